This is an optimization exercise on Yosys and OpenROAD, whose aim is small area, not a production implementation.
At most, simulation tests tie the RTL to the original design; equivalence was not proved.
Order is by start time. A run may have started before the one above it ended, and the first run may already hold edits.
Some runs may be left out. An edit can pass the tests and still lose a function that they never use.
Function not checked in runs 2 to 9 and 19: the RTL went through the layout flow alone.

===== config.mk =====
export PLATFORM = sky130hd
export DESIGN_NAME = beam_tx
export DESIGN_NICKNAME = beam_tx
export VERILOG_FILES = /design/flow/design.v
export SDC_FILE = /design/flow/constraint.sdc
export NUM_CORES = 4
export LEC_CHECK = 0
export CAP_MARGIN = 20
export CORE_MARGIN = 2
export CORE_UTILIZATION = 40
export SLEW_MARGIN = 20

===== constraint.sdc =====
create_clock -name core_clock -period 8.0 [get_ports {clk}]
set_input_delay 1.6000 -clock core_clock [delete_from_list [all_inputs] [get_ports {clk}]]
set_output_delay 1.6000 -clock core_clock [all_outputs]
set_load 0.01 [all_outputs]

===== design.v =====
`timescale 1ns/1ns
module beam_tx (
    input  logic                          clk,
    input  logic                          rst,
    input  logic                          psel,
    input  logic                          penable,
    input  logic                          pwrite,
    input  logic [3:0]                    paddr,
    input  logic [31:0]                   pwdata,
    output logic [31:0]                   prdata,
    output logic                          pready,
    output logic                          pslverr,
    output logic [16-1:0]  tx_array,
    output logic                          scan_done
);
    logic        access, wr_en;
    logic [7:0]  r_0;
    logic [7:0]  step;
    logic [12:0] num_points;
    logic        start;
    logic        done_flag;
    logic        busy;
    assign access = psel && penable;
    assign wr_en  = access && pwrite;
    always_ff @(posedge clk) begin
        if (rst) begin
            r_0        <= '0;
            step       <= '0;
            num_points <= '0;
        end else if (wr_en) begin
            if (paddr == 4'h0) begin
                r_0  <= pwdata[7:0];
                step <= pwdata[15:8];
            end
            if (paddr == 4'h4) begin
                num_points <= pwdata[12:0];
            end
        end
    end
    always_ff @(posedge clk) begin
        if (rst) begin
            start     <= 1'b0;
            done_flag <= 1'b0;
        end else begin
            start <= wr_en && (paddr == 4'h8) && pwdata[0] && !busy;
            if (start) begin
                done_flag <= 1'b0;
            end else if (scan_done) begin
                done_flag <= 1'b1;
            end
        end
    end
    assign pready  = 1'b1;
    assign pslverr = access && (paddr[1:0] != 2'b00);
    always_comb begin
        prdata = '0;
        if (access && !pwrite) begin
            case (paddr)
                4'h0:    prdata = {16'b0, step, r_0};
                4'h4: prdata = {19'b0, num_points};
                4'hC: prdata = {30'b0, done_flag, busy};
                default:          prdata = '0;
            endcase
        end
    end
    localparam logic [1:0] ST_IDLE  = 2'd0;
    localparam logic [1:0] ST_WAIT  = 2'd1;    
    localparam logic [1:0] ST_FIRST = 2'd2;    
    localparam logic [1:0] ST_TX    = 2'd3;    
    logic [1:0]  state;
    logic [12:0] pts_left;    
    logic [4:0]  p;           
    logic [7:0]  acc;         
    logic [7:0]  u;           
    logic        dir;         
    logic [3:0]  j;           
    logic [9:0]  v;           
    assign busy = (state != ST_IDLE);
    function automatic logic [8:0] small_step(input logic [7:0] key);
        case (key)
            8'h00: small_step = {5'd16, 4'd0};
            8'h10: small_step = {5'd16, 4'd0};
            8'h20: small_step = {5'd8, 4'd0};
            8'h30: small_step = {5'd6, 4'd2};
            8'h40: small_step = {5'd4, 4'd0};
            8'h50: small_step = {5'd4, 4'd4};
            8'h60: small_step = {5'd3, 4'd2};
            8'h70: small_step = {5'd3, 4'd5};
            8'h80: small_step = {5'd2, 4'd0};
            8'h90: small_step = {5'd2, 4'd2};
            8'ha0: small_step = {5'd2, 4'd4};
            8'hb0: small_step = {5'd2, 4'd6};
            8'hc0: small_step = {5'd2, 4'd8};
            8'hd0: small_step = {5'd2, 4'd10};
            8'he0: small_step = {5'd2, 4'd12};
            8'hf0: small_step = {5'd2, 4'd14};
            8'h01: small_step = {5'd16, 4'd0};
            8'h11: small_step = {5'd15, 4'd0};
            8'h21: small_step = {5'd8, 4'd1};
            8'h31: small_step = {5'd5, 4'd0};
            8'h41: small_step = {5'd4, 4'd1};
            8'h51: small_step = {5'd3, 4'd0};
            8'h61: small_step = {5'd3, 4'd3};
            8'h71: small_step = {5'd3, 4'd6};
            8'h81: small_step = {5'd2, 4'd1};
            8'h91: small_step = {5'd2, 4'd3};
            8'ha1: small_step = {5'd2, 4'd5};
            8'hb1: small_step = {5'd2, 4'd7};
            8'hc1: small_step = {5'd2, 4'd9};
            8'hd1: small_step = {5'd2, 4'd11};
            8'he1: small_step = {5'd2, 4'd13};
            8'hf1: small_step = {5'd1, 4'd0};
            8'h02: small_step = {5'd16, 4'd0};
            8'h12: small_step = {5'd14, 4'd0};
            8'h22: small_step = {5'd7, 4'd0};
            8'h32: small_step = {5'd5, 4'd1};
            8'h42: small_step = {5'd4, 4'd2};
            8'h52: small_step = {5'd3, 4'd1};
            8'h62: small_step = {5'd3, 4'd4};
            8'h72: small_step = {5'd2, 4'd0};
            8'h82: small_step = {5'd2, 4'd2};
            8'h92: small_step = {5'd2, 4'd4};
            8'ha2: small_step = {5'd2, 4'd6};
            8'hb2: small_step = {5'd2, 4'd8};
            8'hc2: small_step = {5'd2, 4'd10};
            8'hd2: small_step = {5'd2, 4'd12};
            8'he2: small_step = {5'd1, 4'd0};
            8'hf2: small_step = {5'd1, 4'd1};
            8'h03: small_step = {5'd16, 4'd0};
            8'h13: small_step = {5'd13, 4'd0};
            8'h23: small_step = {5'd7, 4'd1};
            8'h33: small_step = {5'd5, 4'd2};
            8'h43: small_step = {5'd4, 4'd3};
            8'h53: small_step = {5'd3, 4'd2};
            8'h63: small_step = {5'd3, 4'd5};
            8'h73: small_step = {5'd2, 4'd1};
            8'h83: small_step = {5'd2, 4'd3};
            8'h93: small_step = {5'd2, 4'd5};
            8'ha3: small_step = {5'd2, 4'd7};
            8'hb3: small_step = {5'd2, 4'd9};
            8'hc3: small_step = {5'd2, 4'd11};
            8'hd3: small_step = {5'd1, 4'd0};
            8'he3: small_step = {5'd1, 4'd1};
            8'hf3: small_step = {5'd1, 4'd2};
            8'h04: small_step = {5'd16, 4'd0};
            8'h14: small_step = {5'd12, 4'd0};
            8'h24: small_step = {5'd6, 4'd0};
            8'h34: small_step = {5'd4, 4'd0};
            8'h44: small_step = {5'd3, 4'd0};
            8'h54: small_step = {5'd3, 4'd3};
            8'h64: small_step = {5'd2, 4'd0};
            8'h74: small_step = {5'd2, 4'd2};
            8'h84: small_step = {5'd2, 4'd4};
            8'h94: small_step = {5'd2, 4'd6};
            8'ha4: small_step = {5'd2, 4'd8};
            8'hb4: small_step = {5'd2, 4'd10};
            8'hc4: small_step = {5'd1, 4'd0};
            8'hd4: small_step = {5'd1, 4'd1};
            8'he4: small_step = {5'd1, 4'd2};
            8'hf4: small_step = {5'd1, 4'd3};
            8'h05: small_step = {5'd16, 4'd0};
            8'h15: small_step = {5'd11, 4'd0};
            8'h25: small_step = {5'd6, 4'd1};
            8'h35: small_step = {5'd4, 4'd1};
            8'h45: small_step = {5'd3, 4'd1};
            8'h55: small_step = {5'd3, 4'd4};
            8'h65: small_step = {5'd2, 4'd1};
            8'h75: small_step = {5'd2, 4'd3};
            8'h85: small_step = {5'd2, 4'd5};
            8'h95: small_step = {5'd2, 4'd7};
            8'ha5: small_step = {5'd2, 4'd9};
            8'hb5: small_step = {5'd1, 4'd0};
            8'hc5: small_step = {5'd1, 4'd1};
            8'hd5: small_step = {5'd1, 4'd2};
            8'he5: small_step = {5'd1, 4'd3};
            8'hf5: small_step = {5'd1, 4'd4};
            8'h06: small_step = {5'd16, 4'd0};
            8'h16: small_step = {5'd10, 4'd0};
            8'h26: small_step = {5'd5, 4'd0};
            8'h36: small_step = {5'd4, 4'd2};
            8'h46: small_step = {5'd3, 4'd2};
            8'h56: small_step = {5'd2, 4'd0};
            8'h66: small_step = {5'd2, 4'd2};
            8'h76: small_step = {5'd2, 4'd4};
            8'h86: small_step = {5'd2, 4'd6};
            8'h96: small_step = {5'd2, 4'd8};
            8'ha6: small_step = {5'd1, 4'd0};
            8'hb6: small_step = {5'd1, 4'd1};
            8'hc6: small_step = {5'd1, 4'd2};
            8'hd6: small_step = {5'd1, 4'd3};
            8'he6: small_step = {5'd1, 4'd4};
            8'hf6: small_step = {5'd1, 4'd5};
            8'h07: small_step = {5'd16, 4'd0};
            8'h17: small_step = {5'd9, 4'd0};
            8'h27: small_step = {5'd5, 4'd1};
            8'h37: small_step = {5'd3, 4'd0};
            8'h47: small_step = {5'd3, 4'd3};
            8'h57: small_step = {5'd2, 4'd1};
            8'h67: small_step = {5'd2, 4'd3};
            8'h77: small_step = {5'd2, 4'd5};
            8'h87: small_step = {5'd2, 4'd7};
            8'h97: small_step = {5'd1, 4'd0};
            8'ha7: small_step = {5'd1, 4'd1};
            8'hb7: small_step = {5'd1, 4'd2};
            8'hc7: small_step = {5'd1, 4'd3};
            8'hd7: small_step = {5'd1, 4'd4};
            8'he7: small_step = {5'd1, 4'd5};
            8'hf7: small_step = {5'd1, 4'd6};
            8'h08: small_step = {5'd16, 4'd0};
            8'h18: small_step = {5'd8, 4'd0};
            8'h28: small_step = {5'd4, 4'd0};
            8'h38: small_step = {5'd3, 4'd1};
            8'h48: small_step = {5'd2, 4'd0};
            8'h58: small_step = {5'd2, 4'd2};
            8'h68: small_step = {5'd2, 4'd4};
            8'h78: small_step = {5'd2, 4'd6};
            8'h88: small_step = {5'd1, 4'd0};
            8'h98: small_step = {5'd1, 4'd1};
            8'ha8: small_step = {5'd1, 4'd2};
            8'hb8: small_step = {5'd1, 4'd3};
            8'hc8: small_step = {5'd1, 4'd4};
            8'hd8: small_step = {5'd1, 4'd5};
            8'he8: small_step = {5'd1, 4'd6};
            8'hf8: small_step = {5'd1, 4'd7};
            8'h09: small_step = {5'd16, 4'd0};
            8'h19: small_step = {5'd7, 4'd0};
            8'h29: small_step = {5'd4, 4'd1};
            8'h39: small_step = {5'd3, 4'd2};
            8'h49: small_step = {5'd2, 4'd1};
            8'h59: small_step = {5'd2, 4'd3};
            8'h69: small_step = {5'd2, 4'd5};
            8'h79: small_step = {5'd1, 4'd0};
            8'h89: small_step = {5'd1, 4'd1};
            8'h99: small_step = {5'd1, 4'd2};
            8'ha9: small_step = {5'd1, 4'd3};
            8'hb9: small_step = {5'd1, 4'd4};
            8'hc9: small_step = {5'd1, 4'd5};
            8'hd9: small_step = {5'd1, 4'd6};
            8'he9: small_step = {5'd1, 4'd7};
            8'hf9: small_step = {5'd1, 4'd8};
            8'h0a: small_step = {5'd16, 4'd0};
            8'h1a: small_step = {5'd6, 4'd0};
            8'h2a: small_step = {5'd3, 4'd0};
            8'h3a: small_step = {5'd2, 4'd0};
            8'h4a: small_step = {5'd2, 4'd2};
            8'h5a: small_step = {5'd2, 4'd4};
            8'h6a: small_step = {5'd1, 4'd0};
            8'h7a: small_step = {5'd1, 4'd1};
            8'h8a: small_step = {5'd1, 4'd2};
            8'h9a: small_step = {5'd1, 4'd3};
            8'haa: small_step = {5'd1, 4'd4};
            8'hba: small_step = {5'd1, 4'd5};
            8'hca: small_step = {5'd1, 4'd6};
            8'hda: small_step = {5'd1, 4'd7};
            8'hea: small_step = {5'd1, 4'd8};
            8'hfa: small_step = {5'd1, 4'd9};
            8'h0b: small_step = {5'd16, 4'd0};
            8'h1b: small_step = {5'd5, 4'd0};
            8'h2b: small_step = {5'd3, 4'd1};
            8'h3b: small_step = {5'd2, 4'd1};
            8'h4b: small_step = {5'd2, 4'd3};
            8'h5b: small_step = {5'd1, 4'd0};
            8'h6b: small_step = {5'd1, 4'd1};
            8'h7b: small_step = {5'd1, 4'd2};
            8'h8b: small_step = {5'd1, 4'd3};
            8'h9b: small_step = {5'd1, 4'd4};
            8'hab: small_step = {5'd1, 4'd5};
            8'hbb: small_step = {5'd1, 4'd6};
            8'hcb: small_step = {5'd1, 4'd7};
            8'hdb: small_step = {5'd1, 4'd8};
            8'heb: small_step = {5'd1, 4'd9};
            8'hfb: small_step = {5'd1, 4'd10};
            8'h0c: small_step = {5'd16, 4'd0};
            8'h1c: small_step = {5'd4, 4'd0};
            8'h2c: small_step = {5'd2, 4'd0};
            8'h3c: small_step = {5'd2, 4'd2};
            8'h4c: small_step = {5'd1, 4'd0};
            8'h5c: small_step = {5'd1, 4'd1};
            8'h6c: small_step = {5'd1, 4'd2};
            8'h7c: small_step = {5'd1, 4'd3};
            8'h8c: small_step = {5'd1, 4'd4};
            8'h9c: small_step = {5'd1, 4'd5};
            8'hac: small_step = {5'd1, 4'd6};
            8'hbc: small_step = {5'd1, 4'd7};
            8'hcc: small_step = {5'd1, 4'd8};
            8'hdc: small_step = {5'd1, 4'd9};
            8'hec: small_step = {5'd1, 4'd10};
            8'hfc: small_step = {5'd1, 4'd11};
            8'h0d: small_step = {5'd16, 4'd0};
            8'h1d: small_step = {5'd3, 4'd0};
            8'h2d: small_step = {5'd2, 4'd1};
            8'h3d: small_step = {5'd1, 4'd0};
            8'h4d: small_step = {5'd1, 4'd1};
            8'h5d: small_step = {5'd1, 4'd2};
            8'h6d: small_step = {5'd1, 4'd3};
            8'h7d: small_step = {5'd1, 4'd4};
            8'h8d: small_step = {5'd1, 4'd5};
            8'h9d: small_step = {5'd1, 4'd6};
            8'had: small_step = {5'd1, 4'd7};
            8'hbd: small_step = {5'd1, 4'd8};
            8'hcd: small_step = {5'd1, 4'd9};
            8'hdd: small_step = {5'd1, 4'd10};
            8'hed: small_step = {5'd1, 4'd11};
            8'hfd: small_step = {5'd1, 4'd12};
            8'h0e: small_step = {5'd16, 4'd0};
            8'h1e: small_step = {5'd2, 4'd0};
            8'h2e: small_step = {5'd1, 4'd0};
            8'h3e: small_step = {5'd1, 4'd1};
            8'h4e: small_step = {5'd1, 4'd2};
            8'h5e: small_step = {5'd1, 4'd3};
            8'h6e: small_step = {5'd1, 4'd4};
            8'h7e: small_step = {5'd1, 4'd5};
            8'h8e: small_step = {5'd1, 4'd6};
            8'h9e: small_step = {5'd1, 4'd7};
            8'hae: small_step = {5'd1, 4'd8};
            8'hbe: small_step = {5'd1, 4'd9};
            8'hce: small_step = {5'd1, 4'd10};
            8'hde: small_step = {5'd1, 4'd11};
            8'hee: small_step = {5'd1, 4'd12};
            8'hfe: small_step = {5'd1, 4'd13};
            8'h0f: small_step = {5'd16, 4'd0};
            8'h1f: small_step = {5'd1, 4'd0};
            8'h2f: small_step = {5'd1, 4'd1};
            8'h3f: small_step = {5'd1, 4'd2};
            8'h4f: small_step = {5'd1, 4'd3};
            8'h5f: small_step = {5'd1, 4'd4};
            8'h6f: small_step = {5'd1, 4'd5};
            8'h7f: small_step = {5'd1, 4'd6};
            8'h8f: small_step = {5'd1, 4'd7};
            8'h9f: small_step = {5'd1, 4'd8};
            8'haf: small_step = {5'd1, 4'd9};
            8'hbf: small_step = {5'd1, 4'd10};
            8'hcf: small_step = {5'd1, 4'd11};
            8'hdf: small_step = {5'd1, 4'd12};
            8'hef: small_step = {5'd1, 4'd13};
            8'hff: small_step = {5'd1, 4'd14};
            default: small_step = '0;
        endcase
    endfunction
    logic        u_small;
    logic [4:0]  n_fire;
    logic [7:0]  acc_next;
    logic [8:0]  rom;
    logic [5:0]  p_sum;
    logic        last;
    logic [4:0]  p_new;
    logic [15:0] fire;
    assign u_small = (u[7:4] == 4'd0);
    assign rom     = small_step({u[3:0], acc[3:0]});
    always_comb begin
        if (acc[7:4] != 4'd0) begin
            n_fire   = 5'd0;
            acc_next = acc - 8'd16;
        end else if (!u_small) begin
            n_fire   = 5'd1;
            acc_next = acc + u - 8'd16;
        end else begin
            n_fire   = rom[8:4];
            acc_next = {4'd0, rom[3:0]};
        end
    end
    assign p_sum = {1'b0, p} + {1'b0, n_fire};
    assign last  = (p_sum >= 6'd16);
    assign p_new = last ? 5'd16 : p_sum[4:0];
    always_comb begin
        for (int k = 0; k < 16; k++) begin
            fire[k] = (6'(k) < p_sum) && ((state == ST_FIRST) || (5'(k) >= p));
        end
    end
    always_comb begin
        for (int i = 0; i < 16; i++) begin
            tx_array[i] = state[1] && (dir ? fire[15-i] : fire[i]);
        end
    end
    logic [10:0] v_dec;
    assign v_dec = {1'b0, v} - {3'b0, u};
    always_ff @(posedge clk) begin
        if (state == ST_WAIT && p == 5'd10) begin
            dir <= step[7];
            u   <= step[7] ? (8'd0 - step) : step;
            j   <= (r_0[7:2] == 6'd0) ? (step[7] ? 4'd8 : 4'd7) : 4'd0;
            case (r_0[1:0])
                2'd0: v <= 10'd0;
                2'd1: v <= 10'd259;
                2'd2: v <= 10'd519;
                default: v <= 10'd779;
            endcase
        end else if (j != 4'd0 && !v_dec[10] && v_dec[9:0] != 10'd0) begin
            v <= v_dec[9:0];
            j <= j - 4'd1;
        end
    end
    always_ff @(posedge clk) begin
        if (rst) begin
            state     <= ST_IDLE;
            scan_done <= 1'b0;
        end else begin
            scan_done <= 1'b0;
            case (state)
                ST_IDLE: begin
                    if (start) begin
                        state    <= ST_WAIT;
                        p        <= 5'd10;
                        pts_left <= num_points;
                    end
                end
                ST_WAIT: begin
                    p <= p + 5'd1;
                    if (p == 5'd21) begin
                        state <= ST_FIRST;
                        p     <= {1'b0, j};
                        acc   <= (j == 4'd0) ? 8'd0 : v[7:0];
                    end
                end
                default: begin
                    p     <= p_new;
                    acc   <= acc_next;
                    state <= ST_TX;
                    if (last) begin
                        if (pts_left[12:1] == 12'd0) begin
                            state     <= ST_IDLE;
                            scan_done <= 1'b1;
                        end else begin
                            state    <= ST_WAIT;
                            pts_left <= pts_left - 13'd1;
                        end
                    end
                end
            endcase
        end
    end
endmodule

===== run.sh =====
#!/bin/bash
# synth_recipe.tcl (not shown) runs the flow's synth.tcl, then flattens the netlist and writes it again
# the make line also repeats each setting of config.mk as NAME=value (left out here)
make -C /OpenROAD-flow-scripts/flow DESIGN_CONFIG=/design/flow/config.mk WORK_HOME=/design/flow/orfs CLKGATE_MAP_FILE= SYNTH_SCRIPT=/design/flow/synth_recipe.tcl finish

==> metrics.md, run 1 <==
| Metric | Value |
|---|---|
| Status | timing/DRC/antenna clean |
| Final net count | 1,027 |
| CP Capture Type | output port |
| Syn Area/Cell | 7.73 um^2 |
| Syn Std Cell Area | 7000 um^2 |
| DP HPWL | 13.7 mm |
| Initial DRC Count | 407 |
| Latest clock arrival within the worst-skew pair | 0.34 ns |
| Period utilisation layout | 88.0% |
| Maximum clock rate | 142 MHz |
| Crit path kind | reg2out |
| Top cells by area, synth | edfxtp_1 21%, dfxtp_1 9.7%, ha_1 8.6% |
| Routability congestion estimate | 0.826 |
| Area growth syn-to-layout | 14.2% |
| Post-synthesis register bit count | 83 |
| Post-synth EDFFs | 49 |
| Synth area leader | edfxtp_1 |
| TritonCTS clock tree | done |
| Port Buf Inserts | 58 |
| H-tree depth reported by CTS | 3 |
| First-pass GRT wire length | 31.2 mm |
| Worst hold slack | 0.441 ns |
| Sequential area share after synthesis | 30.7% |
| Most used flip-flop cell after synthesis | edfxtp_1 |
| Row count | 48 |
| Core area | 17,200 um^2 |
| Clock skew | 0.00626 ns |
| WL/cell | 16.4 um |
| Finished Layout Cells | 1,165 |
| I/O pins | 92 |
| # DRC | 0 |
| CTS sink count | 83 |
| CTS Root Cell | clkbuf_16 |
| Clock Tree Buf Depth | 2 |
| Setup TNS | 0 ns |
| Hold Buf Count CTS | 0 |
| Total grt overflow | 0 |
| Ys async rst share | 0% |
| Post_cts resized | 0 |
| Crit start category | register |
| Min-Delay Path Class | reg2reg |
| R2R depth | 18 |
| Cell depth of the worst hold path | 1 |
| Total CTS buffers | 9 |
| Die area | 18,600 um^2 |
| CP Max Fanout | 11 |
| Synth warn | 1 |
| Vias | 6,666 |
| Final setup violation count | 0 |
| Initial antenna violation count | 0 |
| Placed cells | 1,149 |
| Cells after Synth | 906 |
| Die X | 136 um |
| Largest net degree at the start of global routing | 47 |
| DRT Pass-1 Iters | 5 |
| RSZ-0062 raised after global routing | no |
| Critical Path RT | 6.40 ns |
| Slew @ Worst Pin | 1.08 ns |
| Post-CTS setup buffer count | 0 |
| Pins Over Slew Limit | 0 |
| Crit path time final | 7.04 ns |
| Post-synth top cells | 121 x nand2_1, 100 x a21oi_1, 93 x nor2_1 |
| Gr usage total | 20.7% |
| Post-route ant nets | 0 |
| Crit path DAT | 5.44 ns |
| Clock-pin slew on the worst setup and hold paths | 0.07 ns |
| Max_slew headroom | 27.8% |
| Share of the synthesized area in the top cell type | 21.0% |
| Max cap viols | 0 |
| Layout cell share with drive strength beyond 1 | 4.57% |
| Number of diodes | 0 |
| Vias/cell | 5.72 |
| Yosys cell types | 69 |
| Most common cell in the netlist | nand2_1 |
| Vias in the first global route | 6,151 |
| Starting Density | 40.7% |
| Die Span Y | 136 um |
| Final hold viol count | 0 |
| Final WL | 19.1 mm |
==> layout by cell type, fill, tap and decap left out, drive strengths merged, types with 13 or more instances in the layout <==
cell           count
dfxtp             34
nor2b             15
nor3              32
conb              17
nand3             33
xnor2             25
nand2            121
xor2              14
a22oi             15
clkdlybuf4s50     58
ha                48
a31oi             13
edfxtp            49
inv               47
nor2              93
o21ai             53
a21oi            100
==> critical path, cell delays in order (launching register included) <==
cell	delay [ns]
edfxtp_1	0.66
inv_1	0.25
ha_1	0.39
nor2b_1	0.22
a21oi_1	0.23
nand2_1	0.09
o211ai_1	0.11
o211ai_1	0.14
a31oi_1	0.24
ha_1	0.19
inv_1	0.05
fa_1	0.41
and2b_1	0.23
nand3_1	0.08
o32a_1	0.32
nor3_1	0.37
nand2_1	0.13
o21ai_0	0.33
a211oi_1	0.13
clkdlybuf4s50_1	0.51
==> cell type report <==
class | count | area [um^2]
multi-input cells | 729 | 4410
inverters | 45 | 169
clock buffers | 10 | 250
repair buffers | 67 | 648
well taps | 225 | 282
fillers | 1767 | 9190
flip-flops and latches | 83 | 2150
clock inverters | 6 | 76.3
==> registers in the layout, summed over array words and instances, names as in the netlist <==
signal / flops
acc: 8
dir: 1
done_flag: 1
j: 4
num_points: 13
p: 5
pts_left: 13
r_0: 8
scan_done: 1
start: 1
state: 2
step: 8
u: 8
v: 10
==> logic make-up after synthesis <==
group / count (synthesis) / share of synthesized area (%)
AO/OA/AOI/OAI: 269 / 23.9
buffers and inverters: 109 / 6.99
adder cells (fa/ha/maj): 51 / 9.44
AND/OR/NAND/NOR: 344 / 22.6
XOR/XNOR: 39 / 4.88
other: 2 / 0.107
multiplexers: 9 / 1.38
flip-flops: 83 / 30.7
==> metrics by stage <==
stage                     setup WS, ns  util (%)  area [um^2]
final                            0.956      46.5         7990
after global routing             0.544      46.5         7990
after CTS                         1.03      46.5         7990
after detailed placement          1.44      44.6         7660
after global placement            1.45      44.6         7660
after floorplan                   2.60         -         7060
==> layer usage <==
layer	vias to the layer above	GRT usage [%]	share of wire (%)
met5	-	0	0
met4	0	5.84	1.2
met3	18	2.24	4.7
met2	190	31.6	45
met1	3152	30.7	49
li1	3306	-	-
==> path summary, 6_finish.rpt <==
kind               start          end  slack, ns
hold / removal     start    done_flag       0.44
hold reg to reg    start    done_flag       0.44
setup / recovery  acc[1]  tx_array[7]       0.96
setup reg to reg  acc[1]  pts_left[4]       3.26
Power of run 1 is not shown: the default activity estimate is doubtful for this run.
==> run 2: changes to the inputs <==
==> design.v (replaced) <==
`timescale 1ns/1ns
module beam_tx (
    input  logic                          clk,
    input  logic                          rst,
    input  logic                          psel,
    input  logic                          penable,
    input  logic                          pwrite,
    input  logic [3:0]                    paddr,
    input  logic [31:0]                   pwdata,
    output logic [31:0]                   prdata,
    output logic                          pready,
    output logic                          pslverr,
    output logic [16-1:0]  tx_array,
    output logic                          scan_done
);
    function automatic logic [10:0] radd10(input logic [9:0] a, input logic [9:0] b, input logic ci);
        logic c;
        c = ci;
        for (int i = 0; i < 10; i++) begin
            radd10[i] = a[i] ^ b[i] ^ c;
            c = (a[i] & b[i]) | (c & (a[i] ^ b[i]));
        end
        radd10[10] = c;
    endfunction
    function automatic logic [12:0] rdec13(input logic [12:0] a);
        logic b;
        b = 1'b1;
        for (int i = 0; i < 13; i++) begin
            rdec13[i] = a[i] ^ b;
            b = b & ~a[i];
        end
    endfunction
    logic        access, wr_en;
    logic [7:0]  r_0;
    logic [7:0]  step;
    logic [12:0] num_points;
    logic        start;
    logic        done_flag;
    logic        busy;
    assign access = psel && penable;
    assign wr_en  = access && pwrite;
    always_ff @(posedge clk) begin
        if (rst) begin
            r_0        <= '0;
            step       <= '0;
            num_points <= '0;
        end else if (wr_en) begin
            if (paddr == 4'h0) begin
                r_0  <= pwdata[7:0];
                step <= pwdata[15:8];
            end
            if (paddr == 4'h4) begin
                num_points <= pwdata[12:0];
            end
        end
    end
    always_ff @(posedge clk) begin
        if (rst) begin
            start     <= 1'b0;
            done_flag <= 1'b0;
        end else begin
            start <= wr_en && (paddr == 4'h8) && pwdata[0] && !busy;
            if (start) begin
                done_flag <= 1'b0;
            end else if (scan_done) begin
                done_flag <= 1'b1;
            end
        end
    end
    assign pready  = 1'b1;
    assign pslverr = access && (paddr[1:0] != 2'b00);
    always_comb begin
        prdata = '0;
        if (access && !pwrite) begin
            case (paddr)
                4'h0:    prdata = {16'b0, step, r_0};
                4'h4: prdata = {19'b0, num_points};
                4'hC: prdata = {30'b0, done_flag, busy};
                default:          prdata = '0;
            endcase
        end
    end
    localparam logic [1:0] ST_IDLE  = 2'd0;
    localparam logic [1:0] ST_WAIT  = 2'd1;    
    localparam logic [1:0] ST_FIRST = 2'd2;    
    localparam logic [1:0] ST_TX    = 2'd3;    
    logic [1:0]  state;
    logic [12:0] pts_left;    
    logic [4:0]  p;           
    logic [6:0]  acc;         
    logic [6:0]  w;           
    logic        dir;         
    logic [3:0]  j;           
    logic [9:0]  v;           
    assign busy = (state != ST_IDLE);
    logic [4:0]  q;
    logic [2:0]  r;
    logic        big;
    assign big = (w[6:5] != 2'd0) || (w[4] && (w[3:0] != 4'd0 || dir));
    always_comb begin
        q = 5'd0;
        r = 3'd0;
        if ({dir, w} == 8'd0) begin q = 5'd16; r = 3'd0; end
        if ({dir, w} == 8'd1) begin q = 5'd16; r = 3'd0; end
        if ({dir, w} == 8'd128) begin q = 5'd16; r = 3'd0; end
        if ({dir, w} == 8'd2) begin q = 5'd8; r = 3'd0; end
        if ({dir, w} == 8'd129) begin q = 5'd8; r = 3'd0; end
        if ({dir, w} == 8'd3) begin q = 5'd5; r = 3'd1; end
        if ({dir, w} == 8'd130) begin q = 5'd5; r = 3'd1; end
        if ({dir, w} == 8'd4) begin q = 5'd4; r = 3'd0; end
        if ({dir, w} == 8'd131) begin q = 5'd4; r = 3'd0; end
        if ({dir, w} == 8'd5) begin q = 5'd3; r = 3'd1; end
        if ({dir, w} == 8'd132) begin q = 5'd3; r = 3'd1; end
        if ({dir, w} == 8'd6) begin q = 5'd2; r = 3'd4; end
        if ({dir, w} == 8'd133) begin q = 5'd2; r = 3'd4; end
        if ({dir, w} == 8'd7) begin q = 5'd2; r = 3'd2; end
        if ({dir, w} == 8'd134) begin q = 5'd2; r = 3'd2; end
        if ({dir, w} == 8'd8) begin q = 5'd2; r = 3'd0; end
        if ({dir, w} == 8'd135) begin q = 5'd2; r = 3'd0; end
        if ({dir, w} == 8'd9) begin q = 5'd1; r = 3'd7; end
        if ({dir, w} == 8'd136) begin q = 5'd1; r = 3'd7; end
        if ({dir, w} == 8'd10) begin q = 5'd1; r = 3'd6; end
        if ({dir, w} == 8'd137) begin q = 5'd1; r = 3'd6; end
        if ({dir, w} == 8'd11) begin q = 5'd1; r = 3'd5; end
        if ({dir, w} == 8'd138) begin q = 5'd1; r = 3'd5; end
        if ({dir, w} == 8'd12) begin q = 5'd1; r = 3'd4; end
        if ({dir, w} == 8'd139) begin q = 5'd1; r = 3'd4; end
        if ({dir, w} == 8'd13) begin q = 5'd1; r = 3'd3; end
        if ({dir, w} == 8'd140) begin q = 5'd1; r = 3'd3; end
        if ({dir, w} == 8'd14) begin q = 5'd1; r = 3'd2; end
        if ({dir, w} == 8'd141) begin q = 5'd1; r = 3'd2; end
        if ({dir, w} == 8'd15) begin q = 5'd1; r = 3'd1; end
        if ({dir, w} == 8'd142) begin q = 5'd1; r = 3'd1; end
        if ({dir, w} == 8'd16) begin q = 5'd1; r = 3'd0; end
        if ({dir, w} == 8'd143) begin q = 5'd1; r = 3'd0; end
    end
    logic        lt;
    logic [10:0] s;
    logic [10:0] s_lo;
    logic [10:0] s_hi;
    logic [6:0]  acc_next;
    logic        wait_st;
    logic [10:0] p_sum;
    logic        last;
    function automatic logic lt3(input logic [2:0] a, input logic [2:0] b);
        logic l;
        l = 1'b0;
        for (int i = 0; i < 3; i++) begin
            l = (~a[i] & b[i]) | (~(a[i] ^ b[i]) & l);
        end
        lt3 = l;
    endfunction
    assign lt       = (acc[6:4] == 3'd0) && (big || (!acc[3] && lt3(acc[2:0], r)));
    assign s        = radd10({3'd0, acc}, lt ? {3'd0, w} : 10'd0, lt && dir);
    assign s_lo     = radd10({6'd0, s[3:0]}, {7'h7f, ~r}, 1'b1);
    assign s_hi     = radd10({6'd0, s[7:4]}, 10'h3ff, 1'b0);
    assign acc_next = big ? {s_hi[2:0], s[3:0]} : {3'd0, s_lo[3:0]};
    assign wait_st  = (state == ST_WAIT);
    assign p_sum    = radd10({5'd0, p}, {5'd0, q[4:1] & {4{!wait_st}}, q[0] | wait_st}, lt && !wait_st);
    assign last     = p_sum[4] | p_sum[5];
    function automatic logic [15:0] therm(input logic [4:0] x);
        for (int k = 0; k < 16; k++) begin
            logic g;
            g = 1'b0;
            for (int b = 0; b < 4; b++) begin
                if (((k >> b) & 1) == 0) g = x[b] | g;
                else                     g = x[b] & g;
            end
            therm[k] = x[4] | g;
        end
    endfunction
    logic [15:0] fire;
    assign fire = therm({last, p_sum[3:0]}) & ~therm((state == ST_FIRST) ? 5'd0 : p);
    always_comb begin
        for (int i = 0; i < 16; i++) begin
            tx_array[i] = state[1] && (dir ? fire[15-i] : fire[i]);
        end
    end
    logic [10:0] v_dec;
    assign v_dec = radd10(v, {3'b111, ~w}, !dir);    
    always_ff @(posedge clk) begin
        if (wait_st && p == 5'd10) begin
            dir <= step[7];
            w   <= step[6:0] ^ {7{step[7]}};
            j   <= (r_0[7:2] == 6'd0) ? {step[7], ~step[7], ~step[7], ~step[7]} : 4'd0;
            case (r_0[1:0])
                2'd0: v <= 10'd0;
                2'd1: v <= 10'd259;
                2'd2: v <= 10'd519;
                default: v <= 10'd779;
            endcase
        end else if (j != 4'd0 && v_dec[10]) begin
            v <= v_dec[9:0];
            j <= {j[3] & (j[2:0] != 3'd0), j[2] ^ (j[1:0] == 2'd0), j[1] ^ ~j[0], ~j[0]};
        end
    end
    always_ff @(posedge clk) begin
        if (rst) begin
            state     <= ST_IDLE;
            scan_done <= 1'b0;
        end else begin
            scan_done <= 1'b0;
            case (state)
                ST_IDLE: begin
                    if (start) begin
                        state    <= ST_WAIT;
                        p        <= 5'd10;
                        pts_left <= num_points;
                    end
                end
                ST_WAIT: begin
                    p <= p_sum[4:0];
                    if (p == 5'd21) begin
                        state <= ST_FIRST;
                        p     <= {1'b0, j};
                        acc   <= (j == 4'd0) ? 7'd0 : v[6:0];
                    end
                end
                default: begin
                    p     <= last ? 5'd16 : p_sum[4:0];
                    acc   <= acc_next;
                    state <= ST_TX;
                    if (last) begin
                        if (pts_left[12:1] == 12'd0) begin
                            state     <= ST_IDLE;
                            scan_done <= 1'b1;
                        end else begin
                            state    <= ST_WAIT;
                            pts_left <= rdec13(pts_left);
                        end
                    end
                end
            endcase
        end
    end
endmodule
==> run 2 against run 1 <==
  * Setup slack worse by 0.72 ns
  * Synthesized cell count is 33% lower
  * Synthesized area is 24% lower
  * First-iteration DRC count is 19% lower
  * Final area is 19% lower
  * Worst hold slack better by 0.020 ns
  * Critical path depth stayed put
  * Sequential share of layout area is 5.6 points higher
  * Still clean on timing, DRC and antenna
==> metrics.md, run 2 <==
| Metric | Value |
|---|---|
| Multi-input logic area | 2920 um^2 (-34%) |
| Min-Delay Path Class | reg2reg |
| Maximum clock rate | 129 MHz (-9.2%) |
| Routability congestion estimate | 0.862 (+4.3%) |
| Clock skew | 0.00804 ns (+0.00177 ns) |
| Post-synthesis register bit count | 81 (-2.4%) |
| Crit path kind | reg2out |
| Die Span Y | 120 um (-12%) |
| Area growth syn-to-layout | 20.6% |
| Starting Density | 40.6% (-0.13 points) |
| Largest net degree at the start of global routing | 37 (-21%) |
| Die X | 120 um (-12%) |
| Cells after Synth | 606 (-33%) |
| Crit path time final | 7.76 ns (+0.718 ns) |
| Die area | 14,300 um^2 (-23%) |
| Crit-path cells | or2_4 > mux2i_1 > nand2_1 > a31oi_2 > ha_1 > nor4bb_1 > o2111a_1 > o31a_1 > and2_1 > fa_1 > fa_2 > fa_1 > fa_1 > fa_1 > or4_4 > nand2b_1 > a41oi_1 > nor2b_1 > clkdlybuf4s50_1 |
| Clock Tree Buf Depth | 2 (unchanged) |
| Period utilisation layout | 97.0% (+9.0 points) |
| Vias in the first global route | 4,388 (-29%) |
| CP Max Fanout | 6 (-5) |
| Number of diodes | 0 (unchanged) |
| Placed cells | 819 (-29%) |
| Status | timing/DRC/antenna clean |
| Hold Buf Count CTS | 0 (unchanged) |
| CTS sink count | 81 (-2.4%) |
| Cell mode on critical path | fa_1 |
| Worst path max stage delay | 0.59 ns (-0.07 ns) |
| Critical Path RT | 6.40 ns (about the same) |
| Top cells by area, synth | edfxtp_1 26%, dfxtp_1 13%, fa_1 7.5% |
| CTS Root Cell | clkbuf_16 |
| Crit start category | register |
| Total CTS buffers | 9 (unchanged) |
| Row count | 42 (-13%) |
| Most common cell after layout, fill and taps aside | nand2_1 |
| Initial DRC Count | 329 (-19%) |
| Area post-placement | 6050 um^2 (-21%) |
| Post-synth top cells | 93 x nand2_1, 60 x nor2_1, 55 x a21oi_1 |
| Max cap viols | 0 (unchanged) |
| Slew @ Worst Pin | 0.795 ns (-0.284 ns) |
| Final Cell Area | 6430 um^2 (-19%) |
| I/O pins | 92 (unchanged) |
| Final core occ | 49.0% (+2.4 points) |
| Most frequent cells in the layout | 93 x nand2_1, 59 x nor2_1, 58 x clkdlybuf4s50_1 |
| CP Capture Type | output port |
| DP HPWL | 9.61 mm (-30%) |
| Share of the synthesized area in the top cell type | 26.4% (+5.4 points) |
| Latest clock arrival within the worst-skew pair | 0.33 ns (about the same) |
| Core area | 13,100 um^2 (-24%) |
| Syn Area/Cell | 8.81 um^2 (+14%) |
| # DRC | 0 (unchanged) |
| Post-synth EDFFs | 47 (-4.1%) |
| First-pass GRT wire length | 21.7 mm (-31%) |
| Largest regs | num_points: 13 flops, pts_left: 13 flops, v: 10 flops |
| TritonCTS clock tree | done |
| Crit path DAT | 6.16 ns (+0.72 ns) |
| Final WS setup | 0.238 ns (-0.718 ns) |
| Vias | 4,478 (-33%) |
| Final WL | 13.1 mm (-31%) |
| Final hold viol count | 0 (unchanged) |
| Clock-pin slew on the worst setup and hold paths | 0.06 ns (about the same) |
| Slowest-stage cell, CP | or4_4 |
| Vias/cell | 5.31 (-7.2%) |
| Pre-CTS setup slack | 0.442 ns (-0.995 ns) |
| Max_slew headroom | 46.9% (+19 points) |
| Total grt overflow | 0 (unchanged) |
| Final setup violation count | 0 (unchanged) |
| Post-route ant nets | 0 (unchanged) |
| Gr usage total | 18.8% (-1.9 points) |
| Most used flip-flop cell after synthesis | edfxtp_1 |
| Yosys cell types | 62 (-10%) |
| Synth warn | 1 (unchanged) |
| H-tree depth reported by CTS | 3 (unchanged) |
| Sequential area share after synthesis | 39.2% (+8.5 points) |
| Layout cell share with drive strength beyond 1 | 9.00% (+4.4 points) |
| Final net count | 743 (-28%) |
| Finished Layout Cells | 843 (-28%) |
| Most common cell in the netlist | nand2_1 |
| Pins Over Slew Limit | 0 (unchanged) |
| DRT Pass-1 Iters | 5 (unchanged) |
| Ys async rst share | 0% (unchanged) |
| Fill cells | 1,238 (-30%) |
| Syn Std Cell Area | 5340 um^2 (-24%) |
| Initial antenna violation count | 0 (unchanged) |
| FF+latch area | 2090 um^2 (-2.8%) |
| Synth area leader | edfxtp_1 |
| WL/cell | 15.5 um (-5.2%) |
| Port Buf Inserts | 58 (unchanged) |
-- run 2: cell types whose count changed after synthesis, sizes merged, moves of 24 or more --
| cell | change |
|---|---|
| nand3 | -26 |
| nand2 | -28 |
| ha | -28 |
| a21oi | -45 |
| nor2 | -33 |
| nor3 | -24 |
| o21ai | -37 |
-- run 2: final timing paths --
| check | startpoint | endpoint | slack [ns] | cells after the start |
|---|---|---|---|---|
| max | w[0] | tx_array[15] | 0.24 | 19 |
| max reg2reg | w[0] | pts_left[12] | 2.24 | 20 |
| min | start | done_flag | 0.46 | 1 |
| min reg2reg | start | done_flag | 0.46 | 1 |
-- run 2: cell type report --
type,instances,share of cell area (%)
multi-input cells,444,45.4
flip-flops and latches,81,32.5
repair buffers,82,11.9
clock buffers,12,3.83
well taps,176,3.42
inverters,44,2.57
clock inverters,4,0.408
-- run 2: cell families after synthesis --
group                    count (synthesis)  share of synthesized area, %
AND/OR/NAND/NOR                        225                          19.6
AO/OA/AOI/OAI                          139                          16.6
buffers and inverters                   96                          8.21
flip-flops                              81                          39.2
adder cells (fa/ha/maj)                 40                          12.2
XOR/XNOR                                12                          1.97
multiplexers                            11                          2.06
other                                    2                         0.141
-- run 2: what timing repair did --
| action | 4_1_cts | 5_1_grt |
|---|---|---|
| setup buffers | 0 | 8 |
| gates resized for setup | 0 | 11 |
| endpoints found under the setup margin | 0 | 14 |
-- run 2: critical path: cells and delay by family (launching register included) --
kind	cells	cell delay [ns]
adder cells (fa/ha/maj)	6	2.29
AND/OR/NAND/NOR	7	1.60
AO/OA/AOI/OAI	4	0.81
flip-flops	1	0.53
buffers and inverters	1	0.47
multiplexers	1	0.14
-- run 2: metal layers --
layer,track usage (%),part of all wire [%],vias up
li1,-,-,2204
met1,25.5,46,2113
met2,30.6,47,152
met3,3.52,5.3,9
met4,5.81,1.1,0
met5,0,0,-
-- run 2: metrics by stage --
step	hold slack (ns)	setup TNS, ns
after CTS	0.475	0
after global routing	0.494	-0.00490
after global placement	0.462	0
final	0.461	0
after detailed placement	0.467	0
after floorplan	0.398	0
Power of run 2 is not shown: the default activity estimate is doubtful for this run.
==> run 3: changes to the inputs <==
--- a/design.v
+++ b/design.v
@@ -195,6 +195,25 @@
         end
     end
     always_ff @(posedge clk) begin
+        case (state)
+            ST_IDLE: begin
+                p        <= 5'd10;
+                pts_left <= num_points;
+            end
+            ST_WAIT: begin
+                p   <= (p == 5'd21) ? {1'b0, j} : p_sum[4:0];
+                acc <= (j == 4'd0) ? 7'd0 : v[6:0];
+            end
+            default: begin
+                p   <= last ? 5'd16 : p_sum[4:0];
+                acc <= acc_next;
+                if (last) begin
+                    pts_left <= rdec13(pts_left);
+                end
+            end
+        endcase
+    end
+    always_ff @(posedge clk) begin
         if (rst) begin
             state     <= ST_IDLE;
             scan_done <= 1'b0;
@@ -203,30 +222,22 @@
             case (state)
                 ST_IDLE: begin
                     if (start) begin
-                        state    <= ST_WAIT;
-                        p        <= 5'd10;
-                        pts_left <= num_points;
+                        state <= ST_WAIT;
                     end
                 end
                 ST_WAIT: begin
-                    p <= p_sum[4:0];
                     if (p == 5'd21) begin
                         state <= ST_FIRST;
-                        p     <= {1'b0, j};
-                        acc   <= (j == 4'd0) ? 7'd0 : v[6:0];
                     end
                 end
                 default: begin
-                    p     <= last ? 5'd16 : p_sum[4:0];
-                    acc   <= acc_next;
                     state <= ST_TX;
                     if (last) begin
                         if (pts_left[12:1] == 12'd0) begin
                             state     <= ST_IDLE;
                             scan_done <= 1'b1;
                         end else begin
-                            state    <= ST_WAIT;
-                            pts_left <= rdec13(pts_left);
+                            state <= ST_WAIT;
                         end
                     end
                 end
==> run 3 against run 2 <==
  * Still clean
  * Die area shrank 0.63%
  * Global-route usage is 0.14 points lower
  * Utilization about the same
  * Fmax is 0.84% lower
  * Synthesized area fell by 0.66%
  * Setup slack got worse by 0.066 ns
  * Critical path type unchanged
  * Critical endpoint unchanged
  * Highest routed layer unchanged
==> metrics.md, run 3 <==
| Metric | Value |
|---|---|
| Latest clock arrival within the worst-skew pair | 0.34 ns (about the same) |
| # DRC | 0 (unchanged) |
| Final WL | 13.2 mm (+0.80%) |
| CP Capture Type | output port |
| Worst path max stage delay | 0.60 ns (about the same) |
| Cell mode on critical path | fa_1 |
| Largest regs | num_points: 13 flops, pts_left: 13 flops, v: 10 flops |
| CP Max Fanout | 7 (+1) |
| Post-synth EDFFs | 42 (-11%) |
| Crit path kind | reg2out |
| Fill cells | 1,242 (+0.32%) |
| Period utilisation layout | 97.8% (+0.82 points) |
| Final setup violation count | 0 (unchanged) |
| Total grt overflow | 0 (unchanged) |
| Maximum clock rate | 128 MHz (-0.84%) |
| Most common cell after layout, fill and taps aside | nand2_1 |
| Port Buf Inserts | 58 (unchanged) |
| Top cells by area, synth | edfxtp_1 24%, dfxtp_1 15%, fa_1 7.6% |
| DRT Pass-1 Iters | 5 (unchanged) |
| Crit start category | register |
| Initial antenna violation count | 0 (unchanged) |
| Critical Path RT | 6.40 ns (about the same) |
| Layout cell share with drive strength beyond 1 | 9.47% (+0.48 points) |
| Starting Density | 40.5% (-0.10 points) |
| Post-synthesis register bit count | 81 (unchanged) |
| Yosys cell types | 56 (-9.7%) |
| Syn Std Cell Area | 5300 um^2 (-0.66%) |
| FF+latch area | 2040 um^2 (-2.4%) |
| Die Span Y | 119 um (-0.31%) |
| Final net count | 741 (-0.27%) |
| Area growth syn-to-layout | 20.9% |
| Core area | 13,100 um^2 (-0.40%) |
| Slowest-stage cell, CP | or4_4 |
| I/O pins | 92 (unchanged) |
| CTS Root Cell | clkbuf_16 |
| Post-synth top cells | 85 x nand2_1, 56 x nor2_1, 54 x a21oi_1 |
| Largest net degree at the start of global routing | 37 (unchanged) |
| Final hold viol count | 0 (unchanged) |
| Most frequent cells in the layout | 85 x nand2_1, 55 x clkdlybuf4s50_1, 54 x nor2_1, 54 x a21oi_1, 42 x edfxtp_1 |
| Share of the synthesized area in the top cell type | 23.8% (-2.7 points) |
| Die area | 14,200 um^2 (-0.63%) |
| Status | timing/DRC/antenna clean |
| TritonCTS clock tree | done |
| Clock skew | 0.0105 ns (+0.00250 ns) |
| Vias/cell | 5.39 (+1.5%) |
| Slew @ Worst Pin | 0.894 ns (+0.0996 ns) |
| Crit-path cells | buf_4 > and3b_1 > o21ai_1 > o21ai_0 > and2_1 > ha_1 > a21oi_1 > nor2_1 > a211o_1 > and3_1 > fa_1 > fa_1 > fa_1 > fa_2 > fa_2 > or4_4 > nor3_4 > nor3_1 > o21a_1 > clkdlybuf4s50_1 |
| First-pass GRT wire length | 21.3 mm (-1.8%) |
| H-tree depth reported by CTS | 3 (unchanged) |
| Most common cell in the netlist | nand2_1 |
| WL/cell | 15.7 um (+1.0%) |
| Gr usage total | 18.7% (-0.14 points) |
| Sequential area share after synthesis | 38.5% (-0.68 points) |
| Most used flip-flop cell after synthesis | edfxtp_1 |
| Worst hold slack | 0.459 ns (-0.00167 ns) |
| Vias in the first global route | 4,270 (-2.7%) |
| Vias | 4,533 (+1.2%) |
| Ys async rst share | 0% (unchanged) |
| Max cap viols | 0 (unchanged) |
| Initial DRC Count | 339 (+3.0%) |
| Clock-pin slew on the worst setup and hold paths | 0.06 ns (about the same) |
| Crit path time final | 7.83 ns (+0.0655 ns) |
| Syn Area/Cell | 8.84 um^2 (+0.34%) |
| Pins Over Slew Limit | 0 (unchanged) |
| Synth warn | 1 (unchanged) |
| Final Cell Area | 6410 um^2 (-0.35%) |
| Total CTS buffers | 9 (unchanged) |
| Number of diodes | 0 (unchanged) |
| Clock Tree Buf Depth | 2 (unchanged) |
| Routability congestion estimate | 0.845 (-1.9%) |
| Post-route ant nets | 0 (unchanged) |
| Area post-placement | 5960 um^2 (-1.5%) |
| Row count | 42 (unchanged) |
| Crit path DAT | 6.23 ns (+0.07 ns) |
| CTS sink count | 81 (unchanged) |
| Die X | 119 um (-0.31%) |
| Multi-input logic area | 2930 um^2 (+0.51%) |
| Max_slew headroom | 39.9% (-6.9 points) |
| DP HPWL | 9.49 mm (-1.3%) |
| Cells after Synth | 600 (-0.99%) |
| Min-Delay Path Class | reg2reg |
| Synth area leader | edfxtp_1 |
## run 3: layout make-up
| type | count | area share (%) |
|---|---|---|
| Clock buffer | 11 | 3.79 |
| Clock inverter | 5 | 0.488 |
| Inverter | 40 | 2.34 |
| Multi-Input combinational cell | 443 | 45.8 |
| Sequential cell | 81 | 31.9 |
| Tap cell | 176 | 3.43 |
| Timing Repair Buffer | 85 | 12.3 |
## run 3: worst paths after layout
path / slack, ns / to / startpoint / cells past startpoint
worst min-delay path: 0.46 / done_flag / start / 1
worst max-delay path: 0.17 / tx_array[15] / w[0] / 20
worst max register to register: 2.28 / state[1] / w[0] / 19
worst min register to register: 0.46 / done_flag / start / 1
## run 3: logic make-up (layout without fill, tap and decap cells)
logic type	count (synthesis)	in the layout	synth area share, %
DFF	81	81	38.5
AOI/OAI and AO/OA	132	132	15.9
xor gates and xnor gates	11	11	1.82
other	2	17	0.142
muxes	9	9	1.75
adders and majority gates	40	40	12.3
and+or+nand+nor	234	234	21.5
buffers and inverters	91	141	8.12
## run 3: what timing repair did
action | CTS | global route
resized for setup | 3 | 14
pin swaps | 0 | 4
cloned | 0 | 0
endpoints found under the setup margin | 10 | 16
hold buffers | 0 | 0
setup buffers | 6 | 10
hold endpoints to repair | 0 | 0
## run 3: critical path: cells and delay by family, from the launching register on
family          cells  cell delay, ns
compound gates      5            0.96
simple gates        7            1.46
buf+inv             2            0.67
fa+ha+maj           6            2.30
flops               1            0.48
## run 3: metrics by stage
step                setup WS, ns  util, %  setup TNS (ns)  std cells
detailed placement         0.192     45.6               0        809
finish                     0.173     49.0               0        841
CTS                       0.0385     48.1               0        831
floorplan                   1.06        -               0        615
global route            -0.00955     49.0        -0.00955        841
global placement           0.249     45.6               0        809
## run 3: routing by layer
layer  track usage [%]  vias up  part of all wire (%)
li1                  -     2208                     -
met2              29.5      158                    46
met5                 0        -                     0
met4              6.92        0                   2.0
met1              25.7     2148                    47
met3              3.21       19                   5.3
Power of run 3 is not shown: the default activity estimate is doubtful for this run.
==> run 4: changes to the inputs <==
--- a/design.v
+++ b/design.v
@@ -34,7 +34,6 @@
     logic [7:0]  r_0;
     logic [7:0]  step;
     logic [12:0] num_points;
-    logic        start;
     logic        done_flag;
     logic        busy;
     assign access = psel && penable;
@@ -54,19 +53,6 @@
             end
         end
     end
-    always_ff @(posedge clk) begin
-        if (rst) begin
-            start     <= 1'b0;
-            done_flag <= 1'b0;
-        end else begin
-            start <= wr_en && (paddr == 4'h8) && pwdata[0] && !busy;
-            if (start) begin
-                done_flag <= 1'b0;
-            end else if (scan_done) begin
-                done_flag <= 1'b1;
-            end
-        end
-    end
     assign pready  = 1'b1;
     assign pslverr = access && (paddr[1:0] != 2'b00);
     always_comb begin
@@ -80,19 +66,38 @@
             endcase
         end
     end
-    localparam logic [1:0] ST_IDLE  = 2'd0;
-    localparam logic [1:0] ST_WAIT  = 2'd1;    
-    localparam logic [1:0] ST_FIRST = 2'd2;    
-    localparam logic [1:0] ST_TX    = 2'd3;    
+    localparam logic [1:0] ST_IDLE = 2'd0;
+    localparam logic [1:0] ST_WAIT = 2'd1;    
+    localparam logic [1:0] ST_ARM  = 2'd2;    
+    localparam logic [1:0] ST_ACT  = 2'd3;    
     logic [1:0]  state;
     logic [12:0] pts_left;    
     logic [4:0]  p;           
+    logic [4:0]  lo;          
     logic [6:0]  acc;         
     logic [6:0]  w;           
     logic        dir;         
     logic [3:0]  j;           
     logic [9:0]  v;           
-    assign busy = (state != ST_IDLE);
+    logic        idle;
+    logic        wait_st;
+    logic        pre;         
+    logic        reload;
+    logic        capture;
+    assign idle      = (state == ST_IDLE);
+    assign wait_st   = (state == ST_WAIT);
+    assign pre       = wait_st && (p == 5'd4);
+    assign capture   = wait_st && (p == 5'd5);
+    assign reload    = wait_st && (p[3:0] == 4'hf);
+    assign busy      = !idle && !pre;
+    assign scan_done = idle && (p == 5'd27);
+    always_ff @(posedge clk) begin
+        if (rst || pre) begin
+            done_flag <= 1'b0;
+        end else if (scan_done) begin
+            done_flag <= 1'b1;
+        end
+    end
     logic [4:0]  q;
     logic [2:0]  r;
     logic        big;
@@ -134,30 +139,26 @@
         if ({dir, w} == 8'd16) begin q = 5'd1; r = 3'd0; end
         if ({dir, w} == 8'd143) begin q = 5'd1; r = 3'd0; end
     end
+    function automatic logic lt3(input logic [2:0] a, input logic [2:0] b);
+        logic l;
+        l = 1'b0;
+        for (int i = 0; i < 3; i++) begin
+            l = (~a[i] & b[i]) | (~(a[i] ^ b[i]) & l);
+        end
+        lt3 = l;
+    endfunction
     logic        lt;
     logic [10:0] s;
     logic [10:0] s_lo;
     logic [10:0] s_hi;
     logic [6:0]  acc_next;
-    logic        wait_st;
     logic [10:0] p_sum;
-    logic        last;
-    function automatic logic lt3(input logic [2:0] a, input logic [2:0] b);
-        logic l;
-        l = 1'b0;
-        for (int i = 0; i < 3; i++) begin
-            l = (~a[i] & b[i]) | (~(a[i] ^ b[i]) & l);
-        end
-        lt3 = l;
-    endfunction
     assign lt       = (acc[6:4] == 3'd0) && (big || (!acc[3] && lt3(acc[2:0], r)));
     assign s        = radd10({3'd0, acc}, lt ? {3'd0, w} : 10'd0, lt && dir);
     assign s_lo     = radd10({6'd0, s[3:0]}, {7'h7f, ~r}, 1'b1);
     assign s_hi     = radd10({6'd0, s[7:4]}, 10'h3ff, 1'b0);
     assign acc_next = big ? {s_hi[2:0], s[3:0]} : {3'd0, s_lo[3:0]};
-    assign wait_st  = (state == ST_WAIT);
     assign p_sum    = radd10({5'd0, p}, {5'd0, q[4:1] & {4{!wait_st}}, q[0] | wait_st}, lt && !wait_st);
-    assign last     = p_sum[4] | p_sum[5];
     function automatic logic [15:0] therm(input logic [4:0] x);
         for (int k = 0; k < 16; k++) begin
             logic g;
@@ -170,16 +171,16 @@
         end
     endfunction
     logic [15:0] fire;
-    assign fire = therm({last, p_sum[3:0]}) & ~therm((state == ST_FIRST) ? 5'd0 : p);
+    assign fire = therm(p) & ~therm(lo);
     always_comb begin
         for (int i = 0; i < 16; i++) begin
-            tx_array[i] = state[1] && (dir ? fire[15-i] : fire[i]);
+            tx_array[i] = (state == ST_ACT) && (dir ? fire[15-i] : fire[i]);
         end
     end
     logic [10:0] v_dec;
     assign v_dec = radd10(v, {3'b111, ~w}, !dir);    
     always_ff @(posedge clk) begin
-        if (wait_st && p == 5'd10) begin
+        if (capture) begin
             dir <= step[7];
             w   <= step[6:0] ^ {7{step[7]}};
             j   <= (r_0[7:2] == 6'd0) ? {step[7], ~step[7], ~step[7], ~step[7]} : 4'd0;
@@ -195,50 +196,47 @@
         end
     end
     always_ff @(posedge clk) begin
-        case (state)
-            ST_IDLE: begin
-                p        <= 5'd10;
-                pts_left <= num_points;
-            end
-            ST_WAIT: begin
-                p   <= (p == 5'd21) ? {1'b0, j} : p_sum[4:0];
-                acc <= (j == 4'd0) ? 7'd0 : v[6:0];
-            end
-            default: begin
-                p   <= last ? 5'd16 : p_sum[4:0];
-                acc <= acc_next;
-                if (last) begin
-                    pts_left <= rdec13(pts_left);
-                end
-            end
-        endcase
+        if (rst || idle) begin
+            p <= 5'd4;
+        end else if (wait_st) begin
+            p   <= reload ? {1'b0, j} : p_sum[4:0];
+            acc <= (j == 4'd0) ? 7'd0 : v[6:0];
+        end else if (state == ST_ACT && p[4]) begin
+            p <= 5'd27;
+        end else begin
+            lo  <= (state == ST_ARM) ? 5'd0 : p;
+            p   <= (p_sum[4] | p_sum[5]) ? 5'd16 : p_sum[4:0];
+            acc <= acc_next;
+        end
+    end
+    always_ff @(posedge clk) begin
+        if (pre) begin
+            pts_left <= num_points;
+        end else if (state == ST_ACT && p[4]) begin
+            pts_left <= rdec13(pts_left);
+        end
     end
     always_ff @(posedge clk) begin
         if (rst) begin
-            state     <= ST_IDLE;
-            scan_done <= 1'b0;
+            state <= ST_IDLE;
         end else begin
-            scan_done <= 1'b0;
             case (state)
                 ST_IDLE: begin
-                    if (start) begin
+                    if (wr_en && (paddr == 4'h8) && pwdata[0]) begin
                         state <= ST_WAIT;
                     end
                 end
                 ST_WAIT: begin
-                    if (p == 5'd21) begin
-                        state <= ST_FIRST;
+                    if (reload) begin
+                        state <= ST_ARM;
                     end
                 end
+                ST_ARM: begin
+                    state <= ST_ACT;
+                end
                 default: begin
-                    state <= ST_TX;
-                    if (last) begin
-                        if (pts_left[12:1] == 12'd0) begin
-                            state     <= ST_IDLE;
-                            scan_done <= 1'b1;
-                        end else begin
-                            state <= ST_WAIT;
-                        end
+                    if (p[4]) begin
+                        state <= (pts_left[12:1] == 12'd0) ? ST_IDLE : ST_WAIT;
                     end
                 end
             endcase
==> run 4 against run 3 <==
  * Worst hold slack better by 0.018 ns
  * Final cell count shrank 0.95%
  * Via count down 2.0%
  * Routed wire length is 2.9% lower
  * Largest cell class unchanged
  * Die area grew 5.1%
  * First-iteration DRC count rose by 10%
  * Utilization fell by 1.9 points
  * Synthesized area increased by 5.3%
  * Sequential cell count grew 3
  * Count of clock-buffer cells in the layout rose by 3
  * Still clean on timing, DRC and antenna
  * Global-route usage is 0.55 points lower
  * Non-clock buffer count shrank 24
==> metrics.md, run 4 <==
| Metric | Value |
|---|---|
| Slew @ Worst Pin | 0.909 ns (+0.0143 ns) |
| Routability congestion estimate | 0.840 (-0.60%) |
| Largest regs | num_points: 13 flops, pts_left: 13 flops, v: 10 flops |
| Cells after Synth | 616 (+2.7%) |
| H-tree depth reported by CTS | 3 (unchanged) |
| Crit-path cells | clkdlybuf4s50_1 > nor4_4 > nor3b_1 > and2_1 > clkdlybuf4s50_1 |
| Sequential area share after synthesis | 38.6% (+0.047 points) |
| Row count | 43 (+2.4%) |
| Slowest-stage cell, CP | nor4_4 |
| Total CTS buffers | 9 (unchanged) |
| Final WL | 12.8 mm (-2.9%) |
| Crit start category | input pin |
| CTS sink count | 84 (+3.7%) |
| Compound-Gate Fraction of Synth Area | 15.3% (-0.61 points) |
| Pins Over Slew Limit | 0 (unchanged) |
| TritonCTS clock tree | done |
| Port Buf Inserts | 58 (unchanged) |
| Ys async rst share | 0% (unchanged) |
| First-pass GRT wire length | 21.4 mm (+0.58%) |
| Die X | 122 um (+2.5%) |
| Cell mode on critical path | clkdlybuf4s50_1 |
| # DRC | 0 (unchanged) |
| Status | timing/DRC/antenna clean |
| WL/cell | 15.4 um (-2.0%) |
| Layout cell share with drive strength beyond 1 | 4.59% (-4.9 points) |
| Most used flip-flop cell after synthesis | edfxtp_1 |
| Post_cts resized | 0 (-3) |
| Final hold viol count | 0 (unchanged) |
| Total grt overflow | 0 (unchanged) |
| Min-Delay Path Class | reg2reg |
| Post-synth top cells | 64 x nor2_1, 57 x nand2_1, 56 x a21oi_1 |
| CP Capture Type | output port |
| Adder-Cell Fraction of Synth Area | 12.6% (+0.28 points) |
| Initial antenna violation count | 0 (unchanged) |
| Final net count | 733 (-1.1%) |
| Crit path DAT | 4.21 ns (-2.02 ns) |
| Post-CTS setup buffer count | 0 (-6) |
| Most frequent cells in the layout | 64 x nor2_1, 58 x clkdlybuf4s50_1, 57 x nand2_1 |
| Hold Buf Count CTS | 0 (unchanged) |
| Syn Std Cell Area | 5580 um^2 (+5.3%) |
| Maximum clock rate | 172 MHz (+35%) |
| RSZ-0062 raised after global routing | no |
| Latest clock arrival within the worst-skew pair | 0.34 ns (about the same) |
| Core area | 13,800 um^2 (+5.3%) |
| Vias/cell | 5.33 (-1.1%) |
| Synth area leader | edfxtp_1 |
| Post-synthesis register bit count | 84 (+3.7%) |
| Critical Path RT | 6.40 ns (about the same) |
| DP HPWL | 9.36 mm (-1.4%) |
| CTS Root Cell | clkbuf_16 |
| Post-synthesis mux area share | 4.13% (+2.4 points) |
| I/O pins | 92 (unchanged) |
| Top cells by area, synth | edfxtp_1 25%, dfxtp_1 13%, fa_1 7.2% |
| DRT Pass-1 Iters | 5 (unchanged) |
| Post-synth EDFFs | 47 (+12%) |
| Yosys cell types | 63 (+13%) |
| Largest family of logic cells by synthesized area | simple AND/OR/NAND/NOR gates |
| Clock skew | 0.00919 ns (-0.00135 ns) |
| Crit path time final | 5.81 ns (-2.01 ns) |
| Syn Area/Cell | 9.06 um^2 (+2.5%) |
| Placed cells | 817 (+0.99%) |
| Crit path kind | in2out |
| Finished Layout Cells | 833 (-0.95%) |
| Largest net degree at the start of global routing | 34 (-8.1%) |
| Simple-Gate Fraction of Synth Area | 19.1% (-2.4 points) |
| Clock-pin slew on the worst setup and hold paths | 0.06 ns (about the same) |
| Share of the synthesized area in the top cell type | 25.3% (+1.5 points) |
| Clock Tree Buf Depth | 2 (unchanged) |
| CP Max Fanout | 14 (+7) |
| Period utilisation layout | 72.7% (-25 points) |
| Area growth syn-to-layout | 16.2% |
| Synth warn | 1 (unchanged) |
| Initial DRC Count | 373 (+10%) |
| Final setup violation count | 0 (unchanged) |
| Worst path max stage delay | 0.79 ns (+0.19 ns) |
| Most common cell after layout, fill and taps aside | nor2_1 |
| Xor and xnor area share after synthesis | 1.88% (+0.066 points) |
| Starting Density | 40.5% (about the same) |
| Number of diodes | 0 (unchanged) |
| Vias in the first global route | 4,273 (+0.070%) |
| Setup TNS | 0 ns (unchanged) |
| Vias | 4,441 (-2.0%) |
| Gr usage total | 18.1% (-0.55 points) |
| Most common cell in the netlist | nor2_1 |
| Max cap viols | 0 (unchanged) |
| Post-route ant nets | 0 (unchanged) |
| Die area | 14,900 um^2 (+5.1%) |
| Die Span Y | 122 um (+2.5%) |
| Max_slew headroom | 39.0% (-0.96 points) |
run 4: cell families after synthesis:
family	Yosys count
xor+xnor	12
buf+inv	104
flops	84
mux	23
fa+ha+maj	44
compound gates	132
other cells	2
simple gates	215
run 4: per-stage QoR:
step | area [um^2] | hold WS [ns] | util (%) | setup WS [ns]
CTS | 6470 | 0.478 | 47.0 | 2.06
detailed placement | 6200 | 0.469 | 45.0 | 2.07
global placement | 6190 | 0.458 | 45.0 | 1.93
floorplan | 5640 | 0.422 | - | 3.07
global route | 6480 | 0.513 | 47.1 | 1.83
finish | 6480 | 0.477 | 47.1 | 2.19
run 4: layout make-up:
type	count	area, um^2
fill	1315	7290
multi-input combinational	443	3050
tap	180	225
clock buffer	14	264
inverter	49	184
clock inverter	2	10.0
sequential	84	2150
timing repair buffer	61	603
run 4: final timing paths:
path	from	end	slack, ns	depth (start not counted)
setup / recovery	paddr[3]	prdata[14]	2.19	5
hold / removal	r_0[7]	r_0[7]	0.48	2
setup reg to reg	dir	acc[6]	2.29	20
hold reg to reg	r_0[7]	r_0[7]	0.48	2
run 4: metal layers:
| metal | routed length (um) | track usage [%] | part of all wire [%] |
|---|---|---|---|
| met3 | 543 | 3.32 | 4.2 |
| met5 | 0 | 0 | 0 |
| met1 | 6200 | 25.1 | 48 |
| met2 | 5920 | 29.3 | 46 |
| met4 | 135 | 4.60 | 1.1 |
run 4: worst max-delay path: cells and delay by family:
| kind | cells | cell delay (ns) |
|---|---|---|
| buf+inv | 2 | 1.21 |
| simple gates | 3 | 1.40 |
Power of run 4 is not shown: the default activity estimate is doubtful for this run.
==> run 5: changes to the inputs <==
--- a/design.v
+++ b/design.v
@@ -36,6 +36,8 @@
     logic [12:0] num_points;
     logic        done_flag;
     logic        busy;
+    logic        pre;         
+    logic        idle;
     assign access = psel && penable;
     assign wr_en  = access && pwrite;
     always_ff @(posedge clk) begin
@@ -51,6 +53,15 @@
             if (paddr == 4'h4) begin
                 num_points <= pwdata[12:0];
             end
+        end
+    end
+    always_ff @(posedge clk) begin
+        if (rst) begin
+            done_flag <= 1'b0;
+        end else if (pre) begin
+            done_flag <= 1'b0;
+        end else if (scan_done) begin
+            done_flag <= 1'b1;
         end
     end
     assign pready  = 1'b1;
@@ -66,38 +77,28 @@
             endcase
         end
     end
-    localparam logic [1:0] ST_IDLE = 2'd0;
-    localparam logic [1:0] ST_WAIT = 2'd1;    
-    localparam logic [1:0] ST_ARM  = 2'd2;    
-    localparam logic [1:0] ST_ACT  = 2'd3;    
+    localparam logic [1:0] ST_IDLE  = 2'd0;
+    localparam logic [1:0] ST_WAIT  = 2'd1;    
+    localparam logic [1:0] ST_FIRST = 2'd2;    
+    localparam logic [1:0] ST_TX    = 2'd3;    
     logic [1:0]  state;
     logic [12:0] pts_left;    
     logic [4:0]  p;           
-    logic [4:0]  lo;          
-    logic [6:0]  acc;         
+    logic [9:0]  acc;         
     logic [6:0]  w;           
     logic        dir;         
     logic [3:0]  j;           
-    logic [9:0]  v;           
-    logic        idle;
+    logic [6:0]  v;           
     logic        wait_st;
-    logic        pre;         
+    logic        search;
     logic        reload;
-    logic        capture;
     assign idle      = (state == ST_IDLE);
     assign wait_st   = (state == ST_WAIT);
-    assign pre       = wait_st && (p == 5'd4);
-    assign capture   = wait_st && (p == 5'd5);
+    assign pre       = wait_st && (p == 5'd3);
+    assign busy      = !idle && !pre;
+    assign scan_done = idle && (p == 5'd26);
+    assign search    = wait_st && !p[4];
     assign reload    = wait_st && (p[3:0] == 4'hf);
-    assign busy      = !idle && !pre;
-    assign scan_done = idle && (p == 5'd27);
-    always_ff @(posedge clk) begin
-        if (rst || pre) begin
-            done_flag <= 1'b0;
-        end else if (scan_done) begin
-            done_flag <= 1'b1;
-        end
-    end
     logic [4:0]  q;
     logic [2:0]  r;
     logic        big;
@@ -148,17 +149,22 @@
         lt3 = l;
     endfunction
     logic        lt;
+    logic        add_u;
     logic [10:0] s;
     logic [10:0] s_lo;
     logic [10:0] s_hi;
     logic [6:0]  acc_next;
     logic [10:0] p_sum;
-    assign lt       = (acc[6:4] == 3'd0) && (big || (!acc[3] && lt3(acc[2:0], r)));
-    assign s        = radd10({3'd0, acc}, lt ? {3'd0, w} : 10'd0, lt && dir);
+    logic        last;
+    assign lt    = (acc[6:4] == 3'd0) && (big || (!acc[3] && lt3(acc[2:0], r)));
+    assign add_u = lt && !search;
+    assign s        = radd10(acc, search ? {3'b111, ~w} : (add_u ? {3'd0, w} : 10'd0),
+                             search ? !dir : (add_u && dir));
     assign s_lo     = radd10({6'd0, s[3:0]}, {7'h7f, ~r}, 1'b1);
     assign s_hi     = radd10({6'd0, s[7:4]}, 10'h3ff, 1'b0);
     assign acc_next = big ? {s_hi[2:0], s[3:0]} : {3'd0, s_lo[3:0]};
     assign p_sum    = radd10({5'd0, p}, {5'd0, q[4:1] & {4{!wait_st}}, q[0] | wait_st}, lt && !wait_st);
+    assign last     = p_sum[4] | p_sum[5];
     function automatic logic [15:0] therm(input logic [4:0] x);
         for (int k = 0; k < 16; k++) begin
             logic g;
@@ -171,71 +177,88 @@
         end
     endfunction
     logic [15:0] fire;
-    assign fire = therm(p) & ~therm(lo);
+    assign fire = therm({last, p_sum[3:0]}) & ~therm((state == ST_FIRST) ? 5'd0 : p);
     always_comb begin
         for (int i = 0; i < 16; i++) begin
-            tx_array[i] = (state == ST_ACT) && (dir ? fire[15-i] : fire[i]);
-        end
-    end
-    logic [10:0] v_dec;
-    assign v_dec = radd10(v, {3'b111, ~w}, !dir);    
-    always_ff @(posedge clk) begin
-        if (capture) begin
+            tx_array[i] = state[1] && (dir ? fire[15-i] : fire[i]);
+        end
+    end
+    logic        jz;
+    assign jz = (j == 4'd0);
+    always_ff @(posedge clk) begin
+        if (wait_st && p == 5'd4) begin
             dir <= step[7];
             w   <= step[6:0] ^ {7{step[7]}};
-            j   <= (r_0[7:2] == 6'd0) ? {step[7], ~step[7], ~step[7], ~step[7]} : 4'd0;
-            case (r_0[1:0])
-                2'd0: v <= 10'd0;
-                2'd1: v <= 10'd259;
-                2'd2: v <= 10'd519;
-                default: v <= 10'd779;
-            endcase
-        end else if (j != 4'd0 && v_dec[10]) begin
-            v <= v_dec[9:0];
+        end
+    end
+    always_ff @(posedge clk) begin
+        if (wait_st && p == 5'd4) begin
+            j <= (r_0[7:2] == 6'd0) ? {step[7], ~step[7], ~step[7], ~step[7]} : 4'd0;
+        end else if (search && !jz && s[10]) begin
             j <= {j[3] & (j[2:0] != 3'd0), j[2] ^ (j[1:0] == 2'd0), j[1] ^ ~j[0], ~j[0]};
         end
     end
     always_ff @(posedge clk) begin
+        if (reload && !p[4]) begin
+            v <= jz ? 7'd0 : acc[6:0];
+        end
+    end
+    always_ff @(posedge clk) begin
+        if (state[1]) begin
+            acc <= {3'd0, acc_next};
+        end else if (reload) begin
+            acc <= p[4] ? {3'd0, v} : (jz ? 10'd0 : acc);
+        end else if (wait_st && p == 5'd4) begin
+            if (r_0[7:2] != 6'd0) begin
+                acc <= 10'd0;
+            end else begin
+                case (r_0[1:0])
+                    2'd0: acc <= 10'd0;
+                    2'd1: acc <= 10'd259;
+                    2'd2: acc <= 10'd519;
+                    default: acc <= 10'd779;
+                endcase
+            end
+        end else if (search && !jz && s[10]) begin
+            acc <= s[9:0];
+        end
+    end
+    always_ff @(posedge clk) begin
         if (rst || idle) begin
-            p <= 5'd4;
+            p <= 5'd3;
         end else if (wait_st) begin
-            p   <= reload ? {1'b0, j} : p_sum[4:0];
-            acc <= (j == 4'd0) ? 7'd0 : v[6:0];
-        end else if (state == ST_ACT && p[4]) begin
-            p <= 5'd27;
+            p <= reload ? {1'b0, j} : p_sum[4:0];
         end else begin
-            lo  <= (state == ST_ARM) ? 5'd0 : p;
-            p   <= (p_sum[4] | p_sum[5]) ? 5'd16 : p_sum[4:0];
-            acc <= acc_next;
+            p <= last ? 5'd26 : p_sum[4:0];
         end
     end
     always_ff @(posedge clk) begin
         if (pre) begin
             pts_left <= num_points;
-        end else if (state == ST_ACT && p[4]) begin
+        end else if (state[1] && last) begin
             pts_left <= rdec13(pts_left);
         end
     end
+    logic go;
+    assign go = wr_en && (paddr == 4'h8) && pwdata[0];
     always_ff @(posedge clk) begin
         if (rst) begin
             state <= ST_IDLE;
         end else begin
             case (state)
                 ST_IDLE: begin
-                    if (wr_en && (paddr == 4'h8) && pwdata[0]) begin
+                    if (go) begin
                         state <= ST_WAIT;
                     end
                 end
                 ST_WAIT: begin
                     if (reload) begin
-                        state <= ST_ARM;
+                        state <= ST_FIRST;
                     end
                 end
-                ST_ARM: begin
-                    state <= ST_ACT;
-                end
                 default: begin
-                    if (p[4]) begin
+                    state <= ST_TX;
+                    if (last) begin
                         state <= (pts_left[12:1] == 12'd0) ? ST_IDLE : ST_WAIT;
                     end
                 end
==> run 5 against run 4 <==
  * Still clean
  * Sequential share of layout area fell by 3.2 points
  * Routed wire length up 8.7%
  * Final cell count is 2.3% higher
  * Fmax shrank 25%
  * Clock skew is 0.0023 ns lower
  * Critical path depth increased by 17
  * Utilization up 2.1 points
  * Setup slack worse by 1.9 ns
  * Critical path type is now reg2out
  * Highest routed layer unchanged
==> metrics.md, run 5 <==
| Metric | Value |
|---|---|
| Final net count | 746 (+1.8%) |
| Pins Over Slew Limit | 0 (unchanged) |
| Die Span Y | 122 um (-0.44%) |
| I/O pins | 92 (unchanged) |
| Total grt overflow | 0 (unchanged) |
| CP Max Fanout | 8 (-6) |
| Crit path kind | reg2out |
| Clock-pin slew on the worst setup and hold paths | 0.06 ns (about the same) |
| Gr busiest metal | met2 |
| Post-synth EDFFs | 39 (-17%) |
| Crit start category | register |
| # DRC | 0 (unchanged) |
| Met3 Usage GRT | 2.34% (-0.98 points) |
| RR Endpoint | acc[0] |
| Worst hold start | r_0[3] |
| Crit-path cells | buf_4 > xor2_1 > nand3_1 > o211ai_1 > and2_1 > ha_1 > a21oi_1 > nor2_1 > o311a_1 > fa_1 > fa_1 > fa_1 > fa_1 > fa_1 > nor3_2 > a21oi_2 > buf_4 > buf_4 > nand3_1 > o21ai_0 > and2_1 > clkdlybuf4s50_1 |
| Gr usage total | 19.4% (+1.3 points) |
| R2R depth | 27 (+35%) |
| Die area | 14,800 um^2 (-0.87%) |
| Cell mode on critical path | fa_1 |
| Cell family with most CP delay | adder cells |
| Total CTS buffers | 9 (unchanged) |
| Yosys cell types | 72 (+14%) |
| CP Capture Type | output port |
| First-pass GRT wire length | 22.9 mm (+6.7%) |
| Largest regs | num_points: 13 flops, pts_left: 13 flops, acc: 10 flops |
| CTS Root Cell | clkbuf_16 |
| Cell depth of the worst hold path | 2 (unchanged) |
| Vias | 4,647 (+4.6%) |
| Critical Path RT | 6.40 ns (about the same) |
| Crit path time final | 7.74 ns (+1.92 ns) |
| Syn Std Cell Area | 5530 um^2 (-0.90%) |
| CTS sink count | 79 (-6.0%) |
| Multi-input logic area | 3200 um^2 (+5.0%) |
| TritonCTS clock tree | done |
| H-tree depth reported by CTS | 3 (unchanged) |
| Setup TNS | 0 ns (unchanged) |
| FF+latch area | 1970 um^2 (-8.4%) |
| Layout cell share with drive strength beyond 1 | 9.32% (+4.7 points) |
| Slew @ Worst Pin | 0.995 ns (+0.0867 ns) |
| Hold Path End | r_0[3] |
| DRT Pass-1 Iters | 5 (unchanged) |
| Ys async rst share | 0% (unchanged) |
| Syn Area/Cell | 8.85 um^2 (-2.3%) |
| Most common cell in the netlist | nor2_1 |
| Period utilisation layout | 96.7% (+24 points) |
| Max_slew headroom | 33.6% (-5.3 points) |
| Sequential area share after synthesis | 35.7% (-2.9 points) |
| Worst path max stage delay | 0.55 ns (-0.24 ns) |
| Final hold viol count | 0 (unchanged) |
| Post-route ant nets | 0 (unchanged) |
| DP HPWL | 10.3 mm (+10%) |
| R2R Setup Slk | 1.29 ns (-1.00 ns) |
| Post-synthesis register bit count | 79 (-6.0%) |
| Most used flip-flop cell after synthesis | dfxtp_1 |
| Synth area leader | edfxtp_1 |
| Die X | 122 um (-0.44%) |
| Met2 usage in global routing | 32.0% (+2.7 points) |
| Initial DRC Count | 431 (+16%) |
| Final setup violation count | 0 (unchanged) |
| Met1 usage | 26.5% (+1.4 points) |
| Initial antenna violation count | 0 (unchanged) |
| Latest clock arrival within the worst-skew pair | 0.34 ns (about the same) |
| Row count | 42 (-2.3%) |
| Most common cell after layout, fill and taps aside | nor2_1 |
| Status | timing/DRC/antenna clean |
| Synth warn | 1 (unchanged) |
| Hold Buf Count CTS | 0 (unchanged) |
| Number of diodes | 0 (unchanged) |
| Crit Reg-Reg Startpoint | w[3] |
| WL/cell | 16.3 um (+6.3%) |
| Slowest-stage cell, CP | fa_1 |
| Max cap viols | 0 (unchanged) |
| Crit path DAT | 6.14 ns (+1.93 ns) |
| Port Buf Inserts | 58 (unchanged) |
| Largest net degree at the start of global routing | 39 (+15%) |
| Vias/cell | 5.45 (+2.3%) |
| Core area | 13,300 um^2 (-3.1%) |
| Vias in the first global route | 4,562 (+6.8%) |
| Area growth syn-to-layout | 18.7% |
| Cells after Synth | 625 (+1.5%) |
| Fill cells | 1,289 (-2.0%) |
| Starting Density | 41.4% (+0.92 points) |
| Post-synth top cells | 78 x nor2_1, 67 x nand2_1, 48 x a21oi_1 |
| Top cells by area, synth | edfxtp_1 21%, dfxtp_1 14%, fa_1 6.2% |
| Buf/Inv on CP | 4 (+2) |
| Clock skew | 0.00692 ns (-0.00226 ns) |
| Final WL | 13.9 mm (+8.7%) |
| RSZ-0062 raised after global routing | no |
| Maximum clock rate | 129 MHz (-25%) |
| Min-Delay Path Class | reg2reg |
| Clock Tree Buf Depth | 2 (unchanged) |
| Routability congestion estimate | 0.909 (+8.2%) |
| Share of the synthesized area in the top cell type | 21.2% (-4.1 points) |
| Most frequent cells in the layout | 78 x nor2_1, 67 x nand2_1, 58 x clkdlybuf4s50_1 |
-- run 5: area by class of cell --
| cell class | count | share of cell area, % |
|---|---|---|
| well taps | 176 | 3.35 |
| clock inverters | 1 | 0.457 |
| repair buffers | 74 | 10.7 |
| clock buffers | 15 | 4.73 |
| inverters | 36 | 2.06 |
| flip-flops and latches | 79 | 30.0 |
| multi-input cells | 471 | 48.7 |
-- run 5: worst reg2reg max path, cell delays in order (launching register included) --
cell and delay (ns):
edfxtp_1 0.54, buf_4 0.24, xor2_1 0.14, nand3_1 0.11, o211ai_1 0.13, and2_1 0.19
ha_1 0.28, a21oi_1 0.14, nor2_1 0.07, o31a_1 0.36, mux2i_1 0.21, fa_1 0.21
inv_1 0.05, fa_1 0.37, fa_1 0.37, inv_1 0.08, fa_1 0.21, fa_1 0.19
fa_1 0.16, inv_1 0.05, fa_1 0.39, fa_1 0.39, fa_1 0.39, fa_1 0.38
nand3b_1 0.15, a31oi_1 0.10, nor2_1 0.27, inv_1 0.25
-- run 5: metal layers --
layer / up-vias / wire length (um)
met1: 2219 / 6510
met3: 18 / 699
met4: 0 / 248
met2: 150 / 6460
met5: - / 0
li1: 2260 / -
-- run 5: cells by family after synthesis --
logic type / after synthesis / share of synthesized area (%)
multiplexers: 29 / 5.36
flip-flops: 79 / 35.7
buffers and inverters: 90 / 7.99
XOR/XNOR: 12 / 1.90
AND/OR/NAND/NOR: 236 / 21.8
other: 2 / 0.136
AO/OA/AOI/OAI: 142 / 17.0
adder cells (fa/ha/maj): 35 / 10.2
-- run 5: timing repair --
action                     4_1_cts  5_1_grt
setup buffers                    2        6
setup endpoints to repair        2       16
gates resized for setup          0        7
-- run 5: stage by stage --
stage	hold slack (ns)	utilization (%)	cell area [um^2]	cells	worst slack (ns)
after floorplan	0.420	-	5590	640	1.27
after global routing	0.507	49.2	6570	852	0.00759
after detailed placement	0.464	46.0	6140	828	0.360
after CTS	0.473	48.7	6500	846	0.0206
after global placement	0.457	46.0	6140	828	0.413
final	0.470	49.2	6570	852	0.262
-- run 5: worst max-delay path by stage --
stage / to / cells after the start / startpoint / slack (ns)
floorplan: tx_array[14] / 20 / w[2] / 1.27
global placement: tx_array[10] / 20 / w[3] / 0.41
detailed placement: tx_array[14] / 19 / w[0] / 0.36
CTS: tx_array[14] / 20 / w[3] / 0.02
global route: tx_array[2] / 20 / w[2] / 0.008
finish: tx_array[4] / 22 / w[3] / 0.26
Power of run 5 is not shown: the default activity estimate is doubtful for this run.
==> run 6: changes to the inputs <==
==> design.v: back to that of run 4 <==
--- a/config.mk
+++ b/config.mk
@@ -8,4 +8,7 @@
 export CAP_MARGIN = 20
 export CORE_MARGIN = 2
 export CORE_UTILIZATION = 40
+export CTS_BUF_LIST = sky130_fd_sc_hd__clkbuf_8
+export CTS_CLUSTER_DIAMETER = 100
+export CTS_CLUSTER_SIZE = 30
 export SLEW_MARGIN = 20
==> run 6 against run 5 <==
  * Still clean on timing, DRC and antenna
  * Sequential cell count up 5
  * Clock skew up 0.0084 ns
  * Utilization down 2.8 points
  * Critical path depth down 17
  * Global-route usage down 1.5 points
  * Largest cell class unchanged
==> metrics.md, run 6 <==
| Metric | Value |
|---|---|
| Starting Density | 40.5% (-0.92 points) |
| Share of the synthesized area in the top cell type | 25.3% (+4.1 points) |
| First-pass GRT wire length | 21.3 mm (-6.9%) |
| Yosys cell types | 63 (-13%) |
| CTS Root Cell | clkbuf_8 |
| Post-synthesis register bit count | 84 (+6.3%) |
| RR Endpoint | acc[6] |
| Uppermost layer routed | met4 |
| Initial DRC Count | 395 (-8.4%) |
| Worst hold slack | 0.482 ns (+0.0127 ns) |
| Period utilisation layout | 72.6% (-24 points) |
| Hold Buf Count CTS | 0 (unchanged) |
| Clock skew | 0.0153 ns (+0.00838 ns) |
| Synth area leader | edfxtp_1 |
| Pins Over Slew Limit | 0 (unchanged) |
| DRT Pass-1 Iters | 6 (+1) |
| Crit path time final | 5.81 ns (-1.93 ns) |
| Cells after Synth | 616 (-1.4%) |
| Most used flip-flop cell after synthesis | edfxtp_1 |
| Row count | 43 (+2.4%) |
| Status | timing/DRC/antenna clean |
| Vias | 4,405 (-5.2%) |
| Final setup violation count | 0 (unchanged) |
| Most frequent cells in the layout | 64 x nor2_1, 58 x clkdlybuf4s50_1, 57 x nand2_1 |
| R2R Setup Slk | 2.32 ns (+1.03 ns) |
| Initial antenna violation count | 0 (unchanged) |
| Total CTS buffers | 9 (unchanged) |
| Ys async rst share | 0% (unchanged) |
| Largest regs | num_points: 13 flops, pts_left: 13 flops, v: 10 flops |
| Layout cell share with drive strength beyond 1 | 4.59% (-4.7 points) |
| Crit Reg-Reg Startpoint | dir |
| Routability congestion estimate | 0.840 (-7.6%) |
| Worst path max stage delay | 0.78 ns (+0.23 ns) |
| Total grt overflow | 0 (unchanged) |
| DP HPWL | 9.36 mm (-9.3%) |
| Die Span Y | 122 um (+0.44%) |
| CP startpoint | paddr[3] |
| Slew @ Worst Pin | 0.905 ns (-0.0903 ns) |
| CP Max Fanout | 14 (+6) |
| Most common cell after layout, fill and taps aside | nor2_1 |
| CTS sink count | 84 (+6.3%) |
| Final net count | 733 (-1.7%) |
| # DRC | 0 (unchanged) |
| Die X | 122 um (+0.44%) |
| Core area | 13,800 um^2 (+3.2%) |
| Post-synth top cells | 64 x nor2_1, 57 x nand2_1, 56 x a21oi_1 |
| WL met2 | 5.83 mm (-9.7%) |
| Hold Path End | r_0[7] |
| Cell mode on critical path | clkdlybuf4s50_1 |
| Slowest-stage cell, CP | nor4_4 |
| Final WL | 12.7 mm (-8.9%) |
| Maximum clock rate | 172 MHz (+33%) |
| Final hold viol count | 0 (unchanged) |
| Post-CTS setup buffer count | 0 (-2) |
| Crit path kind | in2out |
| Cell depth of the worst hold path | 2 (unchanged) |
| Synth warn | 1 (unchanged) |
| TritonCTS clock tree | done |
| Area growth syn-to-layout | 14.4% |
| Clock-pin slew on the worst setup and hold paths | 0.08 ns (+0.02 ns) |
| Post-synth EDFFs | 47 (+21%) |
| Latest clock arrival within the worst-skew pair | 0.35 ns (about the same) |
| Met3 WL | 604 um (-14%) |
| Setup TNS | 0 ns (unchanged) |
| Post-Route M1 WL | 6.11 mm (-6.1%) |
| Max_slew headroom | 39.2% (+5.6 points) |
| Die area | 14,900 um^2 (+0.88%) |
| Crit start category | input pin |
| I/O pins | 92 (unchanged) |
| Vias/cell | 5.29 (-3.0%) |
| Crit-path cells | clkdlybuf4s50_1 > nor4_4 > nor3b_1 > and2_1 > clkdlybuf4s50_1 |
| Crit path DAT | 4.21 ns (-1.93 ns) |
| Number of diodes | 0 (unchanged) |
| Post-route ant nets | 0 (unchanged) |
| H-tree depth reported by CTS | 3 (unchanged) |
| Syn Area/Cell | 9.06 um^2 (+2.4%) |
| Sequential area share after synthesis | 38.6% (+2.9 points) |
| Worst hold start | r_0[7] |
| Syn Std Cell Area | 5580 um^2 (+0.90%) |
| Largest net degree at the start of global routing | 34 (-13%) |
| Min-Delay Path Class | reg2reg |
| Critical Path RT | 6.40 ns (about the same) |
| Max cap viols | 0 (unchanged) |
| Most common cell in the netlist | nor2_1 |
| WL/cell | 15.2 um (-6.8%) |
| Gr usage total | 18.0% (-1.5 points) |
| CP Capture Type | output port |
| Port Buf Inserts | 58 (unchanged) |
| R2R depth | 20 (-26%) |
| Clock Tree Buf Depth | 2 (unchanged) |
| RSZ-0062 raised after global routing | no |
| Vias in the first global route | 4,242 (-7.0%) |
| Post_cts resized | 0 (unchanged) |
| Top cells by area, synth | edfxtp_1 25%, dfxtp_1 13%, fa_1 7.2% |
-- run 6: changes by cell type after synthesis, sizes merged, moves of 6 or more --
cell,before,now
a21oi,50,56
clkbuf,17,31
nand2,67,57
nor2,78,64
buf,37,24
edfxtp,39,47
ha,17,24
a22oi,21,11
o21ai,26,17
inv,36,48
nor3,11,18
-- run 6: critical path, delay by kind of cell --
family,cells,cell delay (ns)
and+or+nand+nor,3,1.39
buffers and inverters,2,1.21
-- run 6: logic make-up after synthesis --
kind of cell | Yosys count | share of synthesized area [%]
AND/OR/NAND/NOR | 215 | 19.1
AO/OA/AOI/OAI | 132 | 15.3
buffers and inverters | 104 | 8.34
flip-flops | 84 | 38.6
adder cells (fa/ha/maj) | 44 | 12.6
multiplexers | 23 | 4.13
XOR/XNOR | 12 | 1.88
other | 2 | 0.135
-- run 6: layout make-up --
type	count	area [um^2]
fillers	1323	7390
clock inverters	5	21.3
multi-input cells	443	3050
well taps	180	225
clock buffers	11	151
inverters	49	184
repair buffers	61	603
flip-flops and latches	84	2150
-- run 6: how the worst max path moves through the flow --
| stage | end | slack, ns | cells past startpoint |
|---|---|---|---|
| finish | prdata[14] | 2.19 | 5 |
| global route | acc[6] | 1.84 | 20 |
| CTS | prdata[0] | 2.06 | 5 |
| detailed placement | prdata[0] | 2.07 | 5 |
| global placement | prdata[14] | 1.93 | 5 |
| floorplan | j[0] | 3.07 | 13 |
-- run 6: metrics by stage --
step | worst slack, ns | instance area, um^2 | utilization (%) | cells
after detailed placement | 2.07 | 6200 | 45.0 | 817
after global placement | 1.93 | 6190 | 45.0 | 817
after floorplan | 3.07 | 5640 | - | 631
after global routing | 1.84 | 6380 | 46.3 | 833
final | 2.19 | 6380 | 46.3 | 833
after CTS | 2.06 | 6370 | 46.3 | 833
-- run 6: routing by layer --
layer | GRT usage (%) | up-vias
met5 | 0 | -
met4 | 4.81 | 0
met3 | 2.62 | 10
met2 | 29.1 | 125
met1 | 25.1 | 2088
li1 | - | 2182
Power of run 6 is not shown: the default activity estimate is doubtful for this run.
==> run 7: changes to the inputs <==
--- a/design.v
+++ b/design.v
@@ -139,25 +139,15 @@
         if ({dir, w} == 8'd16) begin q = 5'd1; r = 3'd0; end
         if ({dir, w} == 8'd143) begin q = 5'd1; r = 3'd0; end
     end
-    function automatic logic lt3(input logic [2:0] a, input logic [2:0] b);
-        logic l;
-        l = 1'b0;
-        for (int i = 0; i < 3; i++) begin
-            l = (~a[i] & b[i]) | (~(a[i] ^ b[i]) & l);
-        end
-        lt3 = l;
-    endfunction
     logic        lt;
+    logic [10:0] t;
     logic [10:0] s;
-    logic [10:0] s_lo;
-    logic [10:0] s_hi;
     logic [6:0]  acc_next;
     logic [10:0] p_sum;
-    assign lt       = (acc[6:4] == 3'd0) && (big || (!acc[3] && lt3(acc[2:0], r)));
-    assign s        = radd10({3'd0, acc}, lt ? {3'd0, w} : 10'd0, lt && dir);
-    assign s_lo     = radd10({6'd0, s[3:0]}, {7'h7f, ~r}, 1'b1);
-    assign s_hi     = radd10({6'd0, s[7:4]}, 10'h3ff, 1'b0);
-    assign acc_next = big ? {s_hi[2:0], s[3:0]} : {3'd0, s_lo[3:0]};
+    assign t        = radd10({3'd0, acc}, {5'h1f, ~big, 1'b1, ~r}, 1'b1);
+    assign lt       = !t[10];
+    assign s        = radd10({3'd0, t[6:0]}, lt ? {3'd0, w} : 10'd0, lt && dir);
+    assign acc_next = s[6:0];
     assign p_sum    = radd10({5'd0, p}, {5'd0, q[4:1] & {4{!wait_st}}, q[0] | wait_st}, lt && !wait_st);
     function automatic logic [15:0] therm(input logic [4:0] x);
         for (int k = 0; k < 16; k++) begin
==> flow/run.sh (new file) <==
#!/bin/bash
# Own layout flow: the standard flow (standard.sh) with two changes that
# only affect buffer choice:
#  - port buffers use the smallest buffer cell (buf_1) instead of the
#    default pick (clkdlybuf4s50_1);
#  - clock tree synthesis uses clkbuf_8 buffers and no dummy loads.
# make's full output goes to flow_make.log here; ORFS keeps each step's log
# under orfs/logs.
set -euo pipefail
bash standard.sh \
    "BUFFER_PORTS_ARGS=-buffer_cell sky130_fd_sc_hd__buf_1" \
    "CTS_ARGS=-sink_clustering_enable -repair_clock_nets -buf_list sky130_fd_sc_hd__clkbuf_8 -dont_use_dummy_load" \
    finish > flow_make.log 2>&1
==> standard.sh (new file) <==
#!/bin/bash
# synth_recipe.tcl (not shown) runs the flow's synth.tcl, then flattens the netlist and writes it again
# the make line also repeats each setting of config.mk as NAME=value (left out here)
make -C /OpenROAD-flow-scripts/flow DESIGN_CONFIG=/design/flow/config.mk WORK_HOME=/design/flow/orfs CLKGATE_MAP_FILE= SYNTH_SCRIPT=/design/flow/synth_recipe.tcl "${@:-finish}"
--- a/config.mk
+++ b/config.mk
@@ -8,7 +8,4 @@
 export CAP_MARGIN = 20
 export CORE_MARGIN = 2
 export CORE_UTILIZATION = 40
-export CTS_BUF_LIST = sky130_fd_sc_hd__clkbuf_8
-export CTS_CLUSTER_DIAMETER = 100
-export CTS_CLUSTER_SIZE = 30
 export SLEW_MARGIN = 20
removed: run.sh
==> run 7 against run 6 <==
  * Still clean on timing, DRC and antenna
  * First-iteration DRC count shrank 29%
  * Sequential share of layout area grew 2.9 points
  * Synthesized area shrank 0.92%
  * Critical path depth grew 20
  * Non-clock buffer count grew 2
  * Register-to-register slack lost 0.51 ns
  * Worst hold slack lost 0.0043 ns
  * Global-route usage shrank 0.50 points
  * Clock skew grew 0.0087 ns
  * Via count shrank 3.2%
  * Synthesized cell count shrank 1.3%
  * Final cell count shrank 1.6%
==> metrics.md, run 7 <==
| Metric | Value |
|---|---|
| Status | timing/DRC/antenna clean |
| Synth area leader | edfxtp_1 |
| Most common cell after layout, fill and taps aside | nand2_1 |
| Post-route ant nets | 0 (unchanged) |
| Met1 usage | 23.7% (-1.4 points) |
| Initial antenna violation count | 0 (unchanged) |
| Largest net degree at the start of global routing | 34 (unchanged) |
| CTS Root Cell | clkbuf_8 |
| Worst hold start | r_0[3] |
| Crit path kind | reg2reg |
| DP HPWL | 9.35 mm (-0.11%) |
| Vias | 4,264 (-3.2%) |
| Maximum clock rate | 162 MHz (-6.2%) |
| Vias/cell | 5.20 (-1.7%) |
| Final setup violation count | 0 (unchanged) |
| Final WL | 12.3 mm (-3.3%) |
| WL/cell | 14.9 um (-1.8%) |
| Die area | 14,800 um^2 (-0.89%) |
| DRT Pass-1 Iters | 5 (-1) |
| Total CTS buffers | 9 (unchanged) |
| Crit start category | register |
| Max cap viols | 0 (unchanged) |
| H-tree depth reported by CTS | 3 (unchanged) |
| Initial DRC Count | 281 (-29%) |
| Worst path max stage delay | 0.81 ns (+0.03 ns) |
| Final hold viol count | 0 (unchanged) |
| Clock skew | 0.0240 ns (+0.00872 ns) |
| Buf/Inv on CP | 6 (+4) |
| Area post-placement | 5750 um^2 (-7.2%) |
| Slew @ Worst Pin | 0.800 ns (-0.105 ns) |
| First-pass GRT wire length | 20.4 mm (-4.3%) |
| Latest clock arrival within the worst-skew pair | 0.36 ns (about the same) |
| Hold Buf Count CTS | 0 (unchanged) |
| Die Span Y | 122 um (-0.45%) |
| Number of diodes | 0 (unchanged) |
| Cell mode on critical path | fa_1 |
| Min-Delay Path Class | reg2reg |
| Final Cell Area | 5880 um^2 (-7.8%) |
| Syn Std Cell Area | 5530 um^2 (-0.92%) |
| Clock Tree Buf Depth | 2 (unchanged) |
| Most frequent cells in the layout | 74 x nand2_1, 66 x nor2_1, 58 x buf_1 |
| Top cells by area, synth | edfxtp_1 26%, dfxtp_1 13%, fa_1 7.6% |
| Largest regs | num_points: 13 flops, pts_left: 13 flops, v: 10 flops |
| Post-CTS setup buffer count | 0 (unchanged) |
| Crit path DAT | 6.29 ns (+2.08 ns) |
| Routability congestion estimate | 0.853 (+1.6%) |
| Yosys cell types | 61 (-3.2%) |
| Syn Area/Cell | 9.09 um^2 (+0.38%) |
| Crit path time final | 6.19 ns (+0.381 ns) |
| Clock-pin slew on the worst setup and hold paths | 0.08 ns (about the same) |
| Post-synth EDFFs | 47 (unchanged) |
| TritonCTS clock tree | done |
| Vias in the first global route | 4,103 (-3.3%) |
| CP startpoint | dir |
| Synth warn | 1 (unchanged) |
| Critical Path RT | 8.11 ns (+1.71 ns) |
| Most used flip-flop cell after synthesis | edfxtp_1 |
| Max_slew headroom | 46.7% (+7.5 points) |
| Slowest-stage cell, CP | edfxtp_1 |
| Port Buf Inserts | 58 (unchanged) |
| Fill cells | 1,339 (+1.2%) |
| Cells after Synth | 608 (-1.3%) |
| Post-synth top cells | 74 x nand2_1, 66 x nor2_1, 52 x inv_1 |
| Crit Reg-Reg Startpoint | dir |
| Post-synthesis register bit count | 84 (unchanged) |
| I/O pins | 92 (unchanged) |
| Cell family with most CP delay | adder cells |
| CP Capture Type | register |
| Starting Density | 41.4% (+0.91 points) |
| Pins Over Slew Limit | 0 (unchanged) |
| Most common cell in the netlist | nand2_1 |
| Post_cts resized | 0 (unchanged) |
| Share of the synthesized area in the top cell type | 25.5% (+0.23 points) |
| Layout cell share with drive strength beyond 1 | 4.19% (-0.40 points) |
| Sequential area share after synthesis | 38.9% (+0.36 points) |
| # DRC | 0 (unchanged) |
| Met2 usage in global routing | 28.5% (-0.54 points) |
| RSZ-0062 raised after global routing | no |
| Total grt overflow | 0 (unchanged) |
| Area growth syn-to-layout | 6.43% |
| Met3 Usage GRT | 3.09% (+0.47 points) |
| Row count | 42 (-2.3%) |
| Die X | 122 um (-0.45%) |
| Core area | 13,300 um^2 (-3.1%) |
| CP Max Fanout | 19 (+5) |
| Period utilisation layout | 77.3% (+4.8 points) |
| CTS sink count | 84 (unchanged) |
| Setup TNS | 0 ns (unchanged) |
| Gr busiest metal | met2 |
| Ys async rst share | 0% (unchanged) |
| Gr usage total | 17.4% (-0.50 points) |
| Final net count | 732 (-0.14%) |
[run 7: stage by stage]
stage / util [%] / worst slack [ns] / hold slack, ns / instances
2_1_floorplan: - / 2.23 / 0.422 / 623
3_3_place_gp: 43.1 / 1.80 / 0.458 / 811
3_5_place_dp: 43.1 / 1.75 / 0.467 / 811
4_1_cts: 44.0 / 1.75 / 0.477 / 820
5_1_grt: 44.1 / 1.33 / 0.498 / 820
6_report: 44.1 / 1.81 / 0.478 / 820
[run 7: routing by layer]
layer	part of all wire, %	up-vias
met3	5.1	11
li1	-	2108
met1	47	2008
met2	47	137
met4	0.90	0
met5	0	-
[run 7: tightest hold or removal path, stage by stage, from the launching register on]
cell and delay, ns:
dfxtp_1 0.32, nand2_1 0.05, a21oi_1 0.06
[run 7: final timing paths]
| path | endpoint | slack, ns | cells after the start |
|---|---|---|---|
| worst min register to register | r_0[3] | 0.48 | 2 |
| worst min-delay path | r_0[3] | 0.48 | 2 |
| worst max register to register | acc[6] | 1.81 | 25 |
| worst max-delay path | acc[6] | 1.81 | 25 |
[run 7: logic make-up (layout without fill, tap and decap cells)]
kind of cell    Yosys count  after routing  synth area share (%)
fa+ha+maj                45             45                  13.0
mux                      21             21                  3.80
buf+inv                 105            126                  9.26
flops                    84             84                  38.9
xor+xnor                 13             13                  2.06
compound gates          118            118                  13.2
simple gates            220            220                  19.6
other cells               2             17                 0.136
[run 7: layout make-up]
cell class	count	area (um^2)	area share [%]
Multi-Input combinational cell	434	2930	49.8
Clock buffer	9	124	2.11
Sequential cell	84	2150	36.6
Timing Repair Buffer	63	255	4.34
Tap cell	176	220	3.74
Inverter	54	203	3.44
Power of run 7 is not shown: the default activity estimate is doubtful for this run.
==> run 8: changes to the inputs <==
==> run.sh (new file) <==
#!/bin/bash
# synth_recipe.tcl (not shown) runs the flow's synth.tcl, then flattens the netlist and writes it again
# the make line also repeats each setting of config.mk as NAME=value (left out here)
make -C /OpenROAD-flow-scripts/flow DESIGN_CONFIG=/design/flow/config.mk WORK_HOME=/design/flow/orfs CLKGATE_MAP_FILE= SYNTH_SCRIPT=/design/flow/synth_recipe.tcl finish
removed: flow/run.sh
removed: standard.sh
==> run 8 against run 7 <==
  * Still clean on timing, DRC and antenna
  * Die area stayed put
  * First-iteration DRC count rose by 6.8%
  * Final cell count increased by 0.73%
  * Routed wire length is 2.2% higher
  * Fmax barely moved
  * Synthesized cell count unchanged
  * Non-clock buffer count is 1 lower
  * Sequential share of layout area fell by 3.0 points
  * Worst hold slack improved by 0.0046 ns
  * Critical path depth is the same
  * Final area increased by 8.9%
  * Register-to-register slack about the same
  * Largest cell class unchanged
==> metrics.md, run 8 <==
| Metric | Value |
|---|---|
| Max_slew headroom | 45.3% (-1.4 points) |
| Largest net degree at the start of global routing | 34 (unchanged) |
| Routability congestion estimate | 0.904 (+6.0%) |
| RSZ-0062 raised after global routing | no |
| Slew @ Worst Pin | 0.820 ns (+0.0204 ns) |
| CP startpoint | dir |
| Area growth syn-to-layout | 15.9% |
| Crit path time final | 6.18 ns (-0.00393 ns) |
| Post-synth EDFFs | 47 (unchanged) |
| Critical Path RT | 8.08 ns (-0.03 ns) |
| Buf/Inv on CP | 6 (unchanged) |
| Status | timing/DRC/antenna clean |
| Port Buf Inserts | 58 (unchanged) |
| TritonCTS clock tree | done |
| Cell family with most CP delay | adder cells |
| Latest clock arrival within the worst-skew pair | 0.33 ns (-0.03 ns) |
| CP Max Fanout | 19 (unchanged) |
| Yosys cell types | 61 (unchanged) |
| Final hold viol count | 0 (unchanged) |
| Core area | 13,300 um^2 (unchanged) |
| Starting Density | 41.4% (unchanged) |
| Syn Area/Cell | 9.09 um^2 (unchanged) |
| Most used flip-flop cell after synthesis | edfxtp_1 |
| Die X | 122 um (unchanged) |
| Maximum clock rate | 162 MHz (about the same) |
| Synth area leader | edfxtp_1 |
| Crit path DAT | 6.26 ns (-0.03 ns) |
| Clock Tree Buf Depth | 2 (unchanged) |
| Crit Reg-Reg Startpoint | dir |
| DP HPWL | 9.61 mm (+2.9%) |
| Synth warn | 1 (unchanged) |
| CTS sink count | 84 (unchanged) |
| Row count | 42 (unchanged) |
| Worst path max stage delay | 0.82 ns (about the same) |
| Period utilisation layout | 77.3% (about the same) |
| Hold Buf Count CTS | 0 (unchanged) |
| Pins Over Slew Limit | 0 (unchanged) |
| Setup TNS | 0 ns (unchanged) |
| Final core occ | 48.0% (+3.9 points) |
| Crit start category | register |
| Post-route ant nets | 0 (unchanged) |
| Multi-input logic area | 2930 um^2 (+0.13%) |
| Final WS setup | 1.82 ns (+0.00393 ns) |
| H-tree depth reported by CTS | 3 (unchanged) |
| Die Span Y | 122 um (unchanged) |
| I/O pins | 92 (unchanged) |
| Clock skew | 0.00811 ns (-0.0159 ns) |
| Vias | 4,308 (+1.0%) |
| Final net count | 731 (-0.14%) |
| Worst hold start | r_0[7] |
| First-pass GRT wire length | 20.6 mm (+1.3%) |
| CP Capture Type | register |
| # DRC | 0 (unchanged) |
| FF+latch area | 2150 um^2 (unchanged) |
| Fill cells | 1,296 (-3.2%) |
| DRT Pass-1 Iters | 5 (unchanged) |
| Final WL | 12.5 mm (+2.2%) |
| Most frequent cells in the layout | 74 x nand2_1, 66 x nor2_1, 58 x clkdlybuf4s50_1 |
| Top cells by area, synth | edfxtp_1 26%, dfxtp_1 13%, fa_1 7.6% |
| Gr usage total | 17.6% (+0.13 points) |
| Sequential area share after synthesis | 38.9% (unchanged) |
| Slowest-stage cell, CP | edfxtp_1 |
| Post_cts resized | 0 (unchanged) |
| Total grt overflow | 0 (unchanged) |
| CTS Root Cell | clkbuf_16 |
| Layout cell share with drive strength beyond 1 | 5.08% (+0.88 points) |
| Final setup violation count | 0 (unchanged) |
| WL/cell | 15.2 um (+1.5%) |
| Final Cell Area | 6410 um^2 (+8.9%) |
| Share of the synthesized area in the top cell type | 25.5% (unchanged) |
| Initial antenna violation count | 0 (unchanged) |
| Max cap viols | 0 (unchanged) |
| Initial DRC Count | 300 (+6.8%) |
| Die area | 14,800 um^2 (unchanged) |
| Post-synth top cells | 74 x nand2_1, 66 x nor2_1, 52 x inv_1 |
| Clock-pin slew on the worst setup and hold paths | 0.06 ns (-0.02 ns) |
| Syn Std Cell Area | 5530 um^2 (unchanged) |
| Vias in the first global route | 4,164 (+1.5%) |
| Area post-placement | 6110 um^2 (+6.2%) |
| Most common cell in the netlist | nand2_1 |
| Total CTS buffers | 9 (unchanged) |
| Number of diodes | 0 (unchanged) |
| Most common cell after layout, fill and taps aside | nand2_1 |
| Crit path kind | reg2reg |
| Vias/cell | 5.22 (+0.30%) |
| Ys async rst share | 0% (unchanged) |
| Post-synthesis register bit count | 84 (unchanged) |
| Post-CTS setup buffer count | 0 (unchanged) |
| Cells after Synth | 608 (unchanged) |
| Pre-CTS setup slack | 1.80 ns (+0.0506 ns) |
| Cell mode on critical path | fa_1 |
| Largest regs | num_points: 13 flops, pts_left: 13 flops, v: 10 flops |
| Min-Delay Path Class | reg2reg |
## run 8: worst min-delay path, stage by stage, from the launching register on
cell     delay (ns)
dfxtp_1        0.32
nand2_1        0.06
a21oi_1        0.06
## run 8: layer usage
metal	GRT usage, %	vias to the layer above	wire [um]
li1	-	2115	-
met1	24.0	2049	5780
met2	28.2	127	5980
met3	2.76	17	597
met4	6.90	0	169
met5	0	-	0
## run 8: worst paths after layout
path,endpoint,slack (ns),cells after the start
worst max-delay path,acc[6],1.82,25
worst min-delay path,r_0[7],0.48,2
worst max register to register,acc[6],1.82,25
worst min register to register,r_0[7],0.48,2
## run 8: cell type report
type | count | share of cell area (%)
Clock inverter | 3 | 0.293
Inverter | 54 | 3.16
Clock buffer | 13 | 4.22
Tap cell | 176 | 3.44
Multi-Input combinational cell | 434 | 45.8
Sequential cell | 84 | 33.6
Timing Repair Buffer | 62 | 9.53
## run 8: kinds of logic after synthesis
logic type / after synthesis / share of synthesized area [%]
xor+xnor: 13 / 2.06
flops: 84 / 38.9
buf+inv: 105 / 9.26
fa+ha+maj: 45 / 13.0
mux: 21 / 3.80
compound gates: 118 / 13.2
other cells: 2 / 0.136
simple gates: 220 / 19.6
## run 8: per-stage QoR
step | hold slack [ns] | cells
after detailed placement | 0.465 | 810
after global placement | 0.459 | 810
after CTS | 0.474 | 826
after global routing | 0.505 | 826
final | 0.483 | 826
after floorplan | 0.422 | 623
Power of run 8 is not shown: the default activity estimate is doubtful for this run.
==> run 9: changes to the inputs <==
==> flow/run.sh (new file) <==
#!/bin/bash
# Own layout flow: the standard flow (standard.sh) with two changes that
# only affect buffer choice:
#  - port buffers use the smallest buffer cell (buf_1) instead of the
#    default pick (clkdlybuf4s50_1);
#  - clock tree synthesis uses clkbuf_8 buffers and no dummy loads.
# make's full output goes to flow_make.log here; ORFS keeps each step's log
# under orfs/logs.
set -euo pipefail
bash standard.sh \
    "BUFFER_PORTS_ARGS=-buffer_cell sky130_fd_sc_hd__buf_1" \
    "CTS_ARGS=-sink_clustering_enable -repair_clock_nets -buf_list sky130_fd_sc_hd__clkbuf_16 -sink_clustering_size 100 -sink_clustering_max_diameter 1000 -dont_use_dummy_load" \
    finish > flow_make.log 2>&1
==> standard.sh (new file) <==
#!/bin/bash
# synth_recipe.tcl (not shown) runs the flow's synth.tcl, then flattens the netlist and writes it again
# the make line also repeats each setting of config.mk as NAME=value (left out here)
make -C /OpenROAD-flow-scripts/flow DESIGN_CONFIG=/design/flow/config.mk WORK_HOME=/design/flow/orfs CLKGATE_MAP_FILE= SYNTH_SCRIPT=/design/flow/synth_recipe.tcl "${@:-finish}"
removed: run.sh
==> run 9 against run 8 <==
  * Critical path depth did not move
  * Final area fell by 6.6%
  * Routed wire length fell by 2.7%
==> metrics.md, run 9 <==
| Metric | Value |
|---|---|
| Crit Reg-Reg Startpoint | dir |
| Crit start category | register |
| Multi-input logic area | 2930 um^2 (-0.13%) |
| Cell mode on critical path | fa_1 |
| Largest family of logic cells by synthesized area | simple AND/OR/NAND/NOR gates |
| Post-synth top cells | 74 x nand2_1, 66 x nor2_1, 52 x inv_1 |
| Sequential area share after synthesis | 38.9% (unchanged) |
| Clock Tree Buf Depth | 2 (unchanged) |
| CP Max Fanout | 19 (unchanged) |
| Gr usage total | 17.4% (-0.20 points) |
| # DRC | 0 (unchanged) |
| Final WS setup | 1.81 ns (-0.00496 ns) |
| Max cap viols | 0 (unchanged) |
| Largest net degree at the start of global routing | 34 (unchanged) |
| Post-synthesis register bit count | 84 (unchanged) |
| Top cells by area, synth | edfxtp_1 26%, dfxtp_1 13%, fa_1 7.6% |
| Vias | 4,251 (-1.3%) |
| DP HPWL | 9.35 mm (-2.8%) |
| H-tree depth reported by CTS | 3 (unchanged) |
| Number of diodes | 0 (unchanged) |
| Worst path max stage delay | 0.80 ns (-0.02 ns) |
| Most frequent cells in the layout | 74 x nand2_1, 66 x nor2_1, 58 x buf_1 |
| Gr busiest metal | met2 |
| Post-synthesis mux area share | 3.80% (unchanged) |
| Met3 Usage GRT | 3.04% (+0.28 points) |
| Simple-Gate Fraction of Synth Area | 19.6% (unchanged) |
| Die X | 122 um (unchanged) |
| Pins Over Slew Limit | 0 (unchanged) |
| Maximum clock rate | 162 MHz (about the same) |
| Cells after Synth | 608 (unchanged) |
| FF+latch area | 2150 um^2 (unchanged) |
| Met1 usage | 23.8% (-0.16 points) |
| Compound-Gate Fraction of Synth Area | 13.2% (unchanged) |
| CP Capture Type | register |
| Clock-pin slew on the worst setup and hold paths | 0.06 ns (about the same) |
| Ys async rst share | 0% (unchanged) |
| Period utilisation layout | 77.4% (about the same) |
| Most used flip-flop cell after synthesis | edfxtp_1 |
| Die area | 14,800 um^2 (unchanged) |
| Total grt overflow | 0 (unchanged) |
| Syn Area/Cell | 9.09 um^2 (unchanged) |
| Port Buf Inserts | 58 (unchanged) |
| Cell family with most CP delay | adder cells |
| Critical Path RT | 8.07 ns (about the same) |
| Yosys cell types | 61 (unchanged) |
| Min-Delay Path Class | reg2reg |
| Vias/cell | 5.18 (-0.60%) |
| Area growth syn-to-layout | 8.26% |
| CP startpoint | dir |
| Xor and xnor area share after synthesis | 2.06% (unchanged) |
| Total CTS buffers | 9 (unchanged) |
| RSZ-0062 raised after global routing | no |
| Worst hold start | r_0[7] |
| TritonCTS clock tree | done |
| Synth warn | 1 (unchanged) |
| Syn Std Cell Area | 5530 um^2 (unchanged) |
| Pre-CTS setup slack | 1.75 ns (-0.0506 ns) |
| Area post-placement | 5750 um^2 (-5.9%) |
| Starting Density | 41.4% (unchanged) |
| Post-CTS setup buffer count | 0 (unchanged) |
| Worst hold slack | 0.476 ns (-0.00669 ns) |
| CTS sink count | 84 (unchanged) |
| Crit path DAT | 6.26 ns (about the same) |
| Largest regs | num_points: 13 flops, pts_left: 13 flops, v: 10 flops |
| Initial antenna violation count | 0 (unchanged) |
| Post_cts resized | 0 (unchanged) |
| First-pass GRT wire length | 20.4 mm (-1.0%) |
| Most common cell after layout, fill and taps aside | nand2_1 |
| Vias in the first global route | 4,107 (-1.4%) |
| Latest clock arrival within the worst-skew pair | 0.33 ns (about the same) |
| Fill cells | 1,325 (+2.2%) |
| Row count | 42 (unchanged) |
| Final setup violation count | 0 (unchanged) |
| Post-synth EDFFs | 47 (unchanged) |
| Final Cell Area | 5990 um^2 (-6.6%) |
| Max_slew headroom | 46.0% (+0.72 points) |
| Crit path time final | 6.19 ns (+0.00496 ns) |
| Slowest-stage cell, CP | edfxtp_1 |
| Setup TNS | 0 ns (unchanged) |
| Buf/Inv on CP | 6 (unchanged) |
| DRT Pass-1 Iters | 5 (unchanged) |
| Crit path kind | reg2reg |
| Die Span Y | 122 um (unchanged) |
| Final net count | 732 (+0.14%) |
| Post-route ant nets | 0 (unchanged) |
| Adder-Cell Fraction of Synth Area | 13.0% (unchanged) |
| Most common cell in the netlist | nand2_1 |
| Synth area leader | edfxtp_1 |
| Layout cell share with drive strength beyond 1 | 4.19% (-0.88 points) |
| Met2 usage in global routing | 28.4% (+0.25 points) |
| Initial DRC Count | 255 (-15%) |
| Clock skew | 0.0132 ns (+0.00513 ns) |
| I/O pins | 92 (unchanged) |
| Hold Buf Count CTS | 0 (unchanged) |
| Core area | 13,300 um^2 (unchanged) |
| Share of the synthesized area in the top cell type | 25.5% (unchanged) |
| Status | timing/DRC/antenna clean |
| CTS Root Cell | clkbuf_16 |
| Slew @ Worst Pin | 0.809 ns (-0.0108 ns) |
| Routability congestion estimate | 0.853 (-5.6%) |
| WL/cell | 14.9 um (-2.0%) |
| Final hold viol count | 0 (unchanged) |
| Final WL | 12.2 mm (-2.7%) |
-- run 9: cell families after synthesis --
logic type               Yosys count
AND/OR/NAND/NOR                  220
XOR/XNOR                          13
multiplexers                      21
adder cells (fa/ha/maj)           45
AO/OA/AOI/OAI                    118
flip-flops                        84
other                              2
buffers and inverters            105
-- run 9: layout make-up --
class / instances / area share, %
inverter: 54 / 3.39
sequential: 84 / 36.0
clock buffer: 9 / 3.76
timing repair buffer: 63 / 4.26
multi-input combinational: 434 / 49.0
tap: 176 / 3.68
-- run 9: final timing paths --
kind	end	cells past startpoint	slack, ns
setup / recovery	acc[6]	25	1.81
hold / removal	r_0[7]	2	0.48
setup reg to reg	acc[6]	25	1.81
hold reg to reg	r_0[7]	2	0.48
-- run 9: tightest hold or removal path: stages (launching register included) --
cell and delay, ns:
dfxtp_1 0.32, nand2_1 0.06, a21oi_1 0.05
-- run 9: stage by stage --
step                instances  utilization, %
global placement          811            43.1
floorplan                 623               -
detailed placement        811            43.1
finish                    820            44.8
global route              820            44.8
CTS                       820            44.8
-- run 9: layer usage --
metal | up-vias | part of all wire [%]
met5 | - | 0
met4 | 0 | 1.0
met3 | 12 | 5.0
met2 | 130 | 47
met1 | 2002 | 47
li1 | 2107 | -
Power of run 9 is not shown: the default activity estimate is doubtful for this run.
==> run 10: changes to the inputs <==
--- a/design.v
+++ b/design.v
@@ -22,12 +22,12 @@
         end
         radd10[10] = c;
     endfunction
-    function automatic logic [12:0] rdec13(input logic [12:0] a);
-        logic b;
-        b = 1'b1;
+    function automatic logic [12:0] rinc13(input logic [12:0] a);
+        logic c;
+        c = 1'b1;
         for (int i = 0; i < 13; i++) begin
-            rdec13[i] = a[i] ^ b;
-            b = b & ~a[i];
+            rinc13[i] = a[i] ^ c;
+            c = c & a[i];
         end
     endfunction
     logic        access, wr_en;
@@ -71,11 +71,12 @@
     localparam logic [1:0] ST_ARM  = 2'd2;    
     localparam logic [1:0] ST_ACT  = 2'd3;    
     logic [1:0]  state;
-    logic [12:0] pts_left;    
+    logic [12:0] pts_n;       
     logic [4:0]  p;           
     logic [4:0]  lo;          
     logic [6:0]  acc;         
-    logic [6:0]  w;           
+    logic [6:0]  wn;          
+    logic [6:0]  w;
     logic        dir;         
     logic [3:0]  j;           
     logic [9:0]  v;           
@@ -101,6 +102,7 @@
     logic [4:0]  q;
     logic [2:0]  r;
     logic        big;
+    assign w   = ~wn;
     assign big = (w[6:5] != 2'd0) || (w[4] && (w[3:0] != 4'd0 || dir));
     always_comb begin
         q = 5'd0;
@@ -168,11 +170,11 @@
         end
     end
     logic [10:0] v_dec;
-    assign v_dec = radd10(v, {3'b111, ~w}, !dir);    
+    assign v_dec = radd10(v, {3'b111, wn}, !dir);    
     always_ff @(posedge clk) begin
         if (capture) begin
             dir <= step[7];
-            w   <= step[6:0] ^ {7{step[7]}};
+            wn  <= step[6:0] ^ {7{!step[7]}};
             j   <= (r_0[7:2] == 6'd0) ? {step[7], ~step[7], ~step[7], ~step[7]} : 4'd0;
             case (r_0[1:0])
                 2'd0: v <= 10'd0;
@@ -201,9 +203,9 @@
     end
     always_ff @(posedge clk) begin
         if (pre) begin
-            pts_left <= num_points;
+            pts_n <= ~num_points;
         end else if (state == ST_ACT && p[4]) begin
-            pts_left <= rdec13(pts_left);
+            pts_n <= rinc13(pts_n);
         end
     end
     always_ff @(posedge clk) begin
@@ -226,7 +228,7 @@
                 end
                 default: begin
                     if (p[4]) begin
-                        state <= (pts_left[12:1] == 12'd0) ? ST_IDLE : ST_WAIT;
+                        state <= (pts_n[12:1] == 12'hfff) ? ST_IDLE : ST_WAIT;
                     end
                 end
             endcase
==> flow/run.sh (replaced) <==
#!/bin/bash
# Own layout flow: the standard flow (standard.sh) with changes that only
# affect buffer and tie cell choice:
#  - port buffers use the smallest buffer cell (buf_1) instead of the
#    default pick (clkdlybuf4s50_1);
#  - clock tree synthesis uses clkbuf_8 buffers and no dummy loads;
#  - SKIP_REPAIR_TIE_FANOUT=1 (1: one tie cell drives all constant outputs).
# make's full output goes to flow_make.log here; ORFS keeps each step's log
# under orfs/logs.
set -euo pipefail
bash standard.sh \
    "BUFFER_PORTS_ARGS=-buffer_cell sky130_fd_sc_hd__buf_1" \
    "CTS_ARGS=-sink_clustering_enable -repair_clock_nets -buf_list sky130_fd_sc_hd__clkbuf_8 -dont_use_dummy_load" \
    "SKIP_REPAIR_TIE_FANOUT=1" \
    finish > flow_make.log 2>&1
==> run 10 against run 9 <==
  * Final cell count down 5.0%
  * First-iteration DRC count rose by 31%
  * Register-to-register slack improved by 0.06 ns
  * Fmax grew 0.95%
  * Sequential share of layout area increased by 1.4 points
  * Utilization decreased by 1.5 points
  * Die area decreased by 0.76%
  * Global-route usage increased by 0.35 points
  * Worst hold slack improved by 0.0035 ns
==> metrics.md, run 10 <==
| Metric | Value |
|---|---|
| Pre-CTS setup slack | 1.84 ns (+0.0933 ns) |
| Crit-path cells | inv_1 > and3_1 > o21ai_0 > and3_1 > fa_1 > ha_1 > inv_1 > fa_1 > inv_1 > ha_1 > ha_1 > nand2b_1 > fa_1 > fa_1 > fa_1 > inv_1 > fa_1 > inv_1 > fa_1 > fa_1 > xor2_1 > xnor2_1 > o21ai_0 |
| Synth area leader | edfxtp_1 |
| Worst hold start | r_0[7] |
| Port Buf Inserts | 58 (unchanged) |
| Crit start category | register |
| CP startpoint | dir |
| Core area | 13,300 um^2 (-0.39%) |
| DRT Pass-1 Iters | 5 (unchanged) |
| Layout cell share with drive strength beyond 1 | 3.81% (-0.38 points) |
| Cell family with most CP delay | adder cells |
| Post-CTS setup buffer count | 0 (unchanged) |
| Slew @ Worst Pin | 0.957 ns (+0.147 ns) |
| Status | timing/DRC/antenna clean |
| Vias | 4,172 (-1.9%) |
| Clock skew | 0.0291 ns (+0.0158 ns) |
| Post_cts resized | 0 (unchanged) |
| Max cap viols | 0 (unchanged) |
| Period utilisation layout | 76.6% (-0.72 points) |
| Number of diodes | 0 (unchanged) |
| Final setup violation count | 0 (unchanged) |
| Ys async rst share | 0% (unchanged) |
| Buf/Inv on CP | 5 (-1) |
| Most common cell in the netlist | nand2_1 |
| Gr busiest metal | met2 |
| Vias/cell | 5.36 (+3.3%) |
| Final hold viol count | 0 (unchanged) |
| Post-synth top cells | 81 x nand2_1, 47 x edfxtp_1, 43 x nor2_1 |
| Vias in the first global route | 4,124 (+0.41%) |
| Yosys cell types | 61 (unchanged) |
| H-tree depth reported by CTS | 3 (unchanged) |
| Sequential area share after synthesis | 39.2% (+0.31 points) |
| Setup TNS | 0 ns (unchanged) |
| Clock-pin slew on the worst setup and hold paths | 0.09 ns (+0.03 ns) |
| WL/cell | 15.6 um (+4.8%) |
| Clock Tree Buf Depth | 2 (unchanged) |
| Final core occ | 43.4% (-1.5 points) |
| Syn Std Cell Area | 5490 um^2 (-0.79%) |
| Share of the synthesized area in the top cell type | 25.7% (+0.20 points) |
| CP Max Fanout | 17 (-2) |
| Total CTS buffers | 9 (unchanged) |
| Cell mode on critical path | fa_1 |
| Row count | 42 (unchanged) |
| Largest regs | num_points: 13 flops, pts_n: 13 flops, v: 10 flops |
| Largest net degree at the start of global routing | 35 (+2.9%) |
| Cells after Synth | 588 (-3.3%) |
| Pins Over Slew Limit | 0 (unchanged) |
| Met3 Usage GRT | 1.88% (-1.2 points) |
| Die area | 14,700 um^2 (-0.76%) |
| Final WL | 12.1 mm (-0.48%) |
| Post-synth EDFFs | 47 (unchanged) |
| Min-Delay Path Class | reg2reg |
| Final WS setup | 1.87 ns (+0.0579 ns) |
| Slowest-stage cell, CP | edfxtp_1 |
| Post-synthesis register bit count | 84 (unchanged) |
| Gr usage total | 17.7% (+0.35 points) |
| Most used flip-flop cell after synthesis | edfxtp_1 |
| Die X | 121 um (-0.38%) |
| Crit path time final | 6.13 ns (-0.0579 ns) |
| Crit path DAT | 6.21 ns (-0.05 ns) |
| Met2 usage in global routing | 28.5% (+0.035 points) |
| RSZ-0062 raised after global routing | no |
| TritonCTS clock tree | done |
| Synth warn | 1 (unchanged) |
| Hold Buf Count CTS | 0 (unchanged) |
| Initial antenna violation count | 0 (unchanged) |
| Max_slew headroom | 35.9% (-10 points) |
| R2R Setup Slk | 1.87 ns (+0.06 ns) |
| Total grt overflow | 0 (unchanged) |
| Placed cells | 770 (-5.1%) |
| Worst path max stage delay | 0.72 ns (-0.08 ns) |
| Initial DRC Count | 333 (+31%) |
| Met1 usage | 24.8% (+0.99 points) |
| Final net count | 691 (-5.6%) |
| Die Span Y | 121 um (-0.38%) |
| DP HPWL | 9.02 mm (-3.5%) |
| Syn Area/Cell | 9.33 um^2 (+2.6%) |
| Fill cells | 1,294 (-2.3%) |
| CP Capture Type | register |
| Maximum clock rate | 163 MHz (+0.95%) |
| I/O pins | 92 (unchanged) |
| Most frequent cells in the layout | 81 x nand2_1, 58 x buf_1, 47 x edfxtp_1 |
| Routability congestion estimate | 0.846 (-0.80%) |
| Starting Density | 41.3% (-0.17 points) |
| Crit Reg-Reg Startpoint | dir |
| Post-route ant nets | 0 (unchanged) |
| CTS sink count | 84 (unchanged) |
| Area growth syn-to-layout | 5.11% |
| # DRC | 0 (unchanged) |
| Critical Path RT | 8.08 ns (about the same) |
| First-pass GRT wire length | 20.7 mm (+1.2%) |
| Crit path kind | reg2reg |
| CTS Root Cell | clkbuf_8 |
| Top cells by area, synth | edfxtp_1 26%, dfxtp_1 14%, fa_1 7.7% |
| Latest clock arrival within the worst-skew pair | 0.36 ns (+0.03 ns) |
| Finished Layout Cells | 779 (-5.0%) |
| Most common cell after layout, fill and taps aside | nand2_1 |
[run 10: worst register-to-register path, stage by stage, from the launching register on]
cell and delay [ns]:
edfxtp_1 0.72, inv_1 0.40, and3_1 0.31, o21ai_0 0.19, and3_1 0.24, fa_1 0.20, ha_1 0.15, inv_1 0.05
fa_1 0.35, inv_1 0.06, ha_1 0.13, ha_1 0.32, nand2b_1 0.12, fa_1 0.42, fa_1 0.40, fa_1 0.37
inv_1 0.07, fa_1 0.16, inv_1 0.05, fa_1 0.37, fa_1 0.38, xor2_1 0.18, xnor2_1 0.13, o21ai_0 0.08
[run 10: worst paths after layout]
check            to  cells past startpoint
max          acc[6]                     23
min reg2reg  r_0[7]                      2
min          r_0[7]                      2
max reg2reg  acc[6]                     23
[run 10: per-layer routing]
layer | wire [um] | vias to the layer above
met5 | 0 | -
met1 | 5800 | 1964
li1 | - | 2075
met2 | 5550 | 121
met3 | 585 | 12
met4 | 199 | 0
[run 10: stage by stage]
stage | cell area [um^2] | hold WS, ns
3_3_place_gp | 5640 | 0.458
2_1_floorplan | 5490 | 0.422
6_report | 5770 | 0.480
4_1_cts | 5770 | 0.478
3_5_place_dp | 5640 | 0.464
5_1_grt | 5770 | 0.506
[run 10: kinds of logic after synthesis]
kind of cell | count (synthesis) | share of synthesized area (%)
AND/OR/NAND/NOR | 213 | 19.5
flip-flops | 84 | 39.2
multiplexers | 21 | 3.83
AO/OA/AOI/OAI | 123 | 14.4
XOR/XNOR | 12 | 1.92
adder cells (fa/ha/maj) | 45 | 13.1
other | 2 | 0.137
buffers and inverters | 88 | 7.80
[run 10: layout make-up]
class	instances	area, um^2	share of cell area (%)
well taps	176	220	3.82
flip-flops and latches	84	2150	37.3
multi-input cells	416	2910	50.5
clock buffers	9	124	2.15
repair buffers	60	233	4.04
inverters	34	128	2.21
Power of run 10 is not shown: the default activity estimate is doubtful for this run.
==> run 11: changes to the inputs <==
--- a/design.v
+++ b/design.v
@@ -166,7 +166,7 @@
     assign fire = therm(p) & ~therm(lo);
     always_comb begin
         for (int i = 0; i < 16; i++) begin
-            tx_array[i] = (state == ST_ACT) && (dir ? fire[15-i] : fire[i]);
+            tx_array[i] = dir ? fire[15-i] : fire[i];
         end
     end
     logic [10:0] v_dec;
@@ -191,15 +191,19 @@
         if (rst || idle) begin
             p <= 5'd4;
         end else if (wait_st) begin
-            p   <= reload ? {1'b0, j} : p_sum[4:0];
-            acc <= (j == 4'd0) ? 7'd0 : v[6:0];
+            p <= reload ? {1'b0, j} : p_sum[4:0];
         end else if (state == ST_ACT && p[4]) begin
             p <= 5'd27;
         end else begin
-            lo  <= (state == ST_ARM) ? 5'd0 : p;
-            p   <= (p_sum[4] | p_sum[5]) ? 5'd16 : p_sum[4:0];
-            acc <= acc_next;
-        end
+            p <= (p_sum[4] | p_sum[5]) ? 5'd16 : p_sum[4:0];
+        end
+    end
+    always_ff @(posedge clk) begin
+        acc <= wait_st ? ((j == 4'd0) ? 7'd0 : v[6:0]) : acc_next;
+    end
+    always_ff @(posedge clk) begin
+        lo[4]   <= rst || !state[1] || p[4];
+        lo[3:0] <= p[3:0] & {4{state[0]}};    
     end
     always_ff @(posedge clk) begin
         if (pre) begin
==> flow/run.sh (replaced) <==
#!/bin/bash
# Own layout flow: the standard flow (standard.sh) with changes that only
# affect buffer and tie cell choice:
#  - port buffers use the smallest buffer cell (buf_1) instead of the
#    default pick (clkdlybuf4s50_1);
#  - clock tree synthesis uses clkbuf_8 buffers and no dummy loads;
#  - SKIP_REPAIR_TIE_FANOUT=1: one tie cell drives all constant outputs;
#  - RECOVER_POWER=100: downsize gates off the critical paths after routing.
# make's full output goes to flow_make.log here; ORFS keeps each step's log
# under orfs/logs.
set -euo pipefail
bash standard.sh \
    "BUFFER_PORTS_ARGS=-buffer_cell sky130_fd_sc_hd__buf_1" \
    "CTS_ARGS=-sink_clustering_enable -repair_clock_nets -buf_list sky130_fd_sc_hd__clkbuf_8 -dont_use_dummy_load" \
    "SKIP_REPAIR_TIE_FANOUT=1" \
    "RECOVER_POWER=100" \
    finish > flow_make.log 2>&1
==> run 11 against run 10 <==
  * Now fails the layout checks on capacitance limit, slew limit
  * Sequential cell count did not move
  * Final cell count rose by 0.90%
  * Routed wire length fell by 5.0%
  * Via count fell by 3.0%
  * Utilization fell by 0.80 points
  * Worst hold slack got worse by 0.0032 ns
  * Die area fell by 2.7%
  * Synthesized cell count rose by 0.34%
  * Non-clock buffer count rose by 1
  * Critical path type unchanged
  * Critical endpoint is now acc[6]
==> metrics.md, run 11 <==
| Metric | Value |
|---|---|
| Simple-Gate Fraction of Synth Area | 19.9% (+0.43 points) |
| Vias/cell | 5.15 (-3.9%) |
| Cells after Synth | 590 (+0.34%) |
| Clock Tree Buf Depth | 2 (unchanged) |
| Final WS setup | 1.24 ns (-0.627 ns) |
| Largest family of logic cells by synthesized area | simple AND/OR/NAND/NOR gates |
| Total CTS buffers | 9 (unchanged) |
| Layout cell share with drive strength beyond 1 | 2.79% (-1.0 points) |
| TritonCTS clock tree | done |
| Max_slew headroom | -76.2% (-110 points) |
| Top cells by area, synth | edfxtp_1 20%, dfxtp_1 18%, fa_1 7.9% |
| RR Endpoint | acc[6] |
| Initial antenna violation count | 0 (unchanged) |
| Buf/Inv on CP | 8 (+3) |
| Gr busiest metal | met2 |
| Largest net degree at the start of global routing | 35 (unchanged) |
| Hold Buf Count CTS | 0 (unchanged) |
| Port Buf Inserts | 58 (unchanged) |
| Worst hold start | r_0[3] |
| Post-synth EDFFs | 35 (-26%) |
| Number of diodes | 0 (unchanged) |
| Final WL | 11.5 mm (-5.0%) |
| Post_cts resized | 0 (unchanged) |
| Crit path DAT | 6.96 ns (+0.75 ns) |
| Met2 usage in global routing | 27.9% (-0.53 points) |
| Worst hold slack | 0.476 ns (-0.00318 ns) |
| DP HPWL | 8.54 mm (-5.4%) |
| CP startpoint | dir |
| Core area | 13,100 um^2 (-1.2%) |
| RSZ-0062 raised after global routing | no |
| Pins Over Slew Limit | 64 (+64) |
| Crit path kind | reg2reg |
| Setup TNS | 0 ns (unchanged) |
| Die Span Y | 119 um (-1.4%) |
| Yosys cell types | 56 (-8.2%) |
| Syn Std Cell Area | 5330 um^2 (-2.8%) |
| Routability congestion estimate | 0.821 (-3.0%) |
| Crit start category | register |
| # DRC | 0 (unchanged) |
| Syn Area/Cell | 9.03 um^2 (-3.2%) |
| Latest clock arrival within the worst-skew pair | 0.35 ns (about the same) |
| Post-synthesis mux area share | 5.14% (+1.3 points) |
| WL/cell | 14.7 um (-5.8%) |
| CP Capture Type | register |
| Final hold viol count | 0 (unchanged) |
| Die area | 14,300 um^2 (-2.7%) |
| Critical Path RT | 8.21 ns (+0.13 ns) |
| Post-route ant nets | 0 (unchanged) |
| Most frequent cells in the layout | 82 x nand2_1, 59 x nor2_1, 57 x buf_1 |
| Post-CTS setup buffer count | 0 (unchanged) |
| Compound-Gate Fraction of Synth Area | 13.2% (-1.2 points) |
| Status | complete, but fails checks |
| Post-synth top cells | 82 x nand2_1, 58 x nor2_1, 49 x dfxtp_1 |
| Final core occ | 42.6% (-0.80 points) |
| R2R depth | 27 (+17%) |
| Met3 Usage GRT | 2.54% (+0.66 points) |
| Starting Density | 40.6% (-0.69 points) |
| Slew @ Worst Pin | 2.61 ns (+1.65 ns) |
| Min-Delay Path Class | reg2reg |
| H-tree depth reported by CTS | 3 (unchanged) |
| Synth warn | 1 (unchanged) |
| Vias | 4,045 (-3.0%) |
| Crit Reg-Reg Startpoint | dir |
| Area growth syn-to-layout | 4.91% |
| Cell family with most CP delay | adder cells |
| SO Viols | capacitance limit, slew limit |
| Total grt overflow | 0 (unchanged) |
| Xor and xnor area share after synthesis | 1.97% (+0.056 points) |
| CTS sink count | 84 (unchanged) |
| Vias in the first global route | 4,105 (-0.46%) |
| Period utilisation layout | 84.5% (+7.8 points) |
| Cell mode on critical path | fa_1 |
| Most common cell after layout, fill and taps aside | nand2_1 |
| Most common cell in the netlist | nand2_1 |
| Hold Path End | r_0[3] |
| Max cap viols | 3 (+3) |
| Pre-CTS setup slack | 1.57 ns (-0.269 ns) |
| Clock skew | 0.0237 ns (-0.00535 ns) |
| Synth area leader | edfxtp_1 |
| CTS Root Cell | clkbuf_8 |
| Largest regs | num_points: 13 flops, pts_n: 13 flops, v: 10 flops |
| Crit path time final | 6.76 ns (+0.627 ns) |
| Clock-pin slew on the worst setup and hold paths | 0.08 ns (about the same) |
| Row count | 42 (unchanged) |
| Final net count | 699 (+1.2%) |
| Die X | 119 um (-1.4%) |
| Most used flip-flop cell after synthesis | dfxtp_1 |
| Maximum clock rate | 148 MHz (-9.3%) |
| Gr usage total | 17.3% (-0.42 points) |
| Final setup violation count | 0 (unchanged) |
| Met1 usage | 24.0% (-0.83 points) |
| Adder-Cell Fraction of Synth Area | 13.8% (+0.62 points) |
| I/O pins | 92 (unchanged) |
| Worst path max stage delay | 0.54 ns (-0.18 ns) |
| DRT Pass-1 Iters | 4 (-1) |
| R2R Setup Slk | 1.24 ns (-0.63 ns) |
| Ys async rst share | 0% (unchanged) |
| Sequential area share after synthesis | 38.1% (-1.1 points) |
| Fill cells | 1,359 (+5.0%) |
| Cell depth of the worst hold path | 2 (unchanged) |
| Slowest-stage cell, CP | inv_1 |
| Initial DRC Count | 298 (-11%) |
| CP Max Fanout | 22 (+5) |
| First-pass GRT wire length | 19.9 mm (-3.5%) |
| Post-synthesis register bit count | 84 (unchanged) |
| Share of the synthesized area in the top cell type | 19.7% (-6.0 points) |
[run 11: stage by stage]
stage / instance area, um^2 / cells
3_5_place_dp: 5510 / 777
2_1_floorplan: 5330 / 590
5_1_grt: 5590 / 786
3_3_place_gp: 5500 / 777
4_1_cts: 5630 / 786
6_report: 5590 / 786
[run 11: how the worst max path moves through the flow]
stage | end | depth (start not counted) | slack [ns]
6_report | acc[6] | 27 | 1.24
5_1_grt | acc[6] | 27 | 0.69
4_1_cts | acc[6] | 27 | 1.56
3_5_place_dp | acc[6] | 27 | 1.57
3_3_place_gp | acc[6] | 27 | 1.63
2_1_floorplan | acc[6] | 26 | 2.40
[run 11: cell families (layout without fill, tap and decap cells)]
family / count (synthesis) / count (layout)
xor+xnor: 12 / 12
flops: 84 / 84
other cells: 2 / 2
mux: 27 / 27
compound gates: 114 / 114
fa+ha+maj: 46 / 46
simple gates: 222 / 222
buf+inv: 83 / 103
[run 11: per-layer routing]
layer	wire, um	vias to the layer above
li1	-	2044
met1	5630	1916
met2	5400	76
met3	361	9
met4	130	0
met5	0	-
[run 11: tightest hold or removal path, cell delays in order, from the launching register on]
cell and delay, ns:
dfxtp_1 0.32, nand2_1 0.06, a21oi_1 0.05
[run 11: cell type report]
class | count | area, um^2 | share of cell area [%]
inverters | 33 | 124 | 2.22
clock buffers | 9 | 124 | 2.22
well taps | 176 | 220 | 3.94
flip-flops and latches | 84 | 2030 | 36.3
repair buffers | 61 | 229 | 4.09
multi-input cells | 423 | 2860 | 51.2
Power of run 11 is not shown: the default activity estimate is doubtful for this run.
==> run 12: changes to the inputs <==
==> flow/run.sh (replaced) <==
#!/bin/bash
# Own layout flow: the standard flow (standard.sh) with changes that only
# affect buffer and tie cell choice:
#  - port buffers use the smallest buffer cell (buf_1) instead of the
#    default pick (clkdlybuf4s50_1);
#  - clock tree synthesis uses clkbuf_8 buffers and no dummy loads;
#  - SKIP_REPAIR_TIE_FANOUT=1 (1: one tie cell drives all constant outputs).
# make's full output goes to flow_make.log here; ORFS keeps each step's log
# under orfs/logs.
set -euo pipefail
bash standard.sh \
    "BUFFER_PORTS_ARGS=-buffer_cell sky130_fd_sc_hd__buf_1" \
    "CTS_ARGS=-sink_clustering_enable -repair_clock_nets -buf_list sky130_fd_sc_hd__clkbuf_8 -dont_use_dummy_load" \
    "SKIP_REPAIR_TIE_FANOUT=1" \
    finish > flow_make.log 2>&1
==> run 12 against run 11 <==
  * Clock skew is essentially flat
  * Now clean on timing, DRC and antenna
  * Final area rose by 0.72%
  * Routed wire length grew 0.20%
  * Register-to-register slack gained 0.36 ns
  * Count of clock-buffer cells in the layout stayed put
  * Critical path depth is the same
  * Setup slack improved by 0.36 ns
==> metrics.md, run 12 <==
| Metric | Value |
|---|---|
| Top cells by area, synth | edfxtp_1 20%, dfxtp_1 18%, fa_1 7.9% |
| Die area | 14,300 um^2 (unchanged) |
| Clock Tree Buf Depth | 2 (unchanged) |
| Slew @ Worst Pin | 0.874 ns (-1.73 ns) |
| Share of the synthesized area in the top cell type | 19.7% (unchanged) |
| Max cap viols | 0 (-3) |
| Clock-pin slew on the worst setup and hold paths | 0.08 ns (about the same) |
| Synth area leader | edfxtp_1 |
| I/O pins | 92 (unchanged) |
| Initial antenna violation count | 0 (unchanged) |
| Die X | 119 um (unchanged) |
| Most used flip-flop cell after synthesis | dfxtp_1 |
| Pins Over Slew Limit | 0 (-100%) |
| H-tree depth reported by CTS | 3 (unchanged) |
| Ys async rst share | 0% (unchanged) |
| # DRC | 0 (unchanged) |
| Vias/cell | 5.16 (+0.17%) |
| Crit path DAT | 6.60 ns (-0.36 ns) |
| Layout cell share with drive strength beyond 1 | 4.10% (+1.3 points) |
| Gr usage total | 17.3% (unchanged) |
| WL/cell | 14.7 um (+0.20%) |
| Core area | 13,100 um^2 (unchanged) |
| Post-synth EDFFs | 35 (unchanged) |
| Post-synth top cells | 82 x nand2_1, 58 x nor2_1, 49 x dfxtp_1 |
| DRT Pass-1 Iters | 5 (+1) |
| Final setup violation count | 0 (unchanged) |
| Most common cell after layout, fill and taps aside | nand2_1 |
| Maximum clock rate | 156 MHz (+5.7%) |
| Period utilisation layout | 79.9% (-4.6 points) |
| Largest regs | num_points: 13 flops, pts_n: 13 flops, v: 10 flops |
| Syn Area/Cell | 9.03 um^2 (unchanged) |
| Post-CTS setup buffer count | 0 (unchanged) |
| Total CTS buffers | 9 (unchanged) |
| Largest net degree at the start of global routing | 35 (unchanged) |
| CTS Root Cell | clkbuf_8 |
| TritonCTS clock tree | done |
| First-pass GRT wire length | 19.9 mm (unchanged) |
| Post-route ant nets | 0 (unchanged) |
| Worst hold slack | 0.474 ns (-0.00187 ns) |
| Latest clock arrival within the worst-skew pair | 0.35 ns (about the same) |
| Setup TNS | 0 ns (unchanged) |
| CP Capture Type | register |
| Vias | 4,052 (+0.17%) |
| Port Buf Inserts | 58 (unchanged) |
| Vias in the first global route | 4,105 (unchanged) |
| Crit path time final | 6.39 ns (-0.365 ns) |
| Critical Path RT | 8.21 ns (about the same) |
| Most common cell in the netlist | nand2_1 |
| Post_cts resized | 0 (unchanged) |
| Row count | 42 (unchanged) |
| CTS sink count | 84 (unchanged) |
| Final hold viol count | 0 (unchanged) |
| Die Span Y | 119 um (unchanged) |
| Crit start category | register |
| Final net count | 699 (unchanged) |
| DP HPWL | 8.54 mm (unchanged) |
| Synth warn | 1 (unchanged) |
| RSZ-0062 raised after global routing | no |
| Min-Delay Path Class | reg2reg |
| Final WL | 11.5 mm (+0.20%) |
| Routability congestion estimate | 0.821 (unchanged) |
| Status | timing/DRC/antenna clean |
| CP Max Fanout | 22 (unchanged) |
| Area growth syn-to-layout | 5.66% |
| Crit path kind | reg2reg |
| Hold Buf Count CTS | 0 (unchanged) |
| Total grt overflow | 0 (unchanged) |
| Syn Std Cell Area | 5330 um^2 (unchanged) |
| Most frequent cells in the layout | 82 x nand2_1, 58 x nor2_1, 58 x buf_1 |
| Cells after Synth | 590 (unchanged) |
| Number of diodes | 0 (unchanged) |
| Clock skew | 0.0235 ns (-0.000197 ns) |
| Yosys cell types | 56 (unchanged) |
| Initial DRC Count | 353 (+18%) |
| Starting Density | 40.6% (unchanged) |
| Max_slew headroom | 41.5% (+120 points) |
| Post-synthesis register bit count | 84 (unchanged) |
| Sequential area share after synthesis | 38.1% (unchanged) |
==> run 12: cell counts after synthesis <==
Identical to the previous run, type by type.
==> run 12: area by class of cell <==
cell class	instances	area [um^2]
repair buffers	61	240
well taps	176	220
inverters	33	124
multi-input cells	423	2890
fillers	1353	7510
flip-flops and latches	84	2030
clock buffers	9	124
==> run 12: logic make-up after synthesis <==
family,after synthesis,synth area share (%)
and+or+nand+nor,222,19.9
xor gates and xnor gates,12,1.97
adders and majority gates,46,13.8
AOI/OAI and AO/OA,114,13.2
buffers and inverters,83,7.70
other,2,0.141
DFF,84,38.1
muxes,27,5.14
==> run 12: per-stage QoR <==
step | instance area, um^2 | utilization, % | cells | setup slack [ns]
after floorplan | 5330 | - | 590 | 2.40
after global placement | 5500 | 41.9 | 777 | 1.63
after detailed placement | 5510 | 41.9 | 777 | 1.57
after CTS | 5630 | 42.9 | 786 | 1.56
after global routing | 5630 | 42.9 | 786 | 1.12
final | 5630 | 42.9 | 786 | 1.61
==> run 12: final timing paths <==
check          from  endpoint  slack, ns  depth (start not counted)
max             dir    acc[6]       1.61                         27
max reg2reg     dir    acc[6]       1.61                         27
min          r_0[3]    r_0[3]       0.47                          2
min reg2reg  r_0[3]    r_0[3]       0.47                          2
==> run 12: routing by layer <==
metal	routed length (um)	global-route usage [%]	share of wire (%)	vias to the layer above
met3	398	2.54	3.4	9
li1	-	-	-	2044
met1	5660	24.0	49	1912
met2	5360	27.9	46	87
met4	129	5.59	1.1	0
met5	0	0	0	-
==> run 12: critical path: stages (launching register included) <==
cell and delay, ns:
edfxtp_1 0.36, buf_4 0.21, inv_1 0.39, nor2_1 0.11, a2111oi_0 0.46, ha_1 0.23
inv_1 0.05, fa_1 0.36, inv_1 0.08, fa_1 0.16, ha_1 0.14, inv_1 0.05
fa_1 0.35, inv_1 0.06, ha_1 0.14, ha_1 0.33, nand2b_1 0.13, fa_1 0.43
fa_1 0.40, fa_1 0.38, inv_1 0.08, fa_1 0.16, inv_1 0.05, fa_1 0.39
fa_1 0.39, xor2_1 0.18, xnor2_1 0.13, o21ai_0 0.08
Power of run 12 is not shown: the default activity estimate is doubtful for this run.
==> run 13: changes to the inputs <==
--- a/design.v
+++ b/design.v
@@ -91,7 +91,7 @@
     assign capture   = wait_st && (p == 5'd5);
     assign reload    = wait_st && (p[3:0] == 4'hf);
     assign busy      = !idle && !pre;
-    assign scan_done = idle && (p == 5'd27);
+    assign scan_done = idle && p[4];
     always_ff @(posedge clk) begin
         if (rst || pre) begin
             done_flag <= 1'b0;
==> flow/run.sh (replaced) <==
#!/bin/bash
# Own layout flow: the standard flow (standard.sh) with changes that only
# affect buffer and tie cell choice:
#  - port buffers use the smallest buffer cell (buf_1) instead of the
#    default pick (clkdlybuf4s50_1);
#  - clock tree synthesis uses clkbuf_4 buffers and no dummy loads;
#  - SKIP_REPAIR_TIE_FANOUT=1 (1: one tie cell drives all constant outputs).
# make's full output goes to flow_make.log here; ORFS keeps each step's log
# under orfs/logs.
set -euo pipefail
bash standard.sh \
    "BUFFER_PORTS_ARGS=-buffer_cell sky130_fd_sc_hd__buf_1" \
    "CTS_ARGS=-sink_clustering_enable -repair_clock_nets -buf_list \"sky130_fd_sc_hd__clkbuf_4 sky130_fd_sc_hd__clkbuf_8\" -dont_use_dummy_load" \
    "SKIP_REPAIR_TIE_FANOUT=1" \
    finish > flow_make.log 2>&1
==> run 13 against run 12 <==
  * The flow now stops in 4_1_cts
  * Synthesized area down 2.0%
  * Synthesized cell count down 2.2%
==> metrics.md, run 13 <==
| Metric | Value |
|---|---|
| Status | did not finish |
| Fail Step | 4_1_cts |
| Error Message | [ERROR STA-0564] clock_tree_synthesis positional arguments not supported. |
| Sequential area share after synthesis | 38.9% (+0.79 points) |
| Post-synthesis register bit count | 84 (unchanged) |
| DP HPWL | 8.55 mm (+0.19%) |
| Post-synth EDFFs | 35 (unchanged) |
| Synth warn | 1 (unchanged) |
| Most used flip-flop cell after synthesis | dfxtp_1 |
| Most common cell in the netlist | nand2_1 |
| Row count | 41 (-2.4%) |
| Port Buf Inserts | 58 (unchanged) |
| Share of the synthesized area in the top cell type | 20.1% (+0.41 points) |
| I/O pins | 92 (unchanged) |
| Die X | 118 um (-0.99%) |
| Cells after Synth | 577 (-2.2%) |
| Syn Std Cell Area | 5220 um^2 (-2.0%) |
| Yosys cell types | 60 (+7.1%) |
| Starting Density | 41.2% (+0.64 points) |
| Die Span Y | 118 um (-0.99%) |
| Top cells by area, synth | edfxtp_1 20%, dfxtp_1 19%, fa_1 8.1% |
| Synth area leader | edfxtp_1 |
| Syn Area/Cell | 9.05 um^2 (+0.16%) |
| Routability congestion estimate | 0.877 (+6.8%) |
| Post-synth top cells | 86 x nand2_1, 50 x nor2_1, 49 x dfxtp_1 |
| Ys async rst share | 0% (unchanged) |
run 13: cells by family after synthesis:
kind of cell    count (synthesis)  share of synthesized area [%]
compound gates                113                           13.4
buf+inv                        83                           7.48
mux                            24                           4.65
fa+ha+maj                      46                           14.0
simple gates                  213                           19.3
other cells                     2                          0.144
xor+xnor                       12                           2.01
flops                          84                           38.9
run 13: worst min-delay path by stage:
stage	from	end	slack, ns	cells after the start
detailed placement	r_0[5]	r_0[5]	0.47	2
global placement	r_0[2]	r_0[2]	0.46	2
floorplan	step[7]	dir	0.42	0
run 13: per-stage QoR:
step                area [um^2]  hold WS, ns  instances  utilization, %  worst slack, ns
floorplan                  5220        0.422        577               -             2.60
global placement           5410        0.459        761            42.7             2.09
detailed placement         5420        0.467        761            42.8             1.88
==> run 14: changes to the inputs <==
==> flow/run.sh (replaced) <==
#!/bin/bash
# Own layout flow: the standard flow (standard.sh) with changes that only
# affect buffer and tie cell choice:
#  - port buffers use the smallest buffer cell (buf_1) instead of the
#    default pick (clkdlybuf4s50_1);
#  - clock tree synthesis uses clkbuf_8 buffers and no dummy loads;
#  - SKIP_REPAIR_TIE_FANOUT=1 (1: one tie cell drives all constant outputs).
# make's full output goes to flow_make.log here; ORFS keeps each step's log
# under orfs/logs.
set -euo pipefail
bash standard.sh \
    "BUFFER_PORTS_ARGS=-buffer_cell sky130_fd_sc_hd__buf_1" \
    "CTS_ARGS=-sink_clustering_enable -repair_clock_nets -buf_list sky130_fd_sc_hd__clkbuf_8 -dont_use_dummy_load" \
    "SKIP_REPAIR_TIE_FANOUT=1" \
    finish > flow_make.log 2>&1
==> run 14 against run 13 <==
  * Now clean on timing, DRC and antenna
  * Synthesized area unchanged
  * Synthesized cell count unchanged
==> metrics.md, run 14 <==
| Metric | Value |
|---|---|
| Initial antenna violation count | 0 |
| Top cells by area, synth | edfxtp_1 20%, dfxtp_1 19%, fa_1 8.1% |
| Share of the synthesized area in the top cell type | 20.1% (unchanged) |
| Worst hold slack | 0.476 ns |
| Largest regs | num_points: 13 flops, pts_n: 13 flops, v: 10 flops |
| Post-synthesis register bit count | 84 (unchanged) |
| Multi-input logic area | 2800 um^2 |
| Most used flip-flop cell after synthesis | dfxtp_1 |
| Vias/cell | 5.28 |
| RSZ-0062 raised after global routing | no |
| Layout cell share with drive strength beyond 1 | 3.68% |
| Met1 usage | 22.9% |
| Final net count | 687 |
| Met3 Usage GRT | 3.04% |
| CTS sink count | 84 |
| FF+latch area | 2030 um^2 |
| Clock skew | 0.0201 ns |
| Finished Layout Cells | 770 |
| Crit path time final | 6.08 ns |
| Row count | 41 (unchanged) |
| Maximum clock rate | 164 MHz |
| CP Capture Type | register |
| Number of diodes | 0 |
| Post-route ant nets | 0 |
| Status | timing/DRC/antenna clean |
| CTS Root Cell | clkbuf_8 |
| DRT Pass-1 Iters | 5 |
| Placed cells | 761 (unchanged) |
| Latest clock arrival within the worst-skew pair | 0.35 ns |
| Sequential area share after synthesis | 38.9% (unchanged) |
| Hold Buf Count CTS | 0 |
| Initial DRC Count | 283 |
| Crit start category | register |
| Ys async rst share | 0% (unchanged) |
| Post_cts resized | 0 |
| Die Span Y | 118 um (unchanged) |
| Die area | 14,000 um^2 |
| Slew @ Worst Pin | 0.855 ns |
| Vias in the first global route | 4,059 |
| Clock Tree Buf Depth | 2 |
| Setup TNS | 0 ns |
| WL/cell | 15.1 um |
| Die X | 118 um (unchanged) |
| Synth area leader | edfxtp_1 |
| Clock-pin slew on the worst setup and hold paths | 0.08 ns |
| Min-Delay Path Class | reg2reg |
| Largest net degree at the start of global routing | 41 |
| Gr usage total | 17.4% |
| I/O pins | 92 (unchanged) |
| Met2 usage in global routing | 29.2% |
| Most common cell in the netlist | nand2_1 |
| Final WL | 11.7 mm |
| Synth warn | 1 (unchanged) |
| H-tree depth reported by CTS | 3 |
| TritonCTS clock tree | done |
| Critical Path RT | 8.21 ns |
| Crit path kind | reg2reg |
| # DRC | 0 |
| Vias | 4,067 |
| Pins Over Slew Limit | 0 |
| Gr busiest metal | met2 |
| Final hold viol count | 0 |
| Syn Std Cell Area | 5220 um^2 (unchanged) |
| Syn Area/Cell | 9.05 um^2 (unchanged) |
| Max_slew headroom | 43.0% |
| Post-synth EDFFs | 35 (unchanged) |
| Post-synth top cells | 86 x nand2_1, 50 x nor2_1, 49 x dfxtp_1 |
| Core area | 12,700 um^2 |
| Total CTS buffers | 9 |
| Cells after Synth | 577 (unchanged) |
| Post-CTS setup buffer count | 0 |
| Period utilisation layout | 76.1% |
| CP Max Fanout | 18 |
| Total grt overflow | 0 |
| Most common cell after layout, fill and taps aside | nand2_1 |
| Final setup violation count | 0 |
| Fill cells | 1,264 |
| Most frequent cells in the layout | 86 x nand2_1, 58 x buf_1, 50 x nor2_1 |
| Max cap viols | 0 |
| Crit path DAT | 6.29 ns |
| Port Buf Inserts | 58 (unchanged) |
| First-pass GRT wire length | 19.9 mm |
| Yosys cell types | 60 (unchanged) |
| Area growth syn-to-layout | 6.13% |
| Routability congestion estimate | 0.877 (unchanged) |
| Starting Density | 41.2% (unchanged) |
| DP HPWL | 8.55 mm (unchanged) |
[run 14: cells by family after synthesis]
group / share of synthesized area (%)
AND/OR/NAND/NOR: 19.3
adder cells (fa/ha/maj): 14.0
flip-flops: 38.9
multiplexers: 4.65
buffers and inverters: 7.48
XOR/XNOR: 2.01
other: 0.144
AO/OA/AOI/OAI: 13.4
[run 14: per-layer routing]
metal  part of all wire (%)  routed length (um)
met1                     46                5410
met2                     47                5470
met3                    5.9                 685
met4                   0.87                 101
met5                      0                   0
[run 14: path summary, 6_finish.rpt]
path                from      to  slack [ns]  cells after the start
hold / removal    r_0[4]  r_0[4]        0.48                      2
hold reg to reg   r_0[4]  r_0[4]        0.48                      2
setup / recovery     dir    p[0]        1.92                     22
setup reg to reg     dir    p[0]        1.92                     22
[run 14: per-stage QoR]
stage	area [um^2]	utilization (%)	setup slack (ns)
after global routing	5540	43.7	1.46
after global placement	5410	42.7	2.09
after floorplan	5220	-	2.60
final	5540	43.7	1.92
after detailed placement	5420	42.8	1.88
after CTS	5540	43.7	1.88
[run 14: area by class of cell]
type	instances	share of cell area (%)
tap	172	3.88
multi-input combinational	410	50.6
sequential	84	36.7
inverter	34	2.30
timing repair buffer	61	4.34
clock buffer	9	2.24
[run 14: critical path, cell delays in order, from the launching register on]
cell       delay (ns)
edfxtp_1         0.74
nor2b_1          0.19
a22oi_1          0.22
o22ai_1          0.10
nand2_1          0.12
fa_1             0.17
inv_1            0.05
fa_1             0.37
ha_1             0.18
inv_1            0.06
fa_1             0.15
inv_1            0.04
ha_1             0.17
ha_1             0.28
nor2b_1          0.18
fa_1             0.40
fa_1             0.39
fa_1             0.39
fa_1             0.41
fa_1             0.49
nor2_1           0.28
a21oi_1          0.11
a2111oi_0        0.46
Power of run 14 is not shown: the default activity estimate is doubtful for this run.
==> run 15: changes to the inputs <==
==> flow/run.sh (replaced) <==
#!/bin/bash
# Own layout flow: the standard flow (standard.sh) with changes that only
# affect buffer and tie cell choice:
#  - port buffers use the smallest buffer cell (buf_1) instead of the
#    default pick (clkdlybuf4s50_1);
#  - clock tree synthesis uses clkbuf_4 buffers and no dummy loads;
#  - SKIP_REPAIR_TIE_FANOUT=1 (1: one tie cell drives all constant outputs).
# make's full output goes to flow_make.log here; ORFS keeps each step's log
# under orfs/logs.
set -euo pipefail
bash standard.sh \
    "BUFFER_PORTS_ARGS=-buffer_cell sky130_fd_sc_hd__buf_1" \
    "CTS_ARGS=-sink_clustering_enable -repair_clock_nets -buf_list {sky130_fd_sc_hd__clkbuf_4 sky130_fd_sc_hd__clkbuf_8} -dont_use_dummy_load" \
    "SKIP_REPAIR_TIE_FANOUT=1" \
    finish > flow_make.log 2>&1
==> run 15 against run 14 <==
  * Non-clock buffer count is the same
  * First-iteration DRC count is the same
  * Routed wire length is the same
  * Largest cell class unchanged
==> metrics.md, run 15 <==
| Metric | Value |
|---|---|
| Status | timing/DRC/antenna clean |
| Clock-pin slew on the worst setup and hold paths | 0.08 ns (about the same) |
| WL/cell | 15.1 um (unchanged) |
| Synth warn | 1 (unchanged) |
| Max_slew headroom | 43.0% (unchanged) |
| Vias in the first global route | 4,059 (unchanged) |
| Die Span Y | 118 um (unchanged) |
| Most frequent cells in the layout | 86 x nand2_1, 58 x buf_1, 50 x nor2_1 |
| Initial DRC Count | 283 (unchanged) |
| Clock skew | 0.0201 ns (unchanged) |
| CP Max Fanout | 18 (unchanged) |
| Maximum clock rate | 164 MHz (unchanged) |
| RR Endpoint | p[0] |
| H-tree depth reported by CTS | 3 (unchanged) |
| Area growth syn-to-layout | 6.13% (unchanged) |
| Post-synth top cells | 86 x nand2_1, 50 x nor2_1, 49 x dfxtp_1 |
| Total CTS buffers | 9 (unchanged) |
| Starting Density | 41.2% (unchanged) |
| Post-Route M1 WL | 5.41 mm (unchanged) |
| Setup TNS | 0 ns (unchanged) |
| Row count | 41 (unchanged) |
| Yosys cell types | 60 (unchanged) |
| Crit path kind | reg2reg |
| Cells after Synth | 577 (unchanged) |
| Met3 WL | 685 um (unchanged) |
| Initial antenna violation count | 0 (unchanged) |
| Die X | 118 um (unchanged) |
| Crit start category | register |
| Total grt overflow | 0 (unchanged) |
| RSZ-0062 raised after global routing | no |
| # DRC | 0 (unchanged) |
| Hold Path End | r_0[4] |
| Gr usage total | 17.4% (unchanged) |
| Pins Over Slew Limit | 0 (unchanged) |
| CTS Root Cell | clkbuf_8 |
| Final net count | 687 (unchanged) |
| TritonCTS clock tree | done |
| First-pass GRT wire length | 19.9 mm (unchanged) |
| Top cells by area, synth | edfxtp_1 20%, dfxtp_1 19%, fa_1 8.1% |
| Final hold viol count | 0 (unchanged) |
| Min-Delay Path Class | reg2reg |
| Vias | 4,067 (unchanged) |
| DRT Pass-1 Iters | 5 (unchanged) |
| Cell depth of the worst hold path | 2 (unchanged) |
| Layout cell share with drive strength beyond 1 | 3.68% (unchanged) |
| Port Buf Inserts | 58 (unchanged) |
| Post-CTS setup buffer count | 0 (unchanged) |
| Fill cells | 1,264 (unchanged) |
| Max cap viols | 0 (unchanged) |
| CP Capture Type | register |
| Sequential area share after synthesis | 38.9% (unchanged) |
| Final setup violation count | 0 (unchanged) |
| Uppermost layer routed | met4 |
| Crit Reg-Reg Startpoint | dir |
| Syn Std Cell Area | 5220 um^2 (unchanged) |
| Syn Area/Cell | 9.05 um^2 (unchanged) |
| R2R depth | 22 (unchanged) |
| Post_cts resized | 0 (unchanged) |
| Die area | 14,000 um^2 (unchanged) |
| Critical Path RT | 8.21 ns (about the same) |
| Crit path time final | 6.08 ns (unchanged) |
| DP HPWL | 8.55 mm (unchanged) |
| Most common cell in the netlist | nand2_1 |
| R2R Setup Slk | 1.92 ns (about the same) |
| Post-synthesis register bit count | 84 (unchanged) |
| CTS sink count | 84 (unchanged) |
| Most common cell after layout, fill and taps aside | nand2_1 |
| Post-route ant nets | 0 (unchanged) |
| Latest clock arrival within the worst-skew pair | 0.35 ns (about the same) |
| Routability congestion estimate | 0.877 (unchanged) |
| Vias/cell | 5.28 (unchanged) |
| Number of diodes | 0 (unchanged) |
| Most used flip-flop cell after synthesis | dfxtp_1 |
| Share of the synthesized area in the top cell type | 20.1% (unchanged) |
| Ys async rst share | 0% (unchanged) |
| I/O pins | 92 (unchanged) |
| Crit path DAT | 6.29 ns (about the same) |
| Post-synth EDFFs | 35 (unchanged) |
| Hold Buf Count CTS | 0 (unchanged) |
| Slew @ Worst Pin | 0.855 ns (unchanged) |
| Period utilisation layout | 76.1% (unchanged) |
| Final WL | 11.7 mm (unchanged) |
| Worst hold start | r_0[4] |
| Core area | 12,700 um^2 (unchanged) |
| Largest net degree at the start of global routing | 41 (unchanged) |
| Synth area leader | edfxtp_1 |
| WL met2 | 5.47 mm (unchanged) |
| Largest regs | num_points: 13 flops, pts_n: 13 flops, v: 10 flops |
| Clock Tree Buf Depth | 2 (unchanged) |
-- run 15: worst max-delay path by stage --
stage | cells after the start | from | to | slack (ns)
floorplan | 23 | wn[1] | p[0] | 2.60
global placement | 25 | dir | acc[6] | 2.09
global route | 22 | dir | p[0] | 1.46
finish | 22 | dir | p[0] | 1.92
detailed placement | 22 | dir | p[0] | 1.88
CTS | 22 | dir | p[0] | 1.88
-- run 15: metrics by stage --
step | cell area (um^2) | utilization [%] | hold WS (ns) | setup slack, ns | std cells
final | 5540 | 43.7 | 0.476 | 1.92 | 770
after CTS | 5540 | 43.7 | 0.478 | 1.88 | 770
after detailed placement | 5420 | 42.8 | 0.467 | 1.88 | 761
after global routing | 5540 | 43.7 | 0.502 | 1.46 | 770
after floorplan | 5220 | - | 0.422 | 2.60 | 577
after global placement | 5410 | 42.7 | 0.459 | 2.09 | 761
-- run 15: per-layer routing --
layer / GRT usage [%] / vias to the layer above
met5: 0 / -
li1: - / 2018
met1: 22.9 / 1912
met3: 3.04 / 7
met4: 5.50 / 0
met2: 29.2 / 130
-- run 15: cell families after synthesis --
group / count (synthesis) / share of synthesized area, %
other: 2 / 0.144
AND/OR/NAND/NOR: 213 / 19.3
adder cells (fa/ha/maj): 46 / 14.0
XOR/XNOR: 12 / 2.01
multiplexers: 24 / 4.65
flip-flops: 84 / 38.9
buffers and inverters: 83 / 7.48
AO/OA/AOI/OAI: 113 / 13.4
-- run 15: cell type report --
| class | count | area (um^2) | share of cell area (%) |
|---|---|---|---|
| Clock buffer | 9 | 124 | 2.24 |
| Multi-Input combinational cell | 410 | 2800 | 50.6 |
| Timing Repair Buffer | 61 | 240 | 4.34 |
| Inverter | 34 | 128 | 2.30 |
| Tap cell | 172 | 215 | 3.88 |
| Sequential cell | 84 | 2030 | 36.7 |
-- run 15: worst max-delay path, cell delays in order (launching register included) --
cell	delay, ns
edfxtp_1	0.74
nor2b_1	0.19
a22oi_1	0.22
o22ai_1	0.10
nand2_1	0.12
fa_1	0.17
inv_1	0.05
fa_1	0.37
ha_1	0.18
inv_1	0.06
fa_1	0.15
inv_1	0.04
ha_1	0.17
ha_1	0.28
nor2b_1	0.18
fa_1	0.40
fa_1	0.39
fa_1	0.39
fa_1	0.41
fa_1	0.49
nor2_1	0.28
a21oi_1	0.11
a2111oi_0	0.46
Power of run 15 is not shown: the default activity estimate is doubtful for this run.
==> run 16: changes to the inputs <==
==> flow/run.sh (replaced) <==
#!/bin/bash
# Own layout flow: the standard flow (standard.sh) with changes that only
# affect buffer and tie cell choice:
#  - port buffers use the smallest buffer cell (buf_1) instead of the
#    default pick (clkdlybuf4s50_1);
#  - clock tree synthesis uses clkbuf_8 buffers and no dummy loads;
#  - SKIP_REPAIR_TIE_FANOUT=1 (1: one tie cell drives all constant outputs).
# make's full output goes to flow_make.log here; ORFS keeps each step's log
# under orfs/logs.
set -euo pipefail
bash standard.sh \
    "BUFFER_PORTS_ARGS=-buffer_cell sky130_fd_sc_hd__buf_1" \
    "CTS_ARGS=-sink_clustering_enable -repair_clock_nets -buf_list sky130_fd_sc_hd__clkbuf_8 -dont_use_dummy_load" \
    "SKIP_REPAIR_TIE_FANOUT=1" \
    finish > flow_make.log 2>&1
--- a/config.mk
+++ b/config.mk
@@ -5,7 +5,8 @@
 export SDC_FILE = /design/flow/constraint.sdc
 export NUM_CORES = 4
 export LEC_CHECK = 0
-export CAP_MARGIN = 20
+export CAP_MARGIN = 0
 export CORE_MARGIN = 2
 export CORE_UTILIZATION = 40
-export SLEW_MARGIN = 20
+export GPL_TIMING_DRIVEN = 0
+export SLEW_MARGIN = 0
==> run 16 against run 15 <==
  * Clock skew rose by 0.0034 ns
  * Non-clock buffer count rose by 47
  * Die area did not move
  * Via count rose by 4.1%
  * Count of clock-buffer cells in the layout did not move
  * Final cell count rose by 6.1%
  * Still clean
  * Critical path depth rose by 1
==> metrics.md, run 16 <==
| Metric | Value |
|---|---|
| Post_cts resized | 0 (unchanged) |
| Ys async rst share | 0% (unchanged) |
| Buf/Inv on CP | 6 (+3) |
| Final net count | 734 (+6.8%) |
| Die X | 118 um (unchanged) |
| Most common cell in the netlist | nand2_1 |
| Sequential area share after synthesis | 38.9% (unchanged) |
| Port Buf Inserts | 58 (unchanged) |
| Finished Layout Cells | 817 (+6.1%) |
| Post-CTS setup buffer count | 0 (unchanged) |
| Pins Over Slew Limit | 0 (unchanged) |
| Largest net degree at the start of global routing | 18 (-56%) |
| Cell mode on critical path | fa_1 |
| Number of diodes | 0 (unchanged) |
| Crit path DAT | 6.24 ns (-0.05 ns) |
| Maximum clock rate | 166 MHz (+0.81%) |
| Post-route ant nets | 0 (unchanged) |
| WL/cell | 15.0 um (-1.0%) |
| Vias/cell | 5.18 (-1.9%) |
| Syn Area/Cell | 9.05 um^2 (unchanged) |
| Syn Std Cell Area | 5220 um^2 (unchanged) |
| Most used flip-flop cell after synthesis | dfxtp_1 |
| Total grt overflow | 0 (unchanged) |
| Clock Tree Buf Depth | 2 (unchanged) |
| Post-synthesis register bit count | 84 (unchanged) |
| Vias in the first global route | 4,200 (+3.5%) |
| Clock skew | 0.0235 ns (+0.00343 ns) |
| Final hold viol count | 0 (unchanged) |
| Die Span Y | 118 um (unchanged) |
| CP Max Fanout | 9 (-9) |
| Max_slew headroom | 53.4% (+10 points) |
| Cell family with most CP delay | adder cells |
| Pre-CTS setup slack | 1.94 ns (+0.0682 ns) |
| DP HPWL | 9.56 mm (+12%) |
| Die area | 14,000 um^2 (unchanged) |
| Top cells by area, synth | edfxtp_1 20%, dfxtp_1 19%, fa_1 8.1% |
| Core area | 12,700 um^2 (unchanged) |
| Share of the synthesized area in the top cell type | 20.1% (unchanged) |
| Status | timing/DRC/antenna clean |
| Max cap viols | 0 (unchanged) |
| Crit path kind | reg2reg |
| Largest regs | num_points: 13 flops, pts_n: 13 flops, v: 10 flops |
| RSZ-0062 raised after global routing | no |
| H-tree depth reported by CTS | 3 (unchanged) |
| Row count | 41 (unchanged) |
| Yosys cell types | 60 (unchanged) |
| Final setup violation count | 0 (unchanged) |
| Period utilisation layout | 75.4% (-0.61 points) |
| Critical Path RT | 8.21 ns (about the same) |
| Clock-pin slew on the worst setup and hold paths | 0.08 ns (about the same) |
| Routability congestion estimate | 0.884 (+0.83%) |
| Final core occ | 45.7% (+2.0 points) |
| # DRC | 0 (unchanged) |
| Synth area leader | edfxtp_1 |
| First-pass GRT wire length | 20.8 mm (+4.7%) |
| Vias | 4,233 (+4.1%) |
| Setup TNS | 0 ns (unchanged) |
| Hold Buf Count CTS | 0 (unchanged) |
| Total CTS buffers | 9 (unchanged) |
| Starting Density | 41.2% (unchanged) |
| Slowest-stage cell, CP | fa_1 |
| Crit start category | register |
| Initial DRC Count | 259 (-8.5%) |
| Area growth syn-to-layout | 10.9% |
| Placed cells | 808 (+6.2%) |
| Gr usage total | 18.3% (+0.85 points) |
| Post-synth top cells | 86 x nand2_1, 50 x nor2_1, 49 x dfxtp_1 |
| Layout cell share with drive strength beyond 1 | 6.67% (+3.0 points) |
| Worst path max stage delay | 0.48 ns (-0.26 ns) |
| I/O pins | 92 (unchanged) |
| DRT Pass-1 Iters | 5 (unchanged) |
| Final WL | 12.2 mm (+5.0%) |
| CTS Root Cell | clkbuf_8 |
| Min-Delay Path Class | reg2reg |
| CTS sink count | 84 (unchanged) |
| Initial antenna violation count | 0 (unchanged) |
| Cells after Synth | 577 (unchanged) |
| CP Capture Type | register |
| Final WS setup | 1.96 ns (+0.0489 ns) |
| Synth warn | 1 (unchanged) |
| Latest clock arrival within the worst-skew pair | 0.36 ns (about the same) |
| Post-synth EDFFs | 35 (unchanged) |
| Most frequent cells in the layout | 86 x nand2_1, 58 x buf_1, 50 x nor2_1 |
| Crit-path cells | clkbuf_1 > inv_1 > o211a_1 > ha_1 > inv_1 > fa_1 > inv_1 > fa_1 > ha_1 > inv_1 > fa_1 > inv_1 > ha_1 > ha_1 > nor2b_1 > fa_1 > fa_1 > fa_1 > fa_1 > fa_1 > nor2_1 > a21oi_1 > a2111oi_0 |
| Most common cell after layout, fill and taps aside | nand2_1 |
| Crit path time final | 6.04 ns (-0.0489 ns) |
| TritonCTS clock tree | done |
| Slew @ Worst Pin | 0.689 ns (-0.166 ns) |
==> run 16: cell counts after synthesis <==
No cell type changed its count.
==> run 16: cell type report <==
class,count,area [um^2]
repair buffers,59,229
multi-input cells,410,2800
plain buffers,49,263
clock buffers,9,124
flip-flops and latches,84,2030
fillers,1273,6880
inverters,34,128
well taps,172,215
==> run 16: kinds of logic (layout without fill, tap and decap cells) <==
group	Yosys count	after routing	synth area share, %
AO/OA/AOI/OAI	113	113	13.4
XOR/XNOR	12	12	2.01
adder cells (fa/ha/maj)	46	46	14.0
buffers and inverters	83	151	7.48
flip-flops	84	84	38.9
multiplexers	24	24	4.65
other	2	2	0.144
AND/OR/NAND/NOR	213	213	19.3
==> run 16: final timing paths <==
path	start	to	slack, ns	cells past startpoint
max	wn[3]	p[3]	1.96	23
min	step[7]	dir	0.46	0
max reg2reg	wn[3]	p[3]	1.96	23
min reg2reg	step[7]	dir	0.46	0
==> run 16: layer usage <==
| metal | wire (um) | global-route usage, % | vias up |
|---|---|---|---|
| li1 | - | - | 2114 |
| met1 | 5720 | 24.5 | 1991 |
| met2 | 5700 | 29.7 | 113 |
| met3 | 628 | 3.91 | 15 |
| met4 | 208 | 5.50 | 0 |
| met5 | 0 | 0 | - |
==> run 16: metrics by stage <==
| step | cell area (um^2) | hold slack, ns |
|---|---|---|
| after floorplan | 5220 | 0.422 |
| after global placement | 5650 | 0.440 |
| after detailed placement | 5670 | 0.436 |
| after CTS | 5790 | 0.456 |
| after global routing | 5790 | 0.498 |
| final | 5790 | 0.455 |
Power of run 16 is not shown: the default activity estimate is doubtful for this run.
==> run 17: changes to the inputs <==
--- a/flow/run.sh
+++ b/flow/run.sh
@@ -10,6 +10,6 @@
 set -euo pipefail
 bash standard.sh \
     "BUFFER_PORTS_ARGS=-buffer_cell sky130_fd_sc_hd__buf_1" \
-    "CTS_ARGS=-sink_clustering_enable -repair_clock_nets -buf_list sky130_fd_sc_hd__clkbuf_8 -dont_use_dummy_load" \
+    "CTS_ARGS=-repair_clock_nets -buf_list sky130_fd_sc_hd__clkbuf_8 -dont_use_dummy_load" \
     "SKIP_REPAIR_TIE_FANOUT=1" \
     finish > flow_make.log 2>&1
--- a/config.mk
+++ b/config.mk
@@ -5,8 +5,7 @@
 export SDC_FILE = /design/flow/constraint.sdc
 export NUM_CORES = 4
 export LEC_CHECK = 0
-export CAP_MARGIN = 0
+export CAP_MARGIN = 20
 export CORE_MARGIN = 2
 export CORE_UTILIZATION = 40
-export GPL_TIMING_DRIVEN = 0
-export SLEW_MARGIN = 0
+export SLEW_MARGIN = 20
==> run 17 against run 16 <==
  * Utilization down 2.0 points
  * Setup slack worse by 0.049 ns
  * Via count down 3.9%
  * Routed wire length down 4.8%
  * Worst hold slack better by 0.020 ns
  * Final cell count down 5.8%
  * Register-to-register slack worse by 0.05 ns
  * First-iteration DRC count up 9.3%
==> metrics.md, run 17 <==
| Metric | Value |
|---|---|
| Post-synth top cells | 86 x nand2_1, 50 x nor2_1, 49 x dfxtp_1 |
| Final net count | 687 (-6.4%) |
| Share of the synthesized area in the top cell type | 20.1% (unchanged) |
| Starting Density | 41.2% (unchanged) |
| Largest net degree at the start of global routing | 41 (+23) |
| TritonCTS clock tree | done |
| Setup TNS | 0 ns (unchanged) |
| Total CTS buffers | 9 (unchanged) |
| Crit path kind | reg2reg |
| Sequential area share after synthesis | 38.9% (unchanged) |
| First-pass GRT wire length | 19.9 mm (-4.5%) |
| Most used flip-flop cell after synthesis | dfxtp_1 |
| Worst hold slack | 0.476 ns (+0.0203 ns) |
| Crit path DAT | 6.29 ns (+0.05 ns) |
| I/O pins | 92 (unchanged) |
| FF+latch area | 2030 um^2 (unchanged) |
| Most common cell after layout, fill and taps aside | nand2_1 |
| Pins Over Slew Limit | 0 (unchanged) |
| Total grt overflow | 0 (unchanged) |
| WL/cell | 15.1 um (+1.0%) |
| Vias in the first global route | 4,059 (-3.4%) |
| RSZ-0062 raised after global routing | no |
| Post-synthesis register bit count | 84 (unchanged) |
| Most common cell in the netlist | nand2_1 |
| Maximum clock rate | 164 MHz (-0.80%) |
| Final hold viol count | 0 (unchanged) |
| Multi-input logic area | 2800 um^2 (+0.13%) |
| CP Max Fanout | 18 (+9) |
| Cells after Synth | 577 (unchanged) |
| Yosys cell types | 60 (unchanged) |
| Initial antenna violation count | 0 (unchanged) |
| Latest clock arrival within the worst-skew pair | 0.35 ns (about the same) |
| Final core occ | 43.7% (-2.0 points) |
| Layout cell share with drive strength beyond 1 | 3.68% (-3.0 points) |
| Slew @ Worst Pin | 0.855 ns (+0.166 ns) |
| Period utilisation layout | 76.1% (+0.61 points) |
| DP HPWL | 8.55 mm (-11%) |
| Post-route ant nets | 0 (unchanged) |
| Max_slew headroom | 43.0% (-10 points) |
| DRT Pass-1 Iters | 5 (unchanged) |
| Synth warn | 1 (unchanged) |
| Routability congestion estimate | 0.877 (-0.83%) |
| Clock-pin slew on the worst setup and hold paths | 0.08 ns (about the same) |
| Initial DRC Count | 283 (+9.3%) |
| Status | timing/DRC/antenna clean |
| Hold Buf Count CTS | 0 (unchanged) |
| Die X | 118 um (unchanged) |
| Die area | 14,000 um^2 (unchanged) |
| Min-Delay Path Class | reg2reg |
| Gr usage total | 17.4% (-0.85 points) |
| Most frequent cells in the layout | 86 x nand2_1, 58 x buf_1, 50 x nor2_1 |
| CTS sink count | 84 (unchanged) |
| H-tree depth reported by CTS | 3 (unchanged) |
| Post-synth EDFFs | 35 (unchanged) |
| Area growth syn-to-layout | 6.13% |
| Number of diodes | 0 (unchanged) |
| Port Buf Inserts | 58 (unchanged) |
| Post_cts resized | 0 (unchanged) |
| Core area | 12,700 um^2 (unchanged) |
| CTS Root Cell | clkbuf_8 |
| CP Capture Type | register |
| Vias | 4,067 (-3.9%) |
| Critical Path RT | 8.21 ns (about the same) |
| Final setup violation count | 0 (unchanged) |
| Crit start category | register |
| # DRC | 0 (unchanged) |
| Vias/cell | 5.28 (+1.9%) |
| Clock skew | 0.0201 ns (-0.00343 ns) |
| Die Span Y | 118 um (unchanged) |
| Final WL | 11.7 mm (-4.8%) |
| Post-CTS setup buffer count | 0 (unchanged) |
| Crit path time final | 6.08 ns (+0.0489 ns) |
| Largest regs | num_points: 13 flops, pts_n: 13 flops, v: 10 flops |
| Top cells by area, synth | edfxtp_1 20%, dfxtp_1 19%, fa_1 8.1% |
| Synth area leader | edfxtp_1 |
| Syn Std Cell Area | 5220 um^2 (unchanged) |
| Clock Tree Buf Depth | 2 (unchanged) |
| Max cap viols | 0 (unchanged) |
| Fill cells | 1,264 (-0.71%) |
| Syn Area/Cell | 9.05 um^2 (unchanged) |
| Row count | 41 (unchanged) |
| Ys async rst share | 0% (unchanged) |
-- run 17: cell counts after synthesis --
Identical to the previous run, type by type.
-- run 17: stage by stage --
| step | std cells | setup WS (ns) | cell area, um^2 |
|---|---|---|---|
| 4_1_cts | 770 | 1.88 | 5540 |
| 3_3_place_gp | 761 | 2.09 | 5410 |
| 6_report | 770 | 1.92 | 5540 |
| 5_1_grt | 770 | 1.46 | 5540 |
| 2_1_floorplan | 577 | 2.60 | 5220 |
| 3_5_place_dp | 761 | 1.88 | 5420 |
-- run 17: worst paths after layout --
check                           cells after the start    from  slack, ns     end
worst max-delay path                               22     dir       1.92    p[0]
worst min register to register                      2  r_0[4]       0.48  r_0[4]
worst max register to register                     22     dir       1.92    p[0]
worst min-delay path                                2  r_0[4]       0.48  r_0[4]
-- run 17: per-layer routing --
layer / wire length, um / share of wire, % / global-route usage, %
met1: 5410 / 46 / 22.9
met2: 5470 / 47 / 29.2
met3: 685 / 5.9 / 3.04
met4: 101 / 0.87 / 5.50
met5: 0 / 0 / 0
-- run 17: cell families after synthesis --
kind of cell	share of synthesized area (%)
muxes	4.65
adders and majority gates	14.0
DFF	38.9
AOI/OAI and AO/OA	13.4
and+or+nand+nor	19.3
other	0.144
buffers and inverters	7.48
xor gates and xnor gates	2.01
-- run 17: layout make-up --
type / count / share of cell area [%]
Inverter: 34 / 2.30
Multi-Input combinational cell: 410 / 50.6
Sequential cell: 84 / 36.7
Timing Repair Buffer: 61 / 4.34
Clock buffer: 9 / 2.24
Tap cell: 172 / 3.88
-- run 17: worst max-delay path, cell delays in order (launching register included) --
cell and delay (ns):
edfxtp_1 0.74, nor2b_1 0.19, a22oi_1 0.22, o22ai_1 0.10
nand2_1 0.12, fa_1 0.17, inv_1 0.05, fa_1 0.37
ha_1 0.18, inv_1 0.06, fa_1 0.15, inv_1 0.04
ha_1 0.17, ha_1 0.28, nor2b_1 0.18, fa_1 0.40
fa_1 0.39, fa_1 0.39, fa_1 0.41, fa_1 0.49
nor2_1 0.28, a21oi_1 0.11, a2111oi_0 0.46
Power of run 17 is not shown: the default activity estimate is doubtful for this run.
==> run 18: changes to the inputs <==
--- a/flow/run.sh
+++ b/flow/run.sh
@@ -10,6 +10,6 @@
 set -euo pipefail
 bash standard.sh \
     "BUFFER_PORTS_ARGS=-buffer_cell sky130_fd_sc_hd__buf_1" \
-    "CTS_ARGS=-repair_clock_nets -buf_list sky130_fd_sc_hd__clkbuf_8 -dont_use_dummy_load" \
+    "CTS_ARGS=-sink_clustering_enable -repair_clock_nets -buf_list sky130_fd_sc_hd__clkbuf_8 -dont_use_dummy_load" \
     "SKIP_REPAIR_TIE_FANOUT=1" \
     finish > flow_make.log 2>&1
--- a/config.mk
+++ b/config.mk
@@ -5,7 +5,7 @@
 export SDC_FILE = /design/flow/constraint.sdc
 export NUM_CORES = 4
 export LEC_CHECK = 0
-export CAP_MARGIN = 20
+export CAP_MARGIN = 0
 export CORE_MARGIN = 2
 export CORE_UTILIZATION = 40
-export SLEW_MARGIN = 20
+export SLEW_MARGIN = 0
==> run 18 against run 17 <==
  * Still clean on timing, DRC and antenna
  * Sequential cell count did not move
  * Register-to-register slack worse by 0.08 ns
  * Via count increased by 0.39%
  * Count of clock-buffer cells in the layout is the same
  * Critical path type unchanged
  * Critical endpoint unchanged
==> metrics.md, run 18 <==
| Metric | Value |
|---|---|
| Status | timing/DRC/antenna clean |
| Crit Reg-Reg Startpoint | dir |
| Largest family of logic cells by synthesized area | simple AND/OR/NAND/NOR gates |
| Initial antenna violation count | 0 (unchanged) |
| R2R depth | 22 (unchanged) |
| Most frequent cells in the layout | 86 x nand2_1, 58 x buf_1, 50 x nor2_1 |
| Hold Buf Count CTS | 0 (unchanged) |
| Critical Path RT | 8.20 ns (about the same) |
| Starting Density | 41.2% (unchanged) |
| Crit path time final | 6.16 ns (+0.0760 ns) |
| Maximum clock rate | 162 MHz (-1.2%) |
| Final WL | 11.7 mm (+0.54%) |
| RSZ-0062 raised after global routing | no |
| Cell mode on critical path | fa_1 |
| Most common cell after layout, fill and taps aside | nand2_1 |
| Clock-pin slew on the worst setup and hold paths | 0.09 ns (about the same) |
| DRT Pass-1 Iters | 4 (-1) |
| Final hold viol count | 0 (unchanged) |
| Period utilisation layout | 77.0% (+0.95 points) |
| Cells after Synth | 577 (unchanged) |
| Clock Tree Buf Depth | 2 (unchanged) |
| Max_slew headroom | 14.7% (-28 points) |
| Top cells by area, synth | edfxtp_1 20%, dfxtp_1 19%, fa_1 8.1% |
| Share of the synthesized area in the top cell type | 20.1% (unchanged) |
| Post-synthesis mux area share | 4.65% (unchanged) |
| Vias/cell | 5.30 (+0.39%) |
| Worst setup path end | p[0] |
| Vias in the first global route | 4,027 (-0.79%) |
| Synth area leader | edfxtp_1 |
| Die area | 14,000 um^2 (unchanged) |
| Die X | 118 um (unchanged) |
| Core area | 12,700 um^2 (unchanged) |
| Crit path DAT | 6.36 ns (+0.07 ns) |
| Setup TNS | 0 ns (unchanged) |
| Crit path kind | reg2reg |
| DP HPWL | 8.55 mm (about the same) |
| CP startpoint | dir |
| Sequential area share after synthesis | 38.9% (unchanged) |
| Post-CTS setup buffer count | 0 (unchanged) |
| Post_cts resized | 0 (unchanged) |
| Placed cells | 761 (unchanged) |
| Final net count | 687 (unchanged) |
| Die Span Y | 118 um (unchanged) |
| CP Max Fanout | 18 (unchanged) |
| Number of diodes | 0 (unchanged) |
| Post-synthesis register bit count | 84 (unchanged) |
| Layout cell share with drive strength beyond 1 | 3.51% (-0.17 points) |
| CTS sink count | 84 (unchanged) |
| CP Capture Type | register |
| Final core occ | 43.7% (about the same) |
| Largest regs | num_points: 13 flops, pts_n: 13 flops, v: 10 flops |
| # DRC | 0 (unchanged) |
| Slew @ Worst Pin | 1.27 ns (+0.415 ns) |
| Total CTS buffers | 9 (unchanged) |
| Ys async rst share | 0% (unchanged) |
| Most common cell in the netlist | nand2_1 |
| H-tree depth reported by CTS | 3 (unchanged) |
| Simple-Gate Fraction of Synth Area | 19.3% (unchanged) |
| Final Cell Area | 5540 um^2 (about the same) |
| Area growth syn-to-layout | 6.06% (about the same) |
| Worst path max stage delay | 0.75 ns (about the same) |
| Post-synth top cells | 86 x nand2_1, 50 x nor2_1, 49 x dfxtp_1 |
| Max cap viols | 0 (unchanged) |
| TritonCTS clock tree | done |
| Latest clock arrival within the worst-skew pair | 0.35 ns (about the same) |
| Crit-path cells | nor2b_1 > a22oi_1 > o22ai_1 > nand2_1 > fa_1 > inv_1 > fa_1 > ha_1 > inv_1 > fa_1 > inv_1 > ha_1 > ha_1 > nor2b_1 > fa_1 > fa_1 > fa_1 > fa_1 > fa_1 > nor2_1 > a21oi_1 > a2111oi_0 |
| Pins Over Slew Limit | 0 (unchanged) |
| Row count | 41 (unchanged) |
| Xor and xnor area share after synthesis | 2.01% (unchanged) |
| WL/cell | 15.2 um (+0.54%) |
| Post-route ant nets | 0 (unchanged) |
| Yosys cell types | 60 (unchanged) |
| Port Buf Inserts | 58 (unchanged) |
| RR Endpoint | p[0] |
| Synth warn | 1 (unchanged) |
| Post-synth EDFFs | 35 (unchanged) |
| R2R Setup Slk | 1.84 ns (-0.08 ns) |
| Final setup violation count | 0 (unchanged) |
| Area post-placement | 5410 um^2 (about the same) |
| Largest net degree at the start of global routing | 41 (unchanged) |
| Total grt overflow | 0 (unchanged) |
| Finished Layout Cells | 770 (unchanged) |
| Syn Std Cell Area | 5220 um^2 (unchanged) |
| Routability congestion estimate | 0.877 (unchanged) |
| Compound-Gate Fraction of Synth Area | 13.4% (unchanged) |
| Vias | 4,083 (+0.39%) |
| Slowest-stage cell, CP | edfxtp_1 |
| Initial DRC Count | 272 (-3.9%) |
| Crit start category | register |
| CTS Root Cell | clkbuf_8 |
| I/O pins | 92 (unchanged) |
| Clock skew | 0.0220 ns (+0.00190 ns) |
| Syn Area/Cell | 9.05 um^2 (unchanged) |
| Min-Delay Path Class | reg2reg |
| First-pass GRT wire length | 19.9 mm (about the same) |
| Gr usage total | 17.4% (-0.031 points) |
| Most used flip-flop cell after synthesis | dfxtp_1 |
| Adder-Cell Fraction of Synth Area | 14.0% (unchanged) |
==> run 18: critical path: cells and delay by family, from the launching register on <==
kind / cells / cell delay [ns]
flip-flops: 1 / 0.75
AO/OA/AOI/OAI: 4 / 0.93
buffers and inverters: 3 / 0.15
adder cells (fa/ha/maj): 11 / 3.42
AND/OR/NAND/NOR: 4 / 0.77
==> run 18: logic make-up after synthesis <==
logic type      count (synthesis)
compound gates                113
xor+xnor                       12
fa+ha+maj                      46
buf+inv                        83
flops                          84
mux                            24
other cells                     2
simple gates                  213
==> run 18: cell type report <==
cell class	count	area (um^2)
clock buffer	9	124
tap	172	215
sequential	84	2030
multi-input combinational	410	2800
timing repair buffer	61	240
inverter	34	128
fill	1273	7130
==> run 18: through the flow <==
stage / setup slack (ns) / hold slack (ns)
3_3_place_gp: 2.09 / 0.459
3_5_place_dp: 1.86 / 0.467
6_report: 1.84 / 0.477
2_1_floorplan: 2.60 / 0.422
5_1_grt: 1.42 / 0.512
4_1_cts: 1.87 / 0.480
==> run 18: worst min path at each step <==
| stage | start | end | slack [ns] | cells after the start |
|---|---|---|---|---|
| finish | r_0[4] | r_0[4] | 0.48 | 2 |
| detailed placement | r_0[4] | r_0[4] | 0.47 | 2 |
| global route | step[3] | step[3] | 0.51 | 2 |
| global placement | r_0[2] | r_0[2] | 0.46 | 2 |
| floorplan | step[7] | dir | 0.42 | 0 |
| CTS | r_0[4] | r_0[4] | 0.48 | 2 |
==> run 18: metal layers <==
| metal | up-vias | routed length, um | global-route usage (%) |
|---|---|---|---|
| met4 | 0 | 144 | 4.74 |
| met2 | 118 | 5400 | 28.5 |
| met5 | - | 0 | 0 |
| met3 | 12 | 647 | 3.33 |
| li1 | 2022 | - | - |
| met1 | 1931 | 5540 | 23.5 |
Power of run 18 is not shown: the default activity estimate is doubtful for this run.
==> run 19: changes to the inputs <==
--- a/design.v
+++ b/design.v
@@ -190,12 +190,12 @@
     always_ff @(posedge clk) begin
         if (rst || idle) begin
             p <= 5'd4;
-        end else if (wait_st) begin
-            p <= reload ? {1'b0, j} : p_sum[4:0];
+        end else if (reload) begin
+            p <= {1'b0, j};
         end else if (state == ST_ACT && p[4]) begin
             p <= 5'd27;
         end else begin
-            p <= (p_sum[4] | p_sum[5]) ? 5'd16 : p_sum[4:0];
+            p <= {p_sum[5] | p_sum[4], p_sum[3:0]};
         end
     end
     always_ff @(posedge clk) begin
--- a/config.mk
+++ b/config.mk
@@ -5,7 +5,7 @@
 export SDC_FILE = /design/flow/constraint.sdc
 export NUM_CORES = 4
 export LEC_CHECK = 0
-export CAP_MARGIN = 0
+export CAP_MARGIN = 20
 export CORE_MARGIN = 2
 export CORE_UTILIZATION = 40
-export SLEW_MARGIN = 0
+export SLEW_MARGIN = 20
==> run 19 against run 18 <==
  * Sequential cell count unchanged
  * Routed wire length down 1.0%
  * Die area up 1.3%
  * Via count down 0.42%
  * Sequential share of layout area down 0.46 points
  * Synthesized cell count up 0.87%
  * Final area up 1.3%
  * Register-to-register slack worse by 0.21 ns
  * First-iteration DRC count down 20%
  * Synthesized area up 1.4%
  * Critical path depth up 3
  * Critical endpoint is now acc[6]
  * Largest cell class unchanged
==> metrics.md, run 19 <==
| Metric | Value |
|---|---|
| Status | timing/DRC/antenna clean |
| Gr usage total | 17.4% (about the same) |
| Die Span Y | 119 um (+0.67%) |
| Vias | 4,066 (-0.42%) |
| Max_slew headroom | 33.5% (+19 points) |
| Syn Std Cell Area | 5290 um^2 (+1.4%) |
| Hold Buf Count CTS | 0 (unchanged) |
| Crit path time final | 6.37 ns (+0.213 ns) |
| Fill cells | 1,325 (+4.1%) |
| Final setup violation count | 0 (unchanged) |
| First-pass GRT wire length | 19.8 mm (-0.45%) |
| Synth warn | 1 (unchanged) |
| CTS Root Cell | clkbuf_8 |
| Most used flip-flop cell after synthesis | dfxtp_1 |
| Ys async rst share | 0% (unchanged) |
| Sequential area share after synthesis | 38.4% (-0.53 points) |
| TritonCTS clock tree | done |
| Largest regs | num_points: 13 flops, pts_n: 13 flops, v: 10 flops |
| Cell mode on critical path | fa_1 |
| Final Cell Area | 5610 um^2 (+1.3%) |
| Row count | 42 (+2.4%) |
| Post-CTS setup buffer count | 0 (unchanged) |
| H-tree depth reported by CTS | 3 (unchanged) |
| Post_cts resized | 0 (unchanged) |
| Pins Over Slew Limit | 0 (unchanged) |
| CP Max Fanout | 21 (+3) |
| Total CTS buffers | 9 (unchanged) |
| Number of diodes | 0 (unchanged) |
| Post-route ant nets | 0 (unchanged) |
| Worst path max stage delay | 0.79 ns (+0.04 ns) |
| Post-synth top cells | 80 x nand2_1, 58 x nor2_1, 49 x dfxtp_1 |
| CTS sink count | 84 (unchanged) |
| Core area | 13,100 um^2 (+3.3%) |
| Cell family with most CP delay | adder cells |
| Area growth syn-to-layout | 5.93% |
| Die area | 14,200 um^2 (+1.3%) |
| Latest clock arrival within the worst-skew pair | 0.36 ns (about the same) |
| Most frequent cells in the layout | 80 x nand2_1, 58 x nor2_1, 58 x buf_1 |
| Final net count | 693 (+0.87%) |
| RSZ-0062 raised after global routing | no |
| WL/cell | 14.9 um (-2.3%) |
| Cells after Synth | 582 (+0.87%) |
| Share of the synthesized area in the top cell type | 19.9% (-0.28 points) |
| Maximum clock rate | 157 MHz (-3.3%) |
| DP HPWL | 8.71 mm (+1.9%) |
| Most common cell after layout, fill and taps aside | nand2_1 |
| Max cap viols | 0 (unchanged) |
| Crit path DAT | 6.58 ns (+0.22 ns) |
| Slowest-stage cell, CP | edfxtp_1 |
| Synth area leader | edfxtp_1 |
| Post-synthesis register bit count | 84 (unchanged) |
| Initial antenna violation count | 0 (unchanged) |
| Crit path kind | reg2reg |
| Buf/Inv on CP | 6 (+3) |
| Vias/cell | 5.21 (-1.7%) |
| Clock skew | 0.0275 ns (+0.00555 ns) |
| Post-synth EDFFs | 35 (unchanged) |
| Yosys cell types | 59 (-1.7%) |
| Period utilisation layout | 79.7% (+2.7 points) |
| Total grt overflow | 0 (unchanged) |
| Setup TNS | 0 ns (unchanged) |
| Clock-pin slew on the worst setup and hold paths | 0.09 ns (about the same) |
| Vias in the first global route | 4,020 (-0.17%) |
| Layout cell share with drive strength beyond 1 | 3.64% (+0.13 points) |
| Crit start category | register |
| # DRC | 0 (unchanged) |
| Final WL | 11.6 mm (-1.0%) |
| Largest net degree at the start of global routing | 37 (-9.8%) |
| Final hold viol count | 0 (unchanged) |
| Min-Delay Path Class | reg2reg |
| Slew @ Worst Pin | 0.991 ns (-0.280 ns) |
| Most common cell in the netlist | nand2_1 |
| Final core occ | 42.9% (-0.85 points) |
| Clock Tree Buf Depth | 2 (unchanged) |
| Starting Density | 40.5% (-0.75 points) |
| Routability congestion estimate | 0.871 (-0.72%) |
| CP Capture Type | register |
| Syn Area/Cell | 9.10 um^2 (+0.52%) |
| Area post-placement | 5480 um^2 (+1.3%) |
| DRT Pass-1 Iters | 5 (+1) |
| I/O pins | 92 (unchanged) |
| Port Buf Inserts | 58 (unchanged) |
| Die X | 119 um (+0.67%) |
| Top cells by area, synth | edfxtp_1 20%, dfxtp_1 19%, fa_1 7.9% |
| Initial DRC Count | 218 (-20%) |
| Critical Path RT | 8.21 ns (about the same) |
-- run 19: layout make-up --
type	instances	area, um^2	share of cell area, %
Tap cell	176	220	3.93
Inverter	38	143	2.54
Timing Repair Buffer	61	240	4.28
Clock buffer	9	124	2.21
Multi-Input combinational cell	412	2850	50.8
Sequential cell	84	2030	36.2
-- run 19: worst min-delay path: cells and delay by family, from the launching register on --
family | cells | cell delay, ns
DFF | 1 | 0.33
and+or+nand+nor | 1 | 0.05
AOI/OAI and AO/OA | 1 | 0.05
-- run 19: path summary, 6_finish.rpt --
path / cells after the start / slack [ns] / endpoint / from
hold / removal: 2 / 0.48 / r_0[6] / r_0[6]
hold reg to reg: 2 / 0.48 / r_0[6] / r_0[6]
setup / recovery: 25 / 1.63 / acc[6] / dir
setup reg to reg: 25 / 1.63 / acc[6] / dir
-- run 19: cell families (layout without fill, tap and decap cells) --
kind of cell             after synthesis  after routing  share of synthesized area [%]
flip-flops                            84             84                           38.4
AO/OA/AOI/OAI                        107            107                           12.6
AND/OR/NAND/NOR                      217            217                           19.9
buffers and inverters                 86            108                           7.80
adder cells (fa/ha/maj)               46             46                           13.9
other                                  2              2                          0.142
multiplexers                          27             27                           5.18
XOR/XNOR                              13             13                           2.15
-- run 19: per-stage QoR --
step | cells | hold WS (ns) | worst slack, ns
finish | 780 | 0.477 | 1.63
global route | 780 | 0.494 | 1.18
CTS | 780 | 0.476 | 1.60
detailed placement | 771 | 0.465 | 1.61
global placement | 771 | 0.459 | 1.72
floorplan | 582 | 0.422 | 2.35
-- run 19: per-layer routing --
metal  global-route usage [%]  part of all wire (%)  vias to the layer above
met2                     27.4                    45                      110
met5                        0                     0                        -
li1                         -                     -                     2019
met3                     2.54                   5.1                       15
met1                     24.1                    48                     1922
met4                     6.92                   2.0                        0
Power of run 19 is not shown: the default activity estimate is doubtful for this run.

[separate check: timing with driven ports]
How much do the figures lean on ideal ports? The routed layouts below were timed once more, with nothing changed but the port constraints.
Step 1, drivers: a clkbuf_16 drives clk and a buf_2 each remaining input, both assumed.
Step 2 times the ports against the registers' clock, not the clock port: input delays grow and output delays shrink by t, the midpoint of the rising clock arrivals with the driver on.
Slacks: no drivers / after step 1 / after step 2; pairs: no drivers / after step 1.
| run | t (ns) | slack for setup (ns) | worst slew at a driven data input, ns |
|---|---|---|---|
| run 1 | 0.378 | 0.956 / 0.917 / 1.295 | 0.04 |
| run 2 | 0.368 | 0.238 / 0.199 / 0.567 | 0.04 |
| run 3 | 0.376 | 0.173 / 0.133 / 0.509 | 0.04 |
| run 4 | 0.371 | 2.185 / 2.165 / 2.165 | 0.04 |
| run 5 | 0.364 | 0.262 / 0.229 / 0.594 | 0.04 |
| run 6 | 0.379 | 2.194 / 2.174 / 2.174 | 0.04 |
| run 7 | 0.382 | 1.813 / 1.813 / 1.813 | 0.04 |
| run 8 | 0.367 | 1.817 / 1.817 / 1.817 | 0.04 |
| run 9 | 0.362 | 1.812 / 1.812 / 1.812 | 0.04 |
| run 10 | 0.377 | 1.870 / 1.870 / 1.870 | 0.03 |
| run 11 | 0.373 | 1.243 / 1.243 / 1.243 | 0.04 |
| run 12 | 0.373 | 1.608 / 1.608 / 1.608 | 0.04 |
| run 14 | 0.375 | 1.916 / 1.916 / 1.916 | 0.03 |
| run 15 | 0.375 | 1.916 / 1.916 / 1.916 | 0.03 |
| run 16 | 0.377 | 1.964 / 1.964 / 1.964 | 0.06 |
| run 17 | 0.375 | 1.916 / 1.916 / 1.916 | 0.03 |
| run 18 | 0.370 | 1.840 / 1.840 / 1.840 | 0.04 |
| run 19 | 0.375 | 1.627 / 1.627 / 1.627 | 0.04 |
